This design comes from an exercise in tuning for a short achievable clock period and few clock cycles on the open sky130 flow, not from production work.
At most, simulation tests tie the RTL to the original design; equivalence was not proved.
Runs are listed by start time; runs that overlapped did not see each other's results, and the first one shown may already differ from the original design.
Some runs may be left out. An edit can pass the tests and still lose a function that they never use.
Function not checked in runs 3 to 6 and 9: the RTL went through the layout flow alone.
Power figures rest on the tool's default switching activity, not on a simulated workload.

==> flow/design.v <==
package rv_pkg;
    localparam int XLEN       = 32;
    localparam int REG_ADDR_W = 5;
    typedef enum logic [6:0] {
        OP     = 7'b0110011,
        OP_IMM = 7'b0010011,
        LUI    = 7'b0110111,
        BRANCH = 7'b1100011,
        JAL    = 7'b1101111,
        LOAD   = 7'b0000011,
        STORE  = 7'b0100011
    } opcode_e;
    typedef enum logic [3:0] {
        ADD, SUB, AND, OR, XOR, SLL, SRL, SRA, SLT, SLTU
    } alu_op_e;
    typedef enum logic [1:0] {WB_ALU, WB_MEM, WB_PC4} wb_sel_e;
    typedef enum logic [1:0] {FWD_NONE, FWD_MEM, FWD_WB} fwd_sel_e;
    typedef union packed {
        struct packed {
            logic [6:0] funct7; logic [4:0] rs2; logic [4:0] rs1;
            logic [2:0] funct3; logic [4:0] rd;  opcode_e    opcode;
        } r_fmt;
        struct packed {
            logic [11:0] imm; logic [4:0] rs1; logic [2:0] funct3;
            logic [4:0]  rd;  opcode_e    opcode;
        } i_fmt;
        struct packed {
            logic [6:0] imm_11_5; logic [4:0] rs2; logic [4:0] rs1;
            logic [2:0] funct3;   logic [4:0] imm_4_0; opcode_e opcode;
        } s_fmt;
        struct packed {
            logic imm_12; logic [5:0] imm_10_5; logic [4:0] rs2; logic [4:0] rs1;
            logic [2:0] funct3; logic [3:0] imm_4_1; logic imm_11; opcode_e opcode;
        } b_fmt;
        struct packed {
            logic imm_20; logic [9:0] imm_10_1; logic imm_11; logic [7:0] imm_19_12;
            logic [4:0] rd; opcode_e opcode;
        } j_fmt;
        struct packed {
            logic [19:0] imm_31_12; logic [4:0] rd; opcode_e opcode;
        } u_fmt;
    } instr_u;
    typedef struct packed {
        logic rf_we; wb_sel_e wb_sel; alu_op_e alu_op;
        logic a_is_zero; logic b_is_imm; logic is_branch; logic branch_ne;
        logic is_jal; logic is_load; logic mem_we;
    } ctrl_t;
    typedef struct packed {
        logic valid; logic [XLEN-1:0] pc; instr_u instr;
    } if_id_t;
    typedef struct packed {
        logic valid; logic [XLEN-1:0] pc; ctrl_t ctrl;
        logic [REG_ADDR_W-1:0] rs1; logic [REG_ADDR_W-1:0] rs2; logic [REG_ADDR_W-1:0] rd;
        logic [XLEN-1:0] rd1; logic [XLEN-1:0] rd2; logic [XLEN-1:0] imm;
    } id_ex_t;
    typedef struct packed {
        logic valid; logic [XLEN-1:0] pc; logic rf_we; wb_sel_e wb_sel;
        logic is_load; logic mem_we; logic [REG_ADDR_W-1:0] rd;
        logic [XLEN-1:0] alu_c; logic [XLEN-1:0] store_data;
    } ex_mem_t;
    typedef struct packed {
        logic valid; logic [XLEN-1:0] pc; logic we;
        logic [REG_ADDR_W-1:0] rd; logic [XLEN-1:0] data;
    } wb_trace_t;
endpackage
`timescale 1ns/1ns
module fetch_stage #(
    parameter logic [rv_pkg::XLEN-1:0] RESET_PC = '0
) (
    input  logic            clk_i,
    input  logic            rst_i,
    input  logic            stall_i,
    input  logic            redirect_i,
    input  logic [rv_pkg::XLEN-1:0] target_i,
    output logic [rv_pkg::XLEN-1:0] imem_addr_o,
    input  rv_pkg::instr_u          imem_data_i,
    output rv_pkg::if_id_t          if_id_o
);
    logic [rv_pkg::XLEN-1:0] pc_q;
    rv_pkg::if_id_t          if_id_q;
    assign imem_addr_o = pc_q;
    assign if_id_o     = if_id_q;
    always_ff @(posedge clk_i) begin
        if (rst_i) begin
            pc_q          <= RESET_PC;
            if_id_q.valid <= 1'b0;
        end else if (redirect_i) begin
            pc_q          <= target_i;
            if_id_q.valid <= 1'b0;
        end else if (!stall_i) begin
            pc_q          <= pc_q + 32'(4);
            if_id_q.valid <= 1'b1;
            if_id_q.pc    <= pc_q;
            if_id_q.instr <= imem_data_i;
        end
    end
endmodule
`timescale 1ns/1ns
module decode_stage (
    input  logic                  clk_i,
    input  logic                  rst_i,
    input  rv_pkg::if_id_t                if_id_i,
    input  logic                  stall_i,
    input  logic                  bubble_i,
    input  logic                  flush_i,
    input  rv_pkg::wb_trace_t             wb_i,
    output rv_pkg::id_ex_t                id_ex_o,
    output logic [rv_pkg::REG_ADDR_W-1:0] rs1_o,
    output logic [rv_pkg::REG_ADDR_W-1:0] rs2_o,
    output logic                  uses_rs1_o,
    output logic                  uses_rs2_o
);
    rv_pkg::instr_u          ins;
    rv_pkg::ctrl_t           ctrl;
    logic [rv_pkg::XLEN-1:0] imm;
    logic [rv_pkg::XLEN-1:0] rd1;
    logic [rv_pkg::XLEN-1:0] rd2;
    logic            wr_en;
    logic [rv_pkg::XLEN-1:0] regs [32];
    rv_pkg::id_ex_t          id_ex_q;
    function automatic rv_pkg::alu_op_e decode_alu(input logic [2:0] funct3, input logic alt,
                                           input logic is_reg);
        unique case (funct3)
            3'b000:  decode_alu = (alt && is_reg) ? rv_pkg::SUB : rv_pkg::ADD;
            3'b001:  decode_alu = rv_pkg::SLL;
            3'b010:  decode_alu = rv_pkg::SLT;
            3'b011:  decode_alu = rv_pkg::SLTU;
            3'b100:  decode_alu = rv_pkg::XOR;
            3'b101:  decode_alu = alt ? rv_pkg::SRA : rv_pkg::SRL;
            3'b110:  decode_alu = rv_pkg::OR;
            default: decode_alu = rv_pkg::AND;
        endcase
    endfunction
    assign ins   = if_id_i.instr;
    assign rs1_o = ins.r_fmt.rs1;
    assign rs2_o = ins.r_fmt.rs2;
    always_comb begin
        ctrl       = '0;
        imm        = '0;
        uses_rs1_o = 1'b0;
        uses_rs2_o = 1'b0;
        case (ins.r_fmt.opcode)
            rv_pkg::OP: begin
                ctrl.rf_we  = 1'b1;
                ctrl.alu_op = decode_alu(ins.r_fmt.funct3, ins.r_fmt.funct7[5], 1'b1);
                uses_rs1_o  = 1'b1;
                uses_rs2_o  = 1'b1;
            end
            rv_pkg::OP_IMM: begin
                ctrl.rf_we    = 1'b1;
                ctrl.b_is_imm = 1'b1;
                ctrl.alu_op   = decode_alu(ins.i_fmt.funct3, ins.r_fmt.funct7[5], 1'b0);
                imm           = {{20{ins.i_fmt.imm[11]}}, ins.i_fmt.imm};
                uses_rs1_o    = 1'b1;
            end
            rv_pkg::LUI: begin
                ctrl.rf_we     = 1'b1;
                ctrl.a_is_zero = 1'b1;
                ctrl.b_is_imm  = 1'b1;
                imm            = {ins.u_fmt.imm_31_12, 12'b0};
            end
            rv_pkg::BRANCH: begin
                ctrl.is_branch = 1'b1;
                ctrl.branch_ne = ins.b_fmt.funct3[0];
                imm = {{19{ins.b_fmt.imm_12}}, ins.b_fmt.imm_12, ins.b_fmt.imm_11,
                       ins.b_fmt.imm_10_5, ins.b_fmt.imm_4_1, 1'b0};
                uses_rs1_o = 1'b1;
                uses_rs2_o = 1'b1;
            end
            rv_pkg::JAL: begin
                ctrl.rf_we  = 1'b1;
                ctrl.wb_sel = rv_pkg::WB_PC4;
                ctrl.is_jal = 1'b1;
                imm = {{11{ins.j_fmt.imm_20}}, ins.j_fmt.imm_20, ins.j_fmt.imm_19_12,
                       ins.j_fmt.imm_11, ins.j_fmt.imm_10_1, 1'b0};
            end
            rv_pkg::LOAD: begin
                ctrl.rf_we    = 1'b1;
                ctrl.wb_sel   = rv_pkg::WB_MEM;
                ctrl.is_load  = 1'b1;
                ctrl.b_is_imm = 1'b1;
                imm           = {{20{ins.i_fmt.imm[11]}}, ins.i_fmt.imm};
                uses_rs1_o    = 1'b1;
            end
            rv_pkg::STORE: begin
                ctrl.mem_we   = 1'b1;
                ctrl.b_is_imm = 1'b1;
                imm = {{20{ins.s_fmt.imm_11_5[6]}}, ins.s_fmt.imm_11_5, ins.s_fmt.imm_4_0};
                uses_rs1_o = 1'b1;
                uses_rs2_o = 1'b1;
            end
            default: ;
        endcase
        if (!if_id_i.valid) begin
            uses_rs1_o = 1'b0;
            uses_rs2_o = 1'b0;
        end
    end
    assign wr_en = wb_i.valid && wb_i.we && (wb_i.rd != '0);
    assign rd1 = (rs1_o == '0) ? '0 : (wr_en && wb_i.rd == rs1_o) ? wb_i.data : regs[rs1_o];
    assign rd2 = (rs2_o == '0) ? '0 : (wr_en && wb_i.rd == rs2_o) ? wb_i.data : regs[rs2_o];
    always_ff @(posedge clk_i) begin
        if (wr_en) begin
            regs[wb_i.rd] <= wb_i.data;
        end
    end
    always_ff @(posedge clk_i) begin
        if (rst_i) begin
            id_ex_q.valid <= 1'b0;
        end else begin
            id_ex_q.valid <= if_id_i.valid && !bubble_i && !flush_i;
            if (!stall_i) begin
                id_ex_q.pc   <= if_id_i.pc;
                id_ex_q.ctrl <= ctrl;
                id_ex_q.rs1  <= rs1_o;
                id_ex_q.rs2  <= rs2_o;
                id_ex_q.rd   <= ins.r_fmt.rd;
                id_ex_q.rd1  <= rd1;
                id_ex_q.rd2  <= rd2;
                id_ex_q.imm  <= imm;
            end
        end
    end
    assign id_ex_o = id_ex_q;
endmodule
`timescale 1ns/1ns
module execute_stage (
    input  logic            clk_i,
    input  logic            rst_i,
    input  rv_pkg::id_ex_t          id_ex_i,
    input  rv_pkg::fwd_sel_e        fwd_a_i,
    input  rv_pkg::fwd_sel_e        fwd_b_i,
    input  rv_pkg::ex_mem_t         mem_i,
    input  rv_pkg::wb_trace_t       wb_i,
    output logic            redirect_o,
    output logic [rv_pkg::XLEN-1:0] target_o,
    output rv_pkg::ex_mem_t         ex_mem_o
);
    logic [rv_pkg::XLEN-1:0] a_fwd;
    logic [rv_pkg::XLEN-1:0] b_fwd;
    logic [rv_pkg::XLEN-1:0] op_a;
    logic [rv_pkg::XLEN-1:0] op_b;
    logic [rv_pkg::XLEN-1:0] alu_c;
    logic            taken;
    rv_pkg::ex_mem_t         ex_mem_q;
    assign a_fwd = (fwd_a_i == rv_pkg::FWD_MEM) ? mem_i.alu_c :
                   (fwd_a_i == rv_pkg::FWD_WB)  ? wb_i.data : id_ex_i.rd1;
    assign b_fwd = (fwd_b_i == rv_pkg::FWD_MEM) ? mem_i.alu_c :
                   (fwd_b_i == rv_pkg::FWD_WB)  ? wb_i.data : id_ex_i.rd2;
    assign op_a = id_ex_i.ctrl.a_is_zero ? '0 : a_fwd;
    assign op_b = id_ex_i.ctrl.b_is_imm ? id_ex_i.imm : b_fwd;
    always_comb begin
        unique case (id_ex_i.ctrl.alu_op)
            rv_pkg::SUB:     alu_c = op_a - op_b;
            rv_pkg::AND:     alu_c = op_a & op_b;
            rv_pkg::OR:      alu_c = op_a | op_b;
            rv_pkg::XOR:     alu_c = op_a ^ op_b;
            rv_pkg::SLL:     alu_c = op_a << op_b[4:0];
            rv_pkg::SRL:     alu_c = op_a >> op_b[4:0];
            rv_pkg::SRA:     alu_c = $unsigned($signed(op_a) >>> op_b[4:0]);
            rv_pkg::SLT:     alu_c = 32'($signed(op_a) < $signed(op_b));
            rv_pkg::SLTU:    alu_c = 32'(op_a < op_b);
            default: alu_c = op_a + op_b;
        endcase
    end
    assign taken      = id_ex_i.ctrl.is_branch && ((a_fwd == b_fwd) != id_ex_i.ctrl.branch_ne);
    assign redirect_o = id_ex_i.valid && (taken || id_ex_i.ctrl.is_jal);
    assign target_o   = id_ex_i.pc + id_ex_i.imm;
    always_ff @(posedge clk_i) begin
        if (rst_i) begin
            ex_mem_q.valid  <= 1'b0;
            ex_mem_q.mem_we <= 1'b0;
            ex_mem_q.alu_c  <= '0;
        end else begin
            ex_mem_q.valid      <= id_ex_i.valid;
            ex_mem_q.mem_we     <= id_ex_i.valid && id_ex_i.ctrl.mem_we;
            ex_mem_q.pc         <= id_ex_i.pc;
            ex_mem_q.rf_we      <= id_ex_i.ctrl.rf_we;
            ex_mem_q.wb_sel     <= id_ex_i.ctrl.wb_sel;
            ex_mem_q.is_load    <= id_ex_i.ctrl.is_load;
            ex_mem_q.rd         <= id_ex_i.rd;
            if (id_ex_i.valid)
                ex_mem_q.alu_c      <= alu_c;
            ex_mem_q.store_data <= b_fwd;
        end
    end
    assign ex_mem_o = ex_mem_q;
endmodule
`timescale 1ns/1ns
module hazard_ctrl (
    input  logic [rv_pkg::REG_ADDR_W-1:0] rs1_i,
    input  logic [rv_pkg::REG_ADDR_W-1:0] rs2_i,
    input  logic                  uses_rs1_i,
    input  logic                  uses_rs2_i,
    input  rv_pkg::id_ex_t                id_ex_i,
    input  rv_pkg::ex_mem_t               mem_i,
    input  rv_pkg::wb_trace_t             wb_i,
    input  logic                  redirect_i,
    output logic                  stall_o,
    output logic                  bubble_o,
    output logic                  flush_o,
    output rv_pkg::fwd_sel_e              fwd_a_o,
    output rv_pkg::fwd_sel_e              fwd_b_o
);
    logic load_use;
    function automatic rv_pkg::fwd_sel_e pick_fwd(input logic [rv_pkg::REG_ADDR_W-1:0] src,
                                          input rv_pkg::ex_mem_t mem, input rv_pkg::wb_trace_t wb);
        if (mem.valid && mem.rf_we && !mem.is_load && mem.rd != '0 && mem.rd == src)
            pick_fwd = rv_pkg::FWD_MEM;
        else if (wb.valid && wb.we && wb.rd != '0 && wb.rd == src)
            pick_fwd = rv_pkg::FWD_WB;
        else
            pick_fwd = rv_pkg::FWD_NONE;
    endfunction
    assign load_use = id_ex_i.valid && id_ex_i.ctrl.is_load && (id_ex_i.rd != '0) &&
                      ((uses_rs1_i && rs1_i == id_ex_i.rd) || (uses_rs2_i && rs2_i == id_ex_i.rd));
    assign stall_o  = load_use;
    assign bubble_o = load_use;
    assign flush_o  = redirect_i;
    assign fwd_a_o  = pick_fwd(id_ex_i.rs1, mem_i, wb_i);
    assign fwd_b_o  = pick_fwd(id_ex_i.rs2, mem_i, wb_i);
endmodule
`timescale 1ns/1ns
module writeback_stage (
    input  logic            clk_i,
    input  logic            rst_i,
    input  rv_pkg::ex_mem_t         ex_mem_i,
    input  logic [rv_pkg::XLEN-1:0] dmem_rdata_i,
    output rv_pkg::wb_trace_t       trace_o
);
    logic [rv_pkg::XLEN-1:0] wb_val;
    rv_pkg::wb_trace_t       trace_q;
    always_comb begin
        unique case (ex_mem_i.wb_sel)
            rv_pkg::WB_MEM:  wb_val = dmem_rdata_i;
            rv_pkg::WB_PC4:  wb_val = ex_mem_i.pc + 32'(4);
            default: wb_val = ex_mem_i.alu_c;
        endcase
    end
    always_ff @(posedge clk_i) begin
        if (rst_i) begin
            trace_q.valid <= 1'b0;
        end else begin
            trace_q.valid <= ex_mem_i.valid;
            trace_q.pc    <= ex_mem_i.pc;
            trace_q.we    <= ex_mem_i.rf_we;
            trace_q.rd    <= ex_mem_i.rd;
            trace_q.data  <= (ex_mem_i.rd == '0) ? '0 : wb_val;
        end
    end
    assign trace_o = trace_q;
endmodule
`timescale 1ns/1ns
module rv_core #(
    parameter logic [rv_pkg::XLEN-1:0] RESET_PC = '0
) (
    input  logic            clk_i,
    input  logic            rst_i,
    output logic [rv_pkg::XLEN-1:0] imem_addr_o,
    input  rv_pkg::instr_u          imem_data_i,
    output logic [rv_pkg::XLEN-1:0] dmem_addr_o,
    output logic [rv_pkg::XLEN-1:0] dmem_wdata_o,
    output logic            dmem_we_o,
    input  logic [rv_pkg::XLEN-1:0] dmem_rdata_i,
    output rv_pkg::wb_trace_t       trace_o
);
    rv_pkg::if_id_t                if_id;
    rv_pkg::id_ex_t                id_ex;
    rv_pkg::ex_mem_t               ex_mem;
    rv_pkg::wb_trace_t             wb;
    logic                  redirect;
    logic [rv_pkg::XLEN-1:0]       target;
    logic                  stall;
    logic                  bubble;
    logic                  flush;
    rv_pkg::fwd_sel_e              fwd_a;
    rv_pkg::fwd_sel_e              fwd_b;
    logic [rv_pkg::REG_ADDR_W-1:0] rs1;
    logic [rv_pkg::REG_ADDR_W-1:0] rs2;
    logic                  uses_rs1;
    logic                  uses_rs2;
    assign dmem_addr_o  = ex_mem.alu_c;
    assign dmem_wdata_o = ex_mem.store_data;
    assign dmem_we_o    = ex_mem.mem_we;
    assign trace_o      = wb;
    fetch_stage #(.RESET_PC(RESET_PC)) fetch_i (
        .clk_i(clk_i), .rst_i(rst_i), .stall_i(stall), .redirect_i(redirect),
        .target_i(target), .imem_addr_o(imem_addr_o), .imem_data_i(imem_data_i),
        .if_id_o(if_id)
    );
    decode_stage decode_i (
        .clk_i(clk_i), .rst_i(rst_i), .if_id_i(if_id), .stall_i(stall),
        .bubble_i(bubble), .flush_i(flush), .wb_i(wb), .id_ex_o(id_ex),
        .rs1_o(rs1), .rs2_o(rs2), .uses_rs1_o(uses_rs1), .uses_rs2_o(uses_rs2)
    );
    execute_stage execute_i (
        .clk_i(clk_i), .rst_i(rst_i), .id_ex_i(id_ex), .fwd_a_i(fwd_a), .fwd_b_i(fwd_b),
        .mem_i(ex_mem), .wb_i(wb), .redirect_o(redirect), .target_o(target),
        .ex_mem_o(ex_mem)
    );
    writeback_stage writeback_i (
        .clk_i(clk_i), .rst_i(rst_i), .ex_mem_i(ex_mem), .dmem_rdata_i(dmem_rdata_i),
        .trace_o(wb)
    );
    hazard_ctrl hazard_i (
        .rs1_i(rs1), .rs2_i(rs2), .uses_rs1_i(uses_rs1), .uses_rs2_i(uses_rs2),
        .id_ex_i(id_ex), .mem_i(ex_mem), .wb_i(wb), .redirect_i(redirect),
        .stall_o(stall), .bubble_o(bubble), .flush_o(flush), .fwd_a_o(fwd_a), .fwd_b_o(fwd_b)
    );
endmodule
`timescale 1ns/1ns
module rv_top (
    input  logic        clk,
    input  logic        rst,
    output logic [31:0] imem_addr,
    input  logic [31:0] imem_data,
    output logic [31:0] dmem_addr,
    output logic [31:0] dmem_wdata,
    output logic        dmem_we,
    input  logic [31:0] dmem_rdata,
    output logic        trace_valid,
    output logic [31:0] trace_pc,
    output logic        trace_we,
    output logic [4:0]  trace_rd,
    output logic [31:0] trace_data
);
    rv_pkg::wb_trace_t trace;
    rv_core #(.RESET_PC('0)) core_i (
        .clk_i(clk), .rst_i(rst), .imem_addr_o(imem_addr), .imem_data_i(imem_data),
        .dmem_addr_o(dmem_addr), .dmem_wdata_o(dmem_wdata), .dmem_we_o(dmem_we),
        .dmem_rdata_i(dmem_rdata), .trace_o(trace)
    );
    assign trace_valid = trace.valid;
    assign trace_pc    = trace.pc;
    assign trace_we    = trace.we;
    assign trace_rd    = trace.rd;
    assign trace_data  = trace.data;
endmodule
==> flow/run.sh <==
#!/bin/bash
# synth_recipe.tcl (not shown) runs the flow's synth.tcl, then flattens the netlist and writes it again
# the make line also repeats each setting of config.mk as NAME=value (left out here)
make -C /OpenROAD-flow-scripts/flow DESIGN_CONFIG=/design/flow/config.mk WORK_HOME=/design/flow/orfs CLKGATE_MAP_FILE= SYNTH_SCRIPT=/design/flow/synth_recipe.tcl finish
==> flow/config.mk <==
export PLATFORM = sky130hd
export DESIGN_NAME = rv_top
export DESIGN_NICKNAME = rv_top
export VERILOG_FILES = /design/flow/design.v
export SDC_FILE = /design/flow/constraint.sdc
export NUM_CORES = 4
export LEC_CHECK = 0
export CAP_MARGIN = 20
export CORE_MARGIN = 2
export CORE_UTILIZATION = 40
export SLEW_MARGIN = 20
==> flow/constraint.sdc <==
create_clock -name core_clock -period 7.0 [get_ports {clk}]
set_input_delay 1.4000 -clock core_clock [delete_from_list [all_inputs] [get_ports {clk}]]
set_output_delay 1.4000 -clock core_clock [all_outputs]
set_load 0.01 [all_outputs]
==> results of run 1 <==
[synth_stat cells, drive strengths merged, types with 95 or more instances]
cell type,n
clkbuf,284
nor2,396
nor3,95
a211oi,158
nand3,145
o21ai,203
edfxtp,1386
ha,132
buf,186
inv,120
xnor2,103
a21oi,282
mux4,623
nand2,167
mux2i,136
[layout make-up]
type,instances,area [sq um]
multi-input cells,3434,33000
inverters,124,470
clock buffers,198,4180
clock inverters,80,796
flip-flops and latches,1455,43000
diodes,6,15.0
fillers,17000,105000
well taps,2542,3180
repair buffers,517,4620
[per-layer routing]
metal | vias up | part of all wire (%)
met5 | - | 0.0039
met4 | 2 | 6.2
met3 | 725 | 11
met1 | 28500 | 38
met2 | 3647 | 45
li1 | 22500 | -
[registers in the layout, indices dropped and copies added, names as in the netlist]
name                        count
core_i.fetch_i.pc_q            32
core_i.execute_i.ex_mem_q     106
core_i.decode_i.id_ex_q       157
core_i.writeback_i.trace_q     71
core_i.fetch_i.if_id_q         65
core_i.decode_i.regs         1024
[stage by stage]
step	cells	setup WS, ps	area [sq um]
3_3_place_gp	8067	389	84200
2_1_floorplan	5483	893	78200
6_report	8356	324	89300
5_1_grt	8351	213	89300
4_1_cts	8347	618	89200
3_5_place_dp	8069	628	84200
[cells by family (layout without fill, tap and decap cells)]
family,after synthesis,after routing
AND/OR/NAND/NOR,1077,1077
other,1,38
multiplexers,802,802
buffers and inverters,594,919
AO/OA/AOI/OAI,1221,1221
adder cells (fa/ha/maj),134,134
XOR/XNOR,168,168
flip-flops,1455,1455
[power groups by stage]
stage,Sequential (mW),Combinational (mW),Clock [mW]
6_report,10.1,3.75,8.18
2_1_floorplan,10.2,2.14,0
4_1_cts,10.1,3.65,8.29
5_1_grt,10.1,3.90,8.62
3_3_place_gp,10.3,3.65,0
3_5_place_dp,10.3,3.64,0
[worst max-delay path: stages (launching register included)]
cell	delay, ps
edfxtp_1	720
xor2_1	220
or4_1	860
buf_4	330
o21ai_0	500
a31oi_1	210
ha_1	560
nor2_1	200
nor2_1	50
o21ai_0	420
a221oi_1	180
o31ai_1	500
mux2i_1	460
o211ai_1	150
a2111oi_1	940
a311oi_1	210
[worst max path at each step]
stage                                        start                             to  slack, ps  depth (start not counted)
finish              core_i.writeback_i.trace_q[32]  core_i.execute_i.ex_mem_q[62]        320                         15
global route        core_i.writeback_i.trace_q[32]  core_i.execute_i.ex_mem_q[54]        210                         22
CTS                 core_i.writeback_i.trace_q[32]  core_i.execute_i.ex_mem_q[62]        620                         15
detailed placement  core_i.writeback_i.trace_q[32]  core_i.execute_i.ex_mem_q[62]        630                         15
global placement    core_i.writeback_i.trace_q[32]  core_i.execute_i.ex_mem_q[62]        390                         15
floorplan                                      rst      core_i.fetch_i.if_id_q[0]        890                          3
==> impl_metrics.ini, run 1 <==
[pwr]
irDropWorstVdd_uv = 203
power_frac_seq_pct = 45.9
swShare_pct = 28.3
power_leakage_nw = 29.8
power_mw = 22.0
powerDensity_mw_per_mm2 = 247
combPwrFrac_pct = 17.0
p_int_mw = 15.8
clockPowerShare_pct = 37.1
switchingPower_mw = 6.24

[critical_path]
required_ps = 7660
reg2reg_to = core_i.execute_i.ex_mem_q[62]
critPathArrivalTime_ps = 7330
r2r_slack_ps = 320
r2r-start = core_i.writeback_i.trace_q[32]
reg2reg_depth = 15
endpoint_kind = register
crit_path_start_kind = register
path_max_fanout = 16
crit_type = register to register

[floorplan]
die_area_sq_mm = 0.199
io_pins = 234
rows = 162
die_y_um = 446
start_util_pct = 40.2
coreArea_sq_mm = 0.194
die_w_um = 446

[route]
drt.antenna.violating_nets = 0
dr.pass1.iters = 8
dr.first_iter.drc_count = 7877
num_vias = 55400
viasPerCell = 6.63
wl_per_cell_um = 36.5
drt_wl_total_mm = 305
drc_errors = 0

[synthesis]
syn_area_sq_mm = 0.0780
syn_avg_cell_area_sq_um = 14.3
synth_compound_area_share_pct = 10.7
synthSimpleGateAreaFrac_pct = 6.57
synth_area_leaders = edfxtp_1 53%, mux4_2 18%, ha_1 2.1%
synth_comb_area_leader = multiplexers
synth-edff-count = 1386
synthMuxAreaShare_pct = 20.3
synth_adder_area_share_pct = 2.17
yosysWarnings = 5
ys_seq_area_share_pct = 55.1
synthCells = 5452
synth_xor_area_share_pct = 1.89
synth_seq_cells = 1455
ys_types = 92
synth_flop_cell = edfxtp_1
synth.top_cell.area_share_pct = 53.3
async_flop_share_pct = 0
yosysTopAreaCell = edfxtp_1

[cells_and_area]
final_nets = 5887
final_common_cell = edfxtp_1
areaGrowthSynthToFinish_pct = 14.4
drive_gt1_share_pct = 21.9
final_cell_mix = 1386 x edfxtp_1, 623 x mux4_2, 358 x nor2_1
fin_util_pct = 45.9

[hold_path]
hold_class = register to register
hp-start = core_i.fetch_i.if_id_q[36]
holdPathEnd = core_i.decode_i.id_ex_q[129]
min_delay_path_depth = 0

[global_route]
grt.met2_usage_pct = 46.1
first_global_vias = 52900
grtUsageMet1_pct = 40.1
top_usage_layer = met2
grtUsageMet3_pct = 6.93
grt_max_degree = 88
grt_pass1_wl_mm = 421
grt.overflow.total = 0
grt_util_all_layers_pct = 30.1
antenna_found_initial = 9

[sta]
fin_crit_sh_pct = 95.4
tightest_slew_ps = 1160
rsz0062_at_grt = false
hold_violations = 0
slew_headroom_pct = 21.8
fin_worst_skew_ps = 44.9
setup_tns_ps = 0
hold_ws_ps = 412
fmax_ghz = 0.150
setup_violations = 0
post-route-min-period_ps = 6680
drv_slew = 0

[clock_tree]
cts_resized = 0
cts_sinks = 1455
cts_root_buf = clkbuf_16
numCtsBuffers = 155
cts_setup_buffers = 0
htreeDepth = 4
clkTransAtPathRegs_ps = 60
cts-hold-fix-buffers = 0
clockBufferDepth = 3
clock_latency_ps = 820
cts_tree = built

[run]
max_cap_viol_count = 0

[placed_design]
dp_hpwl_mm = 203
place.gp.congestion = 1.09
port_buffers = 233

[outcome]
status = complete, no violations
Testbench counts, summed over its fixed seeds: cycles 52,725.
==> inputs of run 2 (changes only) <==
==> flow/design.v (replaced) <==
package rv_pkg;
    localparam int XLEN       = 32;
    localparam int REG_ADDR_W = 5;
    typedef struct packed {
        logic valid; logic [XLEN-1:0] pc; logic we;
        logic [REG_ADDR_W-1:0] rd; logic [XLEN-1:0] data;
    } wb_trace_t;
endpackage
`timescale 1ns/1ns
module rv_core #(
    parameter logic [31:0] RESET_PC = '0
) (
    input  logic              clk_i,
    input  logic              rst_i,
    output logic [31:0]       imem_addr_o,
    input  logic [31:0]       imem_data_i,
    output logic [31:0]       dmem_addr_o,
    output logic [31:0]       dmem_wdata_o,
    output logic              dmem_we_o,
    input  logic [31:0]       dmem_rdata_i,
    output rv_pkg::wb_trace_t trace_o
);
    localparam logic [6:0] OP_OP     = 7'b0110011;
    localparam logic [6:0] OP_OPIMM  = 7'b0010011;
    localparam logic [6:0] OP_LUI    = 7'b0110111;
    localparam logic [6:0] OP_BRANCH = 7'b1100011;
    localparam logic [6:0] OP_JAL    = 7'b1101111;
    localparam logic [6:0] OP_LOAD   = 7'b0000011;
    localparam logic [6:0] OP_STORE  = 7'b0100011;
    logic [31:0] pc_q;
    logic [63:0] bp_v_q;
    logic [1:0]  bp_c_q [64];
    logic        bu_v_q;
    logic [5:0]  bu_idx_q;
    logic [1:0]  bu_c_q;
    logic        d_v_q;
    logic [31:0] d_pc_q;
    logic [31:0] d_ins_q;
    logic        d_pred_q;
    logic [31:0] d_alt_q;
    logic        e_v_q;
    logic [31:0] e_pc_q;
    logic        e_we_q;
    logic [4:0]  e_rd_q;
    logic [31:0] e_a_q;
    logic [31:0] e_b_q;
    logic        e_fa_q;
    logic        e_fb_q;
    logic        e_sub_q;
    logic        e_s_add_q, e_s_and_q, e_s_or_q, e_s_xor_q;
    logic        e_s_sll_q, e_s_sr_q, e_s_slt_q, e_s_sltu_q, e_s_ld_q;
    logic        e_sra_q;
    logic        e_br_q;
    logic        e_k_q;
    logic        e_back_q;
    logic        e_bne_q;
    logic [31:0] e_alt_q;
    logic [31:0] maddr_q;
    logic        mwe_q;
    logic        w_v_q;
    logic [31:0] w_pc_q;
    logic        w_we_q;
    logic [4:0]  w_rd_q;
    logic [31:0] w_data_q;
    logic [31:0] rf_q [1:31];
    logic [31:0] f_ins;
    logic        f_jal;
    logic        f_br;
    logic [31:0] f_imm;
    logic [31:0] f_tgt;
    logic [31:0] f_pc4;
    logic [5:0]  f_idx;
    logic        f_dir;
    logic        f_pred;
    assign f_ins = imem_data_i;
    assign f_jal = (f_ins[6:0] == OP_JAL);
    assign f_br  = (f_ins[6:0] == OP_BRANCH);
    assign f_imm = f_ins[3] ? {{12{f_ins[31]}}, f_ins[19:12], f_ins[20], f_ins[30:21], 1'b0}
                            : {{20{f_ins[31]}}, f_ins[7], f_ins[30:25], f_ins[11:8], 1'b0};
    assign f_tgt  = pc_q + f_imm;
    assign f_pc4  = pc_q + 32'd4;
    assign f_idx  = pc_q[7:2];
    assign f_dir  = bp_v_q[f_idx] ? bp_c_q[f_idx][1] : f_ins[31];
    assign f_pred = f_jal || (f_br && f_dir);
    logic [6:0]  d_op;
    logic [4:0]  d_rd, d_rs1, d_rs2;
    logic [2:0]  d_f3;
    logic        d_alt7;
    logic        d_isop, d_isopimm, d_islui, d_isbr, d_isjal, d_isld, d_isst;
    logic        d_writes, d_rdnz, d_use1, d_use2;
    logic [31:0] d_immi, d_imms, d_immu, d_immb;
    logic [31:0] d_r1, d_r2;
    logic [31:0] d_a, d_b;
    logic        d_stall;
    logic        mispredict;
    assign d_op   = d_ins_q[6:0];
    assign d_rd   = d_ins_q[11:7];
    assign d_f3   = d_ins_q[14:12];
    assign d_rs1  = d_ins_q[19:15];
    assign d_rs2  = d_ins_q[24:20];
    assign d_alt7 = d_ins_q[30];
    assign d_isop    = (d_op == OP_OP);
    assign d_isopimm = (d_op == OP_OPIMM);
    assign d_islui   = (d_op == OP_LUI);
    assign d_isbr    = (d_op == OP_BRANCH);
    assign d_isjal   = (d_op == OP_JAL);
    assign d_isld    = (d_op == OP_LOAD);
    assign d_isst    = (d_op == OP_STORE);
    assign d_writes  = d_isop || d_isopimm || d_islui || d_isjal || d_isld;
    assign d_rdnz    = (d_rd != 5'd0);
    assign d_use1    = d_isop || d_isopimm || d_isbr || d_isst || d_isld;
    assign d_use2    = d_isop || d_isbr || d_isst;
    assign d_immi = {{20{d_ins_q[31]}}, d_ins_q[31:20]};
    assign d_imms = {{20{d_ins_q[31]}}, d_ins_q[31:25], d_ins_q[11:7]};
    assign d_immu = {d_ins_q[31:12], 12'b0};
    assign d_immb = {{20{d_ins_q[31]}}, d_ins_q[7], d_ins_q[30:25], d_ins_q[11:8], 1'b0};
    always_comb begin
        if (w_we_q && w_rd_q == d_rs1) d_r1 = w_data_q;
        else if (d_rs1 == 5'd0)        d_r1 = '0;
        else                           d_r1 = rf_q[d_rs1];
        if (w_we_q && w_rd_q == d_rs2) d_r2 = w_data_q;
        else if (d_rs2 == 5'd0)        d_r2 = '0;
        else                           d_r2 = rf_q[d_rs2];
    end
    assign d_a = d_isjal ? d_alt_q : (d_islui ? '0 : d_r1);
    assign d_b = (d_isopimm || d_isld) ? d_immi :
                 d_islui ? d_immu :
                 d_isjal ? '0 : d_r2;
    assign d_stall = d_v_q && (d_isld || d_isst) && e_we_q && (e_rd_q == d_rs1) &&
                     (d_rs1 != 5'd0);
    logic [31:0] x_a, x_b, x_bi;
    logic [32:0] x_sum;
    logic        x_lt, x_ltu;
    logic [31:0] x_sll, x_sr;
    logic [31:0] x_res;
    logic        x_eq;
    assign x_a  = e_fa_q ? w_data_q : e_a_q;
    assign x_b  = e_fb_q ? w_data_q : e_b_q;
    assign x_bi = x_b ^ {32{e_sub_q}};
    assign x_sum = {1'b0, x_a} + {1'b0, x_bi} + {32'd0, e_sub_q};
    assign x_ltu = !x_sum[32];
    assign x_lt  = (x_a[31] != x_b[31]) ? x_a[31] : x_sum[31];
    assign x_sll = x_a << x_b[4:0];
    assign x_sr  = 32'($signed({e_sra_q && x_a[31], x_a}) >>> x_b[4:0]);
    assign x_res = ({32{e_s_add_q}}  & x_sum[31:0]) |
                   ({32{e_s_and_q}}  & (x_a & x_b)) |
                   ({32{e_s_or_q}}   & (x_a | x_b)) |
                   ({32{e_s_xor_q}}  & (x_a ^ x_b)) |
                   ({32{e_s_sll_q}}  & x_sll) |
                   ({32{e_s_sr_q}}   & x_sr) |
                   ({31'd0, e_s_slt_q  & x_lt}) |
                   ({31'd0, e_s_sltu_q & x_ltu}) |
                   ({32{e_s_ld_q}}   & dmem_rdata_i);
    assign x_eq       = (x_a == x_b);
    assign mispredict = e_br_q && (x_eq ^ e_k_q);
    assign imem_addr_o  = pc_q;
    assign dmem_addr_o  = maddr_q;
    assign dmem_we_o    = mwe_q;
    assign dmem_wdata_o = x_b;
    assign trace_o.valid = w_v_q;
    assign trace_o.pc    = w_pc_q;
    assign trace_o.we    = w_we_q;
    assign trace_o.rd    = w_rd_q;
    assign trace_o.data  = w_data_q;
    always_ff @(posedge clk_i) begin
        if (rst_i) begin
            pc_q <= RESET_PC;
            d_v_q <= 1'b0;
        end else if (mispredict) begin
            pc_q <= e_alt_q;
            d_v_q <= 1'b0;
        end else if (!d_stall) begin
            pc_q     <= f_pred ? f_tgt : f_pc4;
            d_v_q    <= 1'b1;
            d_pc_q   <= pc_q;
            d_ins_q  <= f_ins;
            d_pred_q <= f_pred;
            d_alt_q  <= f_pred ? f_pc4 : f_tgt;
        end
    end
    always_ff @(posedge clk_i) begin
        if (rst_i) begin
            e_v_q   <= 1'b0;
            e_we_q  <= 1'b0;
            e_br_q  <= 1'b0;
            mwe_q   <= 1'b0;
            maddr_q <= '0;
        end else begin
            e_v_q  <= d_v_q && !mispredict && !d_stall;
            e_we_q <= d_v_q && !mispredict && !d_stall && d_writes;
            e_br_q <= d_v_q && !mispredict && !d_stall && d_isbr && (d_immb != 32'd4);
            mwe_q  <= d_v_q && !mispredict && !d_stall && d_isst;
            if (d_v_q && !mispredict && !d_stall && (d_isld || d_isst))
                maddr_q <= d_r1 + (d_isst ? d_imms : d_immi);
        end
    end
    always_ff @(posedge clk_i) begin
        e_pc_q     <= d_pc_q;
        e_rd_q     <= d_rd;
        e_a_q      <= d_a;
        e_b_q      <= d_b;
        e_fa_q     <= d_use1 && e_we_q && (e_rd_q == d_rs1);
        e_fb_q     <= d_use2 && e_we_q && (e_rd_q == d_rs2);
        e_sub_q    <= (d_isop && d_f3 == 3'b000 && d_alt7) || d_isbr ||
                      ((d_isop || d_isopimm) && (d_f3 == 3'b010 || d_f3 == 3'b011));
        e_s_add_q  <= d_rdnz && (d_islui || d_isjal ||
                                 ((d_isop || d_isopimm) && d_f3 == 3'b000));
        e_s_and_q  <= d_rdnz && (d_isop || d_isopimm) && d_f3 == 3'b111;
        e_s_or_q   <= d_rdnz && (d_isop || d_isopimm) && d_f3 == 3'b110;
        e_s_xor_q  <= d_rdnz && (d_isop || d_isopimm) && d_f3 == 3'b100;
        e_s_sll_q  <= d_rdnz && (d_isop || d_isopimm) && d_f3 == 3'b001;
        e_s_sr_q   <= d_rdnz && (d_isop || d_isopimm) && d_f3 == 3'b101;
        e_s_slt_q  <= d_rdnz && (d_isop || d_isopimm) && d_f3 == 3'b010;
        e_s_sltu_q <= d_rdnz && (d_isop || d_isopimm) && d_f3 == 3'b011;
        e_s_ld_q   <= d_rdnz && d_isld;
        e_sra_q    <= d_alt7;
        e_k_q      <= d_f3[0] ^ d_pred_q;
        e_back_q   <= d_ins_q[31];
        e_bne_q    <= d_f3[0];
        e_alt_q    <= d_alt_q;
    end
    always_ff @(posedge clk_i) begin
        if (rst_i) begin
            w_v_q  <= 1'b0;
            w_we_q <= 1'b0;
        end else begin
            w_v_q  <= e_v_q;
            w_we_q <= e_we_q;
        end
        w_pc_q   <= e_pc_q;
        w_rd_q   <= e_rd_q;
        w_data_q <= x_res;
    end
    always_ff @(posedge clk_i) begin
        if (w_we_q && w_rd_q != 5'd0)
            rf_q[w_rd_q] <= w_data_q;
    end
    always_ff @(posedge clk_i) begin
        logic [1:0] cur;
        if (rst_i) begin
            bu_v_q <= 1'b0;
            bp_v_q <= '0;
        end else begin
            bu_v_q <= e_br_q;
            if (bu_v_q) begin
                bp_v_q[bu_idx_q] <= 1'b1;
                bp_c_q[bu_idx_q] <= bu_c_q;
            end
        end
        bu_idx_q <= e_pc_q[7:2];
        if (bu_v_q && bu_idx_q == e_pc_q[7:2])
            cur = bu_c_q;
        else if (bp_v_q[e_pc_q[7:2]])
            cur = bp_c_q[e_pc_q[7:2]];
        else
            cur = {e_back_q, !e_back_q};
        if (x_eq ^ e_bne_q)
            bu_c_q <= (cur == 2'b11) ? cur : cur + 2'd1;
        else
            bu_c_q <= (cur == 2'b00) ? cur : cur - 2'd1;
    end
endmodule
`timescale 1ns/1ns
module rv_top (
    input  logic        clk,
    input  logic        rst,
    output logic [31:0] imem_addr,
    input  logic [31:0] imem_data,
    output logic [31:0] dmem_addr,
    output logic [31:0] dmem_wdata,
    output logic        dmem_we,
    input  logic [31:0] dmem_rdata,
    output logic        trace_valid,
    output logic [31:0] trace_pc,
    output logic        trace_we,
    output logic [4:0]  trace_rd,
    output logic [31:0] trace_data
);
    rv_pkg::wb_trace_t trace;
    rv_core #(.RESET_PC('0)) core_i (
        .clk_i(clk), .rst_i(rst), .imem_addr_o(imem_addr), .imem_data_i(imem_data),
        .dmem_addr_o(dmem_addr), .dmem_wdata_o(dmem_wdata), .dmem_we_o(dmem_we),
        .dmem_rdata_i(dmem_rdata), .trace_o(trace)
    );
    assign trace_valid = trace.valid;
    assign trace_pc    = trace.pc;
    assign trace_we    = trace.we;
    assign trace_rd    = trace.rd;
    assign trace_data  = trace.data;
endmodule
==> run 2 against run 1 <==
Core utilization rose by 0.11 points. First-iteration DRC count down 14%. Worst setup slack improved by 590 ps. Clock power rose by 11%. Cell area increased by 1.6%. Non-clock buffer count fell by 123. Still clean. Largest cell class unchanged.
==> impl_metrics.ini, run 2 <==
[synthesis]
synth-edff-count = 1216
yosysMostFrequentCell = edfxtp_1
yosysWarnings = 1
synth_common_cells = 1216 x edfxtp_1, 662 x mux4_2, 452 x nor2_1, 395 x nand2_1, 371 x dfxtp_1
ys_types = 87
synth_area_leaders = edfxtp_1 46%, mux4_2 19%, dfxtp_1 9.4%
async_flop_share_pct = 0
syn_area_sq_mm = 0.0792
synth_seq_cells = 1587
yosysTopAreaCell = edfxtp_1
ys_seq_area_share_pct = 55.5
synth_flop_cell = edfxtp_1
synth.top_cell.area_share_pct = 46.1
syn_avg_cell_area_sq_um = 14.1
synthCells = 5615

[cells_and_area]
largest_reg_flops = 992
stdcell_count = 8565
regMostFlops = core_i.rf_q
final_cell_mix = 1216 x edfxtp_1, 662 x mux4_2, 416 x nor2_1
final_nets = 6020
reg_top3 = core_i.rf_q x992, core_i.bp_c_q x128, core_i.bp_v_q x64
nFillCells = 17200
areaGrowthSynthToFinish_pct = 14.5
final_common_cell = edfxtp_1
drive_gt1_share_pct = 20.5
final_cell_area_sq_mm = 0.0907

[pwr]
p_int_mw = 17.2
power_leakage_nw = 31.6
powerDensity_mw_per_mm2 = 264
switchingPower_mw = 6.68
power_mw = 23.9
clockPowerShare_pct = 38.2
swShare_pct = 27.9
power_frac_seq_pct = 43.9
irDropWorstVdd_uv = 253
combPwrFrac_pct = 17.9

[floorplan]
start_util_pct = 40.2
die_area_sq_mm = 0.202
coreArea_sq_mm = 0.197
die_w_um = 449
io_pins = 234
rows = 163
die_y_um = 449

[global_route]
grt_max_degree = 104
grt_util_all_layers_pct = 26.2
first_global_vias = 52400
grt.overflow.total = 0
grt_pass1_wl_mm = 383
antenna_found_initial = 15

[clock_tree]
clkTransAtPathRegs_ps = 70
cts_setup_buffers = 0
cts-hold-fix-buffers = 0
numCtsBuffers = 165
clockBufferDepth = 3
clock_latency_ps = 830
cts_resized = 0
cts_root_buf = clkbuf_16
htreeDepth = 4
cts_tree = built
cts_sinks = 1587

[route]
num_vias = 53100
viasPerCell = 6.20
drc_errors = 0
wl_per_cell_um = 31.4
drt.antenna.violating_nets = 0
dr.first_iter.drc_count = 6801
drt_wl_total_mm = 269
dr.pass1.iters = 7

[hold_path]
min_delay_path_depth = 0
hold_class = register to register
hp-start = core_i.e_pc_q[21]
holdPathEnd = core_i.w_pc_q[21]

[critical_path]
slowest_stage = dfxtp_4
endpoint_kind = register
critPathArrivalTime_ps = 6790
crit_type = register to register
reg2reg_to = core_i.maddr_q[31]
reg2reg_depth = 16
path_cells = buf_12 -> mux4_2 -> mux4_2 -> a21oi_1 -> o21ai_0 -> ha_1 -> a21o_1 -> a21o_1 -> a21oi_1 -> o31ai_1 -> or2_2 -> o21ai_0 -> a21oi_1 -> nor4_1 -> mux2i_1 -> o21ai_0
path_max_fanout = 53
required_ps = 7710
crit_path_start_kind = register
r2r_slack_ps = 920
cp_slowest_stage_delay_ps = 810

[sta]
slew_headroom_pct = 16.9
tightest_slew_ps = 1230
fin_worst_skew_ps = 41.1
setup_violations = 0
fin_crit_sh_pct = 86.9
hold_violations = 0
setup_tns_ps = 0
fmax_ghz = 0.164
rsz0062_at_grt = false
post-route-min-period_ps = 6080
hold_ws_ps = 324
drv_slew = 0

[run]
max_cap_viol_count = 0

[placed_design]
place.gp.congestion = 0.975
placed_area_sq_mm = 0.0851
dp_hpwl_mm = 175
port_buffers = 233
dp_cells = 8262

[outcome]
status = complete, no violations
==> run 2: per-stage QoR <==
stage / utilization, % / setup slack, ps
after detailed placement: 43.2 / 1010
after global placement: 43.2 / 1030
after CTS: 46.0 / 956
after floorplan: - / 44.3
after global routing: 46.0 / 588
final: 46.0 / 918
==> run 2: worst max-delay path: cells and delay by family, from the launching register on <==
family / cells / cell delay [ps]
compound gates: 9 / 2140
mux: 3 / 1340
flops: 1 / 810
simple gates: 2 / 640
fa+ha+maj: 1 / 470
buf+inv: 1 / 430
==> run 2: logic make-up (layout without fill, tap and decap cells) <==
logic type                 Yosys count  count (layout)  synth area share [%]
AOI/OAI and AO/OA                 1037            1037                  8.26
xor gates and xnor gates           157             157                  1.74
adders and majority gates          167             167                  2.66
buffers and inverters              536             845                  2.71
DFF                               1587            1587                  55.5
muxes                              956             956                  22.6
other                                0               1                     0
and+or+nand+nor                   1175            1175                  6.55
==> run 2: per-layer routing <==
layer  share of wire [%]  GRT usage (%)  routed length (um)
met5               0.013              0                  36
met4                 5.1           12.1               13800
met3                 9.7           5.60               26000
met2                  46           40.9              124000
met1                  39           35.2              106000
==> run 2: how the worst max path moves through the flow <==
stage                   from                  to  slack (ps)  depth (start not counted)
2_1_floorplan  core_i.e_fb_q       core_i.e_br_q          40                         17
3_3_place_gp        register  core_i.maddr_q[31]        1030                         16
3_5_place_dp        register  core_i.maddr_q[29]        1010                         16
4_1_cts             register  core_i.maddr_q[31]         960                         16
5_1_grt             register  core_i.maddr_q[31]         590                         16
6_report            register  core_i.maddr_q[31]         920                         16
==> run 2: area by class of cell <==
class | instances | area (sq um) | area share, %
Clock inverter | 97 | 1080 | 1.19
Sequential cell | 1587 | 44000 | 48.5
Timing Repair Buffer | 394 | 3800 | 4.19
Clock buffer | 205 | 4510 | 4.97
Multi-Input combinational cell | 3492 | 33500 | 36.9
Inverter | 149 | 559 | 0.617
Antenna cell | 1 | 2.50 | 0.00276
Tap cell | 2640 | 3300 | 3.64
==> run 2: power by group through the flow <==
| stage | Clock (mW) | Combinational [mW] | Sequential, mW |
|---|---|---|---|
| floorplan | 0 | 2.81 | 10.5 |
| detailed placement | 0 | 4.18 | 10.7 |
| global placement | 0 | 4.18 | 10.7 |
| global route | 9.61 | 4.54 | 10.5 |
| finish | 9.12 | 4.29 | 10.5 |
| CTS | 9.22 | 4.20 | 10.5 |
Testbench counts for the RTL of run 2, summed over its fixed seeds: cycles 43,277.
==> inputs of run 3 (changes only) <==
--- a/flow/design.v
+++ b/flow/design.v
@@ -8,4 +8,31 @@
 endpackage
 `timescale 1ns/1ns
+module rv_add32 (
+    input  logic [31:0] a_i,
+    input  logic [31:0] b_i,
+    input  logic        c_i,
+    output logic [31:0] s_o,
+    output logic        c_o
+);
+    logic [31:0] g [6];
+    logic [31:0] p [6];
+    assign p[0] = a_i ^ b_i;
+    assign g[0] = (a_i & b_i) | {31'd0, p[0][0] & c_i};
+    for (genvar l = 1; l < 6; l++) begin : g_lvl
+        localparam int D = 1 << (l - 1);
+        for (genvar i = 0; i < 32; i++) begin : g_bit
+            if (i >= D) begin : g_op
+                assign g[l][i] = g[l-1][i] | (p[l-1][i] & g[l-1][i-D]);
+                assign p[l][i] = p[l-1][i] & p[l-1][i-D];
+            end else begin : g_pass
+                assign g[l][i] = g[l-1][i];
+                assign p[l][i] = p[l-1][i];
+            end
+        end
+    end
+    assign s_o = p[0] ^ {g[5][30:0], c_i};
+    assign c_o = g[5][31];
+endmodule
+`timescale 1ns/1ns
 module rv_core #(
     parameter logic [31:0] RESET_PC = '0
@@ -39,4 +66,8 @@
     logic        d_pred_q;
     logic [31:0] d_alt_q;
+    logic [31:0] d_r1_q;
+    logic [31:0] d_r2_q;
+    logic        d_byp1_q;    
+    logic        d_byp2_q;
     logic        e_v_q;
     logic [31:0] e_pc_q;
@@ -45,6 +76,4 @@
     logic [31:0] e_a_q;
     logic [31:0] e_b_q;
-    logic        e_fa_q;
-    logic        e_fb_q;
     logic        e_sub_q;
     logic        e_s_add_q, e_s_and_q, e_s_or_q, e_s_xor_q;
@@ -78,9 +107,25 @@
     assign f_imm = f_ins[3] ? {{12{f_ins[31]}}, f_ins[19:12], f_ins[20], f_ins[30:21], 1'b0}
                             : {{20{f_ins[31]}}, f_ins[7], f_ins[30:25], f_ins[11:8], 1'b0};
-    assign f_tgt  = pc_q + f_imm;
+    rv_add32 f_tgt_add (.a_i(pc_q), .b_i(f_imm), .c_i(1'b0), .s_o(f_tgt), .c_o());
     assign f_pc4  = pc_q + 32'd4;
     assign f_idx  = pc_q[7:2];
-    assign f_dir  = bp_v_q[f_idx] ? bp_c_q[f_idx][1] : f_ins[31];
+    logic f_brz;
+    logic d_addi, d_zero;
+    assign f_brz  = d_addi && (f_ins[24:20] == 5'd0) && (f_ins[19:15] == d_ins_q[11:7]);
+    assign f_dir  = f_brz ? (d_zero ^ f_ins[12]) :
+                    bp_v_q[f_idx] ? bp_c_q[f_idx][1] : f_ins[31];
     assign f_pred = f_jal || (f_br && f_dir);
+    logic [4:0]  f_rs1, f_rs2;
+    logic [31:0] f_r1, f_r2;
+    assign f_rs1 = f_ins[19:15];
+    assign f_rs2 = f_ins[24:20];
+    always_comb begin
+        if (w_we_q && w_rd_q == f_rs1) f_r1 = w_data_q;
+        else if (f_rs1 == 5'd0)        f_r1 = '0;
+        else                           f_r1 = rf_q[f_rs1];
+        if (w_we_q && w_rd_q == f_rs2) f_r2 = w_data_q;
+        else if (f_rs2 == 5'd0)        f_r2 = '0;
+        else                           f_r2 = rf_q[f_rs2];
+    end
     logic [6:0]  d_op;
     logic [4:0]  d_rd, d_rs1, d_rs2;
@@ -115,16 +160,22 @@
     assign d_immu = {d_ins_q[31:12], 12'b0};
     assign d_immb = {{20{d_ins_q[31]}}, d_ins_q[7], d_ins_q[30:25], d_ins_q[11:8], 1'b0};
-    always_comb begin
-        if (w_we_q && w_rd_q == d_rs1) d_r1 = w_data_q;
-        else if (d_rs1 == 5'd0)        d_r1 = '0;
-        else                           d_r1 = rf_q[d_rs1];
-        if (w_we_q && w_rd_q == d_rs2) d_r2 = w_data_q;
-        else if (d_rs2 == 5'd0)        d_r2 = '0;
-        else                           d_r2 = rf_q[d_rs2];
-    end
+    assign d_r1 = d_byp1_q ? w_data_q : d_r1_q;
+    assign d_r2 = d_byp2_q ? w_data_q : d_r2_q;
+    logic d_fa, d_fb;
+    assign d_fa = d_use1 && e_we_q && (e_rd_q == d_rs1);
+    assign d_fb = d_use2 && e_we_q && (e_rd_q == d_rs2);
     assign d_a = d_isjal ? d_alt_q : (d_islui ? '0 : d_r1);
     assign d_b = (d_isopimm || d_isld) ? d_immi :
                  d_islui ? d_immu :
                  d_isjal ? '0 : d_r2;
+    logic [31:0] d_zx, d_zo;
+    assign d_zx   = d_r1_q ^ d_immi;
+    assign d_zo   = d_r1_q | d_immi;
+    assign d_zero = (d_zx == {d_zo[30:0], 1'b0});
+    assign d_addi = d_v_q && d_isopimm && (d_f3 == 3'b000) && d_rdnz &&
+                    !(e_we_q && (e_rd_q == d_rs1) && (d_rs1 != 5'd0));
+    logic [31:0] d_agu;
+    rv_add32 d_agu_add (.a_i(d_r1), .b_i(d_isst ? d_imms : d_immi), .c_i(1'b0),
+                        .s_o(d_agu), .c_o());
     assign d_stall = d_v_q && (d_isld || d_isst) && e_we_q && (e_rd_q == d_rs1) &&
                      (d_rs1 != 5'd0);
@@ -135,8 +186,8 @@
     logic [31:0] x_res;
     logic        x_eq;
-    assign x_a  = e_fa_q ? w_data_q : e_a_q;
-    assign x_b  = e_fb_q ? w_data_q : e_b_q;
+    assign x_a  = e_a_q;
+    assign x_b  = e_b_q;
     assign x_bi = x_b ^ {32{e_sub_q}};
-    assign x_sum = {1'b0, x_a} + {1'b0, x_bi} + {32'd0, e_sub_q};
+    rv_add32 x_add (.a_i(x_a), .b_i(x_bi), .c_i(e_sub_q), .s_o(x_sum[31:0]), .c_o(x_sum[32]));
     assign x_ltu = !x_sum[32];
     assign x_lt  = (x_a[31] != x_b[31]) ? x_a[31] : x_sum[31];
@@ -165,16 +216,29 @@
     always_ff @(posedge clk_i) begin
         if (rst_i) begin
-            pc_q <= RESET_PC;
+            pc_q  <= RESET_PC;
             d_v_q <= 1'b0;
         end else if (mispredict) begin
-            pc_q <= e_alt_q;
+            pc_q  <= e_alt_q;
             d_v_q <= 1'b0;
         end else if (!d_stall) begin
-            pc_q     <= f_pred ? f_tgt : f_pc4;
-            d_v_q    <= 1'b1;
+            pc_q  <= f_pred ? f_tgt : f_pc4;
+            d_v_q <= 1'b1;
+        end
+    end
+    always_ff @(posedge clk_i) begin
+        if (!d_stall) begin
             d_pc_q   <= pc_q;
             d_ins_q  <= f_ins;
             d_pred_q <= f_pred;
             d_alt_q  <= f_pred ? f_pc4 : f_tgt;
+            d_r1_q   <= f_r1;
+            d_r2_q   <= f_r2;
+            d_byp1_q <= e_we_q && (e_rd_q == f_rs1);
+            d_byp2_q <= e_we_q && (e_rd_q == f_rs2);
+        end else begin
+            d_r1_q   <= d_r1;
+            d_r2_q   <= d_r2;
+            d_byp1_q <= e_we_q && (e_rd_q == d_rs1);
+            d_byp2_q <= e_we_q && (e_rd_q == d_rs2);
         end
     end
@@ -191,6 +255,6 @@
             e_br_q <= d_v_q && !mispredict && !d_stall && d_isbr && (d_immb != 32'd4);
             mwe_q  <= d_v_q && !mispredict && !d_stall && d_isst;
-            if (d_v_q && !mispredict && !d_stall && (d_isld || d_isst))
-                maddr_q <= d_r1 + (d_isst ? d_imms : d_immi);
+            if (d_v_q && !d_stall && (d_isld || d_isst))
+                maddr_q <= d_agu;
         end
     end
@@ -198,8 +262,6 @@
         e_pc_q     <= d_pc_q;
         e_rd_q     <= d_rd;
-        e_a_q      <= d_a;
-        e_b_q      <= d_b;
-        e_fa_q     <= d_use1 && e_we_q && (e_rd_q == d_rs1);
-        e_fb_q     <= d_use2 && e_we_q && (e_rd_q == d_rs2);
+        e_a_q      <= d_fa ? x_res : d_a;
+        e_b_q      <= d_fb ? x_res : d_b;
         e_sub_q    <= (d_isop && d_f3 == 3'b000 && d_alt7) || d_isbr ||
                       ((d_isop || d_isopimm) && (d_f3 == 3'b010 || d_f3 == 3'b011));
--- a/flow/config.mk
+++ b/flow/config.mk
@@ -6,6 +6,8 @@
 export NUM_CORES = 4
 export LEC_CHECK = 0
+export ABC_CLOCK_PERIOD_IN_PS = 3000
 export CAP_MARGIN = 20
 export CORE_MARGIN = 2
 export CORE_UTILIZATION = 40
+export SETUP_SLACK_MARGIN = 3.5
 export SLEW_MARGIN = 20
==> run 3 against run 2 <==
Sequential cell count increased by 54. Clock-buffer cell count increased by 15. Routed wire length increased by 7.6%. Core utilization increased by 2.0 points. Critical endpoint is now core_i.pc_q[1]. Worst setup slack improved by 2200 ps. Still clean. Power decreased by 0.64%. Fmax increased by 56%.
==> impl_metrics.ini, run 3 <==
[floorplan]
die_y_um = 457
start_util_pct = 40.2
io_pins = 234
coreArea_sq_mm = 0.205
rows = 166
die_w_um = 457
die_area_sq_mm = 0.209

[route]
viasPerCell = 6.31
dr.first_iter.drc_count = 7674
wl_per_cell_um = 31.8
drt.antenna.violating_nets = 0
drc_errors = 0
dr.pass1.iters = 7
num_vias = 57500
drt_wl_total_mm = 290

[synthesis]
synthSimpleGateAreaFrac_pct = 6.09
synth_area_leaders = edfxtp_1 44%, mux4_2 17%, dfxtp_1 10%
synth.top_cell.area_share_pct = 44.4
synthCells = 5911
synth_xor_area_share_pct = 2.34
synth_flop_cell = edfxtp_1
yosysWarnings = 4
synth_adder_area_share_pct = 3.15
synth-edff-count = 1216
synth_seq_cells = 1641
ys_seq_area_share_pct = 54.8
async_flop_share_pct = 0
yosysTopAreaCell = edfxtp_1
synth_compound_area_share_pct = 9.38
syn_avg_cell_area_sq_um = 13.9
synth_common_cells = 1216 x edfxtp_1, 634 x mux4_2, 425 x dfxtp_1, 410 x nor2_1, 372 x a21oi_1
syn_area_sq_mm = 0.0822
synth_comb_area_leader = multiplexers
ys_types = 89
synthMuxAreaShare_pct = 21.4
yosysMostFrequentCell = edfxtp_1

[critical_path]
crit_path_start_kind = register
cpMostUsedCell = buf_12
required_ps = 7700
path_max_fanout = 7
endpoint_kind = register
cp_slowest_stage_delay_ps = 480
slowest_stage = or4_4
crit_type = register to register
critPathArrivalTime_ps = 4600
cp_num_buf_inv = 6
cpLargestDelayFamily = simple AND/OR/NAND/NOR gates
path_cells = buf_12 -> clkinvlp_4 -> buf_12 -> buf_16 -> ha_4 -> xnor2_2 -> nor4_2 -> nand4_1 -> or4_4 -> a311oi_2 -> a21o_2 -> o211ai_4 -> buf_6 -> nor2_4 -> buf_12 -> nand2_2 -> a311oi_2

[global_route]
grt_pass1_wl_mm = 410
grt_max_degree = 164
grt.overflow.total = 0
first_global_vias = 56100
grt_util_all_layers_pct = 27.0
antenna_found_initial = 13

[outcome]
status = complete, no violations

[cells_and_area]
regMostFlops = core_i.rf_q
seqCellArea_sq_mm = 0.0451
nFillCells = 17400
largest_reg_flops = 992
final_nets = 6545
areaGrowthSynthToFinish_pct = 19.4
multi_input_area_sq_mm = 0.0370
fin_util_pct = 48.0
drive_gt1_share_pct = 27.3
final_cell_area_sq_mm = 0.0982
stdcell_count = 9114
final_cell_mix = 1216 x edfxtp_1, 634 x mux4_2, 367 x dfxtp_1
final_common_cell = edfxtp_1
reg_top3 = core_i.rf_q x992, core_i.bp_c_q x128, core_i.bp_v_q x64

[clock_tree]
clockBufferDepth = 3
cts_sinks = 1641
htreeDepth = 4
numCtsBuffers = 173
cts_tree = built
cts-hold-fix-buffers = 0
clkTransAtPathRegs_ps = 60
cts_root_buf = clkbuf_16
clock_latency_ps = 840

[placed_design]
place.gp.congestion = 0.973
dp_hpwl_mm = 184
placed_area_sq_mm = 0.0883
port_buffers = 233
dp_cells = 8609

[sta]
fin_crit_sh_pct = 55.7
rsz0062_at_grt = true
fmax_ghz = 0.256
post-route-min-period_ps = 3900
slew_headroom_pct = 22.6
tightest_slew_ps = 1150
setup_violations = 0
drv_slew = 0
hold_violations = 0
fin_worst_skew_ps = 51.4
setup_tns_ps = 0

[pwr]
powerDensity_mw_per_mm2 = 242
power_leakage_nw = 34.3
irDropWorstVdd_uv = 264

[hold_path]
hold_class = register to register

[run]
max_cap_viol_count = 0
[run 3: cell count changes after synthesis, sizes merged, moves of 28 or more]
cell,previous run,this run
dfxtp,371,425
nand2,396,316
ha,162,201
inv,147,178
mux2,43,100
mux2i,251,222
nor3,44,81
a21oi,340,373
xor2,55,111
a221oi,41,138
mux4,662,634
nor2,452,411
[run 3: metrics by stage]
step	hold slack, ps	worst slack, ps	total power, mW
floorplan	310	2340	13.1
global placement	311	1530	14.2
detailed placement	312	1510	14.3
CTS	291	3230	23.6
global route	310	3060	24.4
finish	290	3100	23.8
[run 3: layout make-up]
type / instances / area share, %
antenna: 3 / 0.00764
timing repair buffer: 590 / 6.51
clock buffer: 220 / 4.71
tap: 2688 / 3.42
inverter: 182 / 0.721
sequential: 1641 / 46.0
timing repair inverter: 2 / 0.0153
clock inverter: 103 / 1.02
multi-input combinational: 3685 / 37.6
[run 3: path summary, 6_finish.rpt]
kind,to,startpoint,depth (start not counted),slack [ps]
worst min-delay path,core_i.w_pc_q[23],core_i.e_pc_q[23],0,290
worst max-delay path,core_i.pc_q[1],core_i.d_ins_q[31],17,3100
worst max register to register,core_i.pc_q[1],core_i.d_ins_q[31],17,3100
worst min register to register,core_i.w_pc_q[23],core_i.e_pc_q[23],0,290
[run 3: logic make-up (layout without fill, tap and decap cells)]
| group | count (synthesis) | count (layout) |
|---|---|---|
| AOI/OAI and AO/OA | 1194 | 1197 |
| buffers and inverters | 591 | 1097 |
| other | 0 | 3 |
| adders and majority gates | 205 | 205 |
| DFF | 1641 | 1641 |
| and+or+nand+nor | 1104 | 1107 |
| muxes | 956 | 956 |
| xor gates and xnor gates | 220 | 220 |
[run 3: repair_timing]
| action | in CTS | in global routing |
|---|---|---|
| gates resized for setup | 407 | 188 |
| setup buffers | 119 | 29 |
| setup endpoints to repair | 290 | 180 |
| cloned | 24 | 5 |
| pin swaps | 114 | 81 |
[run 3: layer usage]
metal  GRT usage, %  routed length [um]  vias up
met5              0                  49        -
met4           12.3               14800        6
met3           6.16               29500      594
met1           36.2              113000    29600
li1               -                   -    24100
met2           41.7              132000     3262
[run 3: report_power, final]
| part | internal (mW) | total (mW) | switching (mW) |
|---|---|---|---|
| sequential | 10.6 | 10.9 | 0.301 |
| combinational | 1.60 | 3.69 | 2.09 |
| clock | 5.16 | 9.18 | 4.02 |
==> inputs of run 4 (changes only) <==
--- a/flow/design.v
+++ b/flow/design.v
@@ -13,5 +13,7 @@
     input  logic        c_i,
     output logic [31:0] s_o,
-    output logic        c_o
+    output logic        c_o,
+    output logic [31:0] p_o,     
+    output logic [31:0] cy_o     
 );
     logic [31:0] g [6];
@@ -31,5 +33,7 @@
         end
     end
-    assign s_o = p[0] ^ {g[5][30:0], c_i};
+    assign cy_o = {g[5][30:0], c_i};
+    assign p_o  = p[0];
+    assign s_o  = p[0] ^ cy_o;
     assign c_o = g[5][31];
 endmodule
@@ -68,4 +72,5 @@
     logic [31:0] d_r1_q;
     logic [31:0] d_r2_q;
+    logic [31:0] d_nimm_q;    
     logic        d_byp1_q;    
     logic        d_byp2_q;
@@ -77,4 +82,6 @@
     logic [31:0] e_b_q;
     logic        e_sub_q;
+    logic [31:0] e_bn_q;      
+    logic        d_sub;
     logic        e_s_add_q, e_s_and_q, e_s_or_q, e_s_xor_q;
     logic        e_s_sll_q, e_s_sr_q, e_s_slt_q, e_s_sltu_q, e_s_ld_q;
@@ -92,4 +99,6 @@
     logic [4:0]  w_rd_q;
     logic [31:0] w_data_q;
+    logic [31:0] t_data_q;    
+    logic [31:0] st_data_q;   
     logic [31:0] rf_q [1:31];
     logic [31:0] f_ins;
@@ -165,12 +174,11 @@
     assign d_fa = d_use1 && e_we_q && (e_rd_q == d_rs1);
     assign d_fb = d_use2 && e_we_q && (e_rd_q == d_rs2);
+    assign d_sub = (d_isop && d_f3 == 3'b000 && d_alt7) || d_isbr ||
+                   ((d_isop || d_isopimm) && (d_f3 == 3'b010 || d_f3 == 3'b011));
     assign d_a = d_isjal ? d_alt_q : (d_islui ? '0 : d_r1);
     assign d_b = (d_isopimm || d_isld) ? d_immi :
                  d_islui ? d_immu :
                  d_isjal ? '0 : d_r2;
-    logic [31:0] d_zx, d_zo;
-    assign d_zx   = d_r1_q ^ d_immi;
-    assign d_zo   = d_r1_q | d_immi;
-    assign d_zero = (d_zx == {d_zo[30:0], 1'b0});
+    assign d_zero = (d_r1_q == d_nimm_q);
     assign d_addi = d_v_q && d_isopimm && (d_f3 == 3'b000) && d_rdnz &&
                     !(e_we_q && (e_rd_q == d_rs1) && (d_rs1 != 5'd0));
@@ -188,12 +196,13 @@
     assign x_a  = e_a_q;
     assign x_b  = e_b_q;
-    assign x_bi = x_b ^ {32{e_sub_q}};
-    rv_add32 x_add (.a_i(x_a), .b_i(x_bi), .c_i(e_sub_q), .s_o(x_sum[31:0]), .c_o(x_sum[32]));
+    assign x_bi = e_bn_q;
+    logic [31:0] x_p, x_cy, x_oth;
+    rv_add32 x_add (.a_i(x_a), .b_i(x_bi), .c_i(e_sub_q), .s_o(x_sum[31:0]), .c_o(x_sum[32]),
+                    .p_o(x_p), .cy_o(x_cy));
     assign x_ltu = !x_sum[32];
     assign x_lt  = (x_a[31] != x_b[31]) ? x_a[31] : x_sum[31];
     assign x_sll = x_a << x_b[4:0];
     assign x_sr  = 32'($signed({e_sra_q && x_a[31], x_a}) >>> x_b[4:0]);
-    assign x_res = ({32{e_s_add_q}}  & x_sum[31:0]) |
-                   ({32{e_s_and_q}}  & (x_a & x_b)) |
+    assign x_oth = ({32{e_s_and_q}}  & (x_a & x_b)) |
                    ({32{e_s_or_q}}   & (x_a | x_b)) |
                    ({32{e_s_xor_q}}  & (x_a ^ x_b)) |
@@ -203,4 +212,5 @@
                    ({31'd0, e_s_sltu_q & x_ltu}) |
                    ({32{e_s_ld_q}}   & dmem_rdata_i);
+    assign x_res = e_s_add_q ? x_sum[31:0] : x_oth;
     assign x_eq       = (x_a == x_b);
     assign mispredict = e_br_q && (x_eq ^ e_k_q);
@@ -208,10 +218,10 @@
     assign dmem_addr_o  = maddr_q;
     assign dmem_we_o    = mwe_q;
-    assign dmem_wdata_o = x_b;
+    assign dmem_wdata_o = st_data_q;
     assign trace_o.valid = w_v_q;
     assign trace_o.pc    = w_pc_q;
     assign trace_o.we    = w_we_q;
     assign trace_o.rd    = w_rd_q;
-    assign trace_o.data  = w_data_q;
+    assign trace_o.data  = t_data_q;
     always_ff @(posedge clk_i) begin
         if (rst_i) begin
@@ -234,4 +244,5 @@
             d_r1_q   <= f_r1;
             d_r2_q   <= f_r2;
+            d_nimm_q <= 32'd0 - {{20{f_ins[31]}}, f_ins[31:20]};
             d_byp1_q <= e_we_q && (e_rd_q == f_rs1);
             d_byp2_q <= e_we_q && (e_rd_q == f_rs2);
@@ -262,8 +273,11 @@
         e_pc_q     <= d_pc_q;
         e_rd_q     <= d_rd;
-        e_a_q      <= d_fa ? x_res : d_a;
-        e_b_q      <= d_fb ? x_res : d_b;
-        e_sub_q    <= (d_isop && d_f3 == 3'b000 && d_alt7) || d_isbr ||
-                      ((d_isop || d_isopimm) && (d_f3 == 3'b010 || d_f3 == 3'b011));
+        e_a_q      <= (d_fa && e_s_add_q) ? x_sum[31:0] : d_fa ? x_oth : d_a;
+        e_b_q      <= (d_fb && e_s_add_q) ? x_sum[31:0] : d_fb ? x_oth : d_b;
+        e_bn_q     <= (d_fb && e_s_add_q) ? ((x_p ^ {32{d_sub}}) ^ x_cy) :
+                      d_fb ? (x_oth ^ {32{d_sub}}) : (d_b ^ {32{d_sub}});
+        if (d_isst && !d_stall)
+            st_data_q <= d_fb ? x_res : d_r2;
+        e_sub_q    <= d_sub;
         e_s_add_q  <= d_rdnz && (d_islui || d_isjal ||
                                  ((d_isop || d_isopimm) && d_f3 == 3'b000));
@@ -293,4 +307,6 @@
         w_rd_q   <= e_rd_q;
         w_data_q <= x_res;
+        if (e_v_q)
+            t_data_q <= x_res;
     end
     always_ff @(posedge clk_i) begin
==> flow/flow/run.sh (new file) <==
#!/bin/bash
# The standard layout, with the resizer allowed to change a cell's drive strength
# (MATCH_CELL_FOOTPRINT=0) after the standard synthesis. Each step's full output
# goes to a log file of its own in this folder.
set -euo pipefail
bash standard.sh synth > synth.log 2>&1
bash standard.sh MATCH_CELL_FOOTPRINT=0 finish > layout.log 2>&1
==> flow/standard.sh (new file) <==
#!/bin/bash
# synth_recipe.tcl (not shown) runs the flow's synth.tcl, then flattens the netlist and writes it again
# the make line also repeats each setting of config.mk as NAME=value (left out here)
make -C /OpenROAD-flow-scripts/flow DESIGN_CONFIG=/design/flow/config.mk WORK_HOME=/design/flow/orfs CLKGATE_MAP_FILE= SYNTH_SCRIPT=/design/flow/synth_recipe.tcl "${@:-finish}"
removed: flow/run.sh
==> run 4 against run 3 <==
Still clean on timing, DRC and antenna. Core utilization decreased by 0.53 points. Routed wire length up 7.3%. Power rose by 7.5%. Synthesized cell count grew 6.2%. First-iteration DRC count is 5.4% higher. Critical path depth increased by 1. Fmax grew 0.95%. Register-to-register slack gained 40 ps. Synthesized area up 4.5%. Worst setup slack improved by 37 ps. Sequential power grew 6%. Via count is 7.2% higher.
==> impl_metrics.ini, run 4 <==
[synthesis]
synth_flop_cell = edfxtp_1
synth.top_cell.area_share_pct = 45.2
synth_area_leaders = edfxtp_1 45%, mux4_2 15%, dfxtp_1 11%
syn_avg_cell_area_sq_um = 13.7
synth_common_cells = 1292 x edfxtp_1, 566 x mux4_2, 489 x nor2_1, 457 x dfxtp_1, 418 x a21oi_1
syn_area_sq_mm = 0.0859
synth-edff-count = 1292
ys_types = 92
yosysWarnings = 4
ys_seq_area_share_pct = 55.8
async_flop_share_pct = 0
yosysTopAreaCell = edfxtp_1
synthCells = 6278
synth_seq_cells = 1749
yosysMostFrequentCell = edfxtp_1

[cells_and_area]
drive_gt1_share_pct = 25.0
largest_reg_flops = 992
final_cell_mix = 1292 x edfxtp_1, 568 x mux4_2, 441 x nor2_1
final_common_cell = edfxtp_1
regMostFlops = core_i.rf_q
areaGrowthSynthToFinish_pct = 18.3
final_nets = 6798
reg_top3 = core_i.rf_q x992, core_i.bp_c_q x128, core_i.bp_v_q x64
final_cell_area_sq_mm = 0.102

[global_route]
grt_pass1_wl_mm = 436
antenna_found_initial = 14
first_global_vias = 58700
grt_max_degree = 116
grt.overflow.total = 0
grt_util_all_layers_pct = 27.7

[floorplan]
die_area_sq_mm = 0.218
rows = 170
coreArea_sq_mm = 0.214
io_pins = 234
die_w_um = 467
start_util_pct = 40.1
die_y_um = 467

[sta]
fin_crit_sh_pct = 55.2
setup_tns_ps = 0
drv_slew = 0
fmax_ghz = 0.259
worst_slack_ps = 3140
post-route-min-period_ps = 3860
tightest_slew_ps = 1200
setup_violations = 0
rsz0062_at_grt = true
slew_headroom_pct = 17.9
fin_worst_skew_ps = 78.6
hold_violations = 0

[outcome]
status = complete, no violations

[clock_tree]
cts_sinks = 1749
clockBufferDepth = 3
clock_latency_ps = 870
clkTransAtPathRegs_ps = 60
htreeDepth = 4
cts_root_buf = clkbuf_16
cts_tree = built
cts-hold-fix-buffers = 0
numCtsBuffers = 187

[route]
drt.antenna.violating_nets = 0
dr.pass1.iters = 6
num_vias = 61700
drc_errors = 0
viasPerCell = 6.44
drt_wl_total_mm = 311
wl_per_cell_um = 32.5
dr.first_iter.drc_count = 8086

[placed_design]
dp_hpwl_mm = 197
place.gp.congestion = 0.966
placed_area_sq_mm = 0.0921
port_buffers = 233
place_ws_ps = 1310

[critical_path]
crit_path_start_kind = register
endpoint_kind = register
required_ps = 7770
critPathArrivalTime_ps = 4630
cpLargestDelayFamily = simple AND/OR/NAND/NOR gates
crit_type = register to register
cp_slowest_stage_delay_ps = 430
path_max_fanout = 3
cp_num_buf_inv = 1
slowest_stage = edfxtp_1
path_cells = nor2_2 -> nand3_4 -> nor3_4 -> nand2_4 -> mux2_4 -> ha_4 -> fa_2 -> a21o_1 -> and4_4 -> or3b_4 -> buf_6 -> a31oi_4 -> o21ai_2 -> a21o_1 -> a21oi_2 -> xnor2_2 -> nand2_1 -> a21oi_2

[pwr]
powerDensity_mw_per_mm2 = 251
combPwrFrac_pct = 14.4
switchingPower_mw = 6.84
swShare_pct = 26.8
p_int_mw = 18.7
irDropWorstVdd_uv = 233
power_frac_seq_pct = 45.4
power_leakage_nw = 35.0
clockPowerShare_pct = 40.2

[hold_path]
hold_class = register to register

[run]
max_cap_viol_count = 0
## run 4: final cells by class
type	count	area (sq um)
clock inverters	104	1220
clock buffers	247	5130
fillers	18600	112000
multi-input cells	3946	37600
inverters	147	582
repair buffers	532	5380
well taps	2838	3550
diodes	9	22.5
flip-flops and latches	1749	48100
## run 4: power by group through the flow
stage | Clock (mW) | Sequential, mW | Combinational, mW
finish | 10.3 | 11.6 | 3.68
global route | 10.8 | 11.6 | 3.86
CTS | 10.4 | 11.6 | 3.45
detailed placement | 0 | 11.8 | 3.21
global placement | 0 | 11.8 | 3.20
floorplan | 0 | 11.7 | 2.20
## run 4: what timing repair did
action                                 CTS  global route
cloned                                   8             4
setup endpoints to repair              375           181
setup buffers                           69            45
pin swaps                               81            93
gates resized for setup                317           185
endpoints found under the hold margin    0             0
## run 4: final timing paths
check / slack [ps] / depth (start not counted) / start / to
max reg2reg: 3140 / 18 / core_i.d_ins_q[3] / core_i.maddr_q[20]
min reg2reg: 330 / 0 / core_i.d_pc_q[8] / core_i.e_pc_q[8]
min: 330 / 0 / core_i.d_pc_q[8] / core_i.e_pc_q[8]
max: 3140 / 18 / core_i.d_ins_q[3] / core_i.maddr_q[20]
## run 4: cell families after synthesis
kind of cell,after synthesis,synth area share [%]
flip-flops,1749,55.8
AO/OA/AOI/OAI,1323,10.0
AND/OR/NAND/NOR,1236,6.54
multiplexers,1013,20.4
buffers and inverters,586,2.68
XOR/XNOR,200,2.04
adder cells (fa/ha/maj),171,2.52
## run 4: metal layers
layer	part of all wire, %	global-route usage [%]	routed length [um]
met2	45	42.4	140000
met5	0.022	0	67
met3	11	5.56	33200
met4	4.6	11.5	14400
met1	40	38.4	123000
## run 4: through the flow
stage               power [mW]  std cells  hold WS [ps]  utilization (%)
finish                    25.5       9572           326             47.5
global route              26.2       9563           325             47.5
CTS                       25.4       9512           318             46.9
detailed placement        15.0       9084           312             43.0
global placement          15.0       9082           311             43.0
floorplan                 13.9       6278           310                -
==> inputs of run 5 (changes only) <==
--- a/flow/design.v
+++ b/flow/design.v
@@ -60,8 +60,8 @@
     localparam logic [6:0] OP_STORE  = 7'b0100011;
     logic [31:0] pc_q;
-    logic [63:0] bp_v_q;
-    logic [1:0]  bp_c_q [64];
+    logic [31:0] bp_v_q;
+    logic [1:0]  bp_c_q [32];
     logic        bu_v_q;
-    logic [5:0]  bu_idx_q;
+    logic [4:0]  bu_idx_q;
     logic [1:0]  bu_c_q;
     logic        d_v_q;
@@ -73,4 +73,5 @@
     logic [31:0] d_r2_q;
     logic [31:0] d_nimm_q;    
+    logic [31:0] d_mimm_q;    
     logic        d_byp1_q;    
     logic        d_byp2_q;
@@ -108,5 +109,5 @@
     logic [31:0] f_tgt;
     logic [31:0] f_pc4;
-    logic [5:0]  f_idx;
+    logic [4:0]  f_idx;
     logic        f_dir;
     logic        f_pred;
@@ -116,7 +117,7 @@
     assign f_imm = f_ins[3] ? {{12{f_ins[31]}}, f_ins[19:12], f_ins[20], f_ins[30:21], 1'b0}
                             : {{20{f_ins[31]}}, f_ins[7], f_ins[30:25], f_ins[11:8], 1'b0};
-    rv_add32 f_tgt_add (.a_i(pc_q), .b_i(f_imm), .c_i(1'b0), .s_o(f_tgt), .c_o());
+    rv_add32 f_tgt_add (.a_i(pc_q), .b_i(f_imm), .c_i(1'b0), .s_o(f_tgt), .c_o(), .p_o(), .cy_o());
     assign f_pc4  = pc_q + 32'd4;
-    assign f_idx  = pc_q[7:2];
+    assign f_idx  = pc_q[6:2];
     logic f_brz;
     logic d_addi, d_zero;
@@ -184,6 +185,6 @@
                     !(e_we_q && (e_rd_q == d_rs1) && (d_rs1 != 5'd0));
     logic [31:0] d_agu;
-    rv_add32 d_agu_add (.a_i(d_r1), .b_i(d_isst ? d_imms : d_immi), .c_i(1'b0),
-                        .s_o(d_agu), .c_o());
+    rv_add32 d_agu_add (.a_i(d_r1), .b_i(d_mimm_q), .c_i(1'b0), .s_o(d_agu), .c_o(),
+                        .p_o(), .cy_o());
     assign d_stall = d_v_q && (d_isld || d_isst) && e_we_q && (e_rd_q == d_rs1) &&
                      (d_rs1 != 5'd0);
@@ -245,4 +246,7 @@
             d_r2_q   <= f_r2;
             d_nimm_q <= 32'd0 - {{20{f_ins[31]}}, f_ins[31:20]};
+            d_mimm_q <= (f_ins[6:0] == OP_STORE) ?
+                        {{20{f_ins[31]}}, f_ins[31:25], f_ins[11:7]} :
+                        {{20{f_ins[31]}}, f_ins[31:20]};
             d_byp1_q <= e_we_q && (e_rd_q == f_rs1);
             d_byp2_q <= e_we_q && (e_rd_q == f_rs2);
@@ -326,9 +330,9 @@
             end
         end
-        bu_idx_q <= e_pc_q[7:2];
-        if (bu_v_q && bu_idx_q == e_pc_q[7:2])
+        bu_idx_q <= e_pc_q[6:2];
+        if (bu_v_q && bu_idx_q == e_pc_q[6:2])
             cur = bu_c_q;
-        else if (bp_v_q[e_pc_q[7:2]])
-            cur = bp_c_q[e_pc_q[7:2]];
+        else if (bp_v_q[e_pc_q[6:2]])
+            cur = bp_c_q[e_pc_q[6:2]];
         else
             cur = {e_back_q, !e_back_q};
==> flow/run.sh (new file) <==
#!/bin/bash
# synth_recipe.tcl (not shown) runs the flow's synth.tcl, then flattens the netlist and writes it again
# the make line also repeats each setting of config.mk as NAME=value (left out here)
make -C /OpenROAD-flow-scripts/flow DESIGN_CONFIG=/design/flow/config.mk WORK_HOME=/design/flow/orfs CLKGATE_MAP_FILE= SYNTH_SCRIPT=/design/flow/synth_recipe.tcl finish
--- a/flow/config.mk
+++ b/flow/config.mk
@@ -6,8 +6,8 @@
 export NUM_CORES = 4
 export LEC_CHECK = 0
-export ABC_CLOCK_PERIOD_IN_PS = 3000
+export ABC_CLOCK_PERIOD_IN_PS = 2500
 export CAP_MARGIN = 20
 export CORE_MARGIN = 2
 export CORE_UTILIZATION = 40
-export SETUP_SLACK_MARGIN = 3.5
+export SETUP_SLACK_MARGIN = 4.5
 export SLEW_MARGIN = 20
removed: flow/flow/run.sh
removed: flow/standard.sh
==> run 5 against run 4 <==
The layout now fails its checks (max-capacitance violations, max-slew violations). Power rose by 0.11%. Critical path depth shrank 11. First-iteration DRC count grew 3.6%. Clock-buffer cell count fell by 25. Non-clock buffer count rose by 656. Global-route usage rose by 3.4 points. Register-to-register slack improved by 100 ps. Clock power fell by 7%. Critical endpoint is now core_i.e_a_q[14].
==> impl_metrics.ini, run 5 <==
[synthesis]
yosysTopAreaCell = edfxtp_1
synth-edff-count = 1233
async_flop_share_pct = 0
synth.top_cell.area_share_pct = 45.7
synthCells = 5726
syn_area_sq_mm = 0.0810
ys_seq_area_share_pct = 56.2
synth_seq_cells = 1657
synth_area_leaders = edfxtp_1 46%, mux4_2 17%, dfxtp_1 10%
synth_common_cells = 1233 x edfxtp_1, 626 x mux4_2, 425 x a21oi_1, 424 x dfxtp_1, 366 x nor2_1
ys_types = 86
syn_avg_cell_area_sq_um = 14.2
yosysWarnings = 4
synth_flop_cell = edfxtp_1
yosysMostFrequentCell = edfxtp_1

[hold_path]
hold_class = register to register

[cells_and_area]
areaGrowthSynthToFinish_pct = 36.1
regMostFlops = core_i.rf_q
fin_util_pct = 54.7
final_common_cell = edfxtp_1
largest_reg_flops = 992
final_nets = 6959
drive_gt1_share_pct = 46.2
reg_top3 = core_i.rf_q x992, core_i.bp_c_q x64
final_cell_mix = 1233 x edfxtp_1, 626 x mux4_2, 455 x buf_4

[route]
dr.pass1.iters = 8
drt.antenna.violating_nets = 0
dr.first_iter.drc_count = 8381
wl_per_cell_um = 35.0
viasPerCell = 6.50
drc_errors = 0
drt_wl_total_mm = 335
num_vias = 62100

[sta]
fin_worst_skew_ps = 54.3
rsz0062_at_grt = true
setup_violations = 0
slew_headroom_pct = -43.9
hold_violations = 0
setup_tns_ps = 0
drv_slew = 3
fmax_ghz = 0.266
fin_crit_sh_pct = 53.7
tightest_slew_ps = 2160
post-route-min-period_ps = 3760

[pwr]
power_frac_seq_pct = 43.2
power_leakage_nw = 39.4
swShare_pct = 27.7
powerDensity_mw_per_mm2 = 232
combPwrFrac_pct = 19.3
irDropWorstVdd_uv = 234
p_int_mw = 18.5
switchingPower_mw = 7.08
clockPowerShare_pct = 37.5

[global_route]
grt_pass1_wl_mm = 453
grt.overflow.total = 0
first_global_vias = 59600
antenna_found_initial = 17
grt_max_degree = 70
grt_util_all_layers_pct = 31.1

[critical_path]
critPathArrivalTime_ps = 4390
crit_type = register to register
required_ps = 7630
crit_path_start_kind = register
slowest_stage = a221oi_1
endpoint_kind = register
path_cells = inv_1 -> nor2_1 -> nand2_1 -> a21o_1 -> buf_4 -> a221oi_1 -> a21oi_2
cp_slowest_stage_delay_ps = 1710
path_max_fanout = 34

[run]
max_cap_viol_count = 1

[clock_tree]
clockBufferDepth = 3
clock_latency_ps = 870
numCtsBuffers = 174
cts_root_buf = clkbuf_16
htreeDepth = 4
clkTransAtPathRegs_ps = 70
cts-hold-fix-buffers = 0
cts_sinks = 1657
cts_tree = built

[outcome]
status = failed layout checks
failed_checks = max-capacitance violations, max-slew violations

[floorplan]
start_util_pct = 40.2
die_area_sq_mm = 0.206
die_w_um = 454
io_pins = 234
rows = 165
die_y_um = 454
coreArea_sq_mm = 0.202

[placed_design]
dp_hpwl_mm = 182
port_buffers = 233
place.gp.congestion = 0.968
run 5: cell types whose count changed in the layout (fill, tap and decap cells not counted), moves of 80 or more:
cell	previous run	this run
buf_4	233	455
o21ai_0	244	122
a221oi_1	178	36
buf_12	27	107
dfxtp_1	391	275
buf_6	28	326
clkdlybuf4s50_1	201	38
mux2i_1	309	183
a21oi_2	30	119
buf_16	9	90
nor2_1	441	264
a21oi_1	380	264
run 5: logic make-up after synthesis:
logic type	synth area share, %
AO/OA/AOI/OAI	8.71
buffers and inverters	2.62
AND/OR/NAND/NOR	6.03
multiplexers	21.6
adder cells (fa/ha/maj)	2.69
flip-flops	56.2
XOR/XNOR	2.18
run 5: timing repair:
item	CTS	global route
cloned	102	33
pin swaps	295	239
endpoints found under the setup margin	1554	738
gates resized for setup	2113	519
setup buffers	517	179
run 5: cell type report:
cell class	instances	area [sq um]
Timing Repair Buffer	1188	14500
Sequential cell	1657	45900
Fill cell	15700	91400
Inverter	154	759
Tap cell	2672	3340
Clock inverter	100	1040
Timing Repair inverter	12	164
Multi-Input combinational cell	3536	39900
Antenna cell	12	30.0
Clock buffer	222	4780
run 5: worst max-delay path, delay by kind of cell (launching register included):
family / cells / cell delay [ps]
compound gates: 3 / 2050
simple gates: 2 / 270
buf+inv: 2 / 550
flops: 1 / 620
run 5: per-stage QoR:
step / setup slack (ps) / total power, mW / area [sq um] / instances / hold slack, ps
4_1_cts: 3330 / 25.0 / 106000 / 9327 / 326
3_5_place_dp: 1460 / 14.4 / 87900 / 8386 / 312
3_3_place_gp: 1570 / 14.4 / 87900 / 8386 / 312
2_1_floorplan: 2440 / 13.3 / 83500 / 5726 / 310
5_1_grt: 3300 / 26.1 / 110000 / 9544 / 328
6_report: 3240 / 25.5 / 110000 / 9553 / 324
run 5: power by group through the flow:
stage          Combinational, mW  Sequential, mW  Clock, mW
4_1_cts                     4.35            11.0       9.63
3_5_place_dp                3.11            11.3          0
3_3_place_gp                3.09            11.3          0
5_1_grt                     5.09            11.0       10.0
6_report                    4.93            11.0       9.59
2_1_floorplan               2.27            11.1          0
run 5: final timing paths:
path / endpoint / depth (start not counted) / from / slack [ps]
setup / recovery: core_i.e_a_q[14] / 7 / core_i.d_ins_q[6] / 3240
hold / removal: core_i.w_pc_q[10] / 0 / core_i.e_pc_q[10] / 320
setup reg to reg: core_i.e_a_q[14] / 7 / core_i.d_ins_q[6] / 3240
hold reg to reg: core_i.w_pc_q[10] / 0 / core_i.e_pc_q[10] / 320
run 5: metal layers:
layer | vias to the layer above | part of all wire (%) | global-route usage [%]
li1 | 24800 | - | -
met1 | 31500 | 35 | 38.9
met2 | 4488 | 46 | 48.7
met3 | 1276 | 11 | 6.73
met4 | 12 | 8.3 | 20.5
met5 | - | 0.025 | 0
==> inputs of run 6 (changes only) <==
--- a/flow/design.v
+++ b/flow/design.v
@@ -84,4 +84,5 @@
     logic        e_sub_q;
     logic [31:0] e_bn_q;      
+    logic [4:0]  e_sh_q;      
     logic        d_sub;
     logic        e_s_add_q, e_s_and_q, e_s_or_q, e_s_xor_q;
@@ -106,6 +107,4 @@
     logic        f_jal;
     logic        f_br;
-    logic [31:0] f_imm;
-    logic [31:0] f_tgt;
     logic [31:0] f_pc4;
     logic [4:0]  f_idx;
@@ -115,7 +114,11 @@
     assign f_jal = (f_ins[6:0] == OP_JAL);
     assign f_br  = (f_ins[6:0] == OP_BRANCH);
-    assign f_imm = f_ins[3] ? {{12{f_ins[31]}}, f_ins[19:12], f_ins[20], f_ins[30:21], 1'b0}
-                            : {{20{f_ins[31]}}, f_ins[7], f_ins[30:25], f_ins[11:8], 1'b0};
-    rv_add32 f_tgt_add (.a_i(pc_q), .b_i(f_imm), .c_i(1'b0), .s_o(f_tgt), .c_o(), .p_o(), .cy_o());
+    logic [31:0] f_tgt_j, f_tgt_b;
+    rv_add32 f_tgtj_add (.a_i(pc_q),
+                         .b_i({{12{f_ins[31]}}, f_ins[19:12], f_ins[20], f_ins[30:21], 1'b0}),
+                         .c_i(1'b0), .s_o(f_tgt_j), .c_o(), .p_o(), .cy_o());
+    rv_add32 f_tgtb_add (.a_i(pc_q),
+                         .b_i({{20{f_ins[31]}}, f_ins[7], f_ins[30:25], f_ins[11:8], 1'b0}),
+                         .c_i(1'b0), .s_o(f_tgt_b), .c_o(), .p_o(), .cy_o());
     assign f_pc4  = pc_q + 32'd4;
     assign f_idx  = pc_q[6:2];
@@ -203,6 +206,6 @@
     assign x_ltu = !x_sum[32];
     assign x_lt  = (x_a[31] != x_b[31]) ? x_a[31] : x_sum[31];
-    assign x_sll = x_a << x_b[4:0];
-    assign x_sr  = 32'($signed({e_sra_q && x_a[31], x_a}) >>> x_b[4:0]);
+    assign x_sll = x_a << e_sh_q;
+    assign x_sr  = 32'($signed({e_sra_q && x_a[31], x_a}) >>> e_sh_q);
     assign x_oth = ({32{e_s_and_q}}  & (x_a & x_b)) |
                    ({32{e_s_or_q}}   & (x_a | x_b)) |
@@ -233,5 +236,5 @@
             d_v_q <= 1'b0;
         end else if (!d_stall) begin
-            pc_q  <= f_pred ? f_tgt : f_pc4;
+            pc_q  <= f_jal ? f_tgt_j : (f_br && f_dir) ? f_tgt_b : f_pc4;
             d_v_q <= 1'b1;
         end
@@ -242,5 +245,5 @@
             d_ins_q  <= f_ins;
             d_pred_q <= f_pred;
-            d_alt_q  <= f_pred ? f_pc4 : f_tgt;
+            d_alt_q  <= (f_br && !f_dir) ? f_tgt_b : f_pc4;
             d_r1_q   <= f_r1;
             d_r2_q   <= f_r2;
@@ -283,4 +286,6 @@
         if (d_isst && !d_stall)
             st_data_q <= d_fb ? x_res : d_r2;
+        if ((d_isop || d_isopimm) && d_f3[1:0] == 2'b01)
+            e_sh_q <= (d_fb && e_s_add_q) ? x_sum[4:0] : d_fb ? x_oth[4:0] : d_b[4:0];
         e_sub_q    <= d_sub;
         e_s_add_q  <= d_rdnz && (d_islui || d_isjal ||
==> flow/flow/run.sh (new file) <==
#!/bin/bash
# The standard layout, with the resizer allowed to change a cell's drive strength
# (MATCH_CELL_FOOTPRINT=0) after the standard synthesis. Each step's full output
# goes to a log file of its own in this folder.
set -euo pipefail
bash standard.sh synth > synth.log 2>&1
bash standard.sh MATCH_CELL_FOOTPRINT=0 finish > layout.log 2>&1
==> flow/standard.sh (new file) <==
#!/bin/bash
# synth_recipe.tcl (not shown) runs the flow's synth.tcl, then flattens the netlist and writes it again
# the make line also repeats each setting of config.mk as NAME=value (left out here)
make -C /OpenROAD-flow-scripts/flow DESIGN_CONFIG=/design/flow/config.mk WORK_HOME=/design/flow/orfs CLKGATE_MAP_FILE= SYNTH_SCRIPT=/design/flow/synth_recipe.tcl "${@:-finish}"
removed: flow/run.sh
==> run 6 against run 5 <==
The layout fails its checks (max-slew violations). Clock skew grew 26 ps. Cell area grew 1.4%. First-iteration DRC count grew 13%. Power shrank 2.5%. Routed wire length grew 5.9%. Die area grew 2.1%. Synthesized cell count grew 9.3%. Cell count grew 5.8%. Global-route usage grew 0.49 points. Non-clock buffer count grew 50. Critical path type unchanged.
==> impl_metrics.ini, run 6 <==
[route]
drt.antenna.violating_nets = 0
dr.first_iter.drc_count = 9498
drc_errors = 0
num_vias = 66100
drt_wl_total_mm = 354
dr.pass1.iters = 12
viasPerCell = 6.54
wl_per_cell_um = 35.1

[floorplan]
io_pins = 234
die_w_um = 459
start_util_pct = 40.3
die_y_um = 459
die_area_sq_mm = 0.211
rows = 166
coreArea_sq_mm = 0.205

[critical_path]
reg2reg_depth = 14
endpoint_kind = register
worstSetupStartpoint = core_i.e_sh_q[0]
cpMostUsedCell = buf_6
critPathArrivalTime_ps = 4180
reg2reg_to = core_i.st_data_q[4]
path_max_fanout = 6
r2r_slack_ps = 3360
crit_path_start_kind = register
path_cells = buf_4 -> buf_6 -> buf_6 -> clkbuf_16 -> mux4_2 -> nor2_2 -> nor3_2 -> a211oi_2 -> a21oi_2 -> a221oi_2 -> a21o_2 -> clkinvlp_4 -> nor2_4 -> a21oi_4
r2r-start = core_i.e_sh_q[0]
cp_slowest_stage_delay_ps = 460
required_ps = 7550
slowest_stage = mux4_2
endpoint = core_i.st_data_q[4]
crit_type = register to register

[cells_and_area]
seqCellArea_sq_mm = 0.0460
final_common_cell = edfxtp_1
largest_reg_flops = 992
drive_gt1_share_pct = 42.4
stdcell_count = 10100
reg_top3 = core_i.rf_q x992, core_i.bp_c_q x64
final_nets = 7499
nFillCells = 16200
final_cell_mix = 1238 x edfxtp_1, 528 x buf_4, 473 x mux4_2
multi_input_area_sq_mm = 0.0418
regMostFlops = core_i.rf_q
fin_util_pct = 54.5
areaGrowthSynthToFinish_pct = 35.1

[placed_design]
dp_hpwl_mm = 199
port_buffers = 233
place.gp.congestion = 0.964
place_ws_ps = 1820
dp_cells = 8907

[global_route]
grt_pass1_wl_mm = 473
grt.overflow.total = 0
first_global_vias = 62300
grt_max_degree = 62
antenna_found_initial = 22
grt_util_all_layers_pct = 31.6

[synthesis]
yosysMostFrequentCell = edfxtp_1
synth_common_cells = 1238 x edfxtp_1, 473 x mux4_2, 450 x a21oi_1, 424 x dfxtp_1, 372 x nor2_1
synthCells = 6256
synth_area_leaders = edfxtp_1 45%, mux4_2 13%, dfxtp_1 10%
syn_avg_cell_area_sq_um = 13.2
async_flop_share_pct = 0
yosysTopAreaCell = edfxtp_1
ys_seq_area_share_pct = 55.2
yosysWarnings = 4
syn_area_sq_mm = 0.0828
synth_seq_cells = 1662
synth.top_cell.area_share_pct = 44.9
synth_flop_cell = edfxtp_1
synth-edff-count = 1238
ys_types = 91

[outcome]
failed_checks = max-slew violations
status = failed layout checks

[clock_tree]
numCtsBuffers = 174
clockBufferDepth = 3
clock_latency_ps = 900
cts_tree = built
clkTransAtPathRegs_ps = 70
htreeDepth = 4
cts_sinks = 1662
cts_root_buf = clkbuf_16

[sta]
rsz0062_at_grt = true
drv_slew = 5
hold_violations = 0
worst_slack_ps = 3360
setup_violations = 0
post-route-min-period_ps = 3640
fmax_ghz = 0.275
setup_tns_ps = 0
fin_crit_sh_pct = 51.9
tightest_slew_ps = 1880
slew_headroom_pct = -25.3
fin_worst_skew_ps = 80.6

[pwr]
irDropWorstVdd_uv = 285
powerDensity_mw_per_mm2 = 223
power_mw = 24.9
power_leakage_nw = 40.6

[run]
max_cap_viol_count = 2

[hold_path]
hp-start = core_i.e_pc_q[24]
hold_class = register to register
[run 6: cell count changes after synthesis, sizes merged, moves of 27 or more]
cell	previous run	this run
mux2i	228	371
buf	121	158
o21ai	225	331
nand2	326	353
a221oi	114	159
mux4	626	473
xnor2	80	124
a211oi	36	64
a22oi	35	80
[run 6: power breakdown]
group          switching (mW)  total [mW]  internal, mW
logic                    2.50        4.52          2.02
clock network            4.21        9.37          5.16
registers               0.276        11.0          10.7
total                    6.99        24.9          17.9
[run 6: worst min path at each step]
stage / to / cells past startpoint
2_1_floorplan: core_i.w_pc_q[10] / 0
3_3_place_gp: core_i.w_pc_q[10] / 0
3_5_place_dp: core_i.w_pc_q[20] / 0
4_1_cts: core_i.w_pc_q[24] / 0
5_1_grt: core_i.w_pc_q[27] / 0
6_report: core_i.w_pc_q[24] / 0
[run 6: layout make-up]
cell class / count / share of cell area, %
Antenna cell: 16 / 0.0358
Clock buffer: 242 / 4.33
Clock inverter: 84 / 0.783
Inverter: 151 / 0.640
Multi-Input combinational cell: 4020 / 37.4
Sequential cell: 1662 / 41.2
Tap cell: 2688 / 3.01
Timing Repair Buffer: 1238 / 12.6
Timing Repair inverter: 3 / 0.0302
[run 6: cells by family after synthesis]
| family | share of synthesized area, % |
|---|---|
| adder cells (fa/ha/maj) | 2.84 |
| XOR/XNOR | 2.41 |
| buffers and inverters | 2.84 |
| AO/OA/AOI/OAI | 11.0 |
| flip-flops | 55.2 |
| multiplexers | 19.1 |
| AND/OR/NAND/NOR | 6.60 |
[run 6: worst max-delay path: cells and delay by family, from the launching register on]
family	cells	cell delay, ps
AOI/OAI and AO/OA	5	1010
buffers and inverters	5	910
muxes	1	460
and+or+nand+nor	3	450
DFF	1	400
[run 6: repair_timing]
item,in CTS,in global routing
endpoints found under the setup margin,1557,639
pin swaps,336,282
cloned,87,39
setup buffers,486,242
hold buffers,0,0
resized for setup,1922,624
[run 6: per-layer routing]
layer | track usage (%) | routed length [um] | part of all wire [%] | vias up
met5 | 0 | 52 | 0.015 | -
met4 | 19.7 | 27700 | 7.8 | 8
met3 | 9.33 | 46900 | 13 | 1266
met2 | 47.2 | 154000 | 43 | 4985
met1 | 40.2 | 126000 | 35 | 33300
li1 | - | - | - | 26600
[run 6: through the flow]
stage,instance area (sq um),hold slack (ps)
floorplan,84800,310
global placement,89500,310
detailed placement,89500,312
CTS,106000,326
global route,112000,330
finish,112000,326
==> inputs of run 7 (changes only) <==
--- a/flow/design.v
+++ b/flow/design.v
@@ -13,7 +13,5 @@
     input  logic        c_i,
     output logic [31:0] s_o,
-    output logic        c_o,
-    output logic [31:0] p_o,     
-    output logic [31:0] cy_o     
+    output logic        c_o
 );
     logic [31:0] g [6];
@@ -33,7 +31,5 @@
         end
     end
-    assign cy_o = {g[5][30:0], c_i};
-    assign p_o  = p[0];
-    assign s_o  = p[0] ^ cy_o;
+    assign s_o = p[0] ^ {g[5][30:0], c_i};
     assign c_o = g[5][31];
 endmodule
@@ -60,8 +56,8 @@
     localparam logic [6:0] OP_STORE  = 7'b0100011;
     logic [31:0] pc_q;
-    logic [31:0] bp_v_q;
-    logic [1:0]  bp_c_q [32];
+    logic [63:0] bp_v_q;
+    logic [1:0]  bp_c_q [64];
     logic        bu_v_q;
-    logic [4:0]  bu_idx_q;
+    logic [5:0]  bu_idx_q;
     logic [1:0]  bu_c_q;
     logic        d_v_q;
@@ -73,5 +69,4 @@
     logic [31:0] d_r2_q;
     logic [31:0] d_nimm_q;    
-    logic [31:0] d_mimm_q;    
     logic        d_byp1_q;    
     logic        d_byp2_q;
@@ -84,5 +79,4 @@
     logic        e_sub_q;
     logic [31:0] e_bn_q;      
-    logic [4:0]  e_sh_q;      
     logic        d_sub;
     logic        e_s_add_q, e_s_and_q, e_s_or_q, e_s_xor_q;
@@ -107,6 +101,8 @@
     logic        f_jal;
     logic        f_br;
+    logic [31:0] f_imm;
+    logic [31:0] f_tgt;
     logic [31:0] f_pc4;
-    logic [4:0]  f_idx;
+    logic [5:0]  f_idx;
     logic        f_dir;
     logic        f_pred;
@@ -114,13 +110,9 @@
     assign f_jal = (f_ins[6:0] == OP_JAL);
     assign f_br  = (f_ins[6:0] == OP_BRANCH);
-    logic [31:0] f_tgt_j, f_tgt_b;
-    rv_add32 f_tgtj_add (.a_i(pc_q),
-                         .b_i({{12{f_ins[31]}}, f_ins[19:12], f_ins[20], f_ins[30:21], 1'b0}),
-                         .c_i(1'b0), .s_o(f_tgt_j), .c_o(), .p_o(), .cy_o());
-    rv_add32 f_tgtb_add (.a_i(pc_q),
-                         .b_i({{20{f_ins[31]}}, f_ins[7], f_ins[30:25], f_ins[11:8], 1'b0}),
-                         .c_i(1'b0), .s_o(f_tgt_b), .c_o(), .p_o(), .cy_o());
+    assign f_imm = f_ins[3] ? {{12{f_ins[31]}}, f_ins[19:12], f_ins[20], f_ins[30:21], 1'b0}
+                            : {{20{f_ins[31]}}, f_ins[7], f_ins[30:25], f_ins[11:8], 1'b0};
+    rv_add32 f_tgt_add (.a_i(pc_q), .b_i(f_imm), .c_i(1'b0), .s_o(f_tgt), .c_o());
     assign f_pc4  = pc_q + 32'd4;
-    assign f_idx  = pc_q[6:2];
+    assign f_idx  = pc_q[7:2];
     logic f_brz;
     logic d_addi, d_zero;
@@ -188,6 +180,6 @@
                     !(e_we_q && (e_rd_q == d_rs1) && (d_rs1 != 5'd0));
     logic [31:0] d_agu;
-    rv_add32 d_agu_add (.a_i(d_r1), .b_i(d_mimm_q), .c_i(1'b0), .s_o(d_agu), .c_o(),
-                        .p_o(), .cy_o());
+    rv_add32 d_agu_add (.a_i(d_r1), .b_i(d_isst ? d_imms : d_immi), .c_i(1'b0),
+                        .s_o(d_agu), .c_o());
     assign d_stall = d_v_q && (d_isld || d_isst) && e_we_q && (e_rd_q == d_rs1) &&
                      (d_rs1 != 5'd0);
@@ -201,12 +193,11 @@
     assign x_b  = e_b_q;
     assign x_bi = e_bn_q;
-    logic [31:0] x_p, x_cy, x_oth;
-    rv_add32 x_add (.a_i(x_a), .b_i(x_bi), .c_i(e_sub_q), .s_o(x_sum[31:0]), .c_o(x_sum[32]),
-                    .p_o(x_p), .cy_o(x_cy));
+    rv_add32 x_add (.a_i(x_a), .b_i(x_bi), .c_i(e_sub_q), .s_o(x_sum[31:0]), .c_o(x_sum[32]));
     assign x_ltu = !x_sum[32];
     assign x_lt  = (x_a[31] != x_b[31]) ? x_a[31] : x_sum[31];
-    assign x_sll = x_a << e_sh_q;
-    assign x_sr  = 32'($signed({e_sra_q && x_a[31], x_a}) >>> e_sh_q);
-    assign x_oth = ({32{e_s_and_q}}  & (x_a & x_b)) |
+    assign x_sll = x_a << x_b[4:0];
+    assign x_sr  = 32'($signed({e_sra_q && x_a[31], x_a}) >>> x_b[4:0]);
+    assign x_res = ({32{e_s_add_q}}  & x_sum[31:0]) |
+                   ({32{e_s_and_q}}  & (x_a & x_b)) |
                    ({32{e_s_or_q}}   & (x_a | x_b)) |
                    ({32{e_s_xor_q}}  & (x_a ^ x_b)) |
@@ -216,5 +207,4 @@
                    ({31'd0, e_s_sltu_q & x_ltu}) |
                    ({32{e_s_ld_q}}   & dmem_rdata_i);
-    assign x_res = e_s_add_q ? x_sum[31:0] : x_oth;
     assign x_eq       = (x_a == x_b);
     assign mispredict = e_br_q && (x_eq ^ e_k_q);
@@ -236,5 +226,5 @@
             d_v_q <= 1'b0;
         end else if (!d_stall) begin
-            pc_q  <= f_jal ? f_tgt_j : (f_br && f_dir) ? f_tgt_b : f_pc4;
+            pc_q  <= f_pred ? f_tgt : f_pc4;
             d_v_q <= 1'b1;
         end
@@ -245,11 +235,8 @@
             d_ins_q  <= f_ins;
             d_pred_q <= f_pred;
-            d_alt_q  <= (f_br && !f_dir) ? f_tgt_b : f_pc4;
+            d_alt_q  <= f_pred ? f_pc4 : f_tgt;
             d_r1_q   <= f_r1;
             d_r2_q   <= f_r2;
             d_nimm_q <= 32'd0 - {{20{f_ins[31]}}, f_ins[31:20]};
-            d_mimm_q <= (f_ins[6:0] == OP_STORE) ?
-                        {{20{f_ins[31]}}, f_ins[31:25], f_ins[11:7]} :
-                        {{20{f_ins[31]}}, f_ins[31:20]};
             d_byp1_q <= e_we_q && (e_rd_q == f_rs1);
             d_byp2_q <= e_we_q && (e_rd_q == f_rs2);
@@ -280,12 +267,9 @@
         e_pc_q     <= d_pc_q;
         e_rd_q     <= d_rd;
-        e_a_q      <= (d_fa && e_s_add_q) ? x_sum[31:0] : d_fa ? x_oth : d_a;
-        e_b_q      <= (d_fb && e_s_add_q) ? x_sum[31:0] : d_fb ? x_oth : d_b;
-        e_bn_q     <= (d_fb && e_s_add_q) ? ((x_p ^ {32{d_sub}}) ^ x_cy) :
-                      d_fb ? (x_oth ^ {32{d_sub}}) : (d_b ^ {32{d_sub}});
+        e_a_q      <= d_fa ? x_res : d_a;
+        e_b_q      <= d_fb ? x_res : d_b;
+        e_bn_q     <= d_fb ? (x_res ^ {32{d_sub}}) : (d_b ^ {32{d_sub}});
         if (d_isst && !d_stall)
             st_data_q <= d_fb ? x_res : d_r2;
-        if ((d_isop || d_isopimm) && d_f3[1:0] == 2'b01)
-            e_sh_q <= (d_fb && e_s_add_q) ? x_sum[4:0] : d_fb ? x_oth[4:0] : d_b[4:0];
         e_sub_q    <= d_sub;
         e_s_add_q  <= d_rdnz && (d_islui || d_isjal ||
@@ -335,9 +319,9 @@
             end
         end
-        bu_idx_q <= e_pc_q[6:2];
-        if (bu_v_q && bu_idx_q == e_pc_q[6:2])
+        bu_idx_q <= e_pc_q[7:2];
+        if (bu_v_q && bu_idx_q == e_pc_q[7:2])
             cur = bu_c_q;
-        else if (bp_v_q[e_pc_q[6:2]])
-            cur = bp_c_q[e_pc_q[6:2]];
+        else if (bp_v_q[e_pc_q[7:2]])
+            cur = bp_c_q[e_pc_q[7:2]];
         else
             cur = {e_back_q, !e_back_q};
==> flow/run.sh (new file) <==
#!/bin/bash
# synth_recipe.tcl (not shown) runs the flow's synth.tcl, then flattens the netlist and writes it again
# the make line also repeats each setting of config.mk as NAME=value (left out here)
make -C /OpenROAD-flow-scripts/flow DESIGN_CONFIG=/design/flow/config.mk WORK_HOME=/design/flow/orfs CLKGATE_MAP_FILE= SYNTH_SCRIPT=/design/flow/synth_recipe.tcl finish
--- a/flow/config.mk
+++ b/flow/config.mk
@@ -6,8 +6,8 @@
 export NUM_CORES = 4
 export LEC_CHECK = 0
-export ABC_CLOCK_PERIOD_IN_PS = 2500
+export ABC_CLOCK_PERIOD_IN_PS = 3000
 export CAP_MARGIN = 20
 export CORE_MARGIN = 2
 export CORE_UTILIZATION = 40
-export SETUP_SLACK_MARGIN = 4.5
+export SETUP_SLACK_MARGIN = 3.5
 export SLEW_MARGIN = 20
removed: flow/flow/run.sh
removed: flow/standard.sh
==> run 7 against run 6 <==
The run now finishes clean. First-iteration DRC count shrank 16%. Cell area shrank 8.7%. Sequential cell count grew 87. Core utilization shrank 6.9 points. Routed wire length is 12% lower. Critical path depth rose by 1. Largest cell class unchanged. Highest routed layer unchanged.
==> impl_metrics.ini, run 7 <==
[clock_tree]
cts_root_buf = clkbuf_16
numCtsBuffers = 181
cts_sinks = 1749
clkTransAtPathRegs_ps = 60
cts_tree = built
clockBufferDepth = 3
clock_latency_ps = 850
htreeDepth = 4

[placed_design]
dp_hpwl_mm = 201
dp_cells = 9137
port_buffers = 233
place.gp.congestion = 0.968
placed_area_sq_mm = 0.0923

[global_route]
grt_pass1_wl_mm = 435
antenna_found_initial = 14
grt_util_all_layers_pct = 27.5
grt_max_degree = 126
first_global_vias = 59000
grt.overflow.total = 0

[critical_path]
crit_path_start_kind = register
r2r-start = core_i.d_ins_q[3]
endpoint_kind = register
worstSetupStartpoint = core_i.d_ins_q[3]
endpoint = core_i.maddr_q[28]
r2r_slack_ps = 3230
reg2reg_to = core_i.maddr_q[28]
required_ps = 7700
crit_type = register to register
reg2reg_depth = 15
path_max_fanout = 4
critPathArrivalTime_ps = 4470

[run]
max_cap_viol_count = 0

[synthesis]
synth-edff-count = 1292
synthSimpleGateAreaFrac_pct = 6.80
syn_area_sq_mm = 0.0862
async_flop_share_pct = 0
yosysWarnings = 4
ys_seq_area_share_pct = 55.6
yosysMostFrequentCell = edfxtp_1
yosysTopAreaCell = edfxtp_1
syn_avg_cell_area_sq_um = 13.6
synth_compound_area_share_pct = 10.1
synth_flop_cell = edfxtp_1
synth_comb_area_leader = multiplexers
synth_adder_area_share_pct = 2.49
synth.top_cell.area_share_pct = 45.0
synth_xor_area_share_pct = 1.85
synth_seq_cells = 1749
synthCells = 6336
synthMuxAreaShare_pct = 20.4
synth_area_leaders = edfxtp_1 45%, mux4_2 15%, dfxtp_1 11%
synth_common_cells = 1292 x edfxtp_1, 568 x mux4_2, 457 x dfxtp_1, 440 x nor2_1, 436 x a21oi_1
ys_types = 80

[cells_and_area]
stdcell_count = 9620
final_cell_area_sq_mm = 0.102
drive_gt1_share_pct = 24.8
final_nets = 6862
fin_util_pct = 47.6
areaGrowthSynthToFinish_pct = 18.5
regMostFlops = core_i.rf_q
final_common_cell = edfxtp_1
final_cell_mix = 1292 x edfxtp_1, 568 x mux4_2, 402 x a21oi_1
reg_top3 = core_i.rf_q x992, core_i.bp_c_q x128, core_i.bp_v_q x64
largest_reg_flops = 992

[sta]
rsz0062_at_grt = true
fmax_ghz = 0.265
hold_violations = 0
fin_worst_skew_ps = 50.4
drv_slew = 0
slew_headroom_pct = 19.5
setup_violations = 0
tightest_slew_ps = 1210
setup_tns_ps = 0
post-route-min-period_ps = 3770
fin_crit_sh_pct = 53.9

[floorplan]
start_util_pct = 40.2
io_pins = 234
die_area_sq_mm = 0.219
die_y_um = 468
die_w_um = 468
rows = 170
coreArea_sq_mm = 0.214

[outcome]
status = complete, no violations

[pwr]
powerDensity_mw_per_mm2 = 246
irDropWorstVdd_uv = 281
power_leakage_nw = 35.3

[route]
wl_per_cell_um = 32.3
dr.first_iter.drc_count = 7985
drt_wl_total_mm = 311
dr.pass1.iters = 8
drc_errors = 0
viasPerCell = 6.40
drt.antenna.violating_nets = 0
num_vias = 61500

[hold_path]
hold_class = register to register
-- run 7: kinds of logic (layout without fill, tap and decap cells) --
kind of cell,count (synthesis),after routing
flip-flops,1749,1749
AO/OA/AOI/OAI,1348,1348
AND/OR/NAND/NOR,1261,1262
buffers and inverters,594,1033
adder cells (fa/ha/maj),169,169
other,0,6
multiplexers,1033,1033
XOR/XNOR,182,182
-- run 7: worst min-delay path by stage --
stage,depth (start not counted),slack [ps],to,start
after global placement,0,310,core_i.w_pc_q[17],core_i.e_pc_q[17]
final,0,320,core_i.w_pc_q[27],core_i.e_pc_q[27]
after CTS,0,330,core_i.w_pc_q[28],core_i.e_pc_q[28]
after global routing,0,330,core_i.w_pc_q[25],core_i.e_pc_q[25]
after detailed placement,0,310,core_i.w_pc_q[11],core_i.e_pc_q[11]
after floorplan,0,310,core_i.w_pc_q[10],core_i.e_pc_q[10]
-- run 7: cell type report --
cell class | count | area [sq um]
Tap cell | 2838 | 3550
Multi-Input combinational cell | 3994 | 38000
Clock inverter | 78 | 821
Sequential cell | 1749 | 48000
Antenna cell | 6 | 15.0
Timing Repair Buffer | 549 | 5740
Fill cell | 18500 | 112000
Timing Repair inverter | 3 | 33.8
Inverter | 150 | 613
Clock buffer | 253 | 5290
-- run 7: timing repair --
action / CTS / global route
resized for setup: 291 / 260
endpoints found under the setup margin: 373 / 206
pin swaps: 53 / 96
cloned: 9 / 16
hold buffers: 0 / 0
setup buffers: 71 / 50
-- run 7: stage by stage --
stage / power (mW) / worst slack, ps / hold slack, ps
after floorplan: 13.8 / 2440 / 310
after global placement: 15.0 / 1560 / 310
after detailed placement: 15.0 / 1490 / 312
after CTS: 25.0 / 3280 / 326
after global routing: 25.8 / 3070 / 327
final: 25.1 / 3230 / 325
-- run 7: metal layers --
metal | wire [um] | GRT usage, % | up-vias
met5 | 34 | 0 | -
met4 | 17200 | 12.9 | 4
met3 | 27600 | 4.39 | 693
met2 | 145000 | 43.7 | 3512
met1 | 121000 | 36.8 | 31700
li1 | - | - | 25700
-- run 7: power by group --
group          leakage [nW]  internal (mW)  switching [mW]  total [mW]
registers              15.5           11.3           0.308        11.6
clock network          3.00           5.78            4.17        9.96
logic                  16.8           1.46            2.12        3.58
-- run 7: critical path, stage by stage (launching register included) --
cell	delay, ps
edfxtp_1	410
nand4bb_4	230
nor3_4	210
nand2_4	100
mux2_4	350
ha_4	180
fa_2	380
a211oi_4	260
o21ai_2	120
a21oi_2	180
o211ai_1	160
a41o_1	320
o31ai_4	280
nor2b_4	190
mux2i_1	170
a21oi_1	80
Testbench counts for the RTL of run 7, summed over its fixed seeds: cycles 41,097.
==> inputs of run 8 (changes only) <==
--- a/flow/design.v
+++ b/flow/design.v
@@ -13,5 +13,7 @@
     input  logic        c_i,
     output logic [31:0] s_o,
-    output logic        c_o
+    output logic        c_o,
+    output logic [31:0] p_o,     
+    output logic [31:0] cy_o     
 );
     logic [31:0] g [6];
@@ -31,5 +33,7 @@
         end
     end
-    assign s_o = p[0] ^ {g[5][30:0], c_i};
+    assign cy_o = {g[5][30:0], c_i};
+    assign p_o  = p[0];
+    assign s_o  = p[0] ^ cy_o;
     assign c_o = g[5][31];
 endmodule
@@ -56,8 +60,8 @@
     localparam logic [6:0] OP_STORE  = 7'b0100011;
     logic [31:0] pc_q;
-    logic [63:0] bp_v_q;
-    logic [1:0]  bp_c_q [64];
+    logic [31:0] bp_v_q;
+    logic [1:0]  bp_c_q [32];
     logic        bu_v_q;
-    logic [5:0]  bu_idx_q;
+    logic [4:0]  bu_idx_q;
     logic [1:0]  bu_c_q;
     logic        d_v_q;
@@ -65,8 +69,11 @@
     logic [31:0] d_ins_q;
     logic        d_pred_q;
-    logic [31:0] d_alt_q;
+    logic [31:0] d_tgtb_q;    
+    logic [31:0] d_pc4_q;
+    logic [31:0] d_alt;       
     logic [31:0] d_r1_q;
     logic [31:0] d_r2_q;
-    logic [31:0] d_nimm_q;    
+    logic [9:0]  d_nimm_q;    
+    logic [31:0] d_mimm_q;    
     logic        d_byp1_q;    
     logic        d_byp2_q;
@@ -79,4 +86,5 @@
     logic        e_sub_q;
     logic [31:0] e_bn_q;      
+    logic [4:0]  e_sh_q;      
     logic        d_sub;
     logic        e_s_add_q, e_s_and_q, e_s_or_q, e_s_xor_q;
@@ -101,8 +109,6 @@
     logic        f_jal;
     logic        f_br;
-    logic [31:0] f_imm;
-    logic [31:0] f_tgt;
     logic [31:0] f_pc4;
-    logic [5:0]  f_idx;
+    logic [4:0]  f_idx;
     logic        f_dir;
     logic        f_pred;
@@ -110,9 +116,13 @@
     assign f_jal = (f_ins[6:0] == OP_JAL);
     assign f_br  = (f_ins[6:0] == OP_BRANCH);
-    assign f_imm = f_ins[3] ? {{12{f_ins[31]}}, f_ins[19:12], f_ins[20], f_ins[30:21], 1'b0}
-                            : {{20{f_ins[31]}}, f_ins[7], f_ins[30:25], f_ins[11:8], 1'b0};
-    rv_add32 f_tgt_add (.a_i(pc_q), .b_i(f_imm), .c_i(1'b0), .s_o(f_tgt), .c_o());
+    logic [31:0] f_tgt_j, f_tgt_b;
+    rv_add32 f_tgtj_add (.a_i(pc_q),
+                         .b_i({{12{f_ins[31]}}, f_ins[19:12], f_ins[20], f_ins[30:21], 1'b0}),
+                         .c_i(1'b0), .s_o(f_tgt_j), .c_o(), .p_o(), .cy_o());
+    rv_add32 f_tgtb_add (.a_i(pc_q),
+                         .b_i({{20{f_ins[31]}}, f_ins[7], f_ins[30:25], f_ins[11:8], 1'b0}),
+                         .c_i(1'b0), .s_o(f_tgt_b), .c_o(), .p_o(), .cy_o());
     assign f_pc4  = pc_q + 32'd4;
-    assign f_idx  = pc_q[7:2];
+    assign f_idx  = pc_q[6:2];
     logic f_brz;
     logic d_addi, d_zero;
@@ -172,14 +182,15 @@
     assign d_sub = (d_isop && d_f3 == 3'b000 && d_alt7) || d_isbr ||
                    ((d_isop || d_isopimm) && (d_f3 == 3'b010 || d_f3 == 3'b011));
-    assign d_a = d_isjal ? d_alt_q : (d_islui ? '0 : d_r1);
+    assign d_alt = (d_isbr && !d_pred_q) ? d_tgtb_q : d_pc4_q;
+    assign d_a = d_isjal ? d_pc4_q : (d_islui ? '0 : d_r1);
     assign d_b = (d_isopimm || d_isld) ? d_immi :
                  d_islui ? d_immu :
                  d_isjal ? '0 : d_r2;
-    assign d_zero = (d_r1_q == d_nimm_q);
+    assign d_zero = (d_r1_q[9:0] == d_nimm_q[9:0]);
     assign d_addi = d_v_q && d_isopimm && (d_f3 == 3'b000) && d_rdnz &&
                     !(e_we_q && (e_rd_q == d_rs1) && (d_rs1 != 5'd0));
     logic [31:0] d_agu;
-    rv_add32 d_agu_add (.a_i(d_r1), .b_i(d_isst ? d_imms : d_immi), .c_i(1'b0),
-                        .s_o(d_agu), .c_o());
+    rv_add32 d_agu_add (.a_i(d_r1), .b_i(d_mimm_q), .c_i(1'b0), .s_o(d_agu), .c_o(),
+                        .p_o(), .cy_o());
     assign d_stall = d_v_q && (d_isld || d_isst) && e_we_q && (e_rd_q == d_rs1) &&
                      (d_rs1 != 5'd0);
@@ -193,11 +204,12 @@
     assign x_b  = e_b_q;
     assign x_bi = e_bn_q;
-    rv_add32 x_add (.a_i(x_a), .b_i(x_bi), .c_i(e_sub_q), .s_o(x_sum[31:0]), .c_o(x_sum[32]));
+    logic [31:0] x_p, x_cy, x_oth;
+    rv_add32 x_add (.a_i(x_a), .b_i(x_bi), .c_i(e_sub_q), .s_o(x_sum[31:0]), .c_o(x_sum[32]),
+                    .p_o(x_p), .cy_o(x_cy));
     assign x_ltu = !x_sum[32];
     assign x_lt  = (x_a[31] != x_b[31]) ? x_a[31] : x_sum[31];
-    assign x_sll = x_a << x_b[4:0];
-    assign x_sr  = 32'($signed({e_sra_q && x_a[31], x_a}) >>> x_b[4:0]);
-    assign x_res = ({32{e_s_add_q}}  & x_sum[31:0]) |
-                   ({32{e_s_and_q}}  & (x_a & x_b)) |
+    assign x_sll = x_a << e_sh_q;
+    assign x_sr  = 32'($signed({e_sra_q && x_a[31], x_a}) >>> e_sh_q);
+    assign x_oth = ({32{e_s_and_q}}  & (x_a & x_b)) |
                    ({32{e_s_or_q}}   & (x_a | x_b)) |
                    ({32{e_s_xor_q}}  & (x_a ^ x_b)) |
@@ -207,4 +219,5 @@
                    ({31'd0, e_s_sltu_q & x_ltu}) |
                    ({32{e_s_ld_q}}   & dmem_rdata_i);
+    assign x_res = e_s_add_q ? x_sum[31:0] : x_oth;
     assign x_eq       = (x_a == x_b);
     assign mispredict = e_br_q && (x_eq ^ e_k_q);
@@ -225,26 +238,26 @@
             pc_q  <= e_alt_q;
             d_v_q <= 1'b0;
-        end else if (!d_stall) begin
-            pc_q  <= f_pred ? f_tgt : f_pc4;
+        end else if (d_stall) begin
+            pc_q  <= d_pc_q;
+            d_v_q <= 1'b0;
+        end else begin
+            pc_q  <= f_jal ? f_tgt_j : (f_br && f_dir) ? f_tgt_b : f_pc4;
             d_v_q <= 1'b1;
         end
     end
     always_ff @(posedge clk_i) begin
-        if (!d_stall) begin
-            d_pc_q   <= pc_q;
-            d_ins_q  <= f_ins;
-            d_pred_q <= f_pred;
-            d_alt_q  <= f_pred ? f_pc4 : f_tgt;
-            d_r1_q   <= f_r1;
-            d_r2_q   <= f_r2;
-            d_nimm_q <= 32'd0 - {{20{f_ins[31]}}, f_ins[31:20]};
-            d_byp1_q <= e_we_q && (e_rd_q == f_rs1);
-            d_byp2_q <= e_we_q && (e_rd_q == f_rs2);
-        end else begin
-            d_r1_q   <= d_r1;
-            d_r2_q   <= d_r2;
-            d_byp1_q <= e_we_q && (e_rd_q == d_rs1);
-            d_byp2_q <= e_we_q && (e_rd_q == d_rs2);
-        end
+        d_pc_q   <= pc_q;
+        d_ins_q  <= f_ins;
+        d_pred_q <= f_pred;
+        d_tgtb_q <= f_tgt_b;
+        d_pc4_q  <= f_pc4;
+        d_r1_q   <= f_r1;
+        d_r2_q   <= f_r2;
+        d_nimm_q <= 10'd0 - {{20{f_ins[31]}}, f_ins[31:20]};
+        d_mimm_q <= (f_ins[6:0] == OP_STORE) ?
+                    {{20{f_ins[31]}}, f_ins[31:25], f_ins[11:7]} :
+                    {{20{f_ins[31]}}, f_ins[31:20]};
+        d_byp1_q <= e_we_q && (e_rd_q == f_rs1);
+        d_byp2_q <= e_we_q && (e_rd_q == f_rs2);
     end
     always_ff @(posedge clk_i) begin
@@ -254,5 +267,4 @@
             e_br_q  <= 1'b0;
             mwe_q   <= 1'b0;
-            maddr_q <= '0;
         end else begin
             e_v_q  <= d_v_q && !mispredict && !d_stall;
@@ -260,16 +272,19 @@
             e_br_q <= d_v_q && !mispredict && !d_stall && d_isbr && (d_immb != 32'd4);
             mwe_q  <= d_v_q && !mispredict && !d_stall && d_isst;
-            if (d_v_q && !d_stall && (d_isld || d_isst))
-                maddr_q <= d_agu;
         end
     end
     always_ff @(posedge clk_i) begin
+        maddr_q <= (d_v_q && (d_isld || d_isst)) ? d_agu : '0;
+    end
+    always_ff @(posedge clk_i) begin
         e_pc_q     <= d_pc_q;
         e_rd_q     <= d_rd;
-        e_a_q      <= d_fa ? x_res : d_a;
-        e_b_q      <= d_fb ? x_res : d_b;
-        e_bn_q     <= d_fb ? (x_res ^ {32{d_sub}}) : (d_b ^ {32{d_sub}});
-        if (d_isst && !d_stall)
-            st_data_q <= d_fb ? x_res : d_r2;
+        e_a_q      <= (d_fa && e_s_add_q) ? x_sum[31:0] : d_fa ? x_oth : d_a;
+        e_b_q      <= (d_fb && e_s_add_q) ? x_sum[31:0] : d_fb ? x_oth : d_b;
+        e_bn_q     <= (d_fb && e_s_add_q) ? ((x_p ^ {32{d_sub}}) ^ x_cy) :
+                      d_fb ? (x_oth ^ {32{d_sub}}) : (d_b ^ {32{d_sub}});
+        st_data_q  <= d_fb ? x_res : d_r2;
+        e_sh_q     <= !((d_isop || d_isopimm) && d_f3[1:0] == 2'b01) ? 5'd0 :
+                      (d_fb && e_s_add_q) ? x_sum[4:0] : d_fb ? x_oth[4:0] : d_b[4:0];
         e_sub_q    <= d_sub;
         e_s_add_q  <= d_rdnz && (d_islui || d_isjal ||
@@ -287,5 +302,5 @@
         e_back_q   <= d_ins_q[31];
         e_bne_q    <= d_f3[0];
-        e_alt_q    <= d_alt_q;
+        e_alt_q    <= d_alt;
     end
     always_ff @(posedge clk_i) begin
@@ -300,6 +315,5 @@
         w_rd_q   <= e_rd_q;
         w_data_q <= x_res;
-        if (e_v_q)
-            t_data_q <= x_res;
+        t_data_q <= e_v_q ? x_res : '0;
     end
     always_ff @(posedge clk_i) begin
@@ -319,9 +333,9 @@
             end
         end
-        bu_idx_q <= e_pc_q[7:2];
-        if (bu_v_q && bu_idx_q == e_pc_q[7:2])
+        bu_idx_q <= e_pc_q[6:2];
+        if (bu_v_q && bu_idx_q == e_pc_q[6:2])
             cur = bu_c_q;
-        else if (bp_v_q[e_pc_q[7:2]])
-            cur = bp_c_q[e_pc_q[7:2]];
+        else if (bp_v_q[e_pc_q[6:2]])
+            cur = bp_c_q[e_pc_q[6:2]];
         else
             cur = {e_back_q, !e_back_q};
==> flow/config.mk (replaced) <==
export PLATFORM = sky130hd
export DESIGN_NAME = rv_top
export DESIGN_NICKNAME = rv_top
export VERILOG_FILES = /design/flow/design.v
export SDC_FILE = /design/flow/constraint.sdc
export NUM_CORES = 4
export LEC_CHECK = 0
export ABC_CLOCK_PERIOD_IN_PS = 2500
export CAP_MARGIN = 40
export CORE_MARGIN = 2
export CORE_UTILIZATION = 40
export SETUP_SLACK_MARGIN = 4.5
export SLEW_MARGIN = 40
==> run 8 against run 7 <==
Via count up 4.2%. Combinational power up 23%. Critical path depth down 4. Core utilization up 6.8 points. Sequential cell count down 64. Global-route usage up 4.1 points. Die area down 5.5%. Sequential share of layout area down 6.4 points.
==> impl_metrics.ini, run 8 <==
[pwr]
combPwrFrac_pct = 17.4
power_frac_seq_pct = 43.5
irDropWorstVdd_uv = 271
swShare_pct = 26.9
clockPowerShare_pct = 39.1
power_leakage_nw = 40.7
switchingPower_mw = 6.80
powerDensity_mw_per_mm2 = 230
p_int_mw = 18.5
power_mw = 25.3

[route]
wl_met3_mm = 42.2
drt_wl_total_mm = 344
wl_per_cell_um = 34.9
top_layer = met5
wl_met1_mm = 120
drt.antenna.violating_nets = 0
drc_errors = 0
dr.first_iter.drc_count = 9223
num_vias = 64100
met2_length_mm = 153
dr.pass1.iters = 7
viasPerCell = 6.51

[synthesis]
yosysMostFrequentCell = edfxtp_1
ys_types = 92
synth-edff-count = 1056
syn_avg_cell_area_sq_um = 13.4
synth_comb_area_leader = multiplexers
synth_seq_cells = 1685
synth_flop_cell = edfxtp_1
synth_compound_area_share_pct = 10.8
yosysWarnings = 4
synthMuxAreaShare_pct = 20.1
syn_area_sq_mm = 0.0814
yosysTopAreaCell = edfxtp_1
synth_adder_area_share_pct = 2.89
async_flop_share_pct = 0
ys_seq_area_share_pct = 54.5
synth_area_leaders = edfxtp_1 39%, dfxtp_1 15%, mux4_2 15%
synthSimpleGateAreaFrac_pct = 6.45
synthCells = 6070
synth.top_cell.area_share_pct = 39.0
synth_common_cells = 1056 x edfxtp_1, 629 x dfxtp_1, 525 x mux4_2, 433 x nor2_1, 333 x a21oi_1
synth_xor_area_share_pct = 2.34

[critical_path]
path_cells = xnor2_1 -> nand4_1 -> nor4_1 -> xnor2_1 -> o31ai_4 -> nor2_4 -> buf_6 -> buf_8 -> buf_12 -> a221oi_2 -> a211oi_1
cpLargestDelayFamily = compound AO/OA/AOI/OAI gates
path_max_fanout = 6
required_ps = 7680
critPathArrivalTime_ps = 4030
cp_num_buf_inv = 3
cp_slowest_stage_delay_ps = 550
crit_path_start_kind = register
cpMostUsedCell = xnor2_1
crit_type = register to register
endpoint_kind = register
slowest_stage = xnor2_1

[cells_and_area]
areaGrowthSynthToFinish_pct = 35.1
final_cell_mix = 1056 x edfxtp_1, 525 x mux4_2, 471 x buf_4
reg_top3 = core_i.rf_q x992, core_i.bp_c_q x64
nFillCells = 16100
final_nets = 7260
regMostFlops = core_i.rf_q
fin_util_pct = 54.4
largest_reg_flops = 992
drive_gt1_share_pct = 43.1
stdcell_count = 9848
final_common_cell = edfxtp_1

[global_route]
first_global_vias = 60900
grt.overflow.total = 0
grt_max_degree = 65
grt_pass1_wl_mm = 461
grt_util_all_layers_pct = 31.5
antenna_found_initial = 26

[sta]
fin_worst_skew_ps = 54.2
drv_slew = 0
fin_crit_sh_pct = 48.0
slew_headroom_pct = 29.5
setup_tns_ps = 0
rsz0062_at_grt = true
hold_violations = 0
tightest_slew_ps = 1060
worst_slack_ps = 3640
post-route-min-period_ps = 3360
setup_violations = 0
fmax_ghz = 0.298

[floorplan]
coreArea_sq_mm = 0.202
die_area_sq_mm = 0.207
io_pins = 234
die_w_um = 455
rows = 165
die_y_um = 455
start_util_pct = 40.3

[hold_path]
hold_class = register to register

[clock_tree]
numCtsBuffers = 175
cts-hold-fix-buffers = 0
clkTransAtPathRegs_ps = 60
cts_sinks = 1685
clockBufferDepth = 3
htreeDepth = 4
cts_root_buf = clkbuf_16
clock_latency_ps = 860
cts_tree = built

[placed_design]
place.gp.congestion = 0.951
place_ws_ps = 1510
dp_hpwl_mm = 195
port_buffers = 233
dp_cells = 8728

[run]
max_cap_viol_count = 0

[outcome]
status = complete, no violations
## run 8: changes by cell type in the layout (fill, tap and decap cells not counted), sizes merged, moves of 47 or more
cell           delta
a21oi           -103
a221oi           -61
buf             +779
clkdlybuf4s50   -160
dfxtp           +172
edfxtp          -236
mux2i            -51
nor3             -47
xnor2            +58
## run 8: cell families after synthesis
kind of cell             count (synthesis)
XOR/XNOR                               216
AO/OA/AOI/OAI                         1291
flip-flops                            1685
AND/OR/NAND/NOR                       1142
buffers and inverters                  588
adder cells (fa/ha/maj)                185
multiplexers                           963
## run 8: worst reg2reg max path, cell delays in order (launching register included)
cell      delay (ps)
dfxtp_1          420
xnor2_1          550
nand4_1          160
nor4_1           510
xnor2_1          200
o31ai_4          500
nor2_4           100
buf_6            140
buf_8            120
buf_12           140
a221oi_2         210
a211oi_1         110
## run 8: layout make-up
class,instances,area [sq um],share of cell area [%]
Clock inverter,95,1140,1.03
Antenna cell,14,35.0,0.0319
Timing Repair inverter,1,7.51,0.00683
Tap cell,2672,3340,3.04
Clock buffer,233,4910,4.47
Multi-Input combinational cell,3799,40500,36.9
Inverter,163,684,0.623
Sequential cell,1685,44700,40.7
Timing Repair Buffer,1186,14600,13.2
## run 8: path summary, 6_finish.rpt
path | slack [ps] | endpoint | start | depth (start not counted)
max | 3640 | core_i.pc_q[16] | core_i.d_ins_q[20] | 11
min reg2reg | 310 | core_i.w_pc_q[11] | core_i.e_pc_q[11] | 0
min | 310 | core_i.w_pc_q[11] | core_i.e_pc_q[11] | 0
max reg2reg | 3640 | core_i.pc_q[16] | core_i.d_ins_q[20] | 11
## run 8: power groups by stage
stage | sequential [mW] | combinational (mW) | clock [mW]
after floorplan | 11.1 | 1.93 | 0
after detailed placement | 11.2 | 2.87 | 0
after global placement | 11.2 | 2.85 | 0
final | 11.0 | 4.40 | 9.89
after global routing | 11.0 | 4.54 | 10.3
after CTS | 11.0 | 3.87 | 9.93
## run 8: metal layers
metal  global-route usage [%]  vias up
met5                        0        -
met4                     20.2       14
met3                     7.98     1238
met2                     48.8     4855
met1                     39.5    32300
li1                         -    25800
## run 8: timing repair
action,4_1_cts,5_1_grt
pin swaps,268,276
gates resized for setup,1984,573
cloned,75,32
setup buffers,457,213
setup endpoints to repair,1307,644
## run 8: metrics by stage
step           cell area (sq um)  hold WS (ps)
2_1_floorplan              83400           310
3_3_place_gp               87900           310
3_5_place_dp               88300           312
4_1_cts                   105000           318
5_1_grt                   110000           328
6_report                  110000           310
Testbench counts for the RTL of run 8, summed over its fixed seeds: cycles 41,183.
==> inputs of run 9 (changes only) <==
--- a/flow/design.v
+++ b/flow/design.v
@@ -60,8 +60,8 @@
     localparam logic [6:0] OP_STORE  = 7'b0100011;
     logic [31:0] pc_q;
-    logic [31:0] bp_v_q;
-    logic [1:0]  bp_c_q [32];
+    logic [15:0] bp_v_q;
+    logic [1:0]  bp_c_q [16];
     logic        bu_v_q;
-    logic [4:0]  bu_idx_q;
+    logic [3:0]  bu_idx_q;
     logic [1:0]  bu_c_q;
     logic        d_v_q;
@@ -86,5 +86,7 @@
     logic        e_sub_q;
     logic [31:0] e_bn_q;      
-    logic [4:0]  e_sh_q;      
+    logic [4:0]  e_shl_q;     
+    logic [4:0]  e_shr_q;     
+    logic [4:0]  d_sh;
     logic        d_sub;
     logic        e_s_add_q, e_s_and_q, e_s_or_q, e_s_xor_q;
@@ -110,5 +112,5 @@
     logic        f_br;
     logic [31:0] f_pc4;
-    logic [4:0]  f_idx;
+    logic [3:0]  f_idx;
     logic        f_dir;
     logic        f_pred;
@@ -124,5 +126,5 @@
                          .c_i(1'b0), .s_o(f_tgt_b), .c_o(), .p_o(), .cy_o());
     assign f_pc4  = pc_q + 32'd4;
-    assign f_idx  = pc_q[6:2];
+    assign f_idx  = pc_q[5:2];
     logic f_brz;
     logic d_addi, d_zero;
@@ -191,6 +193,21 @@
                     !(e_we_q && (e_rd_q == d_rs1) && (d_rs1 != 5'd0));
     logic [31:0] d_agu;
-    rv_add32 d_agu_add (.a_i(d_r1), .b_i(d_mimm_q), .c_i(1'b0), .s_o(d_agu), .c_o(),
-                        .p_o(), .cy_o());
+    logic [31:0] d_agl;
+    logic [19:0] d_bhi, d_binc, d_bdec;
+    rv_add32 d_agu_add (.a_i({20'd0, d_r1[11:0]}), .b_i({20'd0, d_mimm_q[11:0]}), .c_i(1'b0),
+                        .s_o(d_agl), .c_o(), .p_o(), .cy_o());
+    assign d_bhi = d_r1[31:12];
+    for (genvar i = 0; i < 20; i++) begin : g_incdec
+        if (i == 0) begin : g_0
+            assign d_binc[i] = !d_bhi[i];
+            assign d_bdec[i] = !d_bhi[i];
+        end else begin : g_i
+            assign d_binc[i] = d_bhi[i] ^ (&d_bhi[i-1:0]);
+            assign d_bdec[i] = d_bhi[i] ^ (&(~d_bhi[i-1:0]));
+        end
+    end
+    assign d_agu[11:0]  = d_agl[11:0];
+    assign d_agu[31:12] = (d_mimm_q[11] == d_agl[12]) ? d_bhi :
+                          d_agl[12] ? d_binc : d_bdec;
     assign d_stall = d_v_q && (d_isld || d_isst) && e_we_q && (e_rd_q == d_rs1) &&
                      (d_rs1 != 5'd0);
@@ -209,6 +226,6 @@
     assign x_ltu = !x_sum[32];
     assign x_lt  = (x_a[31] != x_b[31]) ? x_a[31] : x_sum[31];
-    assign x_sll = x_a << e_sh_q;
-    assign x_sr  = 32'($signed({e_sra_q && x_a[31], x_a}) >>> e_sh_q);
+    assign x_sll = x_a << e_shl_q;
+    assign x_sr  = 32'($signed({e_sra_q && x_a[31], x_a}) >>> e_shr_q);
     assign x_oth = ({32{e_s_and_q}}  & (x_a & x_b)) |
                    ({32{e_s_or_q}}   & (x_a | x_b)) |
@@ -220,4 +237,5 @@
                    ({32{e_s_ld_q}}   & dmem_rdata_i);
     assign x_res = e_s_add_q ? x_sum[31:0] : x_oth;
+    assign d_sh = (d_fb && e_s_add_q) ? x_sum[4:0] : d_fb ? x_oth[4:0] : d_b[4:0];
     assign x_eq       = (x_a == x_b);
     assign mispredict = e_br_q && (x_eq ^ e_k_q);
@@ -284,7 +302,7 @@
         e_bn_q     <= (d_fb && e_s_add_q) ? ((x_p ^ {32{d_sub}}) ^ x_cy) :
                       d_fb ? (x_oth ^ {32{d_sub}}) : (d_b ^ {32{d_sub}});
-        st_data_q  <= d_fb ? x_res : d_r2;
-        e_sh_q     <= !((d_isop || d_isopimm) && d_f3[1:0] == 2'b01) ? 5'd0 :
-                      (d_fb && e_s_add_q) ? x_sum[4:0] : d_fb ? x_oth[4:0] : d_b[4:0];
+        st_data_q  <= (d_fb && e_s_add_q) ? x_sum[31:0] : d_fb ? x_oth : d_r2;
+        e_shl_q    <= ((d_isop || d_isopimm) && d_f3 == 3'b001) ? d_sh : 5'd0;
+        e_shr_q    <= ((d_isop || d_isopimm) && d_f3 == 3'b101) ? d_sh : 5'd0;
         e_sub_q    <= d_sub;
         e_s_add_q  <= d_rdnz && (d_islui || d_isjal ||
@@ -315,5 +333,5 @@
         w_rd_q   <= e_rd_q;
         w_data_q <= x_res;
-        t_data_q <= e_v_q ? x_res : '0;
+        t_data_q <= (e_v_q && e_s_add_q) ? x_sum[31:0] : e_v_q ? x_oth : '0;
     end
     always_ff @(posedge clk_i) begin
@@ -333,9 +351,9 @@
             end
         end
-        bu_idx_q <= e_pc_q[6:2];
-        if (bu_v_q && bu_idx_q == e_pc_q[6:2])
+        bu_idx_q <= e_pc_q[5:2];
+        if (bu_v_q && bu_idx_q == e_pc_q[5:2])
             cur = bu_c_q;
-        else if (bp_v_q[e_pc_q[6:2]])
-            cur = bp_c_q[e_pc_q[6:2]];
+        else if (bp_v_q[e_pc_q[5:2]])
+            cur = bp_c_q[e_pc_q[5:2]];
         else
             cur = {e_back_q, !e_back_q};
--- a/flow/config.mk
+++ b/flow/config.mk
@@ -9,5 +9,5 @@
 export CAP_MARGIN = 40
 export CORE_MARGIN = 2
-export CORE_UTILIZATION = 40
+export CORE_UTILIZATION = 55
 export SETUP_SLACK_MARGIN = 4.5
 export SLEW_MARGIN = 40
==> run 9 against run 8 <==
Core utilization increased by 19 points. Critical path type is now input pin to register. Clock power decreased by 4.3%. Die area decreased by 29%. Synthesized cell count decreased by 2.7%. Sequential cell count decreased by 43. Hold slack improved by 15 ps. Critical path depth increased by 3. Via count decreased by 3.1%. Clock-buffer cell count decreased by 14. Power decreased by 4.3%.
==> impl_metrics.ini, run 9 <==
[critical_path]
path_max_fanout = 5
critPathArrivalTime_ps = 4090
crit_path_start_kind = input pin
crit_type = input pin to register
endpoint_kind = register
required_ps = 7720

[clock_tree]
numCtsBuffers = 170
cts_tree = built
clockBufferDepth = 3
htreeDepth = 4
cts-hold-fix-buffers = 0
cts_sinks = 1642
clock_latency_ps = 850
clkTransAtPathRegs_ps = 60
cts_root_buf = clkbuf_16

[cells_and_area]
largest_reg_flops = 992
areaGrowthSynthToFinish_pct = 32.8
nFillCells = 9135
final_nets = 7019
drive_gt1_share_pct = 42.4
final_cell_mix = 1024 x edfxtp_1, 505 x mux4_2, 458 x dfxtp_1
final_common_cell = edfxtp_1
regMostFlops = core_i.rf_q
stdcell_count = 8837
final_cell_area_sq_mm = 0.105

[floorplan]
die_y_um = 383
die_area_sq_mm = 0.147
die_w_um = 383
io_pins = 234
start_util_pct = 55.2
rows = 139
coreArea_sq_mm = 0.143

[route]
drc_errors = 0
num_vias = 62100
drt_wl_total_mm = 327
dr.pass1.iters = 6
wl_per_cell_um = 37.1
drt.antenna.violating_nets = 0
viasPerCell = 7.03
dr.first_iter.drc_count = 8707

[sta]
hold_ws_ps = 326
slew_headroom_pct = 9.63
fin_worst_skew_ps = 36.7
post-route-min-period_ps = 3360
fmax_ghz = 0.297
worst_slack_ps = 3640
rsz0062_at_grt = true
tightest_slew_ps = 1320
drv_slew = 0
hold_violations = 0
fin_crit_sh_pct = 48.1
setup_tns_ps = 0
setup_violations = 0

[global_route]
grt.overflow.total = 0
grt_util_all_layers_pct = 43.1
first_global_vias = 59200
antenna_found_initial = 20
grt_max_degree = 39
grt_pass1_wl_mm = 445

[synthesis]
ys_seq_area_share_pct = 54.6
ys_types = 100
syn_avg_cell_area_sq_um = 13.4
syn_area_sq_mm = 0.0790
async_flop_share_pct = 0
synth-edff-count = 1024
yosysTopAreaCell = edfxtp_1
synth_flop_cell = edfxtp_1
synth.top_cell.area_share_pct = 38.9
synth_common_cells = 1024 x edfxtp_1, 618 x dfxtp_1, 505 x mux4_2, 449 x nor2_1, 373 x a21oi_1
synth_seq_cells = 1642
yosysMostFrequentCell = edfxtp_1
yosysWarnings = 4
synthCells = 5909
synth_area_leaders = edfxtp_1 39%, dfxtp_1 16%, mux4_2 14%

[pwr]
powerDensity_mw_per_mm2 = 231
power_leakage_nw = 39.3
irDropWorstVdd_uv = 222

[placed_design]
dp_hpwl_mm = 187
place.gp.congestion = 0.980
place_ws_ps = 1920
placed_area_sq_mm = 0.0848
port_buffers = 233
dp_cells = 7817

[outcome]
status = complete, no violations

[hold_path]
hold_class = register to register

[run]
max_cap_viol_count = 0
==> run 9: worst max-delay path: stages <==
cell and delay, ps:
buf_8 100, ha_4 150, inv_2 50, fa_2 230, nor2b_4 60, o2111ai_2 230
a211o_1 230, a21oi_4 70, a311o_1 410, a211o_1 350, buf_4 140, xor2_1 170
a221o_1 320, o21a_1 170
==> run 9: per-stage QoR <==
step | utilization [%] | power, mW
after floorplan | - | 12.6
after global placement | 59.0 | 13.6
after detailed placement | 59.2 | 13.6
after CTS | 70.3 | 23.7
after global routing | 73.3 | 24.7
final | 73.3 | 24.2
==> run 9: kinds of logic after synthesis <==
| logic type | after synthesis | share of synthesized area (%) |
|---|---|---|
| flip-flops | 1642 | 54.6 |
| XOR/XNOR | 217 | 2.41 |
| AND/OR/NAND/NOR | 1153 | 6.65 |
| buffers and inverters | 554 | 2.88 |
| AO/OA/AOI/OAI | 1223 | 10.5 |
| multiplexers | 954 | 20.3 |
| adder cells (fa/ha/maj) | 166 | 2.67 |
==> run 9: worst paths after layout <==
check | start | end | slack (ps) | cells past startpoint
max | imem_data[8] | core_i.pc_q[23] | 3640 | 14
min | core_i.e_pc_q[1] | core_i.w_pc_q[1] | 330 | 0
max reg2reg | core_i.d_byp1_q | core_i.maddr_q[31] | 3640 | 12
min reg2reg | core_i.e_pc_q[1] | core_i.w_pc_q[1] | 330 | 0
==> run 9: cell type report <==
type	count	area (sq um)	area share [%]
clock buffers	219	4660	4.44
diodes	3	7.51	0.00716
multi-input cells	3717	39200	37.4
well taps	1903	2380	2.27
clock inverters	96	1150	1.10
inverters	153	614	0.586
repair buffers	1103	13300	12.7
flip-flops and latches	1642	43500	41.5
repair inverters	1	11.3	0.0107
==> run 9: where the power goes <==
part	total (mW)	internal (mW)	switching [mW]
logic	4.00	1.82	2.18
registers	10.7	10.5	0.292
clock network	9.46	5.38	4.07
==> run 9: what timing repair did <==
item,4_1_cts,5_1_grt
resized for setup,1865,584
setup buffers,429,179
endpoints found under the setup margin,1267,582
pin swaps,254,284
cloned,82,11
==> run 9: layer usage <==
layer / part of all wire (%) / wire length [um] / vias up / track usage (%)
li1: - / - / 24900 / -
met5: 0.021 / 70 / - / 0
met2: 44 / 145000 / 4984 / 65.6
met3: 13 / 41100 / 1371 / 11.5
met1: 35 / 114000 / 30900 / 55.1
met4: 8.4 / 27400 / 10 / 27.0

[port drivers added, routing unchanged]
Ports are ideal in the flow. The routed layouts listed here were re-timed in OpenROAD. Step 1: set_driving_cell puts a clkbuf_16 on clk and a buf_2 on each other input, an assumption about the parent block. Step 2 moves the port delays by t, midway between the first and last clock arrival at a register: inputs arrive t later, outputs are due t later. That takes back most of the time a late clock gives input paths. Slacks: no drivers / after step 1 / after step 2; pairs: no drivers / after step 1.
| run | t, ns | slack for setup (ns) | worst slew at a driven data input, ns |
|---|---|---|---|
| run 1 | 0.877 | 0.324 / 0.324 / 0.324 | 0.15 |
| run 2 | 0.901 | 0.918 / 0.918 / 0.918 | 0.10 |
| run 3 | 0.898 | 3.100 / 3.100 / 2.305 | 0.34 |
| run 4 | 0.932 | 3.137 / 3.080 / 2.148 | 0.35 |
| run 5 | 0.936 | 3.240 / 3.240 / 2.399 | 0.43 |
| run 6 | 0.959 | 3.365 / 3.209 / 2.250 | 0.57 |
| run 7 | 0.917 | 3.230 / 3.231 / 2.406 | 0.21 |
| run 8 | 0.921 | 3.640 / 3.569 / 2.648 | 0.41 |
| run 9 | 0.916 | 3.636 / 3.547 / 2.631 | 0.42 |
For run 6, which loses most, drivers alone change the setup slack by -0.156 ns; drivers and shift together by -1.115 ns.
